What follows belongs to an exercise in optimizing a design on an open flow for small area, a short achievable clock period and few clock cycles; a production flow would make more cautious choices. At most, simulation tests tie the RTL to the original design; equivalence was not proved. Runs are listed by start time; runs that overlapped did not see each other's results, and the first one shown may already differ from the original design. Some runs may be left out. An edit can pass the tests and still lose a function that they never use. The RTL of runs 3 to 5 was laid out without a check of its function. Power figures rest on the tool's default switching activity, not on a simulated workload.

==> design/flow/config.mk <==
export PLATFORM = sky130hd
export DESIGN_NAME = bankers_safety_check
export DESIGN_NICKNAME = bankers_safety_check
export VERILOG_FILES = /design/flow/design.v
export SDC_FILE = /design/flow/constraint.sdc
export NUM_CORES = 4
export LEC_CHECK = 0
export CAP_MARGIN = 20
export CORE_MARGIN = 2
export CORE_UTILIZATION = 40
export SLEW_MARGIN = 20
==> design/flow/design.v <==
`default_nettype none
package bsc_pkg;
  localparam int unsigned MAX_PROCESSES_DEF = 16;
  localparam int unsigned MAX_RESOURCES_DEF = 8;
  localparam int unsigned COUNT_WIDTH_DEF   = 8;
  localparam logic [2:0] MODE_LOAD_ALLOC = 3'd0;
  localparam logic [2:0] MODE_LOAD_MAX   = 3'd1;
  localparam logic [2:0] MODE_LOAD_AVAIL = 3'd2;
  localparam logic [2:0] MODE_CHECK      = 3'd3;
  localparam logic [2:0] MODE_REQUEST    = 3'd4;
  localparam logic [1:0] ST_SAFE      = 2'd0;
  localparam logic [1:0] ST_UNSAFE    = 2'd1;
  localparam logic [1:0] ST_OVER_NEED = 2'd2;
  localparam logic [1:0] ST_OVER_AVL  = 2'd3;
  localparam logic KIND_SEQ     = 1'b0;
  localparam logic KIND_VERDICT = 1'b1;
  typedef struct packed {
    logic rd;
    logic cmp_fit;
    logic cmp_req;
    logic clr_flags;
    logic work_init;
    logic work_add;
    logic wr_grant;
    logic wr_back;
    logic avail_sub;
    logic avail_add;
    logic ord_wr;
    logic ord_rd;
    logic out_seq;
    logic out_verdict;
  } cmd_t;
  typedef struct packed {
    logic fits;
    logic need_bad;
    logic avail_bad;
    logic out_free;
  } stat_t;
endpackage
`default_nettype wire
`default_nettype none
module bsc_datapath #(
  parameter int unsigned MAX_PROCESSES = bsc_pkg::MAX_PROCESSES_DEF,
  parameter int unsigned MAX_RESOURCES = bsc_pkg::MAX_RESOURCES_DEF,
  parameter int unsigned COUNT_WIDTH   = bsc_pkg::COUNT_WIDTH_DEF,
  localparam int unsigned PW  = $clog2(MAX_PROCESSES),
  localparam int unsigned RW  = (MAX_RESOURCES > 1) ? $clog2(MAX_RESOURCES) : 1,
  localparam int unsigned RCW = $clog2(MAX_RESOURCES + 1)
) (
  input  wire                 clk_i,
  input  wire                 rst_ni,
  input  wire                 in_acc_i,
  input  wire  [2:0]          mode_i,
  input  wire  [3:0]          proc_i,
  input  wire  [2:0]          res_i,
  input  wire  [7:0]          amount_i,
  input  wire  [RCW-1:0]      nr_i,
  input  bsc_pkg::cmd_t       cmd_i,
  input  wire  [PW-1:0]       mp_i,
  input  wire  [RW-1:0]       mr_i,
  input  wire  [PW-1:0]       ord_idx_i,
  input  wire  [1:0]          code_i,
  output bsc_pkg::stat_t      stat_o,
  output logic                out_valid_o,
  input  wire                 out_ready_i,
  output logic                out_kind_o,
  output logic [3:0]          out_proc_o,
  output logic [1:0]          out_status_o,
  output logic                out_last_o
);
  localparam int unsigned CW  = COUNT_WIDTH;
  localparam int unsigned WW  = COUNT_WIDTH + 5;
  localparam int unsigned XPW = (PW > 4) ? PW : 4;
  localparam int unsigned XRW = (RW > 3) ? RW : 3;
  localparam int unsigned XAW = (CW > 8) ? CW : 8;
  localparam int unsigned MD  = MAX_PROCESSES * (2 ** RW);
  logic [CW-1:0] alloc_mem [MD];
  logic [CW-1:0] max_mem   [MD];
  logic [PW-1:0] ord_mem   [MAX_PROCESSES];
  logic [CW-1:0] avail_q [MAX_RESOURCES];
  logic [CW-1:0] req_q   [MAX_RESOURCES];
  logic [CW-1:0] row_q   [MAX_RESOURCES];
  logic [CW-1:0] keep_q  [MAX_RESOURCES];
  logic [CW-1:0] ksum_q  [MAX_RESOURCES];
  logic [WW-1:0] work_q  [MAX_RESOURCES];
  logic [CW-1:0] alloc_rd_q, max_rd_q;
  logic [PW-1:0] ord_q;
  logic [RW-1:0] j_q;
  logic          cmp_fit_q, cmp_req_q;
  logic          fits_q, need_bad_q, avail_bad_q;
  logic          out_valid_q;
  logic          out_kind_q, out_last_q;
  logic [3:0]    out_proc_q;
  logic [1:0]    out_status_q;
  logic [XPW-1:0] proc_x;
  logic [XRW-1:0] res_x;
  logic [XAW-1:0] amt_x;
  logic [PW-1:0]  p_idx;
  logic [RW-1:0]  r_idx;
  logic [CW-1:0]  amt;
  logic           p_ok, r_ok;
  assign proc_x = XPW'(proc_i);
  assign res_x  = XRW'(res_i);
  assign amt_x  = XAW'(amount_i);
  assign p_idx  = proc_x[PW-1:0];
  assign r_idx  = res_x[RW-1:0];
  assign amt    = amt_x[CW-1:0];
  assign p_ok   = 32'(proc_i) < MAX_PROCESSES;
  assign r_ok   = 32'(res_i) < MAX_RESOURCES;
  logic                 a_we, m_we;
  logic [PW+RW-1:0]     a_wa, m_wa;
  logic [CW-1:0]        a_wd;
  always_comb begin
    a_we = 1'b0;
    a_wa = {p_idx, r_idx};
    a_wd = amt;
    if (cmd_i.wr_grant) begin
      a_we = 1'b1;
      a_wa = {mp_i, mr_i};
      a_wd = ksum_q[mr_i];
    end else if (cmd_i.wr_back) begin
      a_we = 1'b1;
      a_wa = {mp_i, mr_i};
      a_wd = keep_q[mr_i];
    end else if (in_acc_i && mode_i == bsc_pkg::MODE_LOAD_ALLOC && p_ok && r_ok) begin
      a_we = 1'b1;
    end
    m_we = in_acc_i && mode_i == bsc_pkg::MODE_LOAD_MAX && p_ok && r_ok;
    m_wa = {p_idx, r_idx};
  end
  always_ff @(posedge clk_i) begin
    if (a_we) alloc_mem[a_wa] <= a_wd;
    if (m_we) max_mem[m_wa] <= amt;
    if (cmd_i.rd) begin
      alloc_rd_q <= alloc_mem[{mp_i, mr_i}];
      max_rd_q   <= max_mem[{mp_i, mr_i}];
    end
    if (cmd_i.ord_wr) ord_mem[ord_idx_i] <= mp_i;
    if (cmd_i.ord_rd) ord_q <= ord_mem[ord_idx_i];
  end
  logic [CW-1:0] need;
  assign need = (max_rd_q > alloc_rd_q) ? (max_rd_q - alloc_rd_q) : '0;
  always_ff @(posedge clk_i) begin
    j_q <= mr_i;
    if (cmd_i.rd) begin
    end
    if (cmp_fit_q) row_q[j_q] <= alloc_rd_q;
    if (cmp_req_q) begin
      keep_q[j_q] <= alloc_rd_q;
      ksum_q[j_q] <= alloc_rd_q + req_q[j_q];
    end
    if (in_acc_i && mode_i == bsc_pkg::MODE_REQUEST && r_ok) req_q[r_idx] <= amt;
    for (int j = 0; j < int'(MAX_RESOURCES); j++) begin
      if (cmd_i.work_init) begin
        work_q[j] <= (j < int'(nr_i)) ? WW'(avail_q[j]) : '0;
      end else if (cmd_i.work_add && j < int'(nr_i)) begin
        if ({1'b0, work_q[j]} + (WW+1)'(row_q[j]) > (WW+1)'({WW{1'b1}})) begin
          work_q[j] <= {WW{1'b1}};
        end else begin
          work_q[j] <= work_q[j] + WW'(row_q[j]);
        end
      end
      if (cmd_i.avail_sub && j < int'(nr_i)) begin
        avail_q[j] <= avail_q[j] - req_q[j];
      end else if (cmd_i.avail_add && j < int'(nr_i)) begin
        avail_q[j] <= avail_q[j] + req_q[j];
      end else if (in_acc_i && mode_i == bsc_pkg::MODE_LOAD_AVAIL && r_ok &&
                   32'(r_idx) == 32'(j)) begin
        avail_q[j] <= amt;
      end
    end
  end
  always_ff @(posedge clk_i or negedge rst_ni) begin
    if (!rst_ni) begin
      cmp_fit_q   <= 1'b0;
      cmp_req_q   <= 1'b0;
      fits_q      <= 1'b1;
      need_bad_q  <= 1'b0;
      avail_bad_q <= 1'b0;
      out_valid_q <= 1'b0;
    end else begin
      cmp_fit_q <= cmd_i.rd && cmd_i.cmp_fit;
      cmp_req_q <= cmd_i.rd && cmd_i.cmp_req;
      if (cmd_i.clr_flags) begin
        fits_q      <= 1'b1;
        need_bad_q  <= 1'b0;
        avail_bad_q <= 1'b0;
      end else begin
        if (cmp_fit_q && WW'(need) > work_q[j_q]) fits_q <= 1'b0;
        if (cmp_req_q && req_q[j_q] > need) need_bad_q <= 1'b1;
        if (cmp_req_q && req_q[j_q] > avail_q[j_q]) avail_bad_q <= 1'b1;
      end
      if (cmd_i.out_seq || cmd_i.out_verdict) begin
        out_valid_q <= 1'b1;
      end else if (out_ready_i) begin
        out_valid_q <= 1'b0;
      end
    end
  end
  logic [XPW-1:0] ord_x;
  assign ord_x = XPW'(ord_q);
  always_ff @(posedge clk_i) begin
    if (cmd_i.out_seq) begin
      out_kind_q   <= bsc_pkg::KIND_SEQ;
      out_proc_q   <= ord_x[3:0];
      out_status_q <= bsc_pkg::ST_SAFE;
      out_last_q   <= 1'b0;
    end else if (cmd_i.out_verdict) begin
      out_kind_q   <= bsc_pkg::KIND_VERDICT;
      out_proc_q   <= 4'd0;
      out_status_q <= code_i;
      out_last_q   <= 1'b1;
    end
  end
  assign stat_o.fits      = fits_q;
  assign stat_o.need_bad  = need_bad_q;
  assign stat_o.avail_bad = avail_bad_q;
  assign stat_o.out_free  = !out_valid_q || out_ready_i;
  assign out_valid_o  = out_valid_q;
  assign out_kind_o   = out_kind_q;
  assign out_proc_o   = out_proc_q;
  assign out_status_o = out_status_q;
  assign out_last_o   = out_last_q;
endmodule
`default_nettype wire
`default_nettype none
module bsc_ctrl #(
  parameter int unsigned MAX_PROCESSES = bsc_pkg::MAX_PROCESSES_DEF,
  parameter int unsigned MAX_RESOURCES = bsc_pkg::MAX_RESOURCES_DEF,
  localparam int unsigned PW  = $clog2(MAX_PROCESSES),
  localparam int unsigned PCW = $clog2(MAX_PROCESSES + 1),
  localparam int unsigned RW  = (MAX_RESOURCES > 1) ? $clog2(MAX_RESOURCES) : 1,
  localparam int unsigned RCW = $clog2(MAX_RESOURCES + 1)
) (
  input  wire                 clk_i,
  input  wire                 rst_ni,
  input  wire                 in_acc_i,
  input  wire  [2:0]          mode_i,
  input  wire  [3:0]          proc_i,
  input  wire                 last_i,
  input  wire  [PCW-1:0]      np_i,
  input  wire  [RCW-1:0]      nr_i,
  input  bsc_pkg::stat_t      stat_i,
  output bsc_pkg::cmd_t       cmd_o,
  output logic [PW-1:0]       mp_o,
  output logic [RW-1:0]       mr_o,
  output logic [PW-1:0]       ord_idx_o,
  output logic [1:0]          code_o,
  output logic                in_ready_o
);
  localparam int unsigned XPW = (PW > 4) ? PW : 4;
  typedef enum logic [3:0] {
    IDLE, RQ_RD, RQ_WAIT, RQ_CHK, RQ_GRANT,
    SC_INIT, SC_PROC, SC_RD, SC_WAIT, SC_CHK, SC_DONE,
    EM_RD, EM_OUT, VERDICT, RB
  } state_e;
  state_e               state_q, state_d;
  logic [PW-1:0]        i_q, i_d, p_q, p_d, e_q, e_d;
  logic [RW-1:0]        j_q, j_d;
  logic [PCW-1:0]       cnt_q, cnt_d;
  logic                 prog_q, prog_d, rq_q, rq_d;
  logic [MAX_PROCESSES-1:0] fin_q, fin_d;
  logic [1:0]           stat_q, stat_d;
  logic [XPW-1:0] proc_x;
  logic           j_last, i_last, adv;
  assign proc_x = XPW'(proc_i);
  assign j_last = 32'(j_q) == 32'(nr_i) - 32'd1;
  assign i_last = 32'(i_q) == 32'(np_i) - 32'd1;
  always_comb begin
    state_d = state_q;
    i_d = i_q; p_d = p_q; e_d = e_q; j_d = j_q;
    cnt_d = cnt_q; prog_d = prog_q; rq_d = rq_q; fin_d = fin_q; stat_d = stat_q;
    cmd_o = '0;
    adv = 1'b0;
    in_ready_o = 1'b0;
    mp_o = (state_q == SC_RD || state_q == SC_CHK) ? i_q : p_q;
    mr_o = j_q;
    ord_idx_o = (state_q == SC_CHK) ? cnt_q[PW-1:0] : e_q;
    code_o = stat_q;
    unique case (state_q)
      IDLE: begin
        in_ready_o = 1'b1;
        if (in_acc_i) begin
          p_d = proc_x[PW-1:0];
          unique case (mode_i)
            bsc_pkg::MODE_CHECK: begin
              rq_d    = 1'b0;
              state_d = SC_INIT;
            end
            bsc_pkg::MODE_REQUEST: begin
              if (last_i) begin
                if (32'(proc_i) >= 32'(np_i)) begin
                  stat_d  = bsc_pkg::ST_OVER_NEED;
                  rq_d    = 1'b0;
                  state_d = VERDICT;
                end else begin
                  j_d = '0;
                  cmd_o.clr_flags = 1'b1;
                  state_d = RQ_RD;
                end
              end
            end
            default: ;
          endcase
        end
      end
      RQ_RD: begin
        cmd_o.rd = 1'b1;
        cmd_o.cmp_req = 1'b1;
        if (j_last) state_d = RQ_WAIT;
        else j_d = j_q + 1'b1;
      end
      RQ_WAIT: state_d = RQ_CHK;
      RQ_CHK: begin
        rq_d = 1'b0;
        if (stat_i.need_bad) begin
          stat_d  = bsc_pkg::ST_OVER_NEED;
          state_d = VERDICT;
        end else if (stat_i.avail_bad) begin
          stat_d  = bsc_pkg::ST_OVER_AVL;
          state_d = VERDICT;
        end else begin
          rq_d    = 1'b1;
          j_d     = '0;
          state_d = RQ_GRANT;
        end
      end
      RQ_GRANT: begin
        cmd_o.wr_grant = 1'b1;
        cmd_o.avail_sub = (j_q == '0);
        if (j_last) state_d = SC_INIT;
        else j_d = j_q + 1'b1;
      end
      SC_INIT: begin
        cmd_o.work_init = 1'b1;
        i_d = '0; cnt_d = '0; prog_d = 1'b0; fin_d = '0;
        state_d = SC_PROC;
      end
      SC_PROC: begin
        if (fin_q[i_q]) begin
          adv = 1'b1;
        end else begin
          j_d = '0;
          cmd_o.clr_flags = 1'b1;
          state_d = SC_RD;
        end
      end
      SC_RD: begin
        cmd_o.rd = 1'b1;
        cmd_o.cmp_fit = 1'b1;
        if (j_last) state_d = SC_WAIT;
        else j_d = j_q + 1'b1;
      end
      SC_WAIT: state_d = SC_CHK;
      SC_CHK: begin
        if (stat_i.fits) begin
          cmd_o.work_add = 1'b1;
          cmd_o.ord_wr = 1'b1;
          fin_d[i_q] = 1'b1;
          cnt_d = cnt_q + 1'b1;
          prog_d = 1'b1;
        end
        adv = 1'b1;
      end
      SC_DONE: begin
        e_d = '0;
        if (cnt_q == np_i) begin
          stat_d  = bsc_pkg::ST_SAFE;
          state_d = EM_RD;
        end else begin
          stat_d  = bsc_pkg::ST_UNSAFE;
          state_d = VERDICT;
        end
      end
      EM_RD: begin
        cmd_o.ord_rd = 1'b1;
        state_d = EM_OUT;
      end
      EM_OUT: begin
        if (stat_i.out_free) begin
          cmd_o.out_seq = 1'b1;
          if (32'(e_q) == 32'(cnt_q) - 32'd1) begin
            state_d = VERDICT;
          end else begin
            e_d = e_q + 1'b1;
            state_d = EM_RD;
          end
        end
      end
      VERDICT: begin
        if (stat_i.out_free) begin
          cmd_o.out_verdict = 1'b1;
          if (rq_q && stat_q == bsc_pkg::ST_UNSAFE) begin
            j_d = '0;
            state_d = RB;
          end else begin
            state_d = IDLE;
          end
        end
      end
      RB: begin
        cmd_o.wr_back = 1'b1;
        cmd_o.avail_add = (j_q == '0);
        if (j_last) state_d = IDLE;
        else j_d = j_q + 1'b1;
      end
      default: state_d = IDLE;
    endcase
    if (adv) begin
      if (i_last) begin
        if (cnt_d == np_i || !prog_d) begin
          state_d = SC_DONE;
        end else begin
          i_d = '0;
          prog_d = 1'b0;
          state_d = SC_PROC;
        end
      end else begin
        i_d = i_q + 1'b1;
        state_d = SC_PROC;
      end
    end
  end
  always_ff @(posedge clk_i or negedge rst_ni) begin
    if (!rst_ni) begin
      state_q <= IDLE;
      i_q <= '0; p_q <= '0; e_q <= '0; j_q <= '0;
      cnt_q <= '0; prog_q <= 1'b0; rq_q <= 1'b0; fin_q <= '0;
      stat_q <= bsc_pkg::ST_SAFE;
    end else begin
      state_q <= state_d;
      i_q <= i_d; p_q <= p_d; e_q <= e_d; j_q <= j_d;
      cnt_q <= cnt_d; prog_q <= prog_d; rq_q <= rq_d; fin_q <= fin_d;
      stat_q <= stat_d;
    end
  end
endmodule
`default_nettype wire
`default_nettype none
module bankers_safety_check #(
  parameter int unsigned MAX_PROCESSES = bsc_pkg::MAX_PROCESSES_DEF,
  parameter int unsigned MAX_RESOURCES = bsc_pkg::MAX_RESOURCES_DEF,
  parameter int unsigned COUNT_WIDTH   = bsc_pkg::COUNT_WIDTH_DEF
) (
  input  wire         clk_i,
  input  wire         rst_ni,
  input  wire         psel,
  input  wire         penable,
  input  wire         pwrite,
  input  wire  [2:0]  paddr,
  input  wire  [31:0] pwdata,
  output logic [31:0] prdata,
  output logic        pready,
  input  wire         s_axis_tvalid,
  output logic        s_axis_tready,
  input  wire  [15:0] s_axis_tdata,    
  input  wire  [2:0]  s_axis_tuser,    
  input  wire         s_axis_tlast,    
  output logic        m_axis_tvalid,
  input  wire         m_axis_tready,
  output logic [7:0]  m_axis_tdata,    
  output logic [0:0]  m_axis_tuser,    
  output logic        m_axis_tlast     
);
  localparam int unsigned PW  = $clog2(MAX_PROCESSES);
  localparam int unsigned PCW = $clog2(MAX_PROCESSES + 1);
  localparam int unsigned RW  = (MAX_RESOURCES > 1) ? $clog2(MAX_RESOURCES) : 1;
  localparam int unsigned RCW = $clog2(MAX_RESOURCES + 1);
  localparam logic REG_NUM_PROC = 1'b0;
  localparam logic REG_NUM_RES  = 1'b1;
  logic [4:0] num_proc_q;
  logic [3:0] num_res_q;
  logic       cfg_wr;
  assign pready = 1'b1;
  assign cfg_wr = psel && penable && pwrite;
  always_ff @(posedge clk_i or negedge rst_ni) begin
    if (!rst_ni) begin
      num_proc_q <= 5'd1;
      num_res_q  <= 4'd1;
    end else if (cfg_wr) begin
      unique case (paddr[2])
        REG_NUM_PROC: num_proc_q <= pwdata[4:0];
        REG_NUM_RES:  num_res_q  <= pwdata[3:0];
        default: ;
      endcase
    end
  end
  always_comb begin
    unique case (paddr[2])
      REG_NUM_PROC: prdata = 32'(num_proc_q);
      REG_NUM_RES:  prdata = 32'(num_res_q);
      default:      prdata = '0;
    endcase
  end
  logic [PCW-1:0] np;
  logic [RCW-1:0] nr;
  assign np = (num_proc_q == '0) ? PCW'(1) :
              (32'(num_proc_q) > MAX_PROCESSES) ? PCW'(MAX_PROCESSES) : PCW'(num_proc_q);
  assign nr = (num_res_q == '0) ? RCW'(1) :
              (32'(num_res_q) > MAX_RESOURCES) ? RCW'(MAX_RESOURCES) : RCW'(num_res_q);
  bsc_pkg::cmd_t  cmd;
  bsc_pkg::stat_t stat;
  logic [PW-1:0]  mp, ord_idx;
  logic [RW-1:0]  mr;
  logic [1:0]     code;
  logic           in_acc;
  logic           out_kind, out_last;
  logic [3:0]     out_proc;
  logic [1:0]     out_status;
  assign in_acc = s_axis_tvalid && s_axis_tready;
  bsc_ctrl #(
    .MAX_PROCESSES(MAX_PROCESSES),
    .MAX_RESOURCES(MAX_RESOURCES)
  ) u_ctrl (
    .clk_i      (clk_i),
    .rst_ni     (rst_ni),
    .in_acc_i   (in_acc),
    .mode_i     (s_axis_tuser),
    .proc_i     (s_axis_tdata[3:0]),
    .last_i     (s_axis_tlast),
    .np_i       (np),
    .nr_i       (nr),
    .stat_i     (stat),
    .cmd_o      (cmd),
    .mp_o       (mp),
    .mr_o       (mr),
    .ord_idx_o  (ord_idx),
    .code_o     (code),
    .in_ready_o (s_axis_tready)
  );
  bsc_datapath #(
    .MAX_PROCESSES(MAX_PROCESSES),
    .MAX_RESOURCES(MAX_RESOURCES),
    .COUNT_WIDTH  (COUNT_WIDTH)
  ) u_datapath (
    .clk_i        (clk_i),
    .rst_ni       (rst_ni),
    .in_acc_i     (in_acc),
    .mode_i       (s_axis_tuser),
    .proc_i       (s_axis_tdata[3:0]),
    .res_i        (s_axis_tdata[6:4]),
    .amount_i     (s_axis_tdata[14:7]),
    .nr_i         (nr),
    .cmd_i        (cmd),
    .mp_i         (mp),
    .mr_i         (mr),
    .ord_idx_i    (ord_idx),
    .code_i       (code),
    .stat_o       (stat),
    .out_valid_o  (m_axis_tvalid),
    .out_ready_i  (m_axis_tready),
    .out_kind_o   (out_kind),
    .out_proc_o   (out_proc),
    .out_status_o (out_status),
    .out_last_o   (out_last)
  );
  assign m_axis_tdata = {2'b00, out_status, out_proc};
  assign m_axis_tuser = out_kind;
  assign m_axis_tlast = out_last;
endmodule
`default_nettype wire
==> design/flow/constraint.sdc <==
create_clock -name core_clock -period 8.0 [get_ports {clk_i}]
set_input_delay 1.6000 -clock core_clock [delete_from_list [all_inputs] [get_ports {clk_i}]]
set_output_delay 1.6000 -clock core_clock [all_outputs]
set_load 0.01 [all_outputs]
==> design/flow/run.sh <==
#!/bin/bash
# synth_recipe.tcl (not shown) runs the flow's synth.tcl, then flattens the netlist and writes it again
# the make line also repeats each setting of config.mk as NAME=value (left out here)
make -C /OpenROAD-flow-scripts/flow DESIGN_CONFIG=/design/flow/config.mk WORK_HOME=/design/flow/orfs CLKGATE_MAP_FILE= SYNTH_SCRIPT=/design/flow/synth_recipe.tcl finish
==> impl_metrics.py, run 1 <==
metrics = {
    "run_status": {
        "status": "no timing/DRC/antenna violations",
    },
    "critical_path": {
        "start_kind": "flip-flop",
        "reg2reg_slack_ns": 2.53,
        "worstPathArrival_ns": 6.00,
        "required_ns": 8.53,
        "crit_path_top_delay_cell": "mux2i_1",
        "worstSetupPathType": "flip-flop to flip-flop",
        "endpoint": "u_datapath.max_rd_q[0]$_DFFE_PP_",
        "r2r_cells": 10,
        "worstReg2RegStart": "u_ctrl.state_q[2]$_DFFE_PN0P_",
        "slowest_delay_ns": 0.93,
        "crit_start": "u_ctrl.state_q[2]$_DFFE_PN0P_",
        "endpoint_kind": "flip-flop",
        "r2r-end": "u_datapath.max_rd_q[0]$_DFFE_PP_",
        "path_max_fanout": 24,
        "cp_cell_sequence": "nand4b_1 > nand2_1 > mux2i_1 > inv_1 > nor2_4 > buf_4 > a32oi_1 > and3_1 > nor3_1 > nand3_1",
    },
    "global_route": {
        "grt_overflow": 0,
        "grt_start_max_net_pins": 129,
        "grt_pass1_vias": 63066,
        "antenna_found_initial": 14,
        "grt_usage_pct": 20.1,
        "grt_pass1_wl_um": 428000,
    },
    "pwr": {
        "power.internal_mw": 28.8,
        "powerDensity_mw_per_mm2": 338,
        "power_frac_comb_pct": 30.2,
        "ir_drop_mv": 0.378,
        "total_power_mw": 43.1,
        "power.leakage_nw": 41.5,
        "clkPwrFrac_pct": 29.2,
        "power_frac_seq_pct": 40.7,
        "switchingPower_mw": 14.3,
        "switching_share_pct": 33.1,
    },
    "route": {
        "ant_nets": 0,
        "drtIter0Drc": 7270,
        "drc": 0,
        "routed-via-count": 63906,
        "dr.pass1.iters": 8,
        "wl_per_cell_um": 26.8,
        "wirelength_um": 295000,
        "vias_per_cell": 5.82,
    },
    "sta": {
        "finalSetupViolCount": 0,
        "hold_violations": 0,
        "whs_ns": 0.495,
        "skew_ns": 0.0841,
        "fin_crit_sh_pct": 68.4,
        "fin_crit_ns": 5.47,
        "setup_tns_ns": 0,
        "rsz0062_at_grt": "false",
        "tightest_slew_ns": 1.13,
        "fmax_mhz": 183,
        "relSlewSlack_pct": 24.4,
        "maxSlewViolCount": 0,
    },
    "clock_network": {
        "h-tree-depth": 5,
        "tritoncts": "done",
        "hold_buffers": 0,
        "postCtsSetupRepairBufs": 0,
        "worstSkewPairLatency_ns": 0.87,
        "path_clk_slew_ns": 0.06,
        "clock_path_buffers": 4,
        "post_cts_resize_count": 0,
        "cts_num_sinks": 2625,
        "cts_buffers": 281,
        "cts-root-buf": "clkbuf_16",
    },
    "yosys": {
        "syn_avg_cell_area_sq_um": 16.4,
        "synth_cell_type_count": 82,
        "netlist.top_cell.by_area": "edfxtp_1",
        "synth_area_leaders": "edfxtp_1 68%, mux4_2 12%, ha_1 2.6%, nand2_1 2.3%, nor2_1 1.7%",
        "synth_edf_count": 2560,
        "synthesis.area_sq_mm": 0.114,
        "ys.flop_type": "edfxtp_1",
        "synth.most_common_cell": "edfxtp_1",
        "synthTopCellsByCount": "2560 x edfxtp_1, 684 x nand2_1, 587 x mux4_2",
        "ys_ff_latch": 2625,
        "yosysSeqAreaShare_pct": 69.1,
        "netlist.area_leader.share_pct": 67.7,
        "ys_warn_count": 5,
        "async_flop_share_pct": 2.25,
        "synthCells": 6922,
    },
    "final_layout": {
        "syn2layout_area_growth_pct": 12.1,
        "n_fill_cell": 24180,
        "fin_util_pct": 45.1,
        "drive_above_1_share_pct": 16.2,
        "finish.instance_area_sq_mm": 0.127,
        "final_nets": 7360,
    },
    "die": {
        "die_x_um": 537,
        "pin_count": 107,
        "start_util_pct": 40.2,
        "coreArea_sq_mm": 0.282,
        "die_area_sq_mm": 0.288,
        "rows": 195,
        "die_h_um": 537,
    },
    "placed_design": {
        "place_congestion": 0.921,
        "portBuffers": 46,
        "dpl.hpwl_um": 182000,
        "dpl_cell_area_sq_mm": 0.119,
    },
    "hold_path": {
        "hold_depth": 2,
        "min_path_type": "flip-flop to flip-flop",
    },
    "job": {
        "maxCapViolCount": 0,
    },
}
==> sequential cells by signal, summed over array words and instances, names as in the netlist, 5 cells and up <==
register / flops
u_datapath.alloc_mem: 1024
u_datapath.ord_mem: 64
u_ctrl.cnt_q: 5
u_datapath.req_q: 64
num_proc_q: 5
u_datapath.work_q: 104
u_datapath.alloc_rd_q: 8
u_datapath.ksum_q: 64
u_datapath.keep_q: 64
u_datapath.row_q: 64
u_ctrl.fin_q: 16
u_datapath.max_rd_q: 8
u_datapath.max_mem: 1024
u_datapath.avail_q: 64
==> metrics by stage <==
stage	setup WS (ns)	instances
after global placement	2.36	10496
final	2.53	10988
after global routing	2.24	10987
after floorplan	1.95	6950
after CTS	2.60	10979
after detailed placement	2.34	10497
==> per-layer routing <==
layer	vias to the layer above	GRT usage (%)	routed length, um
met5	-	0	11
li1	27491	-	-
met2	2613	32.0	139000
met1	33318	28.4	124000
met3	482	3.06	21700
met4	2	6.34	9430
==> final cells by class <==
| cell class | instances | area (sq um) | share of cell area [%] |
|---|---|---|---|
| Sequential cell | 2625 | 78500 | 61.7 |
| Multi-Input combinational cell | 3775 | 33100 | 26.0 |
| Clock buffer | 355 | 7500 | 5.89 |
| Tap cell | 3743 | 4680 | 3.68 |
| Timing Repair Buffer | 170 | 1590 | 1.25 |
| Clock inverter | 127 | 1180 | 0.924 |
| Inverter | 185 | 699 | 0.550 |
| Antenna cell | 8 | 20.0 | 0.0157 |
==> power groups by stage <==
stage | combinational, mW | sequential (mW) | clock, mW
floorplan | 8.49 | 17.6 | 0
global placement | 12.8 | 17.7 | 0
detailed placement | 12.9 | 17.8 | 0
CTS | 13.0 | 17.5 | 12.8
global route | 14.0 | 17.6 | 13.3
finish | 13.0 | 17.5 | 12.6
==> cell usage in the layout, fill, tap and decap left out, types with 34 or more instances in the layout <==
cell / Yosys / routed
edfxtp_1: 2560 / 2560
nand2_1: 684 / 683
mux4_2: 587 / 587
nor2_1: 517 / 503
clkbuf_16: 0 / 290
ha_1: 234 / 234
a21oi_1: 214 / 214
inv_1: 180 / 180
nand3_1: 166 / 166
o21ai_0: 175 / 159
buf_4: 32 / 107
mux2i_1: 104 / 103
nor3_1: 80 / 79
a31oi_1: 78 / 78
xnor2_1: 73 / 73
clkbuf_1: 228 / 65
clkinv_1: 3 / 60
nand4_1: 59 / 59
and3_1: 58 / 58
a21o_1: 55 / 55
a211oi_1: 54 / 54
dfrtp_1: 56 / 54
o21bai_1: 45 / 45
nand2b_1: 42 / 42
xor2_1: 41 / 41
nor2b_1: 40 / 40
o221ai_1: 39 / 39
clkdlybuf4s50_1: 0 / 37
a221o_1: 34 / 34
==> critical path, delay by kind of cell, from the launching register on <==
family                 cells  cell delay, ns
and+or+nand+nor            6            2.10
DFF                        1            0.73
muxes                      1            0.93
buffers and inverters      2            1.22
AOI/OAI and AO/OA          1            0.16
==> worst min path at each step <==
stage / from / to / slack (ns)
after CTS: u_ctrl.fin_q[4]$_DFFE_PN0P_ / u_ctrl.fin_q[4]$_DFFE_PN0P_ / 0.50
after floorplan: u_ctrl.j_q[2]$_DFFE_PN0P_ / u_datapath.j_q[2]$_DFF_P_ / 0.35
final: u_ctrl.fin_q[4]$_DFFE_PN0P_ / u_ctrl.fin_q[4]$_DFFE_PN0P_ / 0.50
after detailed placement: u_ctrl.fin_q[4]$_DFFE_PN0P_ / u_ctrl.fin_q[4]$_DFFE_PN0P_ / 0.48
after global routing: u_ctrl.fin_q[4]$_DFFE_PN0P_ / u_ctrl.fin_q[4]$_DFFE_PN0P_ / 0.51
after global placement: u_ctrl.fin_q[11]$_DFFE_PN0P_ / u_ctrl.fin_q[11]$_DFFE_PN0P_ / 0.47
==> logic make-up after synthesis <==
family / count (synthesis) / share of synthesized area [%]
AO/OA/AOI/OAI: 932 / 5.45
AND/OR/NAND/NOR: 1717 / 6.63
adder cells (fa/ha/maj): 260 / 3.04
XOR/XNOR: 115 / 0.899
multiplexers: 721 / 12.9
buffers and inverters: 550 / 1.99
flip-flops: 2625 / 69.1
other: 2 / 0.00662
Testbench counts, summed over its fixed seeds: cycles 84,775.
==> inputs of run 2 (changes only) <==
==> design/flow/design.v (replaced) <==
`default_nettype none
package bsc_pkg;
  localparam int unsigned MAX_PROCESSES_DEF = 16;
  localparam int unsigned MAX_RESOURCES_DEF = 8;
  localparam int unsigned COUNT_WIDTH_DEF   = 8;
  localparam logic [2:0] MODE_LOAD_ALLOC = 3'd0;
  localparam logic [2:0] MODE_LOAD_MAX   = 3'd1;
  localparam logic [2:0] MODE_LOAD_AVAIL = 3'd2;
  localparam logic [2:0] MODE_CHECK      = 3'd3;
  localparam logic [2:0] MODE_REQUEST    = 3'd4;
  localparam logic [1:0] ST_SAFE      = 2'd0;
  localparam logic [1:0] ST_UNSAFE    = 2'd1;
  localparam logic [1:0] ST_OVER_NEED = 2'd2;
  localparam logic [1:0] ST_OVER_AVL  = 2'd3;
  localparam logic KIND_SEQ     = 1'b0;
  localparam logic KIND_VERDICT = 1'b1;
  typedef struct packed {
    logic rd;
    logic cmp_fit;
    logic cmp_req;
    logic clr_flags;
    logic work_init;
    logic work_add;
    logic wr_grant;
    logic wr_back;
    logic avail_sub;
    logic avail_add;
    logic ord_wr;
    logic ord_rd;
    logic out_seq;
    logic out_verdict;
  } cmd_t;
  typedef struct packed {
    logic fits;
    logic need_bad;
    logic avail_bad;
    logic out_free;
  } stat_t;
endpackage
`default_nettype wire
`default_nettype none
module bankers_safety_check (
  input  wire         clk_i,
  input  wire         rst_ni,
  input  wire         psel,
  input  wire         penable,
  input  wire         pwrite,
  input  wire  [2:0]  paddr,
  input  wire  [31:0] pwdata,
  output logic [31:0] prdata,
  output logic        pready,
  input  wire         s_axis_tvalid,
  output logic        s_axis_tready,
  input  wire  [15:0] s_axis_tdata,
  input  wire  [2:0]  s_axis_tuser,
  input  wire         s_axis_tlast,
  output logic        m_axis_tvalid,
  input  wire         m_axis_tready,
  output logic [7:0]  m_axis_tdata,
  output logic [0:0]  m_axis_tuser,
  output logic        m_axis_tlast
);
  localparam int NP = 16;
  localparam int NR = 8;
  logic [4:0] num_proc_q;
  logic [3:0] num_res_q;
  logic       cfg_wr;
  assign pready = 1'b1;
  assign cfg_wr = psel && penable && pwrite;
  always_ff @(posedge clk_i or negedge rst_ni) begin
    if (!rst_ni) begin
      num_proc_q <= 5'd1;
      num_res_q  <= 4'd1;
    end else if (cfg_wr) begin
      if (!paddr[2]) num_proc_q <= pwdata[4:0];
      else           num_res_q  <= pwdata[3:0];
    end
  end
  assign prdata = paddr[2] ? {28'd0, num_res_q} : {27'd0, num_proc_q};
  logic [4:0]    np;
  logic [NP-1:0] pmask;    
  logic [NR-1:0] rmask;    
  assign np = (num_proc_q == 5'd0) ? 5'd1 : (num_proc_q > 5'd16) ? 5'd16 : num_proc_q;
  always_comb begin
    for (int i = 0; i < NP; i++) pmask[i] = (i < np);
    for (int j = 0; j < NR; j++)
      rmask[j] = (j == 0) || (j < num_res_q);
  end
  logic          ir_v, ir_last;
  logic [2:0]    ir_mode;
  logic [3:0]    ir_p;
  logic [2:0]    ir_r;
  logic [7:0]    ir_amt;
  logic [NP-1:0] ir_psel;
  logic [NR-1:0] ir_rsel;
  logic          consume, in_acc;
  assign s_axis_tready = !ir_v || consume;
  assign in_acc = s_axis_tvalid && s_axis_tready;
  always_ff @(posedge clk_i or negedge rst_ni) begin
    if (!rst_ni) begin
      ir_v <= 1'b0;
    end else if (s_axis_tready) begin
      ir_v <= s_axis_tvalid;
    end
  end
  always_ff @(posedge clk_i) begin
    if (in_acc) begin
      ir_mode <= s_axis_tuser;
      ir_p    <= s_axis_tdata[3:0];
      ir_r    <= s_axis_tdata[6:4];
      ir_amt  <= s_axis_tdata[14:7];
      ir_last <= s_axis_tlast;
      for (int i = 0; i < NP; i++) ir_psel[i] <= (s_axis_tdata[3:0] == 4'(i));
      for (int j = 0; j < NR; j++) ir_rsel[j] <= (s_axis_tdata[6:4] == 3'(j));
    end
  end
  typedef enum logic [1:0] {S_IDLE, S_RQCHK, S_LOOP, S_RB} state_e;
  state_e state_q, state_d;
  logic [7:0]    alloc_q [NP][NR];
  logic [8:0]    diff_q  [NP][NR];    
  logic [7:0]    avail_q [NR];
  logic [7:0]    req_q   [NR];
  logic [8:0]    work_q  [NR];        
  logic [NP-1:0] fin_q;
  logic [NP-1:0] ge_q;                
  logic [3:0]    cnt_q;
  logic [3:0]    ord_q   [NP];
  logic [NP-1:0] rsel_q;              
  logic          rq_q;
  logic          em_busy_q;
  logic [4:0]    em_n_q, em_e_q;
  logic [1:0]    em_code_q;
  logic          out_v_q, out_kind_q;
  logic [3:0]    out_proc_q;
  logic [1:0]    out_stat_q;
  logic is_start;
  assign is_start = (ir_mode == bsc_pkg::MODE_CHECK) ||
                    (ir_mode == bsc_pkg::MODE_REQUEST && ir_last);
  logic idle;
  assign idle = (state_q == S_IDLE);
  assign consume = ir_v && (ir_mode[2] && !(ir_mode == bsc_pkg::MODE_REQUEST) ? 1'b1 :
                            idle && (!is_start || !em_busy_q));
  logic exec;
  assign exec = consume;
  logic [NP-1:0] xsel;
  assign xsel = (state_q == S_IDLE) ? ir_psel : rsel_q;
  logic [NP-1:0] fsel;                
  logic [7:0]    arow [NR];
  logic [7:0]    frow [NR];
  logic [8:0]    drow [NR];
  always_comb begin
    for (int j = 0; j < NR; j++) begin
      arow[j] = '0; drow[j] = '0; frow[j] = '0;
      for (int i = 0; i < NP; i++) begin
        arow[j] |= {8{xsel[i]}} & alloc_q[i][j];
        drow[j] |= {9{xsel[i]}} & diff_q[i][j];
        frow[j] |= {8{fsel[i]}} & alloc_q[i][j];
      end
    end
  end
  logic          loop;
  logic [NP-1:0] fits, cand, hi, pre_c, pre_h, sel_c, sel_h;
  logic          found, any_hi;
  logic [3:0]    fidx;
  assign loop = (state_q == S_LOOP) || (exec && ir_mode == bsc_pkg::MODE_CHECK);
  always_comb begin
    for (int i = 0; i < NP; i++) begin
      fits[i] = 1'b1;
      for (int j = 0; j < NR; j++)
        if (rmask[j] && !diff_q[i][j][8] && !work_q[j][8] && diff_q[i][j][7:0] > work_q[j][7:0])
          fits[i] = 1'b0;
    end
    cand = fits & ~fin_q;
    hi   = cand & ge_q;
    pre_c[0] = 1'b0; pre_h[0] = 1'b0;
    for (int i = 1; i < NP; i++) begin
      pre_c[i] = pre_c[i-1] | cand[i-1];
      pre_h[i] = pre_h[i-1] | hi[i-1];
    end
    sel_c  = cand & ~pre_c;
    sel_h  = hi & ~pre_h;
    any_hi = |hi;
    found  = |cand;
    fsel   = loop ? (any_hi ? sel_h : sel_c) : '0;
    fidx   = '0;
    for (int i = 0; i < NP; i++) if (fsel[i]) fidx |= 4'(i);
  end
  logic need_bad, avail_bad;
  always_comb begin
    need_bad = 1'b0; avail_bad = 1'b0;
    for (int j = 0; j < NR; j++) begin
      if (rmask[j] && (drow[j][8] ? (req_q[j] != 8'd0) : (req_q[j] > drow[j][7:0])))
        need_bad = 1'b1;
      if (rmask[j] && req_q[j] > avail_q[j]) avail_bad = 1'b1;
    end
  end
  logic [7:0] a_old;
  logic [8:0] d_old, d_new;
  always_comb begin
    a_old = '0; d_old = '0;
    for (int j = 0; j < NR; j++) begin
      a_old |= {8{ir_rsel[j]}} & arow[j];
      d_old |= {9{ir_rsel[j]}} & drow[j];
    end
    if (ir_mode == bsc_pkg::MODE_LOAD_MAX) d_new = {1'b0, ir_amt} - {1'b0, a_old};
    else                                   d_new = d_old + {1'b0, a_old} - {1'b0, ir_amt};
  end
  logic       post, post_safe;
  logic [1:0] post_code;
  logic       grant, rback;
  logic       ld_alloc, ld_max, ld_avail, ld_req;
  assign ld_alloc = exec && ir_mode == bsc_pkg::MODE_LOAD_ALLOC;
  assign ld_max   = exec && ir_mode == bsc_pkg::MODE_LOAD_MAX;
  assign ld_avail = exec && ir_mode == bsc_pkg::MODE_LOAD_AVAIL;
  assign ld_req   = exec && ir_mode == bsc_pkg::MODE_REQUEST;
  always_comb begin
    state_d = state_q;
    post = 1'b0; post_safe = 1'b0; post_code = bsc_pkg::ST_SAFE;
    grant = 1'b0; rback = 1'b0;
    unique case (state_q)
      S_IDLE: begin
        if (exec && ir_mode == bsc_pkg::MODE_REQUEST && ir_last) begin
          if ({1'b0, ir_p} >= np) begin
            post = 1'b1; post_code = bsc_pkg::ST_OVER_NEED;
          end else begin
            state_d = S_RQCHK;
          end
        end
      end
      S_RQCHK: begin
        if (need_bad) begin
          post = 1'b1; post_code = bsc_pkg::ST_OVER_NEED; state_d = S_IDLE;
        end else if (avail_bad) begin
          post = 1'b1; post_code = bsc_pkg::ST_OVER_AVL; state_d = S_IDLE;
        end else begin
          grant = 1'b1; state_d = S_LOOP;
        end
      end
      S_RB: begin
        rback = 1'b1; state_d = S_IDLE;
      end
      default: ;
    endcase
    if (loop) begin
      if (found && ({1'b0, cnt_q} + 5'd1 == np)) begin
        post = 1'b1; post_safe = 1'b1; post_code = bsc_pkg::ST_SAFE; state_d = S_IDLE;
      end else if (!found) begin
        post = 1'b1; post_code = bsc_pkg::ST_UNSAFE;
        state_d = (state_q == S_LOOP && rq_q) ? S_RB : S_IDLE;
      end else begin
        state_d = S_LOOP;
      end
    end
  end
  always_ff @(posedge clk_i or negedge rst_ni) begin
    if (!rst_ni) state_q <= S_IDLE;
    else         state_q <= state_d;
  end
  logic [7:0] avail_d [NR];
  always_comb begin
    for (int j = 0; j < NR; j++) begin
      avail_d[j] = avail_q[j];
      if (grant && rmask[j])      avail_d[j] = avail_q[j] - req_q[j];
      else if (rback && rmask[j]) avail_d[j] = avail_q[j] + req_q[j];
      else if (ld_avail && ir_rsel[j]) avail_d[j] = ir_amt;
    end
  end
  always_ff @(posedge clk_i) begin
    for (int j = 0; j < NR; j++) begin
      avail_q[j] <= avail_d[j];
      if (ld_req && ir_rsel[j]) req_q[j] <= ir_amt;
      for (int i = 0; i < NP; i++) begin
        if ((grant || rback) && rsel_q[i] && rmask[j]) begin
          alloc_q[i][j] <= grant ? arow[j] + req_q[j] : arow[j] - req_q[j];
          diff_q[i][j]  <= grant ? drow[j] - {1'b0, req_q[j]} : drow[j] + {1'b0, req_q[j]};
        end else if ((ld_alloc || ld_max) && ir_psel[i] && ir_rsel[j]) begin
          diff_q[i][j] <= d_new;
          if (ld_alloc) alloc_q[i][j] <= ir_amt;
        end
      end
    end
  end
  always_ff @(posedge clk_i) begin
    if (loop && found) begin
      for (int j = 0; j < NR; j++) begin
        logic [8:0] s;
        s = {1'b0, work_q[j][7:0]} + {1'b0, frow[j]};
        work_q[j] <= (work_q[j][8] || s[8]) ? 9'h100 : s;
      end
      ord_q[cnt_q] <= fidx;
    end else if (!loop && state_q != S_LOOP) begin
      for (int j = 0; j < NR; j++) work_q[j] <= {1'b0, avail_d[j]};
    end
  end
  always_ff @(posedge clk_i or negedge rst_ni) begin
    if (!rst_ni) begin
      fin_q <= '0; ge_q <= '1; cnt_q <= '0; rsel_q <= '0; rq_q <= 1'b0;
    end else begin
      if (loop && found && state_d == S_LOOP) begin
        fin_q <= fin_q | fsel;
        for (int i = 0; i < NP; i++) ge_q[i] <= (i > int'(fidx));
        cnt_q <= cnt_q + 4'd1;
      end else if (state_d != S_LOOP) begin
        fin_q <= ~pmask; ge_q <= '1; cnt_q <= '0;
      end
      if (exec && ir_mode == bsc_pkg::MODE_REQUEST && ir_last) rsel_q <= ir_psel;
      if (exec && ir_mode == bsc_pkg::MODE_CHECK) rq_q <= 1'b0;
      else if (grant) rq_q <= 1'b1;
    end
  end
  logic out_free;
  assign out_free = !out_v_q || m_axis_tready;
  always_ff @(posedge clk_i or negedge rst_ni) begin
    if (!rst_ni) begin
      em_busy_q <= 1'b0; em_n_q <= '0; em_e_q <= '0; em_code_q <= '0;
      out_v_q <= 1'b0; out_kind_q <= 1'b0; out_proc_q <= '0; out_stat_q <= '0;
    end else begin
      if (out_free) out_v_q <= 1'b0;
      if (em_busy_q && out_free) begin
        out_v_q <= 1'b1;
        if (em_e_q != em_n_q) begin
          out_kind_q <= bsc_pkg::KIND_SEQ;
          out_proc_q <= ord_q[em_e_q[3:0]];
          out_stat_q <= bsc_pkg::ST_SAFE;
          em_e_q     <= em_e_q + 5'd1;
        end else begin
          out_kind_q <= bsc_pkg::KIND_VERDICT;
          out_proc_q <= 4'd0;
          out_stat_q <= em_code_q;
          em_busy_q  <= 1'b0;
        end
      end
      if (post) begin
        em_busy_q <= 1'b1;
        em_e_q    <= '0;
        em_n_q    <= post_safe ? np : 5'd0;
        em_code_q <= post_code;
      end
    end
  end
  assign m_axis_tvalid = out_v_q;
  assign m_axis_tdata  = {2'b00, out_stat_q, out_proc_q};
  assign m_axis_tuser  = out_kind_q;
  assign m_axis_tlast  = out_kind_q;
endmodule
`default_nettype wire
==> impl_metrics.py, run 2 <==
metrics = {
    "run_status": {
        "status": "finished with violations",
        "violations": "setup timing",
    },
    "pwr": {
        "power.internal_mw": 36.8,
        "ir_drop_mv": 0.317,
        "power_frac_seq_pct": 26.8,
        "power.leakage_nw": 81.3,
        "switching_share_pct": 43.6,
        "total_power_mw": 65.1,
        "switchingPower_mw": 28.4,
        "power_frac_comb_pct": 49.8,
        "clkPwrFrac_pct": 23.4,
        "powerDensity_mw_per_mm2": 329,
    },
    "placed_design": {
        "dpl.hpwl_um": 602000,
        "dpl_cell_area_sq_mm": 0.184,
        "dp_cells": 22192,
        "place_congestion": 1.04,
        "portBuffers": 46,
        "place_ws_ns": -0.233,
    },
    "clock_network": {
        "cts_num_sinks": 2566,
        "clock_path_buffers": 4,
        "tritoncts": "done",
        "cts_buffers": 315,
        "h-tree-depth": 5,
        "worstSkewPairLatency_ns": 1.01,
        "cts-root-buf": "clkbuf_16",
        "hold_buffers": 0,
        "path_clk_slew_ns": 0.06,
    },
    "critical_path": {
        "worstSetupPathType": "flip-flop to flip-flop",
        "endpoint_kind": "flip-flop",
        "r2r_cells": 27,
        "reg2reg_slack_ns": -0.08,
        "start_kind": "flip-flop",
        "path_max_fanout": 17,
        "required_ns": 8.85,
        "worstReg2RegStart": "num_res_q[3]$_DFFE_PN0P_",
        "r2r-end": "work_q[0][3]$_DFFE_PP_",
        "worstPathArrival_ns": 8.93,
    },
    "sta": {
        "tightest_slew_ns": 1.32,
        "rsz0062_at_grt": "true",
        "fin_crit_ns": 8.08,
        "fmax_mhz": 124,
        "hold_violations": 0,
        "worst_slack_ns": -0.0791,
        "maxSlewViolCount": 0,
        "setup_tns_ns": -0.484,
        "relSlewSlack_pct": 11.4,
        "finalSetupViolCount": 11,
        "fin_crit_sh_pct": 101,
        "whs_ns": 0.492,
        "skew_ns": 0.0626,
    },
    "global_route": {
        "grt_start_max_net_pins": 108,
        "grt_overflow": 0,
        "antenna_found_initial": 113,
        "grt_pass1_wl_um": 1120000,
        "grt_usage_pct": 38.5,
        "grt_pass1_vias": 140360,
    },
    "final_layout": {
        "fin_util_pct": 48.7,
        "final_nets": 18728,
        "final_cell_mix": "2416 x edfxtp_1, 1998 x nand2_1, 1773 x buf_4, 1743 x o21ai_0, 1423 x ha_1",
        "layout_commonest_cell": "edfxtp_1",
        "syn2layout_area_growth_pct": 21.1,
        "finish.instance_area_sq_mm": 0.198,
        "layout.cells.non_filler": 23038,
        "reg_top3": "diff_q: 1152 flops, alloc_q: 1024 flops, work_q: 72 flops",
        "largest_register": "diff_q",
        "drive_above_1_share_pct": 18.2,
        "largest_register_ffs": 1152,
    },
    "yosys": {
        "ys.flop_type": "edfxtp_1",
        "synth_cell_type_count": 106,
        "netlist.area_leader.share_pct": 44.4,
        "synth_compound_area_share_pct": 21.1,
        "synthMuxAreaShare_pct": 3.77,
        "synthTopCellsByCount": "2416 x edfxtp_1, 2017 x nand2_1, 1803 x o21ai_0",
        "netlist.top_cell.by_area": "edfxtp_1",
        "synthCells": 16030,
        "ys_warn_count": 10,
        "synth_edf_count": 2416,
        "synth_comb_area_leader": "compound AO/OA/AOI/OAI gates",
        "synthesis.area_sq_mm": 0.163,
        "synth_area_leaders": "edfxtp_1 44%, ha_1 11%, o21ai_0 5.5%, nand2_1 4.6%, a221oi_1 2.7%",
        "synthXorXnorAreaFrac_pct": 1.45,
        "synth.most_common_cell": "edfxtp_1",
        "yosysSeqAreaShare_pct": 46.5,
        "synth_fa_ha_area_share_pct": 11.6,
        "ys_ff_latch": 2566,
        "yosys.area_share.simple_pct": 11.0,
        "async_flop_share_pct": 3.35,
        "syn_avg_cell_area_sq_um": 10.2,
    },
    "route": {
        "wirelength_um": 840000,
        "drtIter0Drc": 25633,
        "routed-via-count": 152711,
        "wl_per_cell_um": 36.5,
        "drc": 0,
        "ant_nets": 0,
        "vias_per_cell": 6.63,
        "dr.pass1.iters": 8,
    },
    "hold_path": {
        "hold_depth": 2,
        "hold_start": "out_stat_q[0]$_DFFE_PN0P_",
        "min_path_type": "flip-flop to flip-flop",
        "min_to": "out_stat_q[0]$_DFFE_PN0P_",
    },
    "die": {
        "die_x_um": 643,
        "die_h_um": 643,
        "pin_count": 107,
        "start_util_pct": 40.2,
        "die_area_sq_mm": 0.414,
        "rows": 234,
        "coreArea_sq_mm": 0.406,
    },
    "job": {
        "maxCapViolCount": 0,
    },
}
-- run 2: cell types whose count changed after synthesis, moves of 243 or more --
cell / previous run / this run
ha_1: 234 / 1433
mux2i_1: 104 / 361
a221oi_1: 10 / 498
clkbuf_1: 228 / 848
mux4_2: 587 / 20
a21oi_1: 214 / 667
o21ai_1: 6 / 249
nand2_1: 684 / 2017
inv_1: 180 / 592
o21ai_0: 175 / 1803
nand3_1: 166 / 434
a22oi_1: 17 / 460
a22o_1: 33 / 481
-- run 2: cell type report --
type                    instances  area, sq um
flip-flops and latches       2566        76000
well taps                    5428         6790
inverters                     602         2280
multi-input cells           11589        82300
diodes                        170          425
clock inverters               182         2100
fillers                     37448       208000
repair buffers               2110        19500
clock buffers                 391         8500
-- run 2: worst max path at each step --
| stage | from | to | slack, ns | cells past startpoint |
|---|---|---|---|---|
| final | num_res_q[3]$_DFFE_PN0P_ | work_q[0][3]$_DFFE_PP_ | -0.08 | 27 |
| after global routing | state_q[1]$_DFF_PN0_ | diff_q[14][8]$_DFFE_PP_ | -0.17 | 44 |
| after CTS | state_q[1]$_DFF_PN0_ | diff_q[86][8]$_DFFE_PP_ | 0.002 | 41 |
| after detailed placement | state_q[1]$_DFF_PN0_ | diff_q[15][7]$_DFFE_PP_ | -0.23 | 37 |
| after global placement | work_q[4][1]$_DFFE_PP_ | work_q[6][2]$_DFFE_PP_ | -0.31 | 35 |
| after floorplan | state_q[1]$_DFF_PN0_ | diff_q[4][7]$_DFFE_PP_ | 0.0002 | 40 |
-- run 2: power groups by stage --
| stage | Sequential [mW] | Combinational [mW] | Clock (mW) |
|---|---|---|---|
| 5_1_grt | 17.5 | 33.4 | 15.7 |
| 4_1_cts | 17.4 | 29.9 | 15.2 |
| 2_1_floorplan | 17.2 | 15.0 | 0 |
| 3_3_place_gp | 17.6 | 29.3 | 0 |
| 3_5_place_dp | 17.7 | 29.7 | 0 |
| 6_report | 17.5 | 32.4 | 15.2 |
-- run 2: cell families after synthesis --
| logic type | count (synthesis) |
|---|---|
| muxes | 564 |
| AOI/OAI and AO/OA | 5258 |
| adders and majority gates | 1482 |
| xor gates and xnor gates | 268 |
| buffers and inverters | 1906 |
| and+or+nand+nor | 3984 |
| other | 2 |
| DFF | 2566 |
-- run 2: routing by layer --
| metal | share of wire (%) | up-vias | GRT usage, % |
|---|---|---|---|
| met4 | 8.4 | 38 | 27.9 |
| li1 | - | 63569 | - |
| met5 | 0.054 | - | 0 |
| met3 | 15 | 2852 | 13.1 |
| met2 | 41 | 12549 | 55.0 |
| met1 | 36 | 73703 | 48.3 |
-- run 2: timing repair --
action,4_1_cts,5_1_grt
pin swaps,3,112
setup buffers,2,80
gates resized for setup,23,346
endpoints found under the setup margin,362,852
gates cloned,0,23
-- run 2: critical path, stage by stage (launching register included) --
cell	delay [ns]
dfrtp_2	0.80
or3_1	0.49
nand2b_1	0.29
buf_4	0.25
o41ai_2	1.13
nor4b_1	0.15
buf_4	0.24
a222oi_1	0.32
nand4_1	0.30
buf_4	0.29
nor2b_1	0.17
a2111oi_4	0.48
buf_4	0.26
buf_12	0.19
a222oi_1	0.15
nand4_1	0.13
a221o_1	0.32
ha_1	0.31
nor2b_1	0.13
o21ai_0	0.15
nand2b_1	0.10
a21oi_1	0.16
o21bai_1	0.09
a21o_1	0.19
a211oi_1	0.31
buf_4	0.21
and3_1	0.16
a21o_1	0.08
Testbench counts for the RTL of run 2, summed over its fixed seeds: cycles 14,657.
==> inputs of run 3 (changes only) <==
==> design/flow/design.v (replaced) <==
`default_nettype none
package bsc_pkg;
  localparam int unsigned MAX_PROCESSES_DEF = 16;
  localparam int unsigned MAX_RESOURCES_DEF = 8;
  localparam int unsigned COUNT_WIDTH_DEF   = 8;
  localparam logic [2:0] MODE_LOAD_ALLOC = 3'd0;
  localparam logic [2:0] MODE_LOAD_MAX   = 3'd1;
  localparam logic [2:0] MODE_LOAD_AVAIL = 3'd2;
  localparam logic [2:0] MODE_CHECK      = 3'd3;
  localparam logic [2:0] MODE_REQUEST    = 3'd4;
  localparam logic [1:0] ST_SAFE      = 2'd0;
  localparam logic [1:0] ST_UNSAFE    = 2'd1;
  localparam logic [1:0] ST_OVER_NEED = 2'd2;
  localparam logic [1:0] ST_OVER_AVL  = 2'd3;
  localparam logic KIND_SEQ     = 1'b0;
  localparam logic KIND_VERDICT = 1'b1;
  typedef struct packed {
    logic rd;
    logic cmp_fit;
    logic cmp_req;
    logic clr_flags;
    logic work_init;
    logic work_add;
    logic wr_grant;
    logic wr_back;
    logic avail_sub;
    logic avail_add;
    logic ord_wr;
    logic ord_rd;
    logic out_seq;
    logic out_verdict;
  } cmd_t;
  typedef struct packed {
    logic fits;
    logic need_bad;
    logic avail_bad;
    logic out_free;
  } stat_t;
endpackage
`default_nettype wire
`default_nettype none
module bankers_safety_check (
  input  wire         clk_i,
  input  wire         rst_ni,
  input  wire         psel,
  input  wire         penable,
  input  wire         pwrite,
  input  wire  [2:0]  paddr,
  input  wire  [31:0] pwdata,
  output logic [31:0] prdata,
  output logic        pready,
  input  wire         s_axis_tvalid,
  output logic        s_axis_tready,
  input  wire  [15:0] s_axis_tdata,
  input  wire  [2:0]  s_axis_tuser,
  input  wire         s_axis_tlast,
  output logic        m_axis_tvalid,
  input  wire         m_axis_tready,
  output logic [7:0]  m_axis_tdata,
  output logic [0:0]  m_axis_tuser,
  output logic        m_axis_tlast
);
  localparam int NP = 16;
  localparam int NR = 8;
  localparam int QD = 32;                  
  localparam int QW = $clog2(QD);
  function automatic logic le8(input logic [7:0] a, input logic [7:0] b);
    logic [7:0] g, e;
    logic [3:0] g1, e1;
    logic [1:0] g2, e2;
    g = a & ~b;
    e = ~(a ^ b);
    for (int k = 0; k < 4; k++) begin
      g1[k] = g[2*k+1] | (e[2*k+1] & g[2*k]);
      e1[k] = e[2*k+1] & e[2*k];
    end
    for (int k = 0; k < 2; k++) begin
      g2[k] = g1[2*k+1] | (e1[2*k+1] & g1[2*k]);
      e2[k] = e1[2*k+1] & e1[2*k];
    end
    le8 = !(g2[1] | (e2[1] & g2[0]));
  endfunction
  function automatic logic [9:0] add9(input logic [8:0] a, input logic [8:0] b, input logic cin);
    logic [8:0] p, g, gg, pp;
    logic [9:0] r;
    p = a ^ b;
    g = a & b;
    gg = g; pp = p;
    gg[0] = g[0] | (p[0] & cin);
    for (int l = 0; l < 4; l++) begin
      for (int i = 0; i < 9; i++) begin
        if (((i >> l) & 1) == 1) begin
          gg[i] = gg[i] | (pp[i] & gg[((i >> l) << l) - 1]);
          pp[i] = pp[i] & pp[((i >> l) << l) - 1];
        end
      end
    end
    r[0] = p[0] ^ cin;
    for (int i = 1; i < 9; i++) r[i] = p[i] ^ gg[i-1];
    r[9] = gg[8];
    add9 = r;
  endfunction
  logic [4:0] num_proc_q;
  logic [3:0] num_res_q;
  logic       cfg_wr;
  assign pready = 1'b1;
  assign cfg_wr = psel && penable && pwrite;
  always_ff @(posedge clk_i or negedge rst_ni) begin
    if (!rst_ni) begin
      num_proc_q <= 5'd1;
      num_res_q  <= 4'd1;
    end else if (cfg_wr) begin
      if (!paddr[2]) num_proc_q <= pwdata[4:0];
      else           num_res_q  <= pwdata[3:0];
    end
  end
  assign prdata = paddr[2] ? {28'd0, num_res_q} : {27'd0, num_proc_q};
  logic [4:0]    np;
  logic [NP-1:0] pmask;    
  logic [NR-1:0] rmask;    
  assign np = (num_proc_q == 5'd0) ? 5'd1 : (num_proc_q > 5'd16) ? 5'd16 : num_proc_q;
  always_comb begin
    for (int i = 0; i < NP; i++) pmask[i] = (i < np);
    for (int j = 0; j < NR; j++) rmask[j] = (j == 0) || (j < num_res_q);
  end
  logic          ir_v, ir_last;
  logic [2:0]    ir_mode;
  logic [3:0]    ir_p;
  logic [7:0]    ir_amt;
  logic [NP-1:0] ir_psel, ir_pnext;
  logic [NR-1:0] ir_rsel;
  logic          ir_free, ir_start;    
  logic          consume, in_acc, rdy_q;
  assign s_axis_tready = rdy_q;
  assign in_acc = s_axis_tvalid && rdy_q;
  always_ff @(posedge clk_i or negedge rst_ni) begin
    if (!rst_ni) begin
      ir_v <= 1'b0;
    end else begin
      ir_v <= ir_v_d;
    end
  end
  logic ir_v_d, ir_free_d, ir_start_d;
  always_comb begin
    for (int i = 0; i < NP; i++) ir_pnext[i] = in_acc ? (s_axis_tdata[3:0] == 4'(i)) : ir_psel[i];
    ir_v_d     = rdy_q ? s_axis_tvalid : ir_v;
    ir_free_d  = in_acc ? (s_axis_tuser[2] && s_axis_tuser != bsc_pkg::MODE_REQUEST) ||
                          (s_axis_tuser == bsc_pkg::MODE_REQUEST && !s_axis_tlast) : ir_free;
    ir_start_d = in_acc ? s_axis_tuser == bsc_pkg::MODE_CHECK ||
                          (s_axis_tuser == bsc_pkg::MODE_REQUEST && s_axis_tlast) : ir_start;
  end
  always_ff @(posedge clk_i) begin
    ir_psel <= ir_pnext;
    if (in_acc) begin
      ir_mode  <= s_axis_tuser;
      ir_p     <= s_axis_tdata[3:0];
      ir_amt   <= s_axis_tdata[14:7];
      ir_last  <= s_axis_tlast;
      ir_free  <= ir_free_d;
      ir_start <= ir_start_d;
      for (int j = 0; j < NR; j++) ir_rsel[j] <= (s_axis_tdata[6:4] == 3'(j));
    end
  end
  typedef enum logic [2:0] {S_IDLE, S_RQ2, S_CMP, S_PICK, S_ADD, S_RB} state_e;
  state_e state_q, state_d;
  logic   is_idle_q, is_add_q;             
  logic [7:0]    alloc_q [NP][NR];
  logic [8:0]    diff_q  [NP][NR];    
  logic [7:0]    avail_q [NR];
  logic [7:0]    req_q   [NR];
  logic [7:0]    gq_q    [NR];        
  logic [7:0]    gq      [NR];
  logic [8:0]    work_q  [NR];        
  logic [NP-1:0] fits_q;              
  logic [NP-1:0] fin_q;
  logic [NP-1:0] ge_q;                
  logic [NP-1:0] hiok_q;              
  logic [3:0]    cnt_q;
  logic [NP-1:0] rsel_q;              
  logic [NP-1:0] xsel_q;              
  logic          rq_q;
  logic          nbad_q, abad_q;      
  logic          ld_q;                
  logic [5:0]    q_mem [QD];
  logic [QW:0]   q_wp_q, q_vp_q, q_rp_q;  
  logic          q_room_q;            
  logic          qw_v_q;              
  logic [QW-1:0] qw_a_q;
  logic [5:0]    qw_d_q;
  logic          pend_safe_q;
  logic [NP-1:0] run_mask_q, run_ge_q;
  logic          run_busy_q, run_act_q;
  logic          out_v_q, out_kind_q;
  logic [3:0]    out_proc_q;
  logic [1:0]    out_stat_q;
  logic exec, exec_chk, exec_rq;
  assign consume  = ir_v && rdy_q;
  assign exec     = consume;
  assign exec_chk = exec && ir_mode == bsc_pkg::MODE_CHECK;
  assign exec_rq  = exec && ir_mode == bsc_pkg::MODE_REQUEST && ir_last;
  logic loop;
  assign loop = (state_q == S_PICK);
  logic [NP-1:0] fsel, asel, fsel_q, cand_q;
  logic [7:0]    arow [NR];
  logic [8:0]    drow [NR];
  assign asel = is_add_q ? fsel_q : xsel_q;
  always_comb begin
    for (int j = 0; j < NR; j++) begin
      arow[j] = '0; drow[j] = '0;
      for (int i = 0; i < NP; i++) begin
        arow[j] |= {8{asel[i]}} & alloc_q[i][j];
        drow[j] |= {9{xsel_q[i]}} & diff_q[i][j];
      end
    end
  end
  logic [NP-1:0] fits, cand, hi, pre_c, pre_h, sel_c, sel_h;
  logic          found, any_hi, allfit;
  logic [3:0]    fidx;
  always_comb begin
    for (int i = 0; i < NP; i++) begin
      fits[i] = 1'b1;
      for (int j = 0; j < NR; j++)
        if (rmask[j] && !diff_q[i][j][8] && !work_q[j][8] && !le8(diff_q[i][j][7:0], work_q[j][7:0]))
          fits[i] = 1'b0;
    end
    cand = fits_q & ~fin_q;
    hi   = fits_q & hiok_q;
    pre_c[0] = 1'b0; pre_h[0] = 1'b0;
    for (int i = 1; i < NP; i++) begin
      pre_c[i] = pre_c[i-1] | cand[i-1];
      pre_h[i] = pre_h[i-1] | hi[i-1];
    end
    sel_c  = cand & ~pre_c;
    sel_h  = hi & ~pre_h;
    any_hi = |hi;
    found  = |cand;
    allfit = &(fits_q | fin_q);
    fsel   = any_hi ? sel_h : sel_c;
    fidx   = '0;
    for (int i = 0; i < NP; i++) if (fsel[i]) fidx |= 4'(i);
  end
  logic [NP-1:0] nu, nhi, pre_n, pre_nh, nsel, ssel, sge;
  logic [3:0]    nidx, sidx;
  logic          ncont, step, slast, fin_a, fin_b;
  always_comb begin
    nu  = ~fin_q;
    nhi = hiok_q;
    pre_n[0] = 1'b0; pre_nh[0] = 1'b0;
    for (int i = 1; i < NP; i++) begin
      pre_n[i]  = pre_n[i-1] | nu[i-1];
      pre_nh[i] = pre_nh[i-1] | nhi[i-1];
    end
    nsel  = (|nhi) ? (nhi & ~pre_nh) : (nu & ~pre_n);
    ncont = |(nsel & cand_q);
    nidx  = '0;
    for (int i = 0; i < NP; i++) if (nsel[i]) nidx |= 4'(i);
  end
  logic need_bad, avail_bad;
  always_comb begin
    need_bad = 1'b0; avail_bad = 1'b0;
    for (int j = 0; j < NR; j++) begin
      if (rmask[j] && (drow[j][8] ? (gq[j] != 8'd0) : !le8(gq[j], drow[j][7:0])))
        need_bad = 1'b1;
      if (rmask[j] && !le8(gq[j], avail_q[j])) avail_bad = 1'b1;
    end
  end
  logic          ld_max_q;
  logic [NP-1:0] ld_psel_q;
  logic [NR-1:0] ld_rsel_q;
  logic [7:0]    ld_amt_q, ld_a_q, ld_d_q;
  logic [7:0]    a_old, d_old, ld_m, fwd_m;
  logic [8:0]    d_new;
  logic          fwd;
  always_comb begin
    ld_m  = 8'(add9({1'b0, ld_d_q}, {1'b0, ld_a_q}, 1'b0));
    fwd_m = ld_max_q ? ld_amt_q : ld_m;
    if (ld_max_q) d_new = add9({1'b0, ld_amt_q}, ~{1'b0, ld_a_q}, 1'b1);
    else          d_new = add9({1'b0, ld_m}, ~{1'b0, ld_amt_q}, 1'b1);
    fwd = ld_q && |(ld_psel_q & ir_psel) && |(ld_rsel_q & ir_rsel);
    a_old = '0; d_old = '0;
    for (int j = 0; j < NR; j++) begin
      a_old |= {8{ir_rsel[j]}} & arow[j];
      d_old |= {8{ir_rsel[j]}} & drow[j][7:0];
    end
  end
  logic       post, post_safe, post_vd;
  logic [1:0] post_code;
  logic       grant, rback;
  logic       ld_alloc, ld_max, ld_avail, ld_req;
  assign ld_alloc = exec && ir_mode == bsc_pkg::MODE_LOAD_ALLOC;
  assign ld_max   = exec && ir_mode == bsc_pkg::MODE_LOAD_MAX;
  assign ld_avail = exec && ir_mode == bsc_pkg::MODE_LOAD_AVAIL;
  assign ld_req   = exec && ir_mode == bsc_pkg::MODE_REQUEST;
  assign slast = ({1'b0, cnt_q} + 5'd1 == np);
  assign fin_a = loop && found && !slast && !run_busy_q && allfit;
  assign fin_b = is_add_q && !slast && !run_busy_q && &(cand_q | fin_q);
  always_comb begin
    state_d = state_q;
    post = 1'b0; post_safe = 1'b0; post_vd = 1'b0; post_code = bsc_pkg::ST_SAFE;
    grant = 1'b0; rback = 1'b0; step = 1'b0;
    unique case (state_q)
      S_IDLE: begin
        if (exec_chk) state_d = S_PICK;
        if (exec_rq) begin
          if ({1'b0, ir_p} >= np) begin
            post = 1'b1; post_vd = 1'b1; post_code = bsc_pkg::ST_OVER_NEED;
          end else begin
            grant = 1'b1; state_d = S_RQ2;
          end
        end
      end
      S_RQ2: begin
        if (nbad_q || abad_q) begin
          post = 1'b1; post_vd = 1'b1;
          post_code = nbad_q ? bsc_pkg::ST_OVER_NEED : bsc_pkg::ST_OVER_AVL;
          rback = 1'b1; state_d = S_IDLE;
        end else begin
          state_d = S_PICK;
        end
      end
      S_CMP: state_d = S_PICK;
      S_RB: begin
        rback = 1'b1; state_d = S_IDLE;
      end
      S_ADD: begin
        if (fin_b) begin
          post = 1'b1; post_safe = 1'b1; state_d = S_IDLE;
        end else if (!ncont) begin
          state_d = S_CMP;
        end else begin
          step = 1'b1;
          if (slast) begin
            post = 1'b1; post_safe = 1'b1; state_d = S_IDLE;
          end
        end
      end
      default: ;
    endcase
    if (loop) begin
      if (!found) begin
        post = 1'b1; post_vd = 1'b1; post_code = bsc_pkg::ST_UNSAFE;
        state_d = rq_q ? S_RB : S_IDLE;
      end else if (fin_a) begin
        post = 1'b1; post_safe = 1'b1; state_d = S_IDLE;
      end else begin
        step = 1'b1;
        if (slast) begin
          post = 1'b1; post_safe = 1'b1; state_d = S_IDLE;
        end else begin
          state_d = S_ADD;
        end
      end
    end
  end
  logic in_chk_d;    
  assign in_chk_d = state_d == S_CMP || state_d == S_PICK || state_d == S_ADD;
  assign ssel = is_add_q ? nsel : fsel;
  assign sidx = is_add_q ? nidx : fidx;
  assign sge  = is_add_q ? ((|nhi) ? pre_nh : pre_n) : (any_hi ? pre_h : pre_c);
  always_ff @(posedge clk_i or negedge rst_ni) begin
    if (!rst_ni) begin
      state_q   <= S_IDLE;
      is_idle_q <= 1'b1;
      is_add_q  <= 1'b0;
    end else begin
      state_q   <= state_d;
      is_idle_q <= state_d == S_IDLE;
      is_add_q  <= state_d == S_ADD;
    end
  end
  logic [7:0] avail_d [NR];
  logic [7:0] avail_a [NR];
  always_comb begin
    for (int j = 0; j < NR; j++) begin
      gq[j] = !is_idle_q ? gq_q[j] : ir_rsel[j] ? ir_amt : req_q[j];
      avail_a[j] = add9({1'b0, avail_q[j]}, {1'b0, is_idle_q ? ~gq[j] : gq[j]}, is_idle_q);
      avail_d[j] = avail_q[j];
      if ((grant || rback) && rmask[j]) avail_d[j] = avail_a[j];
      else if (ld_avail && ir_rsel[j])  avail_d[j] = ir_amt;
    end
  end
  logic          upd, arith;
  logic [NP-1:0] arow_en, drow_en;
  logic [NR-1:0] col_en, dcol_en;
  logic [7:0]    awd [NR];
  logic [8:0]    dwd [NR];
  assign upd   = grant || rback;
  assign arith = exec_rq || !is_idle_q;    
  always_comb begin
    for (int i = 0; i < NP; i++) begin
      arow_en[i] = upd ? xsel_q[i] : (ld_alloc && ir_psel[i]);
      drow_en[i] = upd ? xsel_q[i] : (ld_q && ld_psel_q[i]);
    end
    for (int j = 0; j < NR; j++) begin
      col_en[j]  = upd ? rmask[j] : ir_rsel[j];
      dcol_en[j] = upd ? rmask[j] : ld_rsel_q[j];
      awd[j] = arith ? 8'(add9({1'b0, arow[j]}, {1'b0, is_idle_q ? gq[j] : ~gq[j]}, !is_idle_q)) : ir_amt;
      dwd[j] = arith ? 9'(add9(drow[j], is_idle_q ? ~{1'b0, gq[j]} : {1'b0, gq[j]}, is_idle_q)) : d_new;
    end
  end
  always_ff @(posedge clk_i) begin
    for (int j = 0; j < NR; j++) begin
      avail_q[j] <= avail_d[j];
      if (ld_req && ir_rsel[j]) req_q[j] <= ir_amt;
      if (exec_rq) gq_q[j] <= gq[j];
      for (int i = 0; i < NP; i++) begin
        if (arow_en[i] && col_en[j]) alloc_q[i][j] <= awd[j];
        if (drow_en[i] && dcol_en[j]) diff_q[i][j] <= dwd[j];
      end
    end
    ld_max_q  <= ld_max;
    ld_psel_q <= ir_psel;
    ld_rsel_q <= ir_rsel;
    ld_amt_q  <= ir_amt;
    ld_a_q    <= (fwd && !ld_max) ? 8'd0 : a_old;
    ld_d_q    <= fwd ? fwd_m : d_old;
    if (is_idle_q) begin
      nbad_q <= need_bad;
      abad_q <= avail_bad;
    end
  end
  always_ff @(posedge clk_i) begin
    fsel_q <= ssel;
    fits_q <= fits;
    if (loop) cand_q <= cand;
    if (is_add_q && (state_d == S_ADD || state_d == S_CMP)) begin
      for (int j = 0; j < NR; j++) begin
        logic [8:0] s;
        s = 9'(add9({1'b0, work_q[j][7:0]}, {1'b0, arow[j]}, 1'b0));
        work_q[j] <= (work_q[j][8] || s[8]) ? 9'h100 : s;
      end
    end else if (!in_chk_d) begin
      for (int j = 0; j < NR; j++) work_q[j] <= {1'b0, avail_d[j]};
    end
  end
  always_ff @(posedge clk_i or negedge rst_ni) begin
    if (!rst_ni) begin
      fin_q <= '0; ge_q <= '1; hiok_q <= '1; cnt_q <= '0;
      rsel_q <= '0; xsel_q <= '0; rq_q <= 1'b0; ld_q <= 1'b0;
    end else begin
      ld_q <= ld_alloc || ld_max;
      if (step && state_d == S_ADD) begin
        fin_q  <= fin_q | ssel;
        ge_q   <= sge;
        hiok_q <= ~(fin_q | ssel) & sge;
        cnt_q  <= cnt_q + 4'd1;
      end else if (!in_chk_d) begin
        fin_q <= ~pmask; ge_q <= '1; hiok_q <= pmask; cnt_q <= '0;
      end
      if (exec_rq) begin
        rsel_q <= ir_psel;
        rq_q   <= 1'b1;
      end else if (exec_chk) begin
        rq_q   <= 1'b0;
      end
      if (state_d == S_RQ2)     xsel_q <= ir_psel;
      else if (state_d == S_RB) xsel_q <= rsel_q;
      else                      xsel_q <= ir_pnext;
    end
  end
  logic          out_free, q_pop, q_we, q_nonempty;
  logic [QW:0]   q_wp_d, q_rp_d, q_cnt_d;
  logic          q_room_d;
  logic [QW-1:0] q_wa;
  logic [5:0]    q_wd, q_head;
  assign out_free   = !out_v_q || m_axis_tready;
  assign q_head     = q_mem[q_rp_q[QW-1:0]];
  assign q_nonempty = q_vp_q != q_rp_q;
  assign q_pop      = out_free && !pend_safe_q && !run_act_q && q_nonempty;
  logic          run_step, run_end;
  logic [NP-1:0] r_hi, r_pre, r_preh, r_sel, r_ge;
  logic [3:0]    r_idx;
  assign run_step = out_free && !pend_safe_q &&
                    (run_act_q || (q_nonempty && q_head[5] && q_head[4]));
  always_comb begin
    r_hi = run_mask_q & run_ge_q;
    r_pre[0] = 1'b0; r_preh[0] = 1'b0;
    for (int i = 1; i < NP; i++) begin
      r_pre[i]  = r_pre[i-1] | run_mask_q[i-1];
      r_preh[i] = r_preh[i-1] | r_hi[i-1];
    end
    r_sel = (|r_hi) ? (r_hi & ~r_preh) : (run_mask_q & ~r_pre);
    r_ge  = (|r_hi) ? r_preh : r_pre;
    r_idx = '0;
    for (int i = 0; i < NP; i++) if (r_sel[i]) r_idx |= 4'(i);
    run_end = (run_mask_q & ~r_sel) == '0;
  end
  logic [QW:0] wp_c1, wp_1;
  assign wp_c1 = q_wp_q + (QW+1)'(cnt_q) + 1'b1;
  assign wp_1  = q_wp_q + 1'b1;
  always_comb begin
    q_we = post || step || fin_a || fin_b;
    q_wa = post_vd ? q_wp_q[QW-1:0] : q_wp_q[QW-1:0] + QW'(cnt_q);
    if (fin_a || fin_b)  q_wd = {1'b1, 1'b1, 4'b0000};
    else if (post_vd)    q_wd = {1'b1, 1'b0, 2'b00, post_code};
    else                 q_wd = {1'b0, post_safe, sidx};
    if (post_safe)       q_wp_d = wp_c1;
    else if (post_vd)    q_wp_d = wp_1;
    else                 q_wp_d = q_wp_q;
    q_rp_d  = q_pop ? q_rp_q + 1'b1 : q_rp_q;
    q_cnt_d = wp_c1 - q_rp_d;
    q_room_d = (QD - int'(q_cnt_d)) >= int'(np);
  end
  always_ff @(posedge clk_i or negedge rst_ni) begin
    if (!rst_ni) rdy_q <= 1'b1;
    else rdy_q <= !ir_v_d || ir_free_d ||
                  (state_d == S_IDLE && (!ir_start_d || (q_room_d && !(ld_alloc || ld_max))));
  end
  always_ff @(posedge clk_i) begin
    qw_a_q <= q_wa;
    qw_d_q <= q_wd;
    if (qw_v_q) q_mem[qw_a_q] <= qw_d_q;
    if (fin_a || fin_b) begin
      run_mask_q <= ~fin_q;
      run_ge_q   <= ge_q;
    end else if (run_step) begin
      run_mask_q <= run_mask_q & ~r_sel;
      run_ge_q   <= r_ge;
    end
  end
  always_ff @(posedge clk_i or negedge rst_ni) begin
    if (!rst_ni) begin
      q_wp_q <= '0; q_vp_q <= '0; q_rp_q <= '0; q_room_q <= 1'b1; qw_v_q <= 1'b0;
      pend_safe_q <= 1'b0; run_busy_q <= 1'b0; run_act_q <= 1'b0;
      out_v_q <= 1'b0; out_kind_q <= 1'b0; out_proc_q <= '0; out_stat_q <= '0;
    end else begin
      qw_v_q   <= q_we;
      q_wp_q   <= q_wp_d;
      q_vp_q   <= q_wp_q;
      q_rp_q   <= q_rp_d;
      q_room_q <= q_room_d;
      if (fin_a || fin_b) begin
        run_busy_q <= 1'b1;
      end else if (run_step && run_end) begin
        run_busy_q <= 1'b0;
      end
      if (run_step) run_act_q <= !run_end;
      if (out_free) out_v_q <= 1'b0;
      if (out_free && pend_safe_q) begin
        out_v_q     <= 1'b1;
        out_kind_q  <= bsc_pkg::KIND_VERDICT;
        out_proc_q  <= 4'd0;
        out_stat_q  <= bsc_pkg::ST_SAFE;
        pend_safe_q <= 1'b0;
      end else if (run_step) begin
        out_v_q     <= 1'b1;
        out_kind_q  <= bsc_pkg::KIND_SEQ;
        out_proc_q  <= r_idx;
        out_stat_q  <= bsc_pkg::ST_SAFE;
        pend_safe_q <= run_end;
      end else if (q_pop) begin
        out_v_q     <= 1'b1;
        out_kind_q  <= q_head[5];
        out_proc_q  <= q_head[5] ? 4'd0 : q_head[3:0];
        out_stat_q  <= q_head[5] ? q_head[1:0] : bsc_pkg::ST_SAFE;
        pend_safe_q <= !q_head[5] && q_head[4];
      end
    end
  end
  assign m_axis_tvalid = out_v_q;
  assign m_axis_tdata  = {2'b00, out_stat_q, out_proc_q};
  assign m_axis_tuser  = out_kind_q;
  assign m_axis_tlast  = out_kind_q;
endmodule
`default_nettype wire
==> impl_metrics.py, run 3 <==
metrics = {
    "yosys": {
        "synthTopCellsByCount": "2644 x edfxtp_1, 1235 x ha_1, 746 x nor2_1",
        "yosysSeqAreaShare_pct": 58.6,
        "ys.flop_type": "edfxtp_1",
        "netlist.top_cell.by_area": "edfxtp_1",
        "synth.most_common_cell": "edfxtp_1",
        "syn_avg_cell_area_sq_um": 13.1,
        "netlist.area_leader.share_pct": 54.0,
        "async_flop_share_pct": 4.48,
        "synth_area_leaders": "edfxtp_1 54%, ha_1 11%, a22oi_1 2.9%, dfxtp_1 2.3%, a221oi_1 2.0%",
        "synth_comb_area_leader": "compound AO/OA/AOI/OAI gates",
        "synth_edf_count": 2644,
        "synth_compound_area_share_pct": 15.7,
        "ys_ff_latch": 2948,
        "ys_warn_count": 14,
        "synthCells": 11203,
        "synthMuxAreaShare_pct": 2.40,
        "synth_cell_type_count": 97,
        "synth_fa_ha_area_share_pct": 12.0,
        "yosys.area_share.simple_pct": 7.58,
        "synthXorXnorAreaFrac_pct": 1.08,
        "synthesis.area_sq_mm": 0.147,
    },
    "clock_network": {
        "clock_path_buffers": 4,
        "worstSkewPairLatency_ns": 0.96,
        "postCtsSetupRepairBufs": 0,
        "path_clk_slew_ns": 0.06,
        "post_cts_resize_count": 0,
        "cts_buffers": 326,
        "hold_buffers": 0,
        "h-tree-depth": 5,
        "tritoncts": "done",
        "cts-root-buf": "clkbuf_16",
        "cts_num_sinks": 2948,
    },
    "die": {
        "coreArea_sq_mm": 0.366,
        "start_util_pct": 40.2,
        "die_h_um": 611,
        "die_x_um": 611,
        "pin_count": 107,
        "die_area_sq_mm": 0.373,
        "rows": 222,
    },
    "sta": {
        "setup_tns_ns": 0,
        "fin_crit_sh_pct": 77.1,
        "fin_crit_ns": 6.17,
        "skew_ns": 0.0565,
        "relSlewSlack_pct": 12.6,
        "tightest_slew_ns": 1.28,
        "maxSlewViolCount": 0,
        "fmax_mhz": 162,
        "hold_violations": 0,
        "rsz0062_at_grt": "false",
        "finalSetupViolCount": 0,
    },
    "route": {
        "vias_per_cell": 6.38,
        "wl_met3_um": 60600,
        "routed-via-count": 105260,
        "wl_per_cell_um": 33.5,
        "route.met2.wl_um": 240000,
        "drc": 0,
        "wl_met1_um": 217000,
        "dr.pass1.iters": 10,
        "wirelength_um": 553000,
        "ant_nets": 0,
        "highest_layer": "met5",
        "drtIter0Drc": 14122,
    },
    "global_route": {
        "grt_usage_pct": 28.9,
        "grt_overflow": 0,
        "antenna_found_initial": 32,
        "grt_start_max_net_pins": 97,
        "grt_pass1_vias": 103034,
        "grt_pass1_wl_um": 774000,
    },
    "critical_path": {
        "path_max_fanout": 23,
        "start_kind": "flip-flop",
        "endpoint_kind": "flip-flop",
        "worstSetupPathType": "flip-flop to flip-flop",
        "worstPathArrival_ns": 6.97,
        "required_ns": 8.80,
    },
    "placed_design": {
        "portBuffers": 46,
        "dpl.hpwl_um": 396000,
        "place_congestion": 0.992,
    },
    "final_layout": {
        "largest_register_ffs": 1152,
        "largest_register": "diff_q",
        "n_fill_cell": 32330,
        "final_nets": 12810,
        "final_cell_mix": "2644 x edfxtp_1, 1235 x ha_1, 725 x nor2_1, 572 x a22oi_1, 468 x inv_1",
        "drive_above_1_share_pct": 9.62,
        "layout_commonest_cell": "edfxtp_1",
        "reg_top3": "diff_q: 1152 flops, alloc_q: 1024 flops, q_mem: 192 flops",
        "syn2layout_area_growth_pct": 12.6,
    },
    "run_status": {
        "status": "no timing/DRC/antenna violations",
    },
    "job": {
        "maxCapViolCount": 0,
    },
    "hold_path": {
        "min_path_type": "flip-flop to flip-flop",
    },
}
[run 3: through the flow]
| stage | setup WS (ns) | utilization, % | hold slack, ns | cell area [sq um] | cells |
|---|---|---|---|---|---|
| after floorplan | 2.65 | - | 0.346 | 147000 | 11231 |
| after global placement | 1.95 | 42.3 | 0.407 | 155000 | 15887 |
| after detailed placement | 1.97 | 42.3 | 0.420 | 155000 | 15889 |
| after CTS | 1.91 | 45.2 | 0.428 | 165000 | 16481 |
| after global routing | 1.79 | 45.3 | 0.444 | 166000 | 16492 |
| final | 1.83 | 45.3 | 0.435 | 166000 | 16506 |
[run 3: cell families (layout without fill, tap and decap cells)]
group,after synthesis,in the layout
AO/OA/AOI/OAI,3187,3187
flip-flops,2948,2948
AND/OR/NAND/NOR,2251,2251
adder cells (fa/ha/maj),1343,1343
buffers and inverters,1022,1460
multiplexers,271,271
XOR/XNOR,179,179
other,2,51
[run 3: worst max-delay path, stage by stage, from the launching register on]
cell and delay (ns):
dfrtp_4 0.84, mux2_4 0.57, buf_4 0.36, a22o_1 0.23, a221oi_1 0.39, nand4_1 0.79
ha_1 0.59, nor2b_1 0.13, o21a_1 0.18, o21a_1 0.19, o21a_1 0.19, o21ai_0 0.69
a21o_1 0.41, o311ai_0 0.20, o2bb2ai_1 0.16
[run 3: layout make-up]
cell class / count / area [sq um] / share of cell area (%)
Multi-Input combinational cell: 7261 / 57600 / 34.8
Tap cell: 4816 / 6030 / 3.64
Clock buffer: 409 / 8720 / 5.26
Timing Repair Buffer: 391 / 3230 / 1.95
Inverter: 477 / 1790 / 1.08
Clock inverter: 183 / 1980 / 1.20
Sequential cell: 2948 / 86300 / 52.1
Antenna cell: 21 / 52.6 / 0.0317
[run 3: path summary, 6_finish.rpt]
| kind | start | endpoint | slack, ns | cells past startpoint |
|---|---|---|---|---|
| worst max-delay path | is_add_q$_DFF_PN0_ | work_q[3][6]$_DFFE_PP_ | 1.83 | 14 |
| worst min-delay path | ir_psel[12]$_DFF_P_ | ld_psel_q[12]$_DFF_P_ | 0.44 | 0 |
| worst max register to register | is_add_q$_DFF_PN0_ | work_q[3][6]$_DFFE_PP_ | 1.83 | 14 |
| worst min register to register | ir_psel[12]$_DFF_P_ | ld_psel_q[12]$_DFF_P_ | 0.44 | 0 |
| max in group asynchronous | rst_ni | xsel_q[0]$_DFF_PN0_ | 6.23 | 2 |
| min in group asynchronous | rst_ni | run_act_q$_DFFE_PN0P_ | 0.61 | 1 |
[run 3: routing by layer]
metal / up-vias / global-route usage [%]
met5: - / 0.0387
met4: 4 / 16.3
met3: 1329 / 6.84
met2: 6383 / 43.5
met1: 52990 / 38.3
li1: 44554 / -
Power of run 3 is not shown: the default activity estimate is doubtful for this run.
==> inputs of run 4 (changes only) <==
--- a/design/flow/config.mk
+++ b/design/flow/config.mk
@@ -10,2 +10,3 @@
 export CORE_UTILIZATION = 40
+export SETUP_SLACK_MARGIN = 3.0
 export SLEW_MARGIN = 20
==> impl_metrics.py, run 4 <==
metrics = {
    "final_layout": {
        "largest_register": "diff_q",
        "layout_commonest_cell": "edfxtp_1",
        "drive_above_1_share_pct": 13.6,
        "n_fill_cell": 31994,
        "largest_register_ffs": 1152,
        "reg_top3": "diff_q: 1152 flops, alloc_q: 1024 flops, q_mem: 192 flops",
        "syn2layout_area_growth_pct": 14.9,
        "final_nets": 12940,
        "final_cell_mix": "2644 x edfxtp_1, 1235 x ha_1, 569 x a22oi_1, 464 x inv_1, 449 x nor2_1",
    },
    "placed_design": {
        "dpl.hpwl_um": 411000,
        "place_congestion": 1.01,
        "portBuffers": 46,
    },
    "sta": {
        "relSlewSlack_pct": 12.2,
        "hold_violations": 0,
        "maxSlewViolCount": 0,
        "tightest_slew_ns": 1.31,
        "fmax_mhz": 194,
        "skew_ns": 0.131,
        "rsz0062_at_grt": "true",
        "fin_crit_sh_pct": 64.5,
        "setup_tns_ns": 0,
        "fin_crit_ns": 5.16,
        "finalSetupViolCount": 0,
    },
    "route": {
        "drtIter0Drc": 15455,
        "ant_nets": 0,
        "wirelength_um": 594000,
        "routed-via-count": 108467,
        "dr.pass1.iters": 8,
        "drc": 0,
        "wl_per_cell_um": 35.7,
        "vias_per_cell": 6.51,
    },
    "yosys": {
        "synth.most_common_cell": "edfxtp_1",
        "ys_ff_latch": 2948,
        "synth_cell_type_count": 97,
        "ys.flop_type": "edfxtp_1",
        "netlist.area_leader.share_pct": 54.0,
        "synth_area_leaders": "edfxtp_1 54%, ha_1 11%, a22oi_1 2.9%, dfxtp_1 2.3%, a221oi_1 2.0%",
        "synthesis.area_sq_mm": 0.147,
        "ys_warn_count": 14,
        "synthCells": 11203,
        "synth_edf_count": 2644,
        "yosysSeqAreaShare_pct": 58.6,
        "synthTopCellsByCount": "2644 x edfxtp_1, 1235 x ha_1, 746 x nor2_1",
        "syn_avg_cell_area_sq_um": 13.1,
        "async_flop_share_pct": 4.48,
        "netlist.top_cell.by_area": "edfxtp_1",
    },
    "global_route": {
        "grt_usage_pct": 30.5,
        "antenna_found_initial": 49,
        "grt_start_max_net_pins": 75,
        "grt_overflow": 0,
        "grt_pass1_wl_um": 807000,
        "grt_pass1_vias": 104403,
    },
    "die": {
        "rows": 222,
        "start_util_pct": 40.2,
        "pin_count": 107,
        "die_h_um": 611,
        "die_area_sq_mm": 0.373,
        "coreArea_sq_mm": 0.366,
        "die_x_um": 611,
    },
    "critical_path": {
        "worstPathArrival_ns": 5.83,
        "worstSetupPathType": "flip-flop to flip-flop",
        "endpoint_kind": "flip-flop",
        "path_max_fanout": 33,
        "start_kind": "flip-flop",
        "required_ns": 8.67,
        "reg2reg_slack_ns": 2.84,
    },
    "clock_network": {
        "cts_buffers": 330,
        "h-tree-depth": 5,
        "clock_path_buffers": 4,
        "tritoncts": "done",
        "worstSkewPairLatency_ns": 1.05,
        "cts_num_sinks": 2948,
        "path_clk_slew_ns": 0.06,
        "cts-root-buf": "clkbuf_16",
    },
    "hold_path": {
        "min_path_type": "flip-flop to flip-flop",
    },
    "job": {
        "maxCapViolCount": 0,
    },
    "run_status": {
        "status": "no timing/DRC/antenna violations",
    },
}
[run 4: critical path, stage by stage (launching register included)]
cell and delay [ns]:
edfxtp_1 0.80, and3b_1 0.26, nand2_1 0.06, buf_4 0.39
clkinv_2 0.28, nor2_4 0.64, buf_4 0.77, o21a_2 0.62
buf_4 0.29, a21o_1 0.65
[run 4: cell families (layout without fill, tap and decap cells)]
family                     after synthesis  count (layout)  share of synthesized area, %
muxes                                  271             281                          2.40
xor gates and xnor gates               179             179                          1.08
AOI/OAI and AO/OA                     3187            3189                          15.7
DFF                                   2948            2948                          58.6
adders and majority gates             1343            1343                          12.0
buffers and inverters                 1022            1581                          2.73
other                                    2              65                       0.00510
and+or+nand+nor                       2251            2253                          7.58
[run 4: through the flow]
step                      hold slack, ns  utilization (%)  setup WS, ns  instance area (sq um)  std cells
after floorplan                    0.346                -          2.93                 147000      11231
after global placement             0.437             42.2          1.89                 155000      15881
after detailed placement           0.437             42.3          1.99                 155000      15886
after CTS                          0.447             45.7          2.83                 167000      16542
after global routing               0.469             46.2          2.76                 169000      16627
final                              0.455             46.2          2.84                 169000      16655
[run 4: timing repair]
item                                    4_1_cts  5_1_grt
endpoints found under the setup margin     3351     2368
hold buffers                                  0        0
gates resized for setup                     314      239
setup buffers                                51       64
cloned                                        4       11
pin swaps                                    25       27
[run 4: area by class of cell]
class / instances / area (sq um) / share of cell area, %
Inverter: 477 / 1800 / 1.06
Clock inverter: 178 / 1990 / 1.18
Sequential cell: 2948 / 86300 / 51.0
Timing Repair Buffer: 503 / 4540 / 2.68
Clock buffer: 423 / 8810 / 5.21
Antenna cell: 35 / 87.6 / 0.0518
Multi-Input combinational cell: 7275 / 59600 / 35.2
Tap cell: 4816 / 6030 / 3.56
[run 4: worst paths after layout]
| check | cells after the start | endpoint | from |
|---|---|---|---|
| min in group asynchronous | 1 | out_proc_q[3]$_DFFE_PN0P_ | rst_ni |
| setup reg to reg | 9 | diff_q[102][6]$_DFFE_PP_ | ir_mode[0]$_DFFE_PP_ |
| max in group asynchronous | 2 | xsel_q[8]$_DFF_PN0_ | rst_ni |
| setup / recovery | 9 | diff_q[102][6]$_DFFE_PP_ | ir_mode[0]$_DFFE_PP_ |
| hold reg to reg | 0 | ld_psel_q[9]$_DFF_P_ | ir_psel[9]$_DFF_P_ |
| hold / removal | 0 | ld_psel_q[9]$_DFF_P_ | ir_psel[9]$_DFF_P_ |
[run 4: per-layer routing]
metal / GRT usage [%] / part of all wire [%]
met3: 7.25 / 12
met1: 40.1 / 38
met4: 18.6 / 7.5
met5: 0 / 0.052
met2: 45.6 / 43
Power of run 4 is not shown: the default activity estimate is doubtful for this run.
==> inputs of run 5 (changes only) <==
--- a/design/flow/design.v
+++ b/design/flow/design.v
@@ -67,36 +67,9 @@
   function automatic logic le8(input logic [7:0] a, input logic [7:0] b);
-    logic [7:0] g, e;
-    logic [3:0] g1, e1;
-    logic [1:0] g2, e2;
-    g = a & ~b;
-    e = ~(a ^ b);
-    for (int k = 0; k < 4; k++) begin
-      g1[k] = g[2*k+1] | (e[2*k+1] & g[2*k]);
-      e1[k] = e[2*k+1] & e[2*k];
-    end
-    for (int k = 0; k < 2; k++) begin
-      g2[k] = g1[2*k+1] | (e1[2*k+1] & g1[2*k]);
-      e2[k] = e1[2*k+1] & e1[2*k];
-    end
-    le8 = !(g2[1] | (e2[1] & g2[0]));
+    logic c;
+    c = 1'b1;
+    for (int k = 0; k < 8; k++) c = (~a[k] & b[k]) | (~a[k] & c) | (b[k] & c);
+    le8 = c;
   endfunction
   function automatic logic [9:0] add9(input logic [8:0] a, input logic [8:0] b, input logic cin);
-    logic [8:0] p, g, gg, pp;
-    logic [9:0] r;
-    p = a ^ b;
-    g = a & b;
-    gg = g; pp = p;
-    gg[0] = g[0] | (p[0] & cin);
-    for (int l = 0; l < 4; l++) begin
-      for (int i = 0; i < 9; i++) begin
-        if (((i >> l) & 1) == 1) begin
-          gg[i] = gg[i] | (pp[i] & gg[((i >> l) << l) - 1]);
-          pp[i] = pp[i] & pp[((i >> l) << l) - 1];
-        end
-      end
-    end
-    r[0] = p[0] ^ cin;
-    for (int i = 1; i < 9; i++) r[i] = p[i] ^ gg[i-1];
-    r[9] = gg[8];
-    add9 = r;
+    add9 = {1'b0, a} + {1'b0, b} + {9'd0, cin};
   endfunction
@@ -132,2 +105,4 @@
   logic          ir_free, ir_start;    
+  logic          ir_rql;               
+  logic [NP-1:0] ir_aen;               
   logic          consume, in_acc, rdy_q;
@@ -160,2 +135,5 @@
       ir_start <= ir_start_d;
+      ir_rql   <= s_axis_tuser == bsc_pkg::MODE_REQUEST && s_axis_tlast;
+      for (int i = 0; i < NP; i++)
+        ir_aen[i] <= s_axis_tuser == bsc_pkg::MODE_LOAD_ALLOC && s_axis_tdata[3:0] == 4'(i);
       for (int j = 0; j < NR; j++) ir_rsel[j] <= (s_axis_tdata[6:4] == 3'(j));
@@ -199,6 +177,6 @@
   assign exec_chk = exec && ir_mode == bsc_pkg::MODE_CHECK;
-  assign exec_rq  = exec && ir_mode == bsc_pkg::MODE_REQUEST && ir_last;
+  assign exec_rq  = exec && ir_rql;
   logic loop;
   assign loop = (state_q == S_PICK);
-  logic [NP-1:0] fsel, asel, fsel_q, cand_q;
+  logic [NP-1:0] fsel, asel, fsel_q;
   logic [7:0]    arow [NR];
@@ -253,3 +231,3 @@
     nsel  = (|nhi) ? (nhi & ~pre_nh) : (nu & ~pre_n);
-    ncont = |(nsel & cand_q);
+    ncont = |(nsel & fits_q);
     nidx  = '0;
@@ -295,3 +273,3 @@
   assign fin_a = loop && found && !slast && !run_busy_q && allfit;
-  assign fin_b = is_add_q && !slast && !run_busy_q && &(cand_q | fin_q);
+  assign fin_b = is_add_q && !slast && !run_busy_q && &(fits_q | fin_q);
   always_comb begin
@@ -381,3 +359,3 @@
   end
-  logic          upd, arith;
+  logic          upd, arith, arithd;
   logic [NP-1:0] arow_en, drow_en;
@@ -387,6 +365,7 @@
   assign upd   = grant || rback;
-  assign arith = exec_rq || !is_idle_q;    
+  assign arith  = ir_rql || !is_idle_q;
+  assign arithd = (ir_rql && !ld_q) || !is_idle_q;
   always_comb begin
     for (int i = 0; i < NP; i++) begin
-      arow_en[i] = upd ? xsel_q[i] : (ld_alloc && ir_psel[i]);
+      arow_en[i] = upd ? xsel_q[i] : (exec && ir_aen[i]);
       drow_en[i] = upd ? xsel_q[i] : (ld_q && ld_psel_q[i]);
@@ -397,3 +376,3 @@
       awd[j] = arith ? 8'(add9({1'b0, arow[j]}, {1'b0, is_idle_q ? gq[j] : ~gq[j]}, !is_idle_q)) : ir_amt;
-      dwd[j] = arith ? 9'(add9(drow[j], is_idle_q ? ~{1'b0, gq[j]} : {1'b0, gq[j]}, is_idle_q)) : d_new;
+      dwd[j] = arithd ? 9'(add9(drow[j], is_idle_q ? ~{1'b0, gq[j]} : {1'b0, gq[j]}, is_idle_q)) : d_new;
     end
@@ -424,3 +403,2 @@
     fits_q <= fits;
-    if (loop) cand_q <= cand;
     if (is_add_q && (state_d == S_ADD || state_d == S_CMP)) begin
@@ -500,3 +478,3 @@
     q_rp_d  = q_pop ? q_rp_q + 1'b1 : q_rp_q;
-    q_cnt_d = wp_c1 - q_rp_d;
+    q_cnt_d = wp_c1 - q_rp_q;    
     q_room_d = (QD - int'(q_cnt_d)) >= int'(np);
--- a/design/flow/config.mk
+++ b/design/flow/config.mk
@@ -9,4 +9,5 @@
 export CORE_MARGIN = 2
-export CORE_UTILIZATION = 40
-export SETUP_SLACK_MARGIN = 3.0
+export CORE_UTILIZATION = 55
+export PLACE_DENSITY = 0.68
+export SETUP_SLACK_MARGIN = 3.6
 export SLEW_MARGIN = 20
==> impl_metrics.py, run 5 <==
metrics = {
    "run_status": {
        "status": "no timing/DRC/antenna violations",
    },
    "clock_network": {
        "tritoncts": "done",
        "cts_buffers": 315,
        "cts-root-buf": "clkbuf_16",
        "h-tree-depth": 5,
        "hold_buffers": 0,
        "clock_path_buffers": 4,
        "cts_num_sinks": 2948,
        "worstSkewPairLatency_ns": 0.99,
        "path_clk_slew_ns": 0.06,
    },
    "critical_path": {
        "worstSetupPathType": "flip-flop to flip-flop",
        "worstPathArrival_ns": 5.48,
        "start_kind": "flip-flop",
        "crit_start": "num_res_q[1]$_DFFE_PN0P_",
        "worstReg2RegStart": "num_res_q[1]$_DFFE_PN0P_",
        "endpoint_kind": "flip-flop",
        "required_ns": 8.74,
        "path_max_fanout": 8,
    },
    "route": {
        "wl_met1_um": 223000,
        "drtIter0Drc": 20112,
        "wl_per_cell_um": 40.4,
        "drc": 0,
        "highest_layer": "met5",
        "dr.pass1.iters": 10,
        "wl_met3_um": 101000,
        "vias_per_cell": 7.31,
        "wirelength_um": 639000,
        "ant_nets": 0,
        "routed-via-count": 115546,
        "route.met2.wl_um": 256000,
    },
    "yosys": {
        "synth_cell_type_count": 97,
        "synthTopCellsByCount": "2644 x edfxtp_1, 692 x nor2_1, 597 x nand2_1",
        "ys_warn_count": 14,
        "synth_edf_count": 2644,
        "synth.most_common_cell": "edfxtp_1",
        "synth_area_leaders": "edfxtp_1 55%, maj3_1 3.7%, a22o_1 2.9%, a221oi_1 2.9%, dfxtp_1 2.4%",
        "yosysSeqAreaShare_pct": 60.2,
        "async_flop_share_pct": 4.48,
        "netlist.top_cell.by_area": "edfxtp_1",
        "synthCells": 11441,
        "ys_ff_latch": 2948,
        "synthesis.area_sq_mm": 0.143,
        "netlist.area_leader.share_pct": 55.5,
        "syn_avg_cell_area_sq_um": 12.5,
        "ys.flop_type": "edfxtp_1",
    },
    "sta": {
        "rsz0062_at_grt": "true",
        "fin_crit_sh_pct": 59.2,
        "fmax_mhz": 211,
        "relSlewSlack_pct": 3.06,
        "hold_violations": 0,
        "tightest_slew_ns": 1.44,
        "setup_tns_ns": 0,
        "skew_ns": 0.0842,
        "fin_crit_ns": 4.74,
        "finalSetupViolCount": 0,
        "maxSlewViolCount": 0,
    },
    "global_route": {
        "antenna_found_initial": 57,
        "grt_pass1_vias": 106316,
        "grt_pass1_wl_um": 846000,
        "grt_start_max_net_pins": 95,
        "grt_usage_pct": 46.0,
        "grt_overflow": 0,
    },
    "final_layout": {
        "final_cell_mix": "2644 x edfxtp_1, 689 x buf_4, 584 x nand2_1, 535 x inv_1, 528 x maj3_1",
        "reg_top3": "diff_q: 1152 flops, alloc_q: 1024 flops, q_mem: 192 flops",
        "n_fill_cell": 18923,
        "final_nets": 12477,
        "multiInputGateArea_sq_mm": 0.0566,
        "syn2layout_area_growth_pct": 18.4,
        "largest_register_ffs": 1152,
        "largest_register": "diff_q",
        "layout_commonest_cell": "edfxtp_1",
        "register_area_sq_mm": 0.0863,
        "drive_above_1_share_pct": 19.8,
    },
    "hold_path": {
        "hold_start": "ir_psel[8]$_DFF_P_",
        "min_path_type": "flip-flop to flip-flop",
    },
    "die": {
        "die_h_um": 514,
        "start_util_pct": 55.2,
        "rows": 187,
        "die_x_um": 514,
        "coreArea_sq_mm": 0.259,
        "pin_count": 107,
        "die_area_sq_mm": 0.264,
    },
    "placed_design": {
        "dpl.hpwl_um": 423000,
        "portBuffers": 46,
        "place_congestion": 1.07,
    },
    "job": {
        "maxCapViolCount": 0,
    },
}
run 5: changes by cell type in the layout (fill, tap and decap cells not counted), sizes merged, moves of 114 or more:
cell    before  now
and3b      123    3
maj3         0  567
a22oi      572  382
nand2      434  597
a221oi     337  473
buf        458  897
o21a       344   35
a22o       325  479
nor2b       83  197
ha        1235  262
run 5: cell type report:
| type | instances | area share [%] |
|---|---|---|
| Inverter | 593 | 1.36 |
| Timing Repair inverter | 2 | 0.00591 |
| Clock inverter | 173 | 1.01 |
| Clock buffer | 392 | 4.96 |
| Multi-Input combinational cell | 7291 | 33.4 |
| Sequential cell | 2948 | 50.9 |
| Antenna cell | 37 | 0.0546 |
| Timing Repair Buffer | 964 | 5.76 |
| Tap cell | 3402 | 2.51 |
run 5: final timing paths:
check                                              to  slack (ns)  cells after the start
max in group asynchronous       q_rp_q[0]$_DFFE_PN0P_        6.11                      2
min in group asynchronous        fin_q[5]$_DFFE_PN0P_        0.61                      1
worst max register to register   fits_q[1]$_SDFF_PP0_        3.26                     11
worst min-delay path             ld_psel_q[8]$_DFF_P_        0.40                      0
worst min register to register   ld_psel_q[8]$_DFF_P_        0.40                      0
worst max-delay path             fits_q[1]$_SDFF_PP0_        3.26                     11
run 5: critical path: stages (launching register included):
cell and delay (ns):
dfrtp_1 0.36, buf_4 0.21, o21a_1 0.23, or2_2 0.36, nand2b_1 0.71, nor2_1 0.32
o211ai_1 0.21, a211oi_1 0.10, nor2_1 0.53, nor4b_1 0.30, nand3_1 0.18, nor4_4 0.99
run 5: layer usage:
layer  GRT usage (%)  up-vias
met3            17.7     2307
met2            63.2     9841
met5           0.128        -
met1            59.5    57119
li1                -    46245
met4            32.9       34
run 5: cell families after synthesis:
group	synth area share (%)
and+or+nand+nor	8.74
AOI/OAI and AO/OA	16.5
buffers and inverters	3.43
muxes	2.56
adders and majority gates	6.82
other	0.00525
DFF	60.2
xor gates and xnor gates	1.70
run 5: repair_timing:
action,CTS,global route
resized for setup,640,460
setup buffers,320,219
gates cloned,37,24
pin swaps,122,203
setup endpoints to repair,3990,2290
run 5: stage by stage:
stage / std cells / instance area [sq um] / util [%] / setup WS [ns] / hold slack (ns)
floorplan: 11469 / 143000 / - / 3.59 / 0.343
global placement: 14594 / 149000 / 57.3 / 1.98 / 0.397
detailed placement: 14596 / 149000 / 57.3 / 2.14 / 0.402
CTS: 15518 / 165000 / 63.6 / 3.40 / 0.391
global route: 15769 / 169000 / 65.3 / 3.31 / 0.413
finish: 15802 / 169000 / 65.4 / 3.26 / 0.400
Power of run 5 is not shown: the default activity estimate is doubtful for this run.
==> inputs of run 6 (changes only) <==
--- a/design/flow/design.v
+++ b/design/flow/design.v
@@ -479,3 +479,3 @@
     q_cnt_d = wp_c1 - q_rp_q;    
-    q_room_d = (QD - int'(q_cnt_d)) >= int'(np);
+    q_room_d = ({1'b0, q_cnt_d} + 7'(np)) <= 7'(QD);
   end
--- a/design/flow/config.mk
+++ b/design/flow/config.mk
@@ -9,5 +9,4 @@
 export CORE_MARGIN = 2
-export CORE_UTILIZATION = 55
-export PLACE_DENSITY = 0.68
-export SETUP_SLACK_MARGIN = 3.6
+export CORE_UTILIZATION = 40
+export SETUP_SLACK_MARGIN = 3.0
 export SLEW_MARGIN = 20
==> impl_metrics.py, run 6 <==
metrics = {
    "clock_network": {
        "worstSkewPairLatency_ns": 0.98,
        "path_clk_slew_ns": 0.06,
        "h-tree-depth": 5,
        "cts_buffers": 319,
        "clock_path_buffers": 4,
        "cts-root-buf": "clkbuf_16",
        "hold_buffers": 0,
        "tritoncts": "done",
        "cts_num_sinks": 2948,
    },
    "job": {
        "maxCapViolCount": 0,
    },
    "final_layout": {
        "final_nets": 11822,
        "layout_commonest_cell": "edfxtp_1",
        "layout.cells.non_filler": 16492,
        "largest_register_ffs": 1152,
        "n_fill_cell": 31306,
        "final_cell_mix": "2644 x edfxtp_1, 672 x nand2_1, 543 x inv_1, 535 x maj3_1, 468 x a22o_1",
        "syn2layout_area_growth_pct": 14.5,
        "drive_above_1_share_pct": 13.5,
        "largest_register": "diff_q",
        "reg_top3": "diff_q: 1152 flops, alloc_q: 1024 flops, q_mem: 192 flops",
    },
    "critical_path": {
        "worstPathArrival_ns": 6.04,
        "start_kind": "flip-flop",
        "endpoint_kind": "flip-flop",
        "r2r-end": "fits_q[11]$_SDFF_PP0_",
        "worstSetupPathType": "flip-flop to flip-flop",
        "worstReg2RegStart": "num_res_q[3]$_DFFE_PN0P_",
        "crit_start": "num_res_q[3]$_DFFE_PN0P_",
        "r2r_cells": 13,
        "path_max_fanout": 16,
        "reg2reg_slack_ns": 2.73,
        "endpoint": "fits_q[11]$_SDFF_PP0_",
        "required_ns": 8.77,
    },
    "die": {
        "coreArea_sq_mm": 0.353,
        "die_area_sq_mm": 0.359,
        "pin_count": 107,
        "die_x_um": 599,
        "die_h_um": 599,
        "start_util_pct": 40.2,
        "rows": 218,
    },
    "sta": {
        "worst_slack_ns": 2.73,
        "fin_crit_sh_pct": 65.9,
        "skew_ns": 0.0826,
        "finalSetupViolCount": 0,
        "setup_tns_ns": 0,
        "relSlewSlack_pct": 10.1,
        "rsz0062_at_grt": "true",
        "fmax_mhz": 190,
        "maxSlewViolCount": 0,
        "tightest_slew_ns": 1.35,
        "fin_crit_ns": 5.27,
        "hold_violations": 0,
        "whs_ns": 0.413,
    },
    "yosys": {
        "synthMuxAreaShare_pct": 2.38,
        "synth_fa_ha_area_share_pct": 6.84,
        "ys.flop_type": "edfxtp_1",
        "yosysSeqAreaShare_pct": 60.8,
        "ys_warn_count": 14,
        "yosys.area_share.simple_pct": 8.54,
        "syn_avg_cell_area_sq_um": 12.6,
        "synth_cell_type_count": 108,
        "synth_comb_area_leader": "compound AO/OA/AOI/OAI gates",
        "synthTopCellsByCount": "2644 x edfxtp_1, 686 x nor2_1, 676 x nand2_1",
        "synth_area_leaders": "edfxtp_1 56%, maj3_1 3.8%, a221oi_1 2.9%, a22o_1 2.9%, dfxtp_1 2.4%",
        "netlist.area_leader.share_pct": 56.0,
        "ys_ff_latch": 2948,
        "synthXorXnorAreaFrac_pct": 1.67,
        "netlist.top_cell.by_area": "edfxtp_1",
        "async_flop_share_pct": 4.48,
        "synth_compound_area_share_pct": 16.5,
        "synthesis.area_sq_mm": 0.142,
        "synth.most_common_cell": "edfxtp_1",
        "synth_edf_count": 2644,
        "synthCells": 11217,
    },
    "route": {
        "wl_per_cell_um": 35.7,
        "wirelength_um": 589000,
        "ant_nets": 0,
        "drtIter0Drc": 15819,
        "dr.pass1.iters": 9,
        "drc": 0,
        "vias_per_cell": 6.52,
        "routed-via-count": 107460,
    },
    "global_route": {
        "grt_pass1_wl_um": 805000,
        "grt_overflow": 0,
        "antenna_found_initial": 41,
        "grt_pass1_vias": 101170,
        "grt_start_max_net_pins": 80,
        "grt_usage_pct": 31.8,
    },
    "hold_path": {
        "min_path_type": "flip-flop to flip-flop",
        "hold_depth": 0,
    },
    "run_status": {
        "status": "no timing/DRC/antenna violations",
    },
    "placed_design": {
        "portBuffers": 46,
        "dpl.hpwl_um": 420000,
        "dp_cells": 15743,
        "place_ws_ns": 2.03,
        "place_congestion": 1.05,
    },
}
## run 6: cell families after synthesis
group / Yosys count
flip-flops: 2948
multiplexers: 258
other: 2
AO/OA/AOI/OAI: 3188
AND/OR/NAND/NOR: 2486
adder cells (fa/ha/maj): 862
XOR/XNOR: 269
buffers and inverters: 1204
## run 6: layer usage
metal  track usage, %  wire length [um]
met1             43.3            232000
met2             45.0            245000
met3             9.97             76200
met4             16.7             35000
met5            0.548               402
## run 6: area by class of cell
type | instances | area [sq um] | share of cell area (%)
flip-flops and latches | 2948 | 86300 | 53.1
well taps | 4730 | 5920 | 3.64
repair buffers | 521 | 4670 | 2.88
clock inverters | 184 | 1760 | 1.08
clock buffers | 398 | 8510 | 5.24
diodes | 41 | 103 | 0.0632
inverters | 572 | 2150 | 1.32
multi-input cells | 7098 | 53000 | 32.6
## run 6: worst min-delay path by stage
stage / from / to
6_report: ir_psel[2]$_DFF_P_ / ld_psel_q[2]$_DFF_P_
5_1_grt: ir_psel[0]$_DFF_P_ / ld_psel_q[0]$_DFF_P_
4_1_cts: ir_psel[2]$_DFF_P_ / ld_psel_q[2]$_DFF_P_
3_5_place_dp: ir_psel[0]$_DFF_P_ / ld_psel_q[0]$_DFF_P_
3_3_place_gp: ir_psel[2]$_DFF_P_ / ld_psel_q[2]$_DFF_P_
2_1_floorplan: ir_rsel[1]$_DFFE_PP_ / ld_rsel_q[1]$_DFF_P_
## run 6: metrics by stage
step / cell area, sq um / util [%]
after global routing: 162000 / 46.0
after floorplan: 142000 / -
final: 162000 / 46.0
after detailed placement: 149000 / 42.3
after CTS: 161000 / 45.7
after global placement: 149000 / 42.3
## run 6: critical path, cell delays in order (launching register included)
cell and delay (ns):
dfrtp_1 0.55, buf_4 0.36, o21bai_1 0.20, buf_4 0.25
nand2b_1 0.39, buf_4 0.34, nor3_1 0.15, a311oi_2 0.48
o311ai_0 0.27, nor4_1 0.50, nand4b_1 0.26, nor4_1 0.40
buf_4 0.22, and3_1 0.65
## run 6: timing repair
item,4_1_cts,5_1_grt
cloned,4,3
setup buffers,69,47
resized for setup,281,117
pin swaps,28,27
endpoints found under the setup margin,3109,2904
endpoints found under the hold margin,0,0
Testbench counts for the RTL of run 6, summed over its fixed seeds: cycles 10,997.
Power of run 6 is not shown: the default activity estimate is doubtful for this run.
==> inputs of run 7 (changes only) <==
--- a/design/flow/design.v
+++ b/design/flow/design.v
@@ -90,9 +90,25 @@
   assign prdata = paddr[2] ? {28'd0, num_res_q} : {27'd0, num_proc_q};
-  logic [4:0]    np;
-  logic [NP-1:0] pmask;    
-  logic [NR-1:0] rmask;    
-  assign np = (num_proc_q == 5'd0) ? 5'd1 : (num_proc_q > 5'd16) ? 5'd16 : num_proc_q;
+  logic [4:0]    np, np_d;
+  logic [3:0]    npm1;               
+  logic [NP-1:0] pmask, pmask_d;     
+  logic [NR-1:0] rmask;              
   always_comb begin
-    for (int i = 0; i < NP; i++) pmask[i] = (i < np);
-    for (int j = 0; j < NR; j++) rmask[j] = (j == 0) || (j < num_res_q);
+    np_d = np;
+    if (cfg_wr && !paddr[2])
+      np_d = (pwdata[4:0] == 5'd0) ? 5'd1 : (pwdata[4:0] > 5'd16) ? 5'd16 : pwdata[4:0];
+    for (int i = 0; i < NP; i++) pmask_d[i] = (i < np_d);
+  end
+  always_ff @(posedge clk_i or negedge rst_ni) begin
+    if (!rst_ni) begin
+      np    <= 5'd1;
+      npm1  <= 4'd0;
+      pmask <= 16'h0001;
+      rmask <= 8'h01;
+    end else if (cfg_wr) begin
+      np    <= np_d;
+      npm1  <= 4'(np_d - 5'd1);
+      pmask <= pmask_d;
+      if (paddr[2])
+        for (int j = 0; j < NR; j++) rmask[j] <= (j == 0) || (j < pwdata[3:0]);
+    end
   end
@@ -100,3 +116,2 @@
   logic [2:0]    ir_mode;
-  logic [3:0]    ir_p;
   logic [7:0]    ir_amt;
@@ -106,2 +121,3 @@
   logic          ir_rql;               
+  logic          ir_pok;               
   logic [NP-1:0] ir_aen;               
@@ -128,5 +144,5 @@
     ir_psel <= ir_pnext;
+    ir_pok  <= |(ir_pnext & pmask_d);
     if (in_acc) begin
       ir_mode  <= s_axis_tuser;
-      ir_p     <= s_axis_tdata[3:0];
       ir_amt   <= s_axis_tdata[14:7];
@@ -183,3 +199,3 @@
   logic [8:0]    drow [NR];
-  assign asel = is_add_q ? fsel_q : xsel_q;
+  assign asel = fsel_q | xsel_q;    
   always_comb begin
@@ -235,10 +251,10 @@
   end
-  logic need_bad, avail_bad;
+  logic [NR-1:0] need_bad, avail_bad, nbad_v_q, abad_v_q;
   always_comb begin
-    need_bad = 1'b0; avail_bad = 1'b0;
     for (int j = 0; j < NR; j++) begin
-      if (rmask[j] && (drow[j][8] ? (gq[j] != 8'd0) : !le8(gq[j], drow[j][7:0])))
-        need_bad = 1'b1;
-      if (rmask[j] && !le8(gq[j], avail_q[j])) avail_bad = 1'b1;
+      need_bad[j]  = rmask[j] && (drow[j][8] ? (gq[j] != 8'd0) : !le8(gq[j], drow[j][7:0]));
+      avail_bad[j] = rmask[j] && !le8(gq[j], avail_q[j]);
     end
+    nbad_q = |nbad_v_q;
+    abad_q = |abad_v_q;
   end
@@ -271,3 +287,3 @@
   assign ld_req   = exec && ir_mode == bsc_pkg::MODE_REQUEST;
-  assign slast = ({1'b0, cnt_q} + 5'd1 == np);
+  assign slast = cnt_q == npm1;
   assign fin_a = loop && found && !slast && !run_busy_q && allfit;
@@ -282,3 +298,3 @@
         if (exec_rq) begin
-          if ({1'b0, ir_p} >= np) begin
+          if (!ir_pok) begin
             post = 1'b1; post_vd = 1'b1; post_code = bsc_pkg::ST_OVER_NEED;
@@ -396,4 +412,4 @@
     if (is_idle_q) begin
-      nbad_q <= need_bad;
-      abad_q <= avail_bad;
+      nbad_v_q <= need_bad;
+      abad_v_q <= avail_bad;
     end
@@ -401,3 +417,3 @@
   always_ff @(posedge clk_i) begin
-    fsel_q <= ssel;
+    fsel_q <= (state_d == S_ADD) ? ssel : '0;
     fits_q <= fits;
@@ -433,5 +449,6 @@
       end
-      if (state_d == S_RQ2)     xsel_q <= ir_psel;
-      else if (state_d == S_RB) xsel_q <= rsel_q;
-      else                      xsel_q <= ir_pnext;
+      if (state_d == S_RQ2)      xsel_q <= ir_psel;
+      else if (state_d == S_RB)  xsel_q <= rsel_q;
+      else if (state_d == S_ADD) xsel_q <= '0;
+      else                       xsel_q <= ir_pnext;
     end
--- a/design/flow/config.mk
+++ b/design/flow/config.mk
@@ -9,4 +9,5 @@
 export CORE_MARGIN = 2
-export CORE_UTILIZATION = 40
-export SETUP_SLACK_MARGIN = 3.0
+export CORE_UTILIZATION = 50
+export PLACE_DENSITY = 0.65
+export SETUP_SLACK_MARGIN = 3.8
 export SLEW_MARGIN = 20
==> impl_metrics.py, run 7 <==
metrics = {
    "critical_path": {
        "endpoint_kind": "flip-flop",
        "crit_start": "work_q[7][0]$_DFFE_PP_",
        "path_max_fanout": 8,
        "endpoint": "fits_q[11]$_SDFF_PP0_",
        "r2r-end": "fits_q[11]$_SDFF_PP0_",
        "required_ns": 8.87,
        "worstReg2RegStart": "work_q[7][0]$_DFFE_PP_",
        "start_kind": "flip-flop",
        "worstSetupPathType": "flip-flop to flip-flop",
        "r2r_cells": 12,
        "worstPathArrival_ns": 5.29,
        "reg2reg_slack_ns": 3.58,
    },
    "die": {
        "coreArea_sq_mm": 0.282,
        "die_h_um": 536,
        "rows": 195,
        "pin_count": 107,
        "die_area_sq_mm": 0.287,
        "start_util_pct": 50.2,
        "die_x_um": 536,
    },
    "route": {
        "vias_per_cell": 7.01,
        "drc": 0,
        "dr.pass1.iters": 10,
        "wl_per_cell_um": 38.8,
        "wirelength_um": 612000,
        "routed-via-count": 110605,
        "ant_nets": 0,
        "drtIter0Drc": 16883,
    },
    "final_layout": {
        "fin_util_pct": 60.0,
        "syn2layout_area_growth_pct": 19.6,
        "layout.cells.non_filler": 15769,
        "finish.instance_area_sq_mm": 0.169,
        "largest_register_ffs": 1152,
        "final_cell_mix": "2654 x edfxtp_1, 658 x buf_4, 606 x maj3_1, 596 x nand2_1, 487 x o21ai_0",
        "final_nets": 12078,
        "layout_commonest_cell": "edfxtp_1",
        "largest_register": "diff_q",
        "reg_top3": "diff_q: 1152 flops, alloc_q: 1024 flops, q_mem: 192 flops",
        "drive_above_1_share_pct": 20.0,
    },
    "sta": {
        "fin_crit_ns": 4.42,
        "tightest_slew_ns": 1.31,
        "skew_ns": 0.0510,
        "setup_tns_ns": 0,
        "fin_crit_sh_pct": 55.3,
        "relSlewSlack_pct": 11.9,
        "hold_violations": 0,
        "fmax_mhz": 226,
        "rsz0062_at_grt": "true",
        "maxSlewViolCount": 0,
        "finalSetupViolCount": 0,
    },
    "clock_network": {
        "cts_num_sinks": 2989,
        "clock_path_buffers": 4,
        "path_clk_slew_ns": 0.06,
        "worstSkewPairLatency_ns": 0.97,
        "cts-root-buf": "clkbuf_16",
        "h-tree-depth": 5,
        "hold_buffers": 0,
        "tritoncts": "done",
        "cts_buffers": 324,
    },
    "global_route": {
        "grt_usage_pct": 40.5,
        "grt_overflow": 0,
        "antenna_found_initial": 43,
        "grt_pass1_wl_um": 810000,
        "grt_start_max_net_pins": 93,
        "grt_pass1_vias": 102428,
    },
    "yosys": {
        "synth_edf_count": 2654,
        "yosysSeqAreaShare_pct": 61.7,
        "synth.most_common_cell": "edfxtp_1",
        "synthCells": 11034,
        "ys_ff_latch": 2989,
        "synthTopCellsByCount": "2654 x edfxtp_1, 706 x nor2_1, 627 x maj3_1",
        "synth_cell_type_count": 106,
        "async_flop_share_pct": 5.42,
        "synth_area_leaders": "edfxtp_1 56%, maj3_1 4.4%, a221oi_1 2.9%, a22o_1 2.8%, dfxtp_1 2.4%",
        "ys_warn_count": 14,
        "synthesis.area_sq_mm": 0.141,
        "netlist.area_leader.share_pct": 56.4,
        "ys.flop_type": "edfxtp_1",
        "netlist.top_cell.by_area": "edfxtp_1",
        "syn_avg_cell_area_sq_um": 12.8,
    },
    "placed_design": {
        "dpl_cell_area_sq_mm": 0.147,
        "dpl.hpwl_um": 405000,
        "place_congestion": 1.05,
        "dp_cells": 14548,
        "portBuffers": 46,
    },
    "run_status": {
        "status": "no timing/DRC/antenna violations",
    },
    "job": {
        "maxCapViolCount": 0,
    },
    "hold_path": {
        "min_path_type": "flip-flop to flip-flop",
    },
}
## run 7: changes by cell type in the layout (fill, tap and decap cells not counted), sizes merged, moves of 47 or more
| cell | delta |
|---|---|
| buf | +411 |
| inv | -169 |
| o21ai | +158 |
| a22oi | -96 |
| nand2 | -72 |
| maj3 | +66 |
| o2111ai | -62 |
| a21oi | +59 |
| nand4 | +49 |
| xor2 | +48 |
| nand3 | -47 |
## run 7: per-layer routing
metal	routed length (um)	track usage, %	up-vias
li1	-	-	44637
met1	219000	53.1	55436
met2	253000	57.0	8560
met3	87300	13.7	1946
met4	51300	27.0	26
met5	393	0	-
## run 7: critical path, stage by stage, from the launching register on
cell and delay, ns:
edfxtp_1 0.61, buf_6 0.16, nor2b_1 0.04, maj3_2 0.29
maj3_2 0.30, maj3_2 0.32, o211ai_1 0.87, o21a_2 0.33
nand4_1 0.16, a311oi_4 0.53, o41ai_4 0.21, nor4_2 0.20
buf_4 0.28
## run 7: worst min-delay path by stage
stage	slack (ns)	startpoint	end	cells after the start
after detailed placement	0.41	ir_psel[6]$_DFF_P_	ld_psel_q[6]$_DFF_P_	0
after global routing	0.43	ir_psel[6]$_DFF_P_	ld_psel_q[6]$_DFF_P_	0
final	0.42	ir_psel[14]$_DFF_P_	ld_psel_q[14]$_DFF_P_	0
after CTS	0.42	ir_psel[6]$_DFF_P_	ld_psel_q[6]$_DFF_P_	0
after floorplan	0.34	ir_rsel[2]$_DFFE_PP_	ld_rsel_q[2]$_DFF_P_	0
after global placement	0.41	ir_psel[14]$_DFF_P_	ld_psel_q[14]$_DFF_P_	0
## run 7: through the flow
step / worst slack [ns] / hold WS, ns
finish: 3.58 / 0.421
CTS: 3.72 / 0.418
global placement: 2.28 / 0.412
detailed placement: 2.31 / 0.414
global route: 3.68 / 0.427
floorplan: 3.80 / 0.343
## run 7: timing repair
action / CTS / global route
pin swaps: 139 / 203
endpoints found under the setup margin: 4388 / 2288
cloned: 21 / 25
gates resized for setup: 699 / 494
setup buffers: 345 / 197
## run 7: cells by family after synthesis
group / Yosys count / synth area share (%)
compound gates: 3143 / 15.9
xor+xnor: 279 / 1.74
fa+ha+maj: 925 / 7.28
buf+inv: 1066 / 2.95
flops: 2989 / 61.7
mux: 229 / 2.17
other cells: 2 / 0.00531
simple gates: 2401 / 8.29
## run 7: cell type report
cell class,count,area (sq um)
inverters,428,1720
diodes,41,103
clock buffers,410,8710
fillers,21757,113000
well taps,3743,4680
repair inverters,4,20.0
repair buffers,961,10200
clock inverters,182,1970
multi-input cells,7011,54300
flip-flops and latches,2989,87400
Testbench counts for the RTL of run 7, summed over its fixed seeds: cycles 10,997.
Power of run 7 is not shown: the default activity estimate is doubtful for this run.
==> inputs of run 8 (changes only) <==
--- a/design/flow/config.mk
+++ b/design/flow/config.mk
@@ -9,5 +9,5 @@
 export CORE_MARGIN = 2
-export CORE_UTILIZATION = 50
-export PLACE_DENSITY = 0.65
-export SETUP_SLACK_MARGIN = 3.8
+export CORE_UTILIZATION = 55
+export PLACE_DENSITY = 0.68
+export SETUP_SLACK_MARGIN = 4.1
 export SLEW_MARGIN = 20
==> impl_metrics.py, run 8 <==
metrics = {
    "sta": {
        "relSlewSlack_pct": 7.15,
        "tightest_slew_ns": 1.39,
        "hold_violations": 0,
        "fin_crit_ns": 4.32,
        "finalSetupViolCount": 0,
        "skew_ns": 0.0809,
        "rsz0062_at_grt": "true",
        "fmax_mhz": 231,
        "maxSlewViolCount": 0,
        "setup_tns_ns": 0,
        "fin_crit_sh_pct": 54.1,
    },
    "clock_network": {
        "worstSkewPairLatency_ns": 0.98,
        "path_clk_slew_ns": 0.06,
        "h-tree-depth": 5,
        "clock_path_buffers": 4,
        "tritoncts": "done",
        "hold_buffers": 0,
        "cts_buffers": 323,
        "cts_num_sinks": 2989,
        "cts-root-buf": "clkbuf_16",
    },
    "die": {
        "die_area_sq_mm": 0.261,
        "die_x_um": 511,
        "rows": 186,
        "pin_count": 107,
        "start_util_pct": 55.2,
        "die_h_um": 511,
        "coreArea_sq_mm": 0.256,
    },
    "final_layout": {
        "syn2layout_area_growth_pct": 25.2,
        "final_nets": 12521,
        "reg_top3": "diff_q: 1152 flops, alloc_q: 1024 flops, q_mem: 192 flops",
        "drive_above_1_share_pct": 27.2,
        "largest_register": "diff_q",
        "largest_register_ffs": 1152,
        "layout_commonest_cell": "edfxtp_1",
        "final_cell_mix": "2654 x edfxtp_1, 879 x buf_4, 549 x nand2_1, 491 x maj3_1, 458 x a22o_1",
    },
    "critical_path": {
        "worstReg2RegStart": "xsel_q[3]$_DFF_PN0_",
        "worstSetupPathType": "flip-flop to flip-flop",
        "crit_start": "xsel_q[3]$_DFF_PN0_",
        "path_max_fanout": 9,
        "required_ns": 8.72,
        "start_kind": "flip-flop",
        "worstPathArrival_ns": 5.04,
        "endpoint_kind": "flip-flop",
    },
    "yosys": {
        "netlist.top_cell.by_area": "edfxtp_1",
        "synth.most_common_cell": "edfxtp_1",
        "ys_warn_count": 14,
        "synthesis.area_sq_mm": 0.141,
        "synthCells": 11034,
        "synthTopCellsByCount": "2654 x edfxtp_1, 706 x nor2_1, 627 x maj3_1",
        "synth_cell_type_count": 106,
        "yosysSeqAreaShare_pct": 61.7,
        "synth_edf_count": 2654,
        "ys_ff_latch": 2989,
        "async_flop_share_pct": 5.42,
        "synth_area_leaders": "edfxtp_1 56%, maj3_1 4.4%, a221oi_1 2.9%, a22o_1 2.8%, dfxtp_1 2.4%",
        "netlist.area_leader.share_pct": 56.4,
        "ys.flop_type": "edfxtp_1",
        "syn_avg_cell_area_sq_um": 12.8,
    },
    "global_route": {
        "grtUsageMet3_pct": 15.9,
        "use_met1_pct": 58.7,
        "grt_pass1_wl_um": 838000,
        "grt_pass1_vias": 107624,
        "antenna_found_initial": 44,
        "grt-busiest-layer": "met2",
        "grt_overflow": 0,
        "grt_start_max_net_pins": 89,
        "grt_use_met2_pct": 64.2,
        "grt_usage_pct": 45.8,
    },
    "placed_design": {
        "place_congestion": 1.03,
        "dpl.hpwl_um": 400000,
        "portBuffers": 46,
    },
    "route": {
        "vias_per_cell": 7.23,
        "wirelength_um": 625000,
        "ant_nets": 0,
        "drtIter0Drc": 18796,
        "dr.pass1.iters": 9,
        "routed-via-count": 114445,
        "drc": 0,
        "wl_per_cell_um": 39.5,
    },
    "job": {
        "maxCapViolCount": 0,
    },
    "hold_path": {
        "hold_start": "ir_psel[8]$_DFF_P_",
        "min_path_type": "flip-flop to flip-flop",
    },
    "run_status": {
        "status": "no timing/DRC/antenna violations",
    },
}
==> run 8: final cells by class <==
cell class                 instances  area, sq um
clock inverter                   180         2140
sequential                      2989        87400
timing repair inverter            10         55.1
clock buffer                     404         8520
timing repair buffer            1370        14700
inverter                         428         1770
tap                             3384         4230
fill                           17470        79200
antenna                           31         77.6
multi-input combinational       7040        58200
==> run 8: layer usage <==
layer / routed length, um / part of all wire [%]
met5: 243 / 0.039
met4: 59000 / 9.4
met3: 96100 / 15
met2: 255000 / 41
met1: 215000 / 34
==> run 8: repair_timing <==
action | in CTS | in global routing
gates cloned | 66 | 24
resized for setup | 1439 | 728
setup buffers | 732 | 211
endpoints found under the setup margin | 4394 | 2907
pin swaps | 420 | 383
==> run 8: cells by family after synthesis <==
logic type      share of synthesized area [%]
compound gates                           15.9
flops                                    61.7
simple gates                             8.29
buf+inv                                  2.95
fa+ha+maj                                7.28
xor+xnor                                 1.74
mux                                      2.17
other cells                           0.00531
==> run 8: final timing paths <==
kind | end | slack, ns | cells after the start
worst max-delay path | alloc_q[74][6]$_DFFE_PP_ | 3.68 | 19
max in group asynchronous | xsel_q[14]$_DFF_PN0_ | 5.95 | 2
worst min register to register | ld_psel_q[8]$_DFF_P_ | 0.42 | 0
worst max register to register | alloc_q[74][6]$_DFFE_PP_ | 3.68 | 19
min in group asynchronous | fin_q[12]$_DFFE_PN0P_ | 0.75 | 1
worst min-delay path | ld_psel_q[8]$_DFF_P_ | 0.42 | 0
==> run 8: per-stage QoR <==
| stage | worst slack [ns] | hold slack, ns | cells | instance area, sq um | util [%] |
|---|---|---|---|---|---|
| 2_1_floorplan | 3.97 | 0.343 | 11062 | 143000 | - |
| 3_3_place_gp | 2.49 | 0.409 | 14184 | 147000 | 57.4 |
| 3_5_place_dp | 2.46 | 0.415 | 14187 | 147000 | 57.4 |
| 4_1_cts | 3.78 | 0.415 | 15569 | 172000 | 66.9 |
| 5_1_grt | 3.64 | 0.432 | 15812 | 177000 | 69.1 |
| 6_report | 3.68 | 0.424 | 15836 | 177000 | 69.1 |
==> run 8: critical path: stages, from the launching register on <==
cell     delay, ns
dfrtp_4       0.52
buf_12        0.15
buf_4         0.14
buf_4         0.22
o21ai_0       0.23
nand4_1       0.26
nor4_4        0.22
buf_4         0.19
inv_1         0.11
a21oi_1       0.16
a21oi_1       0.08
fa_2          0.43
a21o_1        0.19
a21o_1        0.20
a21o_1        0.19
a21oi_2       0.17
xor2_2        0.18
buf_6         0.18
o21ai_4       0.08
buf_12        0.21
Power of run 8 is not shown: the default activity estimate is doubtful for this run.
==> inputs of run 9 (changes only) <==
--- a/design/flow/design.v
+++ b/design/flow/design.v
@@ -41,2 +41,31 @@
 `default_nettype none
+module bsc_fits #(
+  parameter int NP = 16,
+  parameter int NR = 8
+) (
+  input  wire  [NP*NR*9-1:0] diff_i,     
+  input  wire  [NR*9-1:0]    work_i,     
+  input  wire  [NR-1:0]      rmask_i,    
+  output logic [NP-1:0]      fits_o
+);
+  function automatic logic le8(input logic [7:0] a, input logic [7:0] b);
+    logic c;
+    c = 1'b1;
+    for (int k = 0; k < 8; k++) c = (~a[k] & b[k]) | (~a[k] & c) | (b[k] & c);
+    le8 = c;
+  endfunction
+  always_comb begin
+    for (int i = 0; i < NP; i++) begin
+      fits_o[i] = 1'b1;
+      for (int j = 0; j < NR; j++) begin
+        logic [8:0] d, w;
+        d = diff_i[(i*NR+j)*9 +: 9];
+        w = work_i[j*9 +: 9];
+        if (rmask_i[j] && !d[8] && !w[8] && !le8(d[7:0], w[7:0])) fits_o[i] = 1'b0;
+      end
+    end
+  end
+endmodule
+`default_nettype wire
+`default_nettype none
 module bankers_safety_check (
@@ -212,9 +241,16 @@
   logic [3:0]    fidx;
+  logic [NP*NR*9-1:0] diff_flat;
+  logic [NR*9-1:0]    work_flat;
+  always_comb begin
+    for (int i = 0; i < NP; i++)
+      for (int j = 0; j < NR; j++) diff_flat[(i*NR+j)*9 +: 9] = diff_q[i][j];
+    for (int j = 0; j < NR; j++) work_flat[j*9 +: 9] = work_q[j];
+  end
+  bsc_fits #(.NP(NP), .NR(NR)) u_fits (
+    .diff_i  (diff_flat),
+    .work_i  (work_flat),
+    .rmask_i (rmask),
+    .fits_o  (fits)
+  );
   always_comb begin
-    for (int i = 0; i < NP; i++) begin
-      fits[i] = 1'b1;
-      for (int j = 0; j < NR; j++)
-        if (rmask[j] && !diff_q[i][j][8] && !work_q[j][8] && !le8(diff_q[i][j][7:0], work_q[j][7:0]))
-          fits[i] = 1'b0;
-    end
     cand = fits_q & ~fin_q;
--- a/design/flow/config.mk
+++ b/design/flow/config.mk
@@ -9,5 +9,6 @@
 export CORE_MARGIN = 2
-export CORE_UTILIZATION = 55
-export PLACE_DENSITY = 0.68
-export SETUP_SLACK_MARGIN = 4.1
+export CORE_UTILIZATION = 50
+export PLACE_DENSITY = 0.65
+export SETUP_SLACK_MARGIN = 3.8
 export SLEW_MARGIN = 20
+export SYNTH_HIERARCHICAL = 1
==> impl_metrics.py, run 9 <==
metrics = {
    "die": {
        "rows": 196,
        "start_util_pct": 50.3,
        "pin_count": 107,
        "coreArea_sq_mm": 0.285,
        "die_h_um": 540,
        "die_x_um": 540,
        "die_area_sq_mm": 0.291,
    },
    "final_layout": {
        "finish.instance_area_sq_mm": 0.170,
        "largest_register_ffs": 1152,
        "reg_top3": "diff_q: 1152 flops, alloc_q: 1024 flops, q_mem: 192 flops",
        "fin_util_pct": 59.6,
        "final_cell_mix": "2654 x edfxtp_1, 722 x o21ai_0, 649 x buf_4, 576 x nand2_1, 493 x a22o_1",
        "multiInputGateArea_sq_mm": 0.0557,
        "final_nets": 12337,
        "largest_register": "diff_q",
        "register_area_sq_mm": 0.0874,
        "drive_above_1_share_pct": 19.3,
        "layout_commonest_cell": "edfxtp_1",
        "n_fill_cell": 21902,
        "layout.cells.non_filler": 16046,
        "syn2layout_area_growth_pct": 18.5,
    },
    "critical_path": {
        "start_kind": "flip-flop",
        "slowest_delay_ns": 0.99,
        "required_ns": 8.75,
        "worstPathArrival_ns": 5.22,
        "worstSetupPathType": "flip-flop to flip-flop",
        "path_max_fanout": 16,
        "cp_cell_sequence": "inv_1 > maj3_1 > a221oi_1 > o211a_1 > a2111oi_1 > buf_4 > nor4_2 > nor4b_1",
        "r2r_cells": 8,
        "worstReg2RegStart": "work_q[4][1]$_DFFE_PP_",
        "endpoint_kind": "flip-flop",
        "reg2reg_slack_ns": 3.53,
        "crit_path_top_delay_cell": "nor4_2",
        "r2r-end": "fits_q[12]$_DFF_P_",
    },
    "clock_network": {
        "tritoncts": "done",
        "cts_buffers": 324,
        "cts-root-buf": "clkbuf_16",
        "worstSkewPairLatency_ns": 0.97,
        "hold_buffers": 0,
        "h-tree-depth": 5,
        "path_clk_slew_ns": 0.07,
        "clock_path_buffers": 4,
        "cts_num_sinks": 2989,
    },
    "placed_design": {
        "portBuffers": 46,
        "place_congestion": 1.02,
        "dpl_cell_area_sq_mm": 0.150,
        "dpl.hpwl_um": 374000,
        "dp_cells": 14878,
    },
    "job": {
        "maxCapViolCount": 0,
    },
    "yosys": {
        "synth_cell_type_count": 112,
        "synthTopCellsByCount": "2654 x edfxtp_1, 820 x o21ai_0, 689 x nor2_1",
        "synthCells": 11349,
        "async_flop_share_pct": 5.42,
        "synthesis.area_sq_mm": 0.144,
        "synth_edf_count": 2654,
        "synth_area_leaders": "edfxtp_1 56%, a22o_1 3.0%, a221oi_1 2.9%, o21ai_0 2.9%, dfxtp_1 2.4%",
        "ys_warn_count": 21,
        "synth.most_common_cell": "edfxtp_1",
        "yosysSeqAreaShare_pct": 60.8,
        "netlist.area_leader.share_pct": 55.5,
        "ys_ff_latch": 2989,
        "syn_avg_cell_area_sq_um": 12.6,
        "ys.flop_type": "edfxtp_1",
        "netlist.top_cell.by_area": "edfxtp_1",
    },
    "global_route": {
        "antenna_found_initial": 38,
        "grt_usage_pct": 38.0,
        "grt_overflow": 0,
        "grt_pass1_vias": 105701,
        "grt_start_max_net_pins": 96,
        "grt_pass1_wl_um": 794000,
    },
    "sta": {
        "skew_ns": 0.0372,
        "hold_violations": 0,
        "finalSetupViolCount": 0,
        "fin_crit_ns": 4.47,
        "maxSlewViolCount": 0,
        "tightest_slew_ns": 1.38,
        "relSlewSlack_pct": 7.41,
        "rsz0062_at_grt": "true",
        "fmax_mhz": 224,
        "setup_tns_ns": 0,
        "fin_crit_sh_pct": 55.9,
    },
    "route": {
        "ant_nets": 0,
        "vias_per_cell": 7.14,
        "drtIter0Drc": 19944,
        "drc": 0,
        "wl_per_cell_um": 36.7,
        "dr.pass1.iters": 10,
        "wirelength_um": 589000,
        "routed-via-count": 114589,
    },
    "run_status": {
        "status": "no timing/DRC/antenna violations",
    },
    "hold_path": {
        "hold_start": "ir_psel[7]$_DFF_P_",
        "min_to": "ld_psel_q[7]$_DFF_P_",
        "min_path_type": "flip-flop to flip-flop",
        "hold_depth": 0,
    },
}
-- run 9: cell types whose count changed after synthesis, sizes merged, moves of 64 or more --
| cell | delta |
|---|---|
| a22oi | +130 |
| o21ai | +209 |
| nand2b | +136 |
| maj3 | -319 |
| a21o | -64 |
| a222oi | +79 |
-- run 9: critical path, delay by kind of cell (launching register included) --
family          cells  cell delay [ns]
compound gates      3             0.70
fa+ha+maj           1             0.49
buf+inv             2             0.58
flops               1             0.62
simple gates        2             1.86
-- run 9: area by class of cell --
class / instances / share of cell area (%)
Antenna cell: 41 / 0.0603
Clock buffer: 408 / 5.09
Clock inverter: 183 / 1.07
Inverter: 456 / 1.04
Multi-Input combinational cell: 7279 / 32.8
Sequential cell: 2989 / 51.4
Tap cell: 3762 / 2.77
Timing Repair Buffer: 928 / 5.82
-- run 9: cell families after synthesis --
family	share of synthesized area [%]
compound gates	18.4
xor+xnor	1.50
fa+ha+maj	4.97
buf+inv	3.14
flops	60.8
mux	2.73
other cells	0.00523
simple gates	8.42
-- run 9: how the worst max path moves through the flow --
stage / depth (start not counted) / startpoint / slack, ns / to
floorplan: 20 / xsel_q[0]$_DFF_PN0_ / 3.80 / work_q[0][2]$_DFFE_PP_
global placement: 9 / rdy_q$_DFF_PN1_ / 2.13 / alloc_q[31][4]$_DFFE_PP_
detailed placement: 9 / rdy_q$_DFF_PN1_ / 2.05 / alloc_q[23][0]$_DFFE_PP_
CTS: 18 / xsel_q[12]$_DFF_PN0_ / 3.71 / diff_q[123][8]$_DFFE_PP_
global route: 18 / xsel_q[5]$_DFF_PN0_ / 3.59 / alloc_q[123][6]$_DFFE_PP_
finish: 8 / work_q[4][1]$_DFFE_PP_ / 3.53 / fits_q[12]$_DFF_P_
-- run 9: per-layer routing --
metal  routed length, um  GRT usage (%)
met3               88900           12.2
met1              204000           49.1
met2              245000           54.4
met4               51100           26.4
met5                 284          0.164
-- run 9: repair_timing --
| item | 4_1_cts | 5_1_grt |
|---|---|---|
| gates resized for setup | 549 | 440 |
| setup buffers | 276 | 189 |
| gates cloned | 30 | 40 |
| pin swaps | 145 | 218 |
| endpoints found under the setup margin | 4256 | 1738 |
-- run 9: through the flow --
step | worst slack, ns | hold WS (ns)
3_3_place_gp | 2.13 | 0.398
5_1_grt | 3.59 | 0.434
3_5_place_dp | 2.05 | 0.402
2_1_floorplan | 3.80 | 0.343
4_1_cts | 3.71 | 0.410
6_report | 3.53 | 0.412
Testbench counts for the RTL of run 9, summed over its fixed seeds: cycles 10,997.
Power of run 9 is not shown: the default activity estimate is doubtful for this run.
==> inputs of run 10 (changes only) <==
--- a/design/flow/design.v
+++ b/design/flow/design.v
@@ -195,2 +195,3 @@
   logic [7:0]    gq      [NR];
+  logic [7:0]    gpre_q  [NR];        
   logic [8:0]    work_q  [NR];        
@@ -211,3 +212,6 @@
   logic [QW-1:0] qw_a_q;
-  logic [5:0]    qw_d_q;
+  logic [1:0]    qw_k_q;              
+  logic          qw_ps_q;             
+  logic [1:0]    qw_code_q;
+  logic [NP-1:0] qw_sel_q;            
   logic          pend_safe_q;
@@ -240,3 +244,2 @@
   logic          found, any_hi, allfit;
-  logic [3:0]    fidx;
   logic [NP*NR*9-1:0] diff_flat;
@@ -268,7 +271,4 @@
     fsel   = any_hi ? sel_h : sel_c;
-    fidx   = '0;
-    for (int i = 0; i < NP; i++) if (fsel[i]) fidx |= 4'(i);
   end
   logic [NP-1:0] nu, nhi, pre_n, pre_nh, nsel, ssel, sge;
-  logic [3:0]    nidx, sidx;
   logic          ncont, step, slast, fin_a, fin_b;
@@ -284,4 +284,2 @@
     ncont = |(nsel & fits_q);
-    nidx  = '0;
-    for (int i = 0; i < NP; i++) if (nsel[i]) nidx |= 4'(i);
   end
@@ -387,3 +385,2 @@
   assign ssel = is_add_q ? nsel : fsel;
-  assign sidx = is_add_q ? nidx : fidx;
   assign sge  = is_add_q ? ((|nhi) ? pre_nh : pre_n) : (any_hi ? pre_h : pre_c);
@@ -404,3 +401,3 @@
     for (int j = 0; j < NR; j++) begin
-      gq[j] = !is_idle_q ? gq_q[j] : ir_rsel[j] ? ir_amt : req_q[j];
+      gq[j] = !is_idle_q ? gq_q[j] : gpre_q[j];
       avail_a[j] = add9({1'b0, avail_q[j]}, {1'b0, is_idle_q ? ~gq[j] : gq[j]}, is_idle_q);
@@ -435,2 +432,5 @@
       if (ld_req && ir_rsel[j]) req_q[j] <= ir_amt;
+      if (in_acc)
+        gpre_q[j] <= (s_axis_tdata[6:4] == 3'(j)) ? s_axis_tdata[14:7] :
+                     (ld_req && ir_rsel[j]) ? ir_amt : req_q[j];
       if (exec_rq) gq_q[j] <= gq[j];
@@ -495,3 +495,13 @@
   logic [QW-1:0] q_wa;
-  logic [5:0]    q_wd, q_head;
+  logic [5:0]    q_head, qw_d;
+  always_comb begin
+    logic [3:0] k;
+    k = '0;
+    for (int i = 0; i < NP; i++) if (qw_sel_q[i]) k |= 4'(i);
+    unique case (qw_k_q)
+      2'd1:    qw_d = {1'b1, 1'b0, 2'b00, qw_code_q};
+      2'd2:    qw_d = {1'b1, 1'b1, 4'b0000};
+      default: qw_d = {1'b0, qw_ps_q, k};
+    endcase
+  end
   assign out_free   = !out_v_q || m_axis_tready;
@@ -524,5 +534,2 @@
     q_wa = post_vd ? q_wp_q[QW-1:0] : q_wp_q[QW-1:0] + QW'(cnt_q);
-    if (fin_a || fin_b)  q_wd = {1'b1, 1'b1, 4'b0000};
-    else if (post_vd)    q_wd = {1'b1, 1'b0, 2'b00, post_code};
-    else                 q_wd = {1'b0, post_safe, sidx};
     if (post_safe)       q_wp_d = wp_c1;
@@ -541,4 +548,7 @@
     qw_a_q <= q_wa;
-    qw_d_q <= q_wd;
-    if (qw_v_q) q_mem[qw_a_q] <= qw_d_q;
+    qw_k_q    <= (fin_a || fin_b) ? 2'd2 : post_vd ? 2'd1 : 2'd0;
+    qw_ps_q   <= post_safe;
+    qw_code_q <= post_code;
+    qw_sel_q  <= ssel;
+    if (qw_v_q) q_mem[qw_a_q] <= qw_d;
     if (fin_a || fin_b) begin
==> impl_metrics.py, run 10 <==
metrics = {
    "final_layout": {
        "syn2layout_area_growth_pct": 18.1,
        "layout_commonest_cell": "edfxtp_1",
        "fin_util_pct": 59.2,
        "reg_top3": "diff_q: 1152 flops, alloc_q: 1024 flops, q_mem: 192 flops",
        "drive_above_1_share_pct": 19.4,
        "final_nets": 12551,
        "largest_register_ffs": 1152,
        "final_cell_mix": "2654 x edfxtp_1, 750 x nand2_1, 703 x o21ai_0, 572 x buf_4, 478 x a22oi_1",
        "largest_register": "diff_q",
    },
    "yosys": {
        "syn_avg_cell_area_sq_um": 12.5,
        "synthesis.area_sq_mm": 0.146,
        "synth_area_leaders": "edfxtp_1 55%, dfxtp_1 3.5%, a22o_1 2.8%, o21ai_0 2.8%, a221oi_1 2.8%",
        "netlist.area_leader.share_pct": 54.7,
        "synth_fa_ha_area_share_pct": 4.84,
        "synthMuxAreaShare_pct": 2.87,
        "synth_cell_type_count": 104,
        "ys_ff_latch": 3067,
        "synthTopCellsByCount": "2654 x edfxtp_1, 802 x o21ai_0, 761 x nand2_1",
        "yosysSeqAreaShare_pct": 61.0,
        "synthXorXnorAreaFrac_pct": 1.66,
        "netlist.top_cell.by_area": "edfxtp_1",
        "ys_warn_count": 22,
        "synth_compound_area_share_pct": 17.7,
        "yosys.area_share.simple_pct": 8.67,
        "synthCells": 11644,
        "synth_edf_count": 2654,
        "synth_comb_area_leader": "compound AO/OA/AOI/OAI gates",
        "ys.flop_type": "edfxtp_1",
        "synth.most_common_cell": "edfxtp_1",
        "async_flop_share_pct": 5.28,
    },
    "critical_path": {
        "required_ns": 8.75,
        "slowest_delay_ns": 0.56,
        "start_kind": "flip-flop",
        "worstSetupPathType": "flip-flop to flip-flop",
        "worstPathArrival_ns": 5.08,
        "path_max_fanout": 8,
        "crit_path_top_delay_cell": "dfrtp_4",
        "endpoint_kind": "flip-flop",
        "cp_cell_sequence": "buf_12 > or2_4 > buf_12 > buf_16 > a22oi_2 > nand4_1 > nor2_2 > buf_6 > clkinvlp_4 > buf_6 > ha_4 > a21o_1 > a31o_4 > a21o_1 > a31o_4 > a21oi_4 > xnor2_4 > a21oi_4 > clkbuf_16",
    },
    "die": {
        "start_util_pct": 50.2,
        "pin_count": 107,
        "die_x_um": 544,
        "coreArea_sq_mm": 0.290,
        "die_area_sq_mm": 0.296,
        "rows": 198,
        "die_h_um": 544,
    },
    "job": {
        "maxCapViolCount": 0,
    },
    "hold_path": {
        "min_path_type": "flip-flop to flip-flop",
    },
    "sta": {
        "fin_crit_sh_pct": 54.1,
        "finalSetupViolCount": 0,
        "hold_violations": 0,
        "fin_crit_ns": 4.33,
        "tightest_slew_ns": 1.38,
        "skew_ns": 0.131,
        "setup_tns_ns": 0,
        "rsz0062_at_grt": "true",
        "maxSlewViolCount": 0,
        "fmax_mhz": 231,
        "relSlewSlack_pct": 7.59,
    },
    "clock_network": {
        "h-tree-depth": 5,
        "cts_num_sinks": 3067,
        "worstSkewPairLatency_ns": 1.03,
        "clock_path_buffers": 4,
        "tritoncts": "done",
        "cts-root-buf": "clkbuf_16",
        "hold_buffers": 0,
        "path_clk_slew_ns": 0.06,
        "cts_buffers": 331,
    },
    "placed_design": {
        "portBuffers": 46,
        "place_congestion": 0.999,
        "dpl.hpwl_um": 403000,
    },
    "run_status": {
        "status": "no timing/DRC/antenna violations",
    },
    "route": {
        "wl_per_cell_um": 37.1,
        "dr.pass1.iters": 14,
        "drtIter0Drc": 20113,
        "ant_nets": 0,
        "vias_per_cell": 7.05,
        "wirelength_um": 608000,
        "drc": 0,
        "routed-via-count": 115633,
    },
    "global_route": {
        "grt_usage_pct": 39.6,
        "grt_pass1_wl_um": 825000,
        "grt_overflow": 0,
        "grt_pass1_vias": 107579,
        "grt_start_max_net_pins": 98,
        "antenna_found_initial": 59,
    },
}
-- run 10: critical path, delay by kind of cell (launching register included) --
family / cells / cell delay [ns]
compound gates: 7 / 1.34
buf+inv: 7 / 1.24
flops: 1 / 0.56
simple gates: 3 / 0.54
xor+xnor: 1 / 0.22
fa+ha+maj: 1 / 0.14
-- run 10: final timing paths --
check / to / slack, ns / cells past startpoint / from
setup reg to reg: alloc_q[124][7]$_DFFE_PP_ / 3.67 / 19 / xsel_q[7]$_DFF_PN0_
hold / removal: ld_psel_q[12]$_DFF_P_ / 0.35 / 0 / ir_psel[12]$_DFF_P_
hold reg to reg: ld_psel_q[12]$_DFF_P_ / 0.35 / 0 / ir_psel[12]$_DFF_P_
min in group asynchronous: cnt_q[0]$_DFFE_PN0P_ / 0.80 / 1 / rst_ni
max in group asynchronous: xsel_q[10]$_DFF_PN0_ / 5.66 / 2 / rst_ni
setup / recovery: alloc_q[124][7]$_DFFE_PP_ / 3.67 / 19 / xsel_q[7]$_DFF_PN0_
-- run 10: what timing repair did --
action	CTS	global route
setup buffers	273	141
setup endpoints to repair	4360	1440
pin swaps	154	185
gates resized for setup	706	375
gates cloned	23	15
-- run 10: cell type report --
cell class                 instances  area, sq um
fill                           22911       118000
sequential                      3067        88900
multi-input combinational       7438        56500
clock buffer                     426         8860
timing repair buffer             848         8850
tap                             3900         4880
inverter                         504         1930
clock inverter                   178         1920
antenna                           52          130
-- run 10: routing by layer --
layer / up-vias / GRT usage, % / share of wire (%)
met2: 9519 / 56.7 / 42
met4: 36 / 27.8 / 8.6
li1: 46790 / - / -
met1: 57043 / 50.6 / 35
met5: - / 0 / 0.054
met3: 2245 / 13.2 / 15
-- run 10: logic make-up after synthesis --
family	after synthesis
muxes	322
AOI/OAI and AO/OA	3606
buffers and inverters	1183
adders and majority gates	599
xor gates and xnor gates	274
other	2
DFF	3067
and+or+nand+nor	2591
-- run 10: per-stage QoR --
stage	cell area [sq um]	hold slack (ns)	setup slack (ns)	instances
2_1_floorplan	146000	0.346	3.60	11673
3_3_place_gp	152000	0.412	2.08	15299
3_5_place_dp	152000	0.412	1.94	15299
4_1_cts	168000	0.378	3.65	16199
5_1_grt	172000	0.387	3.66	16370
6_report	172000	0.346	3.67	16413
Testbench counts for the RTL of run 10, summed over its fixed seeds: cycles 10,997.
Power of run 10 is not shown: the default activity estimate is doubtful for this run.
==> inputs of run 11 (changes only) <==
--- a/design/flow/config.mk
+++ b/design/flow/config.mk
@@ -11,3 +11,3 @@
 export PLACE_DENSITY = 0.65
-export SETUP_SLACK_MARGIN = 3.8
+export SETUP_SLACK_MARGIN = 3.6
 export SLEW_MARGIN = 20
==> impl_metrics.py, run 11 <==
metrics = {
    "yosys": {
        "synthesis.area_sq_mm": 0.146,
        "synth_edf_count": 2654,
        "async_flop_share_pct": 5.28,
        "ys_warn_count": 22,
        "synth_cell_type_count": 104,
        "syn_avg_cell_area_sq_um": 12.5,
        "synthTopCellsByCount": "2654 x edfxtp_1, 802 x o21ai_0, 761 x nand2_1",
        "ys_ff_latch": 3067,
        "netlist.top_cell.by_area": "edfxtp_1",
        "yosysSeqAreaShare_pct": 61.0,
        "synth.most_common_cell": "edfxtp_1",
        "synthCells": 11644,
        "synth_area_leaders": "edfxtp_1 55%, dfxtp_1 3.5%, a22o_1 2.8%, o21ai_0 2.8%, a221oi_1 2.8%",
        "ys.flop_type": "edfxtp_1",
        "netlist.area_leader.share_pct": 54.7,
    },
    "clock_network": {
        "tritoncts": "done",
        "cts-root-buf": "clkbuf_16",
        "h-tree-depth": 5,
        "worstSkewPairLatency_ns": 1.04,
        "clock_path_buffers": 4,
        "cts_num_sinks": 3067,
        "hold_buffers": 0,
        "cts_buffers": 328,
        "path_clk_slew_ns": 0.07,
    },
    "route": {
        "dr.pass1.iters": 13,
        "drc": 0,
        "vias_per_cell": 7.04,
        "routed-via-count": 113661,
        "wl_per_cell_um": 36.8,
        "wirelength_um": 593000,
        "ant_nets": 0,
        "drtIter0Drc": 19499,
    },
    "final_layout": {
        "n_fill_cell": 23176,
        "final_nets": 12330,
        "layout.cells.non_filler": 16141,
        "syn2layout_area_growth_pct": 15.2,
        "drive_above_1_share_pct": 16.2,
        "largest_register": "diff_q",
        "reg_top3": "diff_q: 1152 flops, alloc_q: 1024 flops, q_mem: 192 flops",
        "final_cell_mix": "2654 x edfxtp_1, 755 x nand2_1, 739 x o21ai_0, 498 x a22oi_1, 492 x buf_4",
        "largest_register_ffs": 1152,
        "layout_commonest_cell": "edfxtp_1",
    },
    "sta": {
        "whs_ns": 0.415,
        "hold_violations": 0,
        "fin_crit_sh_pct": 56.5,
        "rsz0062_at_grt": "true",
        "setup_tns_ns": 0,
        "tightest_slew_ns": 1.30,
        "relSlewSlack_pct": 10.9,
        "finalSetupViolCount": 0,
        "skew_ns": 0.108,
        "fmax_mhz": 221,
        "maxSlewViolCount": 0,
        "fin_crit_ns": 4.52,
    },
    "placed_design": {
        "place_congestion": 1.02,
        "dpl.hpwl_um": 401000,
        "portBuffers": 46,
        "dp_cells": 15256,
    },
    "critical_path": {
        "endpoint_kind": "flip-flop",
        "critPathBufInv": 1,
        "start_kind": "flip-flop",
        "slowest_delay_ns": 0.75,
        "path_max_fanout": 68,
        "critical_path.top_delay_family": "compound AO/OA/AOI/OAI gates",
        "cp_cell_sequence": "buf_12 > a22o_1 > a221oi_1 > nand4_1 > ha_1 > o21ai_0 > nand2b_1 > o31ai_1 > xnor2_1 > a21o_1",
        "path_depth": 10,
        "worstSetupPathType": "flip-flop to flip-flop",
        "crit_path_top_delay_cell": "nand4_1",
        "r2r_cells": 10,
        "worstPathArrival_ns": 5.18,
        "required_ns": 8.66,
    },
    "hold_path": {
        "min_path_type": "flip-flop to flip-flop",
        "hold_depth": 0,
    },
    "die": {
        "pin_count": 107,
        "coreArea_sq_mm": 0.290,
        "start_util_pct": 50.2,
        "die_x_um": 544,
        "die_h_um": 544,
        "die_area_sq_mm": 0.296,
        "rows": 198,
    },
    "run_status": {
        "status": "no timing/DRC/antenna violations",
    },
    "global_route": {
        "grt_pass1_wl_um": 813000,
        "antenna_found_initial": 59,
        "grt_usage_pct": 38.8,
        "grt_start_max_net_pins": 74,
        "grt_pass1_vias": 107036,
        "grt_overflow": 0,
    },
    "job": {
        "maxCapViolCount": 0,
    },
}
## run 11: cell counts after synthesis
No cell type changed its count.
## run 11: final timing paths
check / startpoint / endpoint / slack (ns)
max: xsel_q[7]$_DFF_PN0_ / diff_q[89][7]$_DFFE_PP_ / 3.48
min: ir_psel[12]$_DFF_P_ / ld_psel_q[12]$_DFF_P_ / 0.42
max in group asynchronous: rst_ni / xsel_q[10]$_DFF_PN0_ / 6.08
min in group asynchronous: rst_ni / rmask[3]$_DFFE_PN0P_ / 0.49
min reg2reg: ir_psel[12]$_DFF_P_ / ld_psel_q[12]$_DFF_P_ / 0.42
max reg2reg: xsel_q[7]$_DFF_PN0_ / diff_q[89][7]$_DFFE_PP_ / 3.48
## run 11: stage by stage
| stage | setup slack, ns | instance area, sq um | util, % |
|---|---|---|---|
| floorplan | 3.49 | 146000 | - |
| global placement | 2.02 | 151000 | 52.1 |
| detailed placement | 1.98 | 151000 | 52.1 |
| CTS | 3.59 | 166000 | 57.1 |
| global route | 3.52 | 168000 | 57.8 |
| finish | 3.48 | 168000 | 57.8 |
## run 11: area by class of cell
cell class              instances  area [sq um]  area share, %
flip-flops and latches       3067         88900           53.0
inverters                     504          1910           1.14
diodes                         15          37.5         0.0224
clock inverters               168          1780           1.06
clock buffers                 419          8810           5.25
repair buffers                640          6030           3.60
well taps                    3900          4880           2.91
multi-input cells            7428         55400           33.0
## run 11: routing by layer
layer / global-route usage (%) / routed length [um] / share of wire [%] / vias up
li1: - / - / - / 46272
met1: 50.7 / 213000 / 36 / 56436
met2: 55.5 / 248000 / 42 / 8981
met3: 12.9 / 86700 / 15 / 1926
met4: 24.0 / 44600 / 7.5 / 46
met5: 0.487 / 613 / 0.10 / -
## run 11: timing repair
item,in CTS,in global routing
pin swaps,84,50
setup buffers,193,79
gates cloned,5,5
setup endpoints to repair,3948,1698
resized for setup,554,207
## run 11: worst register-to-register path, stage by stage, from the launching register on
cell	delay (ns)
dfrtp_4	0.59
buf_12	0.24
a22o_1	0.58
a221oi_1	0.37
nand4_1	0.75
ha_1	0.68
o21ai_0	0.10
nand2b_1	0.08
o31ai_1	0.07
xnor2_1	0.20
a21o_1	0.56
## run 11: kinds of logic after synthesis
logic type | after synthesis | synth area share (%)
compound gates | 3606 | 17.7
xor+xnor | 274 | 1.66
fa+ha+maj | 599 | 4.84
buf+inv | 1183 | 3.25
flops | 3067 | 61.0
mux | 322 | 2.87
other cells | 2 | 0.00516
simple gates | 2591 | 8.67
Power of run 11 is not shown: the default activity estimate is doubtful for this run.

## static timing again, ports no longer ideal
No port has a modelled driver above. Below, the same layouts with a new extraction and two added sets of constraints. Step 1 assumes that a clkbuf_16 drives the clock port and a buf_2 every other input. Step 2 moves the port delays by t, midway between the first and last clock arrival at a register: inputs arrive t later, outputs are due t later. That takes back most of the time a late clock gives input paths. Slacks: ideal ports / drivers / drivers and shift; pairs: ideal ports / drivers.
run	shift t [ns]	setup WS [ns]	worst setup path at the end	worst slew at a driven data input, ns
run 1	0.920	2.530 / 2.530 / 2.025	input to register	0.25
run 2	1.111	-0.079 / -0.079 / -0.079	register to register	0.13
run 3	1.032	1.830 / 1.830 / 1.830	register to register	0.14
run 4	1.079	2.837 / 2.837 / 2.238	input to register	0.07
run 5	1.063	3.262 / 3.262 / 3.262	register to register	0.04
run 6	1.053	2.727 / 2.727 / 2.727	register to register	0.14
run 7	1.053	3.578 / 3.578 / 3.063	input to register	0.16
run 8	1.031	3.676 / 3.676 / 3.275	input to register	0.05
run 9	1.047	3.529 / 3.529 / 3.030	input to register	0.24
run 10	1.077	3.672 / 3.672 / 3.303	input to register	0.08
run 11	1.081	3.481 / 3.481 / 3.130	input to register	0.11
For run 4, which loses most, drivers alone change the setup slack by 0.000 ns; drivers and shift together by -0.599 ns.
